Context: an optimization exercise on an open-source flow, tuned for small area, a short achievable clock period and few clock cycles. The choices shown serve that exercise and are no tape-out recipe.
The RTL was checked by simulation tests, not by an equivalence proof against the original design.
Order is by start time. A run may have started before the one above it ended, and the first run may already hold edits.
The series may have gaps, and a smaller design here may also do less where the tests do not look.

**flow/design.v**
```verilog
module cscp_seq (
   input  logic        clock,
   input  logic        reset,
   input  logic        req_valid,
   input  logic [4:0]  stat,
   output logic [10:0] ctrl,
   output logic        req_stall
);
   localparam integer TIME_BITS     = 32;
   localparam integer COEF_BITS     = 16;
   localparam integer LEN_BITS      = 24;
   localparam integer LANE_BITS     = 16;
   localparam integer COEFS_BITS    = 4 * LANE_BITS;
   localparam integer CEIL_BITS     = 16;
   localparam integer DT_BITS       = 16;
   localparam integer FRAC_BITS     = 16;
   localparam integer S_BITS        = FRAC_BITS + 1;
   localparam integer ACC_BITS      = 32;
   localparam integer PROD_BITS     = ACC_BITS + S_BITS + 1;
   localparam integer SUM_BITS      = PROD_BITS - FRAC_BITS + 1;
   localparam integer END_BITS      = LEN_BITS + 2;
   localparam integer TCMP_BITS     = (TIME_BITS > END_BITS) ? TIME_BITS : END_BITS;
   localparam integer CNT_BITS      = 4;
   localparam integer STEP_BITS     = 4;
   localparam integer CSR_IDX_BITS  = 3;
   localparam integer CSR_DATA_BITS = 64;
   localparam integer REQ_BITS      = DT_BITS + 2;      
   localparam integer RSP_BITS      = CEIL_BITS + 1;    
   localparam integer CTRL_BITS     = 11;               
   localparam integer STAT_BITS     = 5;                
   localparam [CNT_BITS-1:0] CNT_INIT = FRAC_BITS - 1;
   localparam [S_BITS-1:0]   S_ONE    = {1'b1, {FRAC_BITS{1'b0}}};
   localparam [2:0] CSR_RAMP_UP   = 3'd0;
   localparam [2:0] CSR_HOLD      = 3'd1;
   localparam [2:0] CSR_RAMP_DOWN = 3'd2;
   localparam [2:0] CSR_UP_COEF   = 3'd3;
   localparam [2:0] CSR_DOWN_COEF = 3'd4;
   localparam [2:0] CSR_CEILING   = 3'd5;
   localparam [1:0] SEG_UP   = 2'd0;
   localparam [1:0] SEG_HOLD = 2'd1;
   localparam [1:0] SEG_DOWN = 2'd2;
   localparam [3:0] OP_NOP       = 4'd0;
   localparam [3:0] OP_ACCEPT    = 4'd1;
   localparam [3:0] OP_CHECK     = 4'd2;
   localparam [3:0] OP_LOAD      = 4'd3;
   localparam [3:0] OP_DIV_STEP  = 4'd4;
   localparam [3:0] OP_HINIT     = 4'd5;
   localparam [3:0] OP_MUL       = 4'd6;
   localparam [3:0] OP_ADD       = 4'd7;
   localparam [3:0] OP_EMIT_RUN  = 4'd8;
   localparam [3:0] OP_EMIT_IDLE = 4'd9;
   localparam [2:0] COND_NEVER       = 3'd0;
   localparam [2:0] COND_ALWAYS      = 3'd1;
   localparam [2:0] COND_NO_REQ      = 3'd2;
   localparam [2:0] COND_IDLE        = 3'd3;
   localparam [2:0] COND_HOLD        = 3'd4;
   localparam [2:0] COND_DIV_MORE    = 3'd5;
   localparam [2:0] COND_HORNER_MORE = 3'd6;
   localparam [2:0] COND_OUT_BUSY    = 3'd7;
   localparam [3:0] STEP_WAIT      = 4'd0;
   localparam [3:0] STEP_CHECK     = 4'd1;
   localparam [3:0] STEP_LOAD      = 4'd2;
   localparam [3:0] STEP_DIV       = 4'd3;
   localparam [3:0] STEP_HINIT     = 4'd4;
   localparam [3:0] STEP_MUL       = 4'd5;
   localparam [3:0] STEP_ADD       = 4'd6;
   localparam [3:0] STEP_EMIT_RUN  = 4'd7;
   localparam [3:0] STEP_RET_RUN   = 4'd8;
   localparam [3:0] STEP_EMIT_IDLE = 4'd9;
   localparam [3:0] STEP_RET_IDLE  = 4'd10;
   logic [STEP_BITS-1:0] step_ff;
   logic [STEP_BITS-1:0] step_in;
   logic                 take;
   logic [3:0]           op;
   logic [2:0]           cond;
   logic [3:0]           target;
   always_comb begin
      case (step_ff)
         STEP_WAIT:      begin op = OP_ACCEPT;    cond = COND_NO_REQ;      target = STEP_WAIT;      end
         STEP_CHECK:     begin op = OP_CHECK;     cond = COND_IDLE;        target = STEP_EMIT_IDLE; end
         STEP_LOAD:      begin op = OP_LOAD;      cond = COND_HOLD;        target = STEP_HINIT;     end
         STEP_DIV:       begin op = OP_DIV_STEP;  cond = COND_DIV_MORE;    target = STEP_DIV;       end
         STEP_HINIT:     begin op = OP_HINIT;     cond = COND_NEVER;       target = STEP_WAIT;      end
         STEP_MUL:       begin op = OP_MUL;       cond = COND_NEVER;       target = STEP_WAIT;      end
         STEP_ADD:       begin op = OP_ADD;       cond = COND_HORNER_MORE; target = STEP_MUL;       end
         STEP_EMIT_RUN:  begin op = OP_EMIT_RUN;  cond = COND_OUT_BUSY;    target = STEP_EMIT_RUN;  end
         STEP_RET_RUN:   begin op = OP_NOP;       cond = COND_ALWAYS;      target = STEP_WAIT;      end
         STEP_EMIT_IDLE: begin op = OP_EMIT_IDLE; cond = COND_OUT_BUSY;    target = STEP_EMIT_IDLE; end
         STEP_RET_IDLE:  begin op = OP_NOP;       cond = COND_ALWAYS;      target = STEP_WAIT;      end
         default:        begin op = OP_NOP;       cond = COND_ALWAYS;      target = STEP_WAIT;      end
      endcase
   end
   assign ctrl      = {op, cond, target};
   assign req_stall = (step_ff != STEP_WAIT);
   always_comb begin
      case (cond)
         COND_NEVER:       take = 1'b0;
         COND_ALWAYS:      take = 1'b1;
         COND_NO_REQ:      take = !req_valid;
         COND_IDLE:        take = !stat[4];
         COND_HOLD:        take = stat[3];
         COND_DIV_MORE:    take = stat[2];
         COND_HORNER_MORE: take = stat[1];
         COND_OUT_BUSY:    take = stat[0];
         default:          take = 1'b1;
      endcase
      step_in = take ? target : step_ff + 1'b1;
   end
   always_ff @(posedge clock) begin
      if (reset) begin
         step_ff <= STEP_WAIT;
      end else begin
         step_ff <= step_in;
      end
   end
endmodule
module cscp_dpath (
   input  logic         clock,
   input  logic         reset,
   input  logic [10:0]  ctrl,
   input  logic [23:0]  cfg_up_len,
   input  logic [23:0]  cfg_hold_len,
   input  logic [23:0]  cfg_down_len,
   input  logic [63:0]  cfg_up_coef,
   input  logic [63:0]  cfg_down_coef,
   input  logic [15:0]  cfg_ceiling,
   input  logic [17:0]  req_data,
   input  logic         rsp_stall,
   output logic [4:0]   stat,
   output logic         rsp_valid,
   output logic [16:0]  rsp_data
);
   localparam integer TIME_BITS     = 32;
   localparam integer COEF_BITS     = 16;
   localparam integer LEN_BITS      = 24;
   localparam integer LANE_BITS     = 16;
   localparam integer COEFS_BITS    = 4 * LANE_BITS;
   localparam integer CEIL_BITS     = 16;
   localparam integer DT_BITS       = 16;
   localparam integer FRAC_BITS     = 16;
   localparam integer S_BITS        = FRAC_BITS + 1;
   localparam integer ACC_BITS      = 32;
   localparam integer PROD_BITS     = ACC_BITS + S_BITS + 1;
   localparam integer SUM_BITS      = PROD_BITS - FRAC_BITS + 1;
   localparam integer END_BITS      = LEN_BITS + 2;
   localparam integer TCMP_BITS     = (TIME_BITS > END_BITS) ? TIME_BITS : END_BITS;
   localparam integer CNT_BITS      = 4;
   localparam integer STEP_BITS     = 4;
   localparam integer CSR_IDX_BITS  = 3;
   localparam integer CSR_DATA_BITS = 64;
   localparam integer REQ_BITS      = DT_BITS + 2;      
   localparam integer RSP_BITS      = CEIL_BITS + 1;    
   localparam integer CTRL_BITS     = 11;               
   localparam integer STAT_BITS     = 5;                
   localparam [CNT_BITS-1:0] CNT_INIT = FRAC_BITS - 1;
   localparam [S_BITS-1:0]   S_ONE    = {1'b1, {FRAC_BITS{1'b0}}};
   localparam [2:0] CSR_RAMP_UP   = 3'd0;
   localparam [2:0] CSR_HOLD      = 3'd1;
   localparam [2:0] CSR_RAMP_DOWN = 3'd2;
   localparam [2:0] CSR_UP_COEF   = 3'd3;
   localparam [2:0] CSR_DOWN_COEF = 3'd4;
   localparam [2:0] CSR_CEILING   = 3'd5;
   localparam [1:0] SEG_UP   = 2'd0;
   localparam [1:0] SEG_HOLD = 2'd1;
   localparam [1:0] SEG_DOWN = 2'd2;
   localparam [3:0] OP_NOP       = 4'd0;
   localparam [3:0] OP_ACCEPT    = 4'd1;
   localparam [3:0] OP_CHECK     = 4'd2;
   localparam [3:0] OP_LOAD      = 4'd3;
   localparam [3:0] OP_DIV_STEP  = 4'd4;
   localparam [3:0] OP_HINIT     = 4'd5;
   localparam [3:0] OP_MUL       = 4'd6;
   localparam [3:0] OP_ADD       = 4'd7;
   localparam [3:0] OP_EMIT_RUN  = 4'd8;
   localparam [3:0] OP_EMIT_IDLE = 4'd9;
   localparam [2:0] COND_NEVER       = 3'd0;
   localparam [2:0] COND_ALWAYS      = 3'd1;
   localparam [2:0] COND_NO_REQ      = 3'd2;
   localparam [2:0] COND_IDLE        = 3'd3;
   localparam [2:0] COND_HOLD        = 3'd4;
   localparam [2:0] COND_DIV_MORE    = 3'd5;
   localparam [2:0] COND_HORNER_MORE = 3'd6;
   localparam [2:0] COND_OUT_BUSY    = 3'd7;
   localparam [3:0] STEP_WAIT      = 4'd0;
   localparam [3:0] STEP_CHECK     = 4'd1;
   localparam [3:0] STEP_LOAD      = 4'd2;
   localparam [3:0] STEP_DIV       = 4'd3;
   localparam [3:0] STEP_HINIT     = 4'd4;
   localparam [3:0] STEP_MUL       = 4'd5;
   localparam [3:0] STEP_ADD       = 4'd6;
   localparam [3:0] STEP_EMIT_RUN  = 4'd7;
   localparam [3:0] STEP_RET_RUN   = 4'd8;
   localparam [3:0] STEP_EMIT_IDLE = 4'd9;
   localparam [3:0] STEP_RET_IDLE  = 4'd10;
   logic [3:0] op;
   assign op = ctrl[10:7];
   logic                 run_ff, run_in;
   logic                 last_en_ff, last_en_in;
   logic                 last_relay_ff, last_relay_in;
   logic [TIME_BITS-1:0] elapsed_ff, elapsed_in;
   logic                 rsp_valid_ff, rsp_valid_in;
   logic [REQ_BITS-1:0]         item_ff, item_in;
   logic [END_BITS-1:0]         down_start_ff, down_start_in;
   logic [END_BITS-1:0]         run_end_ff, run_end_in;
   logic [LEN_BITS-1:0]         dlen_ff, dlen_in;
   logic [1:0]                  seg_ff, seg_in;
   logic [LEN_BITS-1:0]         rem_ff, rem_in;
   logic [LEN_BITS-1:0]         div_ff, div_in;
   logic [FRAC_BITS-1:0]        quo_ff, quo_in;
   logic [CNT_BITS-1:0]         cnt_ff, cnt_in;
   logic [S_BITS-1:0]           s_ff, s_in;
   logic signed [ACC_BITS-1:0]  acc_ff, acc_in;
   logic signed [PROD_BITS-1:0] prod_ff, prod_in;
   logic [1:0]                  lane_ff, lane_in;
   logic [RSP_BITS-1:0]         rsp_ff, rsp_in;
   logic                       en, relay, start, run_a, run_go, out_busy;
   logic [TIME_BITS-1:0]       t_chk;
   logic [TCMP_BITS-1:0]       te_chk, te_cur, trel_wide;
   logic                       in_up, in_hold, in_down;
   logic [LEN_BITS:0]          r2, r2_diff;
   logic [COEFS_BITS-1:0]      coefs;
   logic signed [S_BITS:0]     s_sgn;
   logic signed [COEF_BITS-1:0] lane_raw, top_raw;
   logic signed [ACC_BITS-1:0] lane_c, top_c;
   logic signed [PROD_BITS-1:0] prod_sh;
   logic signed [SUM_BITS-1:0] sum;
   logic [TIME_BITS:0]         tsum;
   logic [CEIL_BITS-1:0]       y;
   logic [LEN_BITS-1:0]        dlen_eff;
   assign en       = item_ff[1];
   assign relay    = item_ff[0];
   assign start    = en && !relay && !run_ff && (!last_en_ff || (last_relay_ff && !relay));
   assign run_a    = (start || run_ff) && en && !relay;
   assign t_chk    = start ? {TIME_BITS{1'b0}} : elapsed_ff;
   assign te_chk   = t_chk;
   assign in_up    = te_chk < {8'd0, cfg_up_len};
   assign in_hold  = te_chk < {6'd0, down_start_ff};
   assign in_down  = te_chk < {6'd0, run_end_ff};
   assign run_go   = run_a && in_down;
   assign out_busy = rsp_valid_ff && rsp_stall;
   assign dlen_eff  = (cfg_down_len == {LEN_BITS{1'b0}}) ? 24'd1 : cfg_down_len;
   assign te_cur    = elapsed_ff;
   assign trel_wide = te_cur - {6'd0, down_start_ff};
   assign r2        = {rem_ff, 1'b0};
   assign r2_diff   = r2 - {1'b0, div_ff};
   assign coefs     = (seg_ff == SEG_DOWN) ? cfg_down_coef : cfg_up_coef;
   assign s_sgn     = {1'b0, s_ff};
   assign lane_raw  = coefs[lane_ff*LANE_BITS +: LANE_BITS];
   assign top_raw   = coefs[3*LANE_BITS +: LANE_BITS];
   assign lane_c    = lane_raw;
   assign top_c     = top_raw;
   assign prod_sh   = prod_ff >>> FRAC_BITS;
   assign sum       = $signed(prod_sh[SUM_BITS-1:0]) + lane_c;
   assign tsum      = {1'b0, elapsed_ff} + {17'd0, item_ff[REQ_BITS-1:2]};
   always_comb begin
      if (acc_ff[ACC_BITS-1]) begin
         y = {CEIL_BITS{1'b0}};
      end else if (acc_ff[ACC_BITS-2:0] > {15'd0, cfg_ceiling}) begin
         y = cfg_ceiling;
      end else begin
         y = acc_ff[CEIL_BITS-1:0];
      end
   end
   assign stat = {run_go, (seg_ff == SEG_HOLD), (cnt_ff != {CNT_BITS{1'b0}}),
                  (lane_ff != 2'd0), out_busy};
   always_comb begin
      run_in        = run_ff;
      last_en_in    = last_en_ff;
      last_relay_in = last_relay_ff;
      elapsed_in    = elapsed_ff;
      rsp_valid_in  = out_busy;
      item_in       = item_ff;
      down_start_in = down_start_ff;
      run_end_in    = run_end_ff;
      dlen_in       = dlen_ff;
      seg_in        = seg_ff;
      rem_in        = rem_ff;
      div_in        = div_ff;
      quo_in        = quo_ff;
      cnt_in        = cnt_ff;
      s_in          = s_ff;
      acc_in        = acc_ff;
      prod_in       = prod_ff;
      lane_in       = lane_ff;
      rsp_in        = rsp_ff;
      case (op)
         OP_ACCEPT: begin
            item_in       = req_data;
            dlen_in       = dlen_eff;
            down_start_in = {2'd0, cfg_up_len} + {2'd0, cfg_hold_len};
            run_end_in    = {2'd0, cfg_up_len} + {2'd0, cfg_hold_len} + {2'd0, dlen_eff};
         end
         OP_CHECK: begin
            last_en_in    = en;
            last_relay_in = relay;
            run_in        = run_go;
            elapsed_in    = t_chk;
            if (in_up) begin
               seg_in = SEG_UP;
            end else if (in_hold) begin
               seg_in = SEG_HOLD;
            end else begin
               seg_in = SEG_DOWN;
            end
         end
         OP_LOAD: begin
            if (seg_ff == SEG_DOWN) begin
               rem_in = trel_wide[LEN_BITS-1:0];
               div_in = dlen_ff;
            end else begin
               rem_in = elapsed_ff[LEN_BITS-1:0];
               div_in = cfg_up_len;
            end
            cnt_in = CNT_INIT;
         end
         OP_DIV_STEP: begin
            if (!r2_diff[LEN_BITS]) begin
               rem_in = r2_diff[LEN_BITS-1:0];
               quo_in = {quo_ff[FRAC_BITS-2:0], 1'b1};
            end else begin
               rem_in = r2[LEN_BITS-1:0];
               quo_in = {quo_ff[FRAC_BITS-2:0], 1'b0};
            end
            cnt_in = cnt_ff - 1'b1;
         end
         OP_HINIT: begin
            s_in    = (seg_ff == SEG_HOLD) ? S_ONE : {1'b0, quo_ff};
            acc_in  = top_c;
            lane_in = 2'd2;
         end
         OP_MUL: begin
            prod_in = acc_ff * s_sgn;
         end
         OP_ADD: begin
            if ((sum[SUM_BITS-1:ACC_BITS-1] == {(SUM_BITS-ACC_BITS+1){1'b0}}) ||
                (sum[SUM_BITS-1:ACC_BITS-1] == {(SUM_BITS-ACC_BITS+1){1'b1}})) begin
               acc_in = sum[ACC_BITS-1:0];
            end else if (sum[SUM_BITS-1]) begin
               acc_in = {1'b1, {(ACC_BITS-1){1'b0}}};
            end else begin
               acc_in = {1'b0, {(ACC_BITS-1){1'b1}}};
            end
            lane_in = lane_ff - 1'b1;
         end
         OP_EMIT_RUN: begin
            if (!out_busy) begin
               rsp_in       = {y, 1'b1};
               rsp_valid_in = 1'b1;
               elapsed_in   = tsum[TIME_BITS] ? {TIME_BITS{1'b1}} : tsum[TIME_BITS-1:0];
            end
         end
         OP_EMIT_IDLE: begin
            if (!out_busy) begin
               rsp_in       = {RSP_BITS{1'b0}};
               rsp_valid_in = 1'b1;
            end
         end
         default: begin
         end
      endcase
   end
   always_ff @(posedge clock) begin
      if (reset) begin
         run_ff        <= 1'b0;
         last_en_ff    <= 1'b0;
         last_relay_ff <= 1'b0;
         elapsed_ff    <= {TIME_BITS{1'b0}};
         rsp_valid_ff  <= 1'b0;
      end else begin
         run_ff        <= run_in;
         last_en_ff    <= last_en_in;
         last_relay_ff <= last_relay_in;
         elapsed_ff    <= elapsed_in;
         rsp_valid_ff  <= rsp_valid_in;
      end
   end
   always_ff @(posedge clock) begin
      item_ff       <= item_in;
      down_start_ff <= down_start_in;
      run_end_ff    <= run_end_in;
      dlen_ff       <= dlen_in;
      seg_ff        <= seg_in;
      rem_ff        <= rem_in;
      div_ff        <= div_in;
      quo_ff        <= quo_in;
      cnt_ff        <= cnt_in;
      s_ff          <= s_in;
      acc_ff        <= acc_in;
      prod_ff       <= prod_in;
      lane_ff       <= lane_in;
      rsp_ff        <= rsp_in;
   end
   assign rsp_valid = rsp_valid_ff;
   assign rsp_data  = rsp_ff;
endmodule
module cubic_segment_current_profile_top (
   input  logic         clock,
   input  logic         reset,
   input  logic         req_valid,
   output logic         req_stall,
   input  logic [17:0]  req_data,
   output logic         rsp_valid,
   input  logic         rsp_stall,
   output logic [16:0]  rsp_data,
   input  logic         csr_wr_en,
   input  logic [2:0]   csr_index,
   input  logic [63:0]  csr_wdata
);
   localparam integer TIME_BITS     = 32;
   localparam integer COEF_BITS     = 16;
   localparam integer LEN_BITS      = 24;
   localparam integer LANE_BITS     = 16;
   localparam integer COEFS_BITS    = 4 * LANE_BITS;
   localparam integer CEIL_BITS     = 16;
   localparam integer DT_BITS       = 16;
   localparam integer FRAC_BITS     = 16;
   localparam integer S_BITS        = FRAC_BITS + 1;
   localparam integer ACC_BITS      = 32;
   localparam integer PROD_BITS     = ACC_BITS + S_BITS + 1;
   localparam integer SUM_BITS      = PROD_BITS - FRAC_BITS + 1;
   localparam integer END_BITS      = LEN_BITS + 2;
   localparam integer TCMP_BITS     = (TIME_BITS > END_BITS) ? TIME_BITS : END_BITS;
   localparam integer CNT_BITS      = 4;
   localparam integer STEP_BITS     = 4;
   localparam integer CSR_IDX_BITS  = 3;
   localparam integer CSR_DATA_BITS = 64;
   localparam integer REQ_BITS      = DT_BITS + 2;      
   localparam integer RSP_BITS      = CEIL_BITS + 1;    
   localparam integer CTRL_BITS     = 11;               
   localparam integer STAT_BITS     = 5;                
   localparam [CNT_BITS-1:0] CNT_INIT = FRAC_BITS - 1;
   localparam [S_BITS-1:0]   S_ONE    = {1'b1, {FRAC_BITS{1'b0}}};
   localparam [2:0] CSR_RAMP_UP   = 3'd0;
   localparam [2:0] CSR_HOLD      = 3'd1;
   localparam [2:0] CSR_RAMP_DOWN = 3'd2;
   localparam [2:0] CSR_UP_COEF   = 3'd3;
   localparam [2:0] CSR_DOWN_COEF = 3'd4;
   localparam [2:0] CSR_CEILING   = 3'd5;
   localparam [1:0] SEG_UP   = 2'd0;
   localparam [1:0] SEG_HOLD = 2'd1;
   localparam [1:0] SEG_DOWN = 2'd2;
   localparam [3:0] OP_NOP       = 4'd0;
   localparam [3:0] OP_ACCEPT    = 4'd1;
   localparam [3:0] OP_CHECK     = 4'd2;
   localparam [3:0] OP_LOAD      = 4'd3;
   localparam [3:0] OP_DIV_STEP  = 4'd4;
   localparam [3:0] OP_HINIT     = 4'd5;
   localparam [3:0] OP_MUL       = 4'd6;
   localparam [3:0] OP_ADD       = 4'd7;
   localparam [3:0] OP_EMIT_RUN  = 4'd8;
   localparam [3:0] OP_EMIT_IDLE = 4'd9;
   localparam [2:0] COND_NEVER       = 3'd0;
   localparam [2:0] COND_ALWAYS      = 3'd1;
   localparam [2:0] COND_NO_REQ      = 3'd2;
   localparam [2:0] COND_IDLE        = 3'd3;
   localparam [2:0] COND_HOLD        = 3'd4;
   localparam [2:0] COND_DIV_MORE    = 3'd5;
   localparam [2:0] COND_HORNER_MORE = 3'd6;
   localparam [2:0] COND_OUT_BUSY    = 3'd7;
   localparam [3:0] STEP_WAIT      = 4'd0;
   localparam [3:0] STEP_CHECK     = 4'd1;
   localparam [3:0] STEP_LOAD      = 4'd2;
   localparam [3:0] STEP_DIV       = 4'd3;
   localparam [3:0] STEP_HINIT     = 4'd4;
   localparam [3:0] STEP_MUL       = 4'd5;
   localparam [3:0] STEP_ADD       = 4'd6;
   localparam [3:0] STEP_EMIT_RUN  = 4'd7;
   localparam [3:0] STEP_RET_RUN   = 4'd8;
   localparam [3:0] STEP_EMIT_IDLE = 4'd9;
   localparam [3:0] STEP_RET_IDLE  = 4'd10;
   logic [LEN_BITS-1:0]   up_len_ff, hold_len_ff, down_len_ff;
   logic [COEFS_BITS-1:0] up_coef_ff, down_coef_ff;
   logic [CEIL_BITS-1:0]  ceiling_ff;
   logic [10:0]           ctrl;
   logic [4:0]            stat;
   always_ff @(posedge clock) begin
      if (reset) begin
         up_len_ff    <= {LEN_BITS{1'b0}};
         hold_len_ff  <= {LEN_BITS{1'b0}};
         down_len_ff  <= {LEN_BITS{1'b0}};
         up_coef_ff   <= {COEFS_BITS{1'b0}};
         down_coef_ff <= {COEFS_BITS{1'b0}};
         ceiling_ff   <= {CEIL_BITS{1'b1}};
      end else if (csr_wr_en) begin
         case (csr_index)
            CSR_RAMP_UP:   up_len_ff    <= csr_wdata[LEN_BITS-1:0];
            CSR_HOLD:      hold_len_ff  <= csr_wdata[LEN_BITS-1:0];
            CSR_RAMP_DOWN: down_len_ff  <= csr_wdata[LEN_BITS-1:0];
            CSR_UP_COEF:   up_coef_ff   <= csr_wdata[COEFS_BITS-1:0];
            CSR_DOWN_COEF: down_coef_ff <= csr_wdata[COEFS_BITS-1:0];
            CSR_CEILING:   ceiling_ff   <= csr_wdata[CEIL_BITS-1:0];
            default: begin
            end
         endcase
      end
   end
   cscp_seq u_seq (
      .clock     (clock),
      .reset     (reset),
      .req_valid (req_valid),
      .stat      (stat),
      .ctrl      (ctrl),
      .req_stall (req_stall)
   );
   cscp_dpath u_dpath (
      .clock         (clock),
      .reset         (reset),
      .ctrl          (ctrl),
      .cfg_up_len    (up_len_ff),
      .cfg_hold_len  (hold_len_ff),
      .cfg_down_len  (down_len_ff),
      .cfg_up_coef   (up_coef_ff),
      .cfg_down_coef (down_coef_ff),
      .cfg_ceiling   (ceiling_ff),
      .req_data      (req_data),
      .rsp_stall     (rsp_stall),
      .stat          (stat),
      .rsp_valid     (rsp_valid),
      .rsp_data      (rsp_data)
   );
endmodule
```
**flow/constraint.sdc**
```tcl
create_clock -name core_clock -period 9.0 [get_ports {clock}]
set_input_delay 1.8000 -clock core_clock [delete_from_list [all_inputs] [get_ports {clock}]]
set_output_delay 1.8000 -clock core_clock [all_outputs]
set_load 0.01 [all_outputs]
```
**flow/config.mk**
```make
export PLATFORM = sky130hd
export DESIGN_NAME = cubic_segment_current_profile_top
export DESIGN_NICKNAME = cubic_segment_current_profile_top
export VERILOG_FILES = /design/flow/design.v
export SDC_FILE = /design/flow/constraint.sdc
export NUM_CORES = 4
export LEC_CHECK = 0
export CAP_MARGIN = 20
export CORE_MARGIN = 2
export CORE_UTILIZATION = 40
export SLEW_MARGIN = 20
```
**flow/run.sh**
```bash
#!/bin/bash
# synth_recipe.tcl (not shown) runs the flow's synth.tcl, then flattens the netlist and writes it again
# the make line also repeats each setting of config.mk as NAME=value (left out here)
make -C /OpenROAD-flow-scripts/flow DESIGN_CONFIG=/design/flow/config.mk WORK_HOME=/design/flow/orfs CLKGATE_MAP_FILE= SYNTH_SCRIPT=/design/flow/synth_recipe.tcl finish
```
==> results of run 1 <==
==> path summary, 6_finish.rpt <==
| check | startpoint | end | slack (ps) | cells after the start |
|---|---|---|---|---|
| max | u_dpath.s_ff[6] | u_dpath.prod_ff[49] | 1530 | 21 |
| max reg2reg | u_dpath.s_ff[6] | u_dpath.prod_ff[49] | 1530 | 21 |
| min reg2reg | u_dpath.quo_ff[1] | u_dpath.quo_ff[2] | 440 | 0 |
| min | u_dpath.quo_ff[1] | u_dpath.quo_ff[2] | 440 | 0 |
==> placed cells by master, fill, tap and decap left out, drive strengths merged, types with 33 or more instances in the layout <==
cell type	count
clkbuf	76
fa	525
inv	777
and2	371
nand3	52
a21oi	404
clkdlybuf4s50	107
dfxtp	267
nor3	46
nor2b	33
buf	61
o21a	39
ha	356
xor2	51
xnor2	104
mux2i	53
o21ai	137
nand2	848
a21o	104
a211oi	41
nor2	183
edfxtp	265
==> worst max-delay path, cell delays in order, from the launching register on <==
cell and delay [ps]:
edfxtp_1 790, buf_4 380, and2_1 190, fa_1 390, inv_1 80, fa_1 430
fa_1 510, inv_1 50, ha_1 300, fa_1 500, fa_1 420, ha_1 310
a211oi_1 540, nand2b_1 210, o2111ai_1 450, a21oi_1 230, nor3_1 350, o21ai_1 270
a211o_1 370, a21o_1 210, a21oi_1 170, xnor2_1 80
==> through the flow <==
stage | hold WS [ps] | std cells
2_1_floorplan | 417 | 5305
5_1_grt | 460 | 6948
4_1_cts | 440 | 6947
3_5_place_dp | 425 | 6838
6_report | 445 | 6951
3_3_place_gp | 423 | 6837
==> area by class of cell <==
cell class / count / share of cell area
Sequential cell: 532 / 0.251
Antenna cell: 3 / 0.000141
Tap cell: 1612 / 0.0380
Clock buffer: 76 / 0.0304
Multi-Input combinational cell: 3749 / 0.590
Clock inverter: 33 / 0.00601
Timing Repair Buffer: 168 / 0.0296
Inverter: 778 / 0.0550
==> routing by layer <==
layer | GRT usage | up-vias | share of wire
met5 | 0 | - | 0.00019
met2 | 0.336 | 1203 | 0.44
met3 | 0.0471 | 156 | 0.084
met1 | 0.320 | 18145 | 0.46
met4 | 0.0496 | 4 | 0.022
li1 | - | 17288 | -
==> logic make-up after synthesis <==
family                   synth area share
AO/OA/AOI/OAI                       0.125
buffers and inverters              0.0799
XOR/XNOR                           0.0280
flip-flops                          0.275
adder cells (fa/ha/maj)             0.309
multiplexers                       0.0189
AND/OR/NAND/NOR                     0.165
==> state kept, by name, summed over array words and instances (netlist names), 16 cells and up <==
register and flops:
up_len_ff 24, u_dpath.dlen_ff 24, u_dpath.s_ff 17, hold_len_ff 24, u_dpath.down_start_ff 25, u_dpath.div_ff 24, u_dpath.item_ff 18, u_dpath.run_end_ff 26
u_dpath.elapsed_ff 32, u_dpath.rem_ff 24, down_coef_ff 64, up_coef_ff 64, ceiling_ff 16, u_dpath.quo_ff 16, u_dpath.prod_ff 34, u_dpath.rsp_ff 17
u_dpath.acc_ff 32, down_len_ff 24
==> reports/results.ini, run 1 <==
[drt]
drt-total-wl_mm = 137
drt_pass1_iterations = 6
via_per_inst = 5.29
drc = 0
wl_per_cell_um = 19.7
ant_nets = 0
drt-initial-drc-count = 2851
via_count = 36796

[setup_path]
critPathMaxFanout = 18
cp.arrival_ps = 7880
required_ps = 9410
cp-start-kind = flip-flop
worst-setup-path-type = reg2reg
worstSetupEndpointType = flip-flop

[synthesis]
synth_top_area_frac = 0.217
synth_ff_type = dfxtp_1
ys_ff_latch = 532
synthArstFlopShare = 0
synth_cell_types = 99
yosysWarnings = 3
seq_area_frac_synth = 0.275
synth_edf_count = 265
synth_nets = 6276
synthCells = 5305
syn_area_per_cell_um2 = 9.13
synth_area_leaders = fa_1 (22%), edfxtp_1 (16%), dfxtp_1 (11%), ha_1 (9.2%), nand2_1 (6.6%)
synth.most_common_cell = nand2_1
synth_area_mm2 = 0.0484
synth_common_cells = nand2_1 (848), inv_1 (775), fa_1 (525)
yosys.area.top_type = fa_1

[global_route]
antenna_found_initial = 7
grt_usage = 0.220
overflow = 0
grt_pass1_wl_mm = 214
grt_pass1_vias = 36450
grt_max_degree = 205

[cts]
cts_resized = 0
cts_tree = done
clk-insertion-delay-late_ps = 690
clk_pin_slew_worst_paths_ps = 60
clockRootBuffer = clkbuf_16
clock_sinks = 532
post_cts.repair.setup_buffers = 0
postCtsHoldBufs = 0
numCtsBuffers = 60
clockBufferDepth = 3
htreeDepth = 2

[timing]
worstMarginPinSlew_ps = 1270
slew_headroom = 0.156
period_share = 0.830
period_minus_slack_ps = 7470
layout_setup_ws_ps = 1530
max_freq_ghz = 0.134
rsz0062_at_grt = no
tns_ps = 0
setup_violations = 0
hold_viol = 0
skew_ps = 62.6
slew_viol_final = 0

[finish]
final_area_mm2 = 0.0531
drive_gt1_frac = 0.0469
final_nets = 6260
post-route-util = 0.442
seqCellArea_mm2 = 0.0133
multi_input_area_mm2 = 0.0313
area_growth_pct = 9.59
fillers = 11683

[placement]
port_buffers = 108
dp_hpwl_mm = 104
gp_congestion = 0.917
dp_slack_ps = 1620
place_area_mm2 = 0.0511

[floorplanning]
initial_core_util = 0.404
row_count = 127
die_x_um = 352
dieArea_mm2 = 0.124
core_mm2 = 0.120
io_pins = 109
fp.dieH_um = 352

[hold_path]
min_path_type = reg2reg

[run_status]
status = timing/DRC/antenna clean

[job]
maxCapViolations = 0

Testbench counts, summed over its fixed seeds: cycles 90,864.
Power of run 1 is not shown: default switching activity piles up to over one toggle a cycle in this logic, so the estimate is an artifact.
==> run 2: changes to the inputs <==
==> flow/design.v (replaced) <==
module cscp_outq (
   input  logic        clock,
   input  logic        reset,
   input  logic        push,
   input  logic [16:0] push_data,
   input  logic        rsp_stall,
   output logic        rsp_valid,
   output logic [16:0] rsp_data,
   output logic        adv_q
);
   logic        hd_v, sk_v;
   logic [16:0] hd_d, sk_d;
   logic        pop, hd_free;
   logic        hd_v_n, sk_v_n;
   assign pop     = hd_v && !rsp_stall;
   assign hd_free = !hd_v || pop;
   always_comb begin
      if (hd_free) begin
         hd_v_n = sk_v || push;
         sk_v_n = sk_v && push;
      end else begin
         hd_v_n = 1'b1;
         sk_v_n = sk_v || push;
      end
   end
   always_ff @(posedge clock) begin
      if (reset) begin
         hd_v  <= 1'b0;
         sk_v  <= 1'b0;
         adv_q <= 1'b1;
      end else begin
         hd_v  <= hd_v_n;
         sk_v  <= sk_v_n;
         adv_q <= !(hd_v_n && sk_v_n);
      end
   end
   always_ff @(posedge clock) begin
      if (hd_free) hd_d <= sk_v ? sk_d : push_data;
      if (hd_free ? (sk_v && push) : (!sk_v && push)) sk_d <= push_data;
   end
   assign rsp_valid = hd_v;
   assign rsp_data  = hd_d;
endmodule
module cscp_div_step #(
   parameter integer BIT = 15
) (
   input  logic [23:0] rem_i,
   input  logic [15:0] q_i,
   input  logic [23:0] dvsr,
   output logic [23:0] rem_o,
   output logic [15:0] q_o
);
   logic [24:0] r2;
   logic [25:0] d;
   assign r2 = {rem_i, 1'b0};
   assign d  = {1'b0, r2} - {2'b0, dvsr};
   always_comb begin
      q_o      = q_i;
      q_o[BIT] = !d[25];
      rem_o    = d[25] ? r2[23:0] : d[23:0];
   end
endmodule
module cscp_mac (
   input  logic signed [17:0] acc,
   input  logic [16:0]        s,
   input  logic signed [15:0] c,
   output logic signed [17:0] y
);
   logic signed [35:0] p;
   assign p = acc * $signed({1'b0, s}) + ($signed(c) <<< 16);
   assign y = p[33:16];
endmodule
module cscp_mac_lo (
   input  logic signed [17:0] acc,
   input  logic [7:0]         s_lo,
   input  logic signed [15:0] c,
   output logic signed [25:0] y
);
   logic signed [33:0] p;
   assign p = acc * $signed({1'b0, s_lo}) + ($signed(c) <<< 16);
   assign y = p[33:8];
endmodule
module cscp_mac_hi (
   input  logic signed [17:0] acc,
   input  logic [8:0]         s_hi,
   input  logic signed [25:0] lo,
   output logic signed [17:0] y
);
   logic signed [28:0] p;
   assign p = acc * $signed({1'b0, s_hi}) + lo;
   assign y = p[25:8];
endmodule
module cubic_segment_current_profile_top #(
   parameter logic [15:0] DIV_REGS = 16'b1010_1010_1010_1010,
   parameter bit          H_SPLIT  = 1'b1
) (
   input  logic         clock,
   input  logic         reset,
   input  logic         req_valid,
   output logic         req_stall,
   input  logic [17:0]  req_data,
   output logic         rsp_valid,
   input  logic         rsp_stall,
   output logic [16:0]  rsp_data,
   input  logic         csr_wr_en,
   input  logic [2:0]   csr_index,
   input  logic [63:0]  csr_wdata
);
   localparam [2:0] CSR_RAMP_UP   = 3'd0;
   localparam [2:0] CSR_HOLD      = 3'd1;
   localparam [2:0] CSR_RAMP_DOWN = 3'd2;
   localparam [2:0] CSR_UP_COEF   = 3'd3;
   localparam [2:0] CSR_DOWN_COEF = 3'd4;
   localparam [2:0] CSR_CEILING   = 3'd5;
   logic [23:0] up_len_ff, hold_len_ff, down_len_ff;
   logic [63:0] up_coef_ff, down_coef_ff;
   logic [15:0] ceiling_ff;
   always_ff @(posedge clock) begin
      if (reset) begin
         up_len_ff    <= '0;
         hold_len_ff  <= '0;
         down_len_ff  <= '0;
         up_coef_ff   <= '0;
         down_coef_ff <= '0;
         ceiling_ff   <= '1;
      end else if (csr_wr_en) begin
         case (csr_index)
            CSR_RAMP_UP:   up_len_ff    <= csr_wdata[23:0];
            CSR_HOLD:      hold_len_ff  <= csr_wdata[23:0];
            CSR_RAMP_DOWN: down_len_ff  <= csr_wdata[23:0];
            CSR_UP_COEF:   up_coef_ff   <= csr_wdata;
            CSR_DOWN_COEF: down_coef_ff <= csr_wdata;
            CSR_CEILING:   ceiling_ff   <= csr_wdata[15:0];
            default: ;
         endcase
      end
   end
   logic [23:0] dlen_q;       
   logic [24:0] ds_q;         
   logic [25:0] re_q;         
   always_ff @(posedge clock) begin
      dlen_q <= (down_len_ff == '0) ? 24'd1 : down_len_ff;
      ds_q   <= {1'b0, up_len_ff} + {1'b0, hold_len_ff};
      re_q   <= {2'b0, up_len_ff} + {2'b0, hold_len_ff} +
                {2'b0, (down_len_ff == '0) ? 24'd1 : down_len_ff};
   end
   logic adv_q;               
   logic in_v;
   logic [17:0] in_d;
   assign req_stall = ~adv_q;
   always_ff @(posedge clock) begin
      if (reset)      in_v <= 1'b0;
      else if (adv_q) in_v <= req_valid;
   end
   always_ff @(posedge clock) begin
      if (adv_q) in_d <= req_data;
   end
   logic        run_q, last_en_q, last_relay_q;
   logic [31:0] t_q;
   logic        en, relay, start, run_a, run_n, lt_up, lt_ds, lt_re;
   logic [31:0] t0, t_n;
   logic [32:0] tsum;
   logic [24:0] tdown;
   assign en     = in_d[1];
   assign relay  = in_d[0];
   assign start  = en && !relay && !run_q && (!last_en_q || (last_relay_q && !relay));
   assign t0     = start ? 32'd0 : t_q;
   assign run_a  = (start || run_q) && en && !relay;
   assign lt_up  = t0 < {8'd0, up_len_ff};
   assign lt_ds  = t0 < {7'd0, ds_q};
   assign lt_re  = t0 < {6'd0, re_q};
   assign run_n  = run_a && lt_re;
   assign tsum   = {1'b0, t0} + {17'd0, in_d[17:2]};
   assign t_n    = !run_n ? t0 : (tsum[32] ? 32'hFFFF_FFFF : tsum[31:0]);
   assign tdown  = t0[24:0] - ds_q;
   always_ff @(posedge clock) begin
      if (reset) begin
         run_q        <= 1'b0;
         last_en_q    <= 1'b0;
         last_relay_q <= 1'b0;
         t_q          <= '0;
      end else if (adv_q && in_v) begin
         run_q        <= run_n;
         last_en_q    <= en;
         last_relay_q <= relay;
         t_q          <= t_n;
      end
   end
   logic        s1_v;
   logic [3:0]  s1_m;
   logic [23:0] s1_x;
   always_ff @(posedge clock) begin
      if (reset)      s1_v <= 1'b0;
      else if (adv_q) s1_v <= in_v;
   end
   always_ff @(posedge clock) begin
      if (adv_q) begin
         s1_m <= {run_n, lt_ds && !lt_up, !lt_ds, !lt_up};
         s1_x <= lt_up ? t0[23:0] : (lt_ds ? 24'd0 : tdown[23:0]);
      end
   end
   logic        dv_v [0:16];
   logic [3:0]  dv_m [0:16];
   logic [23:0] dv_r [0:16];
   logic [15:0] dv_q [0:16];
   assign dv_v[0] = s1_v;
   assign dv_m[0] = s1_m;
   assign dv_r[0] = s1_x;
   assign dv_q[0] = 16'd0;
   genvar gi;
   generate
      for (gi = 0; gi < 16; gi++) begin : g_div
         logic [23:0] r_c;
         logic [15:0] q_c;
         cscp_div_step #(.BIT(15 - gi)) u_step (
            .rem_i (dv_r[gi]),
            .q_i   (dv_q[gi]),
            .dvsr  (dv_m[gi][0] ? dlen_q : up_len_ff),
            .rem_o (r_c),
            .q_o   (q_c)
         );
         if (DIV_REGS[gi]) begin : g_reg
            always_ff @(posedge clock) begin
               if (reset)      dv_v[gi+1] <= 1'b0;
               else if (adv_q) dv_v[gi+1] <= dv_v[gi];
            end
            always_ff @(posedge clock) begin
               if (adv_q) begin
                  dv_m[gi+1] <= dv_m[gi];
                  dv_r[gi+1] <= r_c;
                  dv_q[gi+1] <= q_c;
               end
            end
         end else begin : g_wire
            assign dv_v[gi+1] = dv_v[gi];
            assign dv_m[gi+1] = dv_m[gi];
            assign dv_r[gi+1] = r_c;
            assign dv_q[gi+1] = q_c;
         end
      end
   endgenerate
   logic [63:0] coefs;
   logic [16:0] s17;
   assign coefs = dv_m[16][1] ? down_coef_ff : up_coef_ff;
   assign s17   = {dv_m[16][2], dv_q[16]};
   logic        h_v   [0:3];
   logic        h_run [0:3];
   logic [16:0] h_s   [0:3];
   logic signed [17:0] h_acc [0:3];
   logic        h_cd  [0:3];       
   assign h_v[0]   = dv_v[16];
   assign h_run[0] = dv_m[16][3];
   assign h_s[0]   = s17;
   assign h_acc[0] = {{2{coefs[63]}}, coefs[63:48]};
   assign h_cd[0]  = dv_m[16][1];
   generate
      for (gi = 0; gi < 3; gi++) begin : g_h
         logic [63:0]        cf;
         logic signed [15:0] ck;
         logic signed [17:0] acc_o;
         logic               v_m, run_m, cd_m;
         logic [16:0]        s_m;
         assign cf = h_cd[gi] ? down_coef_ff : up_coef_ff;
         assign ck = cf[(2 - gi) * 16 +: 16];
         if (H_SPLIT) begin : g_split
            logic signed [25:0] lo_c, lo_q;
            logic signed [17:0] a_q;
            cscp_mac_lo u_lo (.acc(h_acc[gi]), .s_lo(h_s[gi][7:0]), .c(ck), .y(lo_c));
            always_ff @(posedge clock) begin
               if (reset)      v_m <= 1'b0;
               else if (adv_q) v_m <= h_v[gi];
            end
            always_ff @(posedge clock) begin
               if (adv_q) begin
                  run_m <= h_run[gi];
                  cd_m  <= h_cd[gi];
                  s_m   <= h_s[gi];
                  a_q   <= h_acc[gi];
                  lo_q  <= lo_c;
               end
            end
            cscp_mac_hi u_hi (.acc(a_q), .s_hi(s_m[16:8]), .lo(lo_q), .y(acc_o));
         end else begin : g_one
            cscp_mac u_mac (.acc(h_acc[gi]), .s(h_s[gi]), .c(ck), .y(acc_o));
            assign v_m   = h_v[gi];
            assign run_m = h_run[gi];
            assign cd_m  = h_cd[gi];
            assign s_m   = h_s[gi];
         end
         always_ff @(posedge clock) begin
            if (reset)      h_v[gi+1] <= 1'b0;
            else if (adv_q) h_v[gi+1] <= v_m;
         end
         always_ff @(posedge clock) begin
            if (adv_q) begin
               h_run[gi+1] <= run_m;
               h_cd[gi+1]  <= cd_m;
               h_s[gi+1]   <= s_m;
               h_acc[gi+1] <= acc_o;
            end
         end
      end
   endgenerate
   logic [16:0] res;
   always_comb begin
      if (!h_run[3])                        res = 17'd0;
      else if (h_acc[3][17])                res = {16'd0, 1'b1};
      else if (h_acc[3][16:0] > {1'b0, ceiling_ff}) res = {ceiling_ff, 1'b1};
      else                                  res = {h_acc[3][15:0], 1'b1};
   end
   cscp_outq u_outq (
      .clock     (clock),
      .reset     (reset),
      .push      (adv_q && h_v[3]),
      .push_data (res),
      .rsp_stall (rsp_stall),
      .rsp_valid (rsp_valid),
      .rsp_data  (rsp_data),
      .adv_q     (adv_q)
   );
endmodule
==> run 2 against run 1 <==
Clock skew increased by 30 ps. Highest routed layer is now met4. Maximum frequency is 6.2% lower. Area after synthesis increased by 92%. Sequential cell count grew 432. Critical endpoint is now dv_r[8][1]. Global-route usage is essentially flat. Non-clock buffer count rose by 39. Clock-buffer cell count increased by 67. First-iteration DRC count up 59%.
==> reports/results.ini, run 2 <==
[run_status]
status = timing/DRC/antenna clean

[floorplanning]
row_count = 177
initial_core_util = 0.401
fp.dieH_um = 486
core_mm2 = 0.232
dieArea_mm2 = 0.237
io_pins = 109
die_x_um = 486

[setup_path]
startpoint = dv_m[6][0]
required_ps = 9480
cpPeakStageDelay_ps = 770
cp-start-kind = flip-flop
slowest_stage = edfxtp_1
crit_buf_inv = 3
critPathMaxFanout = 25
cp.arrival_ps = 8440
crit-reg2reg-launch = dv_m[6][0]
crit_family = compound AO/OA/AOI/OAI gates
worstSetupEndpointType = flip-flop
worst-setup-path-type = reg2reg

[cts]
htreeDepth = 3
clk-insertion-delay-late_ps = 820
post_cts.repair.setup_buffers = 0
clock_sinks = 964
numCtsBuffers = 116
clockBufferDepth = 3
cts_tree = done
clk_pin_slew_worst_paths_ps = 60
postCtsHoldBufs = 0
clockRootBuffer = clkbuf_16
cts_resized = 0

[finish]
regMostFlops = dv_r
post-route-util = 0.437
final_cell_mix = nand2_1 (1192), inv_1 (1184), ha_1 (888)
drive_gt1_frac = 0.0609
fillers = 22127
largest_reg_flops = 168
largestRegisters = dv_r (168), g_h.g_split.lo_q (75), dv_q (72)
final_nets = 11463
final_common_cell = nand2_1
area_growth_pct = 8.89

[synthesis]
yosysWarnings = 92
synth_comb_area_leader = adder cells
synthSimpleGateAreaFrac = 0.135
synth_area_mm2 = 0.0931
synth_nets = 11508
synthCells = 9661
synthXorXnorAreaFrac = 0.0452
yosys.area.top_type = edfxtp_1
synth_area_leaders = edfxtp_1 (20%), fa_1 (19%), ha_1 (12%), dfxtp_1 (7.4%), nand2_1 (4.8%)
synth.most_common_cell = nand2_1
synthArstFlopShare = 0
synth_fa_ha_area_frac = 0.306
seq_area_frac_synth = 0.274
synth_edf_count = 619
ys_ff_latch = 964
synth_cell_types = 104
synth_compound_area_frac = 0.117
synth_common_cells = nand2_1 (1192), inv_1 (1184), ha_1 (888)
muxShareOfSynthArea = 0.0579
synth_top_area_frac = 0.200
syn_area_per_cell_um2 = 9.64
synth_ff_type = edfxtp_1

[drt]
via_per_inst = 5.37
drt_pass1_iterations = 5
drt-initial-drc-count = 4521
wl_per_cell_um = 20.4
drc = 0
drt-total-wl_mm = 261
via_count = 68553
ant_nets = 0

[global_route]
use_met3 = 0.0277
met2_usage = 0.379
grt_busiest_layer = met2
grt_pass1_wl_mm = 406
grt_use_met1 = 0.275
overflow = 0
grt_usage = 0.220
grt_pass1_vias = 70419
antenna_found_initial = 6
grt_max_degree = 143

[placement]
dp_hpwl_mm = 204
dp_slack_ps = 1210
port_buffers = 108
gp_congestion = 0.946

[timing]
max_freq_ghz = 0.126
skew_ps = 92.8
slew_viol_final = 0
worstMarginPinSlew_ps = 1200
layout_setup_ws_ps = 1040
tns_ps = 0
period_minus_slack_ps = 7960
rsz0062_at_grt = no
setup_violations = 0
slew_headroom = 0.201
hold_viol = 0
period_share = 0.885

[hold_path]
min_from = g_h[1].run_m
min_path_type = reg2reg

[job]
maxCapViolations = 0

[run 2: routing by layer]
layer | vias to the layer above | part of all wire
met5 | - | 0
met4 | 0 | 0.052
li1 | 32445 | -
met2 | 1629 | 0.49
met3 | 491 | 0.045
met1 | 33988 | 0.42
[run 2: logic make-up after synthesis]
| kind of cell | after synthesis |
|---|---|
| flops | 964 |
| mux | 500 |
| xor+xnor | 480 |
| compound gates | 1714 |
| simple gates | 2686 |
| buf+inv | 1560 |
| fa+ha+maj | 1757 |
[run 2: path summary, 6_finish.rpt]
kind	to	slack, ps	cells past startpoint
max	dv_r[8][1]	1040	25
min	h_run[2]	380	0
max reg2reg	dv_r[8][1]	1040	25
min reg2reg	h_run[2]	380	0
[run 2: worst reg2reg max path: stages, from the launching register on]
cell and delay [ps]:
edfxtp_1 770, buf_4 400, mux2i_1 360, ha_1 350
o21a_1 210, a21oi_1 270, nand4_1 130, o21ai_1 320
a211oi_2 160, a221o_1 380, o22ai_1 280, o21a_2 450
inv_2 280, mux2_1 400, ha_1 360, o21ai_0 90
a21boi_0 310, o41ai_4 160, a41oi_2 330, a41o_1 290
nand3_1 120, a21boi_1 310, o41ai_2 110, o21ai_2 60
buf_4 360, mux2_2 410
[run 2: metrics by stage]
stage | hold WS [ps] | instance area [um2] | cells
finish | 385 | 101000 | 12765
global route | 407 | 101000 | 12763
CTS | 384 | 101000 | 12760
detailed placement | 405 | 97200 | 12539
global placement | 400 | 97200 | 12538
floorplan | 400 | 93100 | 9661
[run 2: layout make-up]
cell class / count / area [um2] / share of cell area
Antenna cell: 3 / 7.51 / 0.0000740
Clock buffer: 143 / 3120 / 0.0308
Clock inverter: 78 / 986 / 0.00972
Inverter: 1190 / 4470 / 0.0441
Multi-Input combinational cell: 7137 / 61600 / 0.608
Sequential cell: 964 / 25500 / 0.252
Tap cell: 3043 / 3810 / 0.0376
Timing Repair Buffer: 207 / 1870 / 0.0184
Testbench counts for the RTL of run 2, summed over its fixed seeds: cycles 4,520.
Power of run 2 is left out for the same reason.
==> run 3: changes to the inputs <==
--- a/flow/config.mk
+++ b/flow/config.mk
@@ -10,2 +10,3 @@
 export CORE_UTILIZATION = 40
+export SETUP_SLACK_MARGIN = 3.5
 export SLEW_MARGIN = 20
==> run 3 against run 2 <==
Die area unchanged. Critical endpoint is now dv_r[8][5]. Global-route usage up 0.68 points. Critical path depth up 3. Sequential share of layout area down 3.3 points. Area after synthesis is the same. Non-clock buffer count is 828 higher. Synthesized cell count did not move. Cell area rose by 16%. Register-to-register slack gained 1900 ps. Sequential cell count unchanged. Critical path type unchanged.
==> reports/results.ini, run 3 <==
[drt]
via_per_inst = 5.41
ant_nets = 0
drt_pass1_iterations = 8
drc = 0
drt-initial-drc-count = 4581
via_count = 73554
wl_per_cell_um = 20.5
drt-total-wl_mm = 279

[setup_path]
crit_buf_inv = 5
crit_family = compound AO/OA/AOI/OAI gates
cp-start-kind = flip-flop
worstSetupEndpointType = flip-flop
slowest_stage = a221o_1
worst-setup-path-type = reg2reg
required_ps = 9520
cp.arrival_ps = 6620
critPathMaxFanout = 8
cpPeakStageDelay_ps = 430

[finish]
largestRegisters = dv_r (168), g_h.g_split.lo_q (75), dv_q (72)
drive_gt1_frac = 0.227
seqCellArea_mm2 = 0.0256
final_common_cell = inv_1
largest_reg_flops = 168
layoutNonFillerInstCount = 13599
area_growth_pct = 25.9
final_cell_mix = inv_1 (1150), nand2_1 (1128), fa_1 (827)
fillers = 20443
final_nets = 12298
regMostFlops = dv_r
multi_input_area_mm2 = 0.0691

[global_route]
grt_pass1_wl_mm = 422
grt_usage = 0.227
antenna_found_initial = 14
overflow = 0
grt_max_degree = 169
grt_pass1_vias = 74599

[placement]
dp_hpwl_mm = 191
gp_congestion = 0.903
dp_slack_ps = 1500
port_buffers = 108
dp_cells = 12530

[cts]
postCtsHoldBufs = 0
numCtsBuffers = 114
clock_sinks = 964
clk-insertion-delay-late_ps = 820
clockBufferDepth = 3
clk_pin_slew_worst_paths_ps = 60
cts_tree = done
clockRootBuffer = clkbuf_16
htreeDepth = 3

[synthesis]
synth.most_common_cell = nand2_1
synth_ff_type = edfxtp_1
synthCells = 9661
synth_nets = 11508
synth_common_cells = nand2_1 (1192), inv_1 (1184), ha_1 (888)
synth_edf_count = 619
seq_area_frac_synth = 0.274
ys_ff_latch = 964
synth_top_area_frac = 0.200
synth_cell_types = 104
syn_area_per_cell_um2 = 9.64
synthArstFlopShare = 0
synth_area_leaders = edfxtp_1 (20%), fa_1 (19%), ha_1 (12%), dfxtp_1 (7.4%), nand2_1 (4.8%)
yosysWarnings = 92
synth_area_mm2 = 0.0931
yosys.area.top_type = edfxtp_1

[timing]
rsz0062_at_grt = yes
setup_violations = 0
slew_viol_final = 0
max_freq_ghz = 0.164
tns_ps = 0
skew_ps = 82.1
worstMarginPinSlew_ps = 1290
period_minus_slack_ps = 6100
slew_headroom = 0.138
layout_setup_ws_ps = 2900
hold_viol = 0
period_share = 0.678

[floorplanning]
io_pins = 109
dieArea_mm2 = 0.237
core_mm2 = 0.232
fp.dieH_um = 486
die_x_um = 486
row_count = 177
initial_core_util = 0.401

[hold_path]
min_path_type = reg2reg

[job]
maxCapViolations = 0

[run_status]
status = timing/DRC/antenna clean

run 3: cell count changes in the layout (fill, tap and decap cells not counted), sizes merged:
cell	previous run	this run
buf	99	914
clkbuf	144	158
bufinv	17	11
bufbuf	0	5
inv	1196	1201
clkinv	44	41
clkinvlp	11	8
nand2	1192	1195
diode	3	4
nand2b	84	85
o21a	105	106
o21ai	277	278
run 3: metal layers:
layer	vias to the layer above	GRT usage	part of all wire
met5	-	0	0.00016
met1	36806	0.280	0.41
met3	615	0.0341	0.054
met4	6	0.109	0.053
met2	1958	0.389	0.49
li1	34169	-	-
run 3: cell type report:
cell class	count	share of cell area
repair buffers	1035	0.0860
flip-flops and latches	964	0.218
clock buffers	149	0.0279
multi-input cells	7143	0.590
clock inverters	68	0.00660
diodes	4	0.0000854
inverters	1190	0.0386
repair inverters	3	0.000331
well taps	3043	0.0325
run 3: worst paths after layout:
kind | from | end | slack (ps) | depth (start not counted)
worst max-delay path | dv_m[6][0] | dv_r[8][5] | 2900 | 28
worst min-delay path | dv_q[14][8] | dv_q[16][8] | 390 | 0
worst max register to register | dv_m[6][0] | dv_r[8][5] | 2900 | 28
worst min register to register | dv_q[14][8] | dv_q[16][8] | 390 | 0
run 3: cell families after synthesis:
kind of cell               Yosys count  share of synthesized area
AOI/OAI and AO/OA                 1714                      0.117
xor gates and xnor gates           480                     0.0452
adders and majority gates         1757                      0.306
buffers and inverters             1560                     0.0647
DFF                                964                      0.274
muxes                              500                     0.0579
and+or+nand+nor                   2686                      0.135
run 3: timing repair:
action | 4_1_cts | 5_1_grt
gates cloned | 34 | 8
setup buffers | 583 | 223
pin swaps | 274 | 374
endpoints found under the hold margin | 0 | 0
setup endpoints to repair | 288 | 259
gates resized for setup | 1042 | 628
run 3: metrics by stage:
step	utilization	area (um2)	hold WS [ps]
3_3_place_gp	0.422	97800	390
3_5_place_dp	0.422	97800	388
4_1_cts	0.484	112000	395
5_1_grt	0.505	117000	407
2_1_floorplan	-	94200	400
6_report	0.505	117000	394
run 3: worst reg2reg max path, delay by kind of cell, from the launching register on:
kind,cells,cell delay [ps]
compound gates,14,2770
flops,1,340
mux,3,930
fa+ha+maj,2,540
simple gates,4,520
buf+inv,5,740
Power of run 3 is left out for the same reason.
==> run 4: changes to the inputs <==
==> flow/design.v (replaced) <==
module cscp_outq (
   input  logic        clock,
   input  logic        reset,
   input  logic        push,
   input  logic [16:0] push_data,
   input  logic        rsp_stall,
   output logic        rsp_valid,
   output logic [16:0] rsp_data,
   output logic        adv_q
);
   logic        hd_v, sk_v;
   logic [16:0] hd_d, sk_d;
   logic        pop, hd_free;
   logic        hd_v_n, sk_v_n;
   assign pop     = hd_v && !rsp_stall;
   assign hd_free = !hd_v || pop;
   always_comb begin
      if (hd_free) begin
         hd_v_n = sk_v || push;
         sk_v_n = sk_v && push;
      end else begin
         hd_v_n = 1'b1;
         sk_v_n = sk_v || push;
      end
   end
   always_ff @(posedge clock) begin
      if (reset) begin
         hd_v  <= 1'b0;
         sk_v  <= 1'b0;
         adv_q <= 1'b1;
      end else begin
         hd_v  <= hd_v_n;
         sk_v  <= sk_v_n;
         adv_q <= !(hd_v_n && sk_v_n);
      end
   end
   always_ff @(posedge clock) begin
      if (hd_free) hd_d <= sk_v ? sk_d : push_data;
      if (hd_free ? (sk_v && push) : (!sk_v && push)) sk_d <= push_data;
   end
   assign rsp_valid = hd_v;
   assign rsp_data  = hd_d;
endmodule
module cscp_div_step4 #(
   parameter integer POS = 14
) (
   input  logic [23:0] rem_i,
   input  logic [15:0] q_i,
   input  logic [23:0] dvsr,
   input  logic [25:0] dvsr3,
   output logic [23:0] rem_o,
   output logic [15:0] q_o
);
   logic [25:0] r4;
   logic [26:0] d1, d2, d3;
   assign r4 = {rem_i, 2'b00};
   assign d1 = {1'b0, r4} - {3'b0, dvsr};
   assign d2 = {1'b0, r4} - {2'b0, dvsr, 1'b0};
   assign d3 = {1'b0, r4} - {1'b0, dvsr3};
   always_comb begin
      q_o = q_i;
      if (!d3[26]) begin
         q_o[POS +: 2] = 2'd3;
         rem_o         = d3[23:0];
      end else if (!d2[26]) begin
         q_o[POS +: 2] = 2'd2;
         rem_o         = d2[23:0];
      end else if (!d1[26]) begin
         q_o[POS +: 2] = 2'd1;
         rem_o         = d1[23:0];
      end else begin
         q_o[POS +: 2] = 2'd0;
         rem_o         = r4[23:0];
      end
   end
endmodule
module cscp_mac_cs (
   input  logic signed [17:0] acc,
   input  logic [16:0]        s,
   output logic [17:0]        sa,
   output logic [17:0]        sb,
   output logic               cin
);
   localparam integer W = 34;
   logic [18:0]  sx;
   logic [W-1:0] rows [0:8];
   logic [8:0]   negs;
   assign sx = {2'b00, s};
   genvar j;
   generate
      for (j = 0; j < 9; j++) begin : g_row
         logic b2, b1, b0, neg, one, two;
         logic [18:0] m, r;
         logic [W-1:0] base;
         assign b2  = sx[2*j+1];
         assign b1  = sx[2*j];
         if (j == 0) begin : g_first
            assign b0 = 1'b0;
         end else begin : g_next
            assign b0 = sx[2*j-1];
         end
         assign neg = b2 && !(b1 && b0);
         assign one = b1 ^ b0;
         assign two = (b2 && !b1 && !b0) || (!b2 && b1 && b0);
         assign m   = one ? {acc[17], acc} : (two ? {acc, 1'b0} : 19'd0);
         assign r   = m ^ {19{neg}};
         assign negs[j] = neg;
         if (j < 8) begin : g_full
            assign base = {{(W-19-2*j){1'b0}}, !r[18], r[17:0], {(2*j){1'b0}}};
         end else begin : g_top
            assign base = {r[17:0], {(2*j){1'b0}}};
         end
         if (j == 0) begin : g_r0
            assign rows[j] = base;
         end else begin : g_rn
            assign rows[j] = base | ({{(W-1){1'b0}}, negs[j-1]} << (2*j-2));
         end
      end
   endgenerate
   logic [W-1:0] l1 [0:5];
   logic [W-1:0] l2 [0:3];
   logic [W-1:0] l3 [0:2];
   logic [W-1:0] l4 [0:1];
   cscp_csa #(W) u10 (rows[0], rows[1], rows[2], l1[0], l1[1]);
   cscp_csa #(W) u11 (rows[3], rows[4], rows[5], l1[2], l1[3]);
   cscp_csa #(W) u12 (rows[6], rows[7], rows[8], l1[4], l1[5]);
   cscp_csa #(W) u20 (l1[0], l1[1], l1[2], l2[0], l2[1]);
   cscp_csa #(W) u21 (l1[3], l1[4], l1[5], l2[2], l2[3]);
   cscp_csa #(W) u30 (l2[0], l2[1], l2[2], l3[0], l3[1]);
   assign l3[2] = l2[3];
   cscp_csa #(W) u40 (l3[0], l3[1], l3[2], l4[0], l4[1]);
   logic [16:0] lo;
   assign lo  = {1'b0, l4[0][15:0]} + {1'b0, l4[1][15:0]};
   assign cin = lo[16];
   assign sa  = l4[0][33:16];
   assign sb  = l4[1][33:16];
endmodule
module cscp_csa #(
   parameter integer W = 34
) (
   input  logic [W-1:0] a,
   input  logic [W-1:0] b,
   input  logic [W-1:0] c,
   output logic [W-1:0] s,
   output logic [W-1:0] y
);
   assign s = a ^ b ^ c;
   assign y = {((a[W-2:0] & b[W-2:0]) | (a[W-2:0] & c[W-2:0]) | (b[W-2:0] & c[W-2:0])), 1'b0};
endmodule
module cubic_segment_current_profile_top #(
   parameter logic [7:0]  DIV_REGS = 8'b1111_1111
) (
   input  logic         clock,
   input  logic         reset,
   input  logic         req_valid,
   output logic         req_stall,
   input  logic [17:0]  req_data,
   output logic         rsp_valid,
   input  logic         rsp_stall,
   output logic [16:0]  rsp_data,
   input  logic         csr_wr_en,
   input  logic [2:0]   csr_index,
   input  logic [63:0]  csr_wdata
);
   localparam [2:0] CSR_RAMP_UP   = 3'd0;
   localparam [2:0] CSR_HOLD      = 3'd1;
   localparam [2:0] CSR_RAMP_DOWN = 3'd2;
   localparam [2:0] CSR_UP_COEF   = 3'd3;
   localparam [2:0] CSR_DOWN_COEF = 3'd4;
   localparam [2:0] CSR_CEILING   = 3'd5;
   logic [23:0] up_len_ff, hold_len_ff, down_len_ff;
   logic [63:0] up_coef_ff, down_coef_ff;
   logic [15:0] ceiling_ff;
   logic        dzero_ff;      
   always_ff @(posedge clock) begin
      if (reset) begin
         up_len_ff    <= '0;
         hold_len_ff  <= '0;
         down_len_ff  <= '0;
         up_coef_ff   <= '0;
         down_coef_ff <= '0;
         ceiling_ff   <= '1;
         dzero_ff     <= 1'b1;
      end else if (csr_wr_en) begin
         case (csr_index)
            CSR_RAMP_UP:   up_len_ff    <= csr_wdata[23:0];
            CSR_HOLD:      hold_len_ff  <= csr_wdata[23:0];
            CSR_RAMP_DOWN: begin
               down_len_ff <= csr_wdata[23:0];
               dzero_ff    <= csr_wdata[23:0] == 24'd0;
            end
            CSR_UP_COEF:   up_coef_ff   <= csr_wdata;
            CSR_DOWN_COEF: down_coef_ff <= csr_wdata;
            CSR_CEILING:   ceiling_ff   <= csr_wdata[15:0];
            default: ;
         endcase
      end
   end
   logic [23:0] dlen_c, dlen_q;    
   logic [24:0] ds_q;              
   logic [25:0] re_q;              
   logic [25:0] up3_q, dlen3_q;    
   assign dlen_c = {down_len_ff[23:1], down_len_ff[0] | dzero_ff};
   always_ff @(posedge clock) begin
      dlen_q  <= dlen_c;
      ds_q    <= {1'b0, up_len_ff} + {1'b0, hold_len_ff};
      re_q    <= {2'b0, up_len_ff} + {2'b0, hold_len_ff} + {2'b0, down_len_ff} +
                 {25'd0, dzero_ff};
      up3_q   <= {1'b0, up_len_ff, 1'b0} + {2'b0, up_len_ff};
      dlen3_q <= {1'b0, dlen_q, 1'b0} + {2'b0, dlen_q};
   end
   logic adv_q;               
   logic in_v;
   logic [17:0] in_d;
   assign req_stall = ~adv_q;
   always_ff @(posedge clock) begin
      if (reset)      in_v <= 1'b0;
      else if (adv_q) in_v <= req_valid;
   end
   always_ff @(posedge clock) begin
      if (adv_q) in_d <= req_data;
   end
   logic        run_q, last_en_q, last_relay_q;
   logic [31:0] t_q;
   logic        en, relay, go, start, cont, run_n;
   logic [31:0] t_n;
   logic [32:0] tsum;
   assign en     = in_d[1];
   assign relay  = in_d[0];
   assign go     = en && !relay;
   assign start  = go && !run_q && (!last_en_q || last_relay_q);
   assign cont   = go && run_q && (t_q < {6'd0, re_q});
   assign run_n  = start || cont;
   assign tsum   = {1'b0, t_q} + {17'd0, in_d[17:2]};
   always_comb begin
      if (start)     t_n = {16'd0, in_d[17:2]};
      else if (cont) t_n = tsum[32] ? 32'hFFFF_FFFF : tsum[31:0];
      else           t_n = t_q;
   end
   always_ff @(posedge clock) begin
      if (reset) begin
         run_q        <= 1'b0;
         last_en_q    <= 1'b0;
         last_relay_q <= 1'b0;
         t_q          <= '0;
      end else if (adv_q && in_v) begin
         run_q        <= run_n;
         last_en_q    <= en;
         last_relay_q <= relay;
         t_q          <= t_n;
      end
   end
   logic        lt_up, lt_ds;
   logic [25:0] tdown;
   assign lt_up = start ? (up_len_ff != 24'd0) : (t_q[25:0] < {2'd0, up_len_ff});
   assign lt_ds = start ? (ds_q != 25'd0)      : (t_q[25:0] < {1'd0, ds_q});
   assign tdown = t_q[25:0] - {1'b0, ds_q};
   logic        s1_v;
   logic [3:0]  s1_m;
   logic [23:0] s1_x;
   always_ff @(posedge clock) begin
      if (reset)      s1_v <= 1'b0;
      else if (adv_q) s1_v <= in_v;
   end
   always_ff @(posedge clock) begin
      if (adv_q) begin
         s1_m <= {run_n, lt_ds && !lt_up, !lt_ds, !lt_up};
         s1_x <= start ? 24'd0 : (lt_up ? t_q[23:0] : (lt_ds ? 24'd0 : tdown[23:0]));
      end
   end
   logic        dv_v [0:8];
   logic [3:0]  dv_m [0:8];
   logic [23:0] dv_r [0:8];
   logic [15:0] dv_q [0:8];
   assign dv_v[0] = s1_v;
   assign dv_m[0] = s1_m;
   assign dv_r[0] = s1_x;
   assign dv_q[0] = 16'd0;
   genvar gi;
   generate
      for (gi = 0; gi < 8; gi++) begin : g_div
         logic [23:0] r_c;
         logic [15:0] q_c;
         cscp_div_step4 #(.POS(14 - 2 * gi)) u_step (
            .rem_i (dv_r[gi]),
            .q_i   (dv_q[gi]),
            .dvsr  (dv_m[gi][0] ? dlen_q : up_len_ff),
            .dvsr3 (dv_m[gi][0] ? dlen3_q : up3_q),
            .rem_o (r_c),
            .q_o   (q_c)
         );
         if (DIV_REGS[gi]) begin : g_reg
            always_ff @(posedge clock) begin
               if (reset)      dv_v[gi+1] <= 1'b0;
               else if (adv_q) dv_v[gi+1] <= dv_v[gi];
            end
            always_ff @(posedge clock) begin
               if (adv_q) begin
                  dv_m[gi+1] <= dv_m[gi];
                  dv_r[gi+1] <= r_c;
                  dv_q[gi+1] <= q_c;
               end
            end
         end else begin : g_wire
            assign dv_v[gi+1] = dv_v[gi];
            assign dv_m[gi+1] = dv_m[gi];
            assign dv_r[gi+1] = r_c;
            assign dv_q[gi+1] = q_c;
         end
      end
   endgenerate
   localparam logic [33:0] KFULL = -((34'd1 << 18) + (34'd1 << 20) + (34'd1 << 22) +
                                     (34'd1 << 24) + (34'd1 << 26) + (34'd1 << 28) +
                                     (34'd1 << 30) + (34'd1 << 32) + (34'd1 << 31));
   localparam logic [17:0] KHI   = KFULL[33:16];
   logic        h_v   [0:2];
   logic        h_run [0:2];
   logic        h_cd  [0:2];       
   logic [16:0] h_s   [0:2];       
   logic signed [17:0] h_acc [0:2];
   logic        c_v   [0:2];
   logic        c_run [0:2];
   logic        c_cd  [0:2];
   logic [16:0] c_s   [0:2];
   logic [17:0] c_a   [0:2];
   logic [17:0] c_b   [0:2];
   logic        c_c   [0:2];
   logic [63:0] cf0;
   assign cf0      = dv_m[8][1] ? down_coef_ff : up_coef_ff;
   assign h_v[0]   = dv_v[8];
   assign h_run[0] = dv_m[8][3];
   assign h_cd[0]  = dv_m[8][1];
   assign h_s[0]   = {dv_m[8][2], dv_q[8]};
   assign h_acc[0] = {{2{cf0[63]}}, cf0[63:48]};
   generate
      for (gi = 0; gi < 3; gi++) begin : g_h
         logic [17:0]        pa, pb;
         logic               pc;
         cscp_mac_cs u_mac (.acc(h_acc[gi]), .s(h_s[gi]), .sa(pa), .sb(pb), .cin(pc));
         always_ff @(posedge clock) begin
            if (reset)      c_v[gi] <= 1'b0;
            else if (adv_q) c_v[gi] <= h_v[gi];
         end
         always_ff @(posedge clock) begin
            if (adv_q) begin
               c_run[gi] <= h_run[gi];
               c_cd[gi]  <= h_cd[gi];
               c_s[gi]   <= h_s[gi];
               c_a[gi]   <= pa;
               c_b[gi]   <= pb;
               c_c[gi]   <= pc;
            end
         end
         logic [63:0] cf_m;
         logic [17:0] crow;
         assign cf_m = c_cd[gi] ? down_coef_ff : up_coef_ff;
         assign crow = {2'd0, !cf_m[(2 - gi) * 16 + 15], cf_m[(2 - gi) * 16 +: 15]};
         if (gi < 2) begin : g_add
            always_ff @(posedge clock) begin
               if (reset)      h_v[gi+1] <= 1'b0;
               else if (adv_q) h_v[gi+1] <= c_v[gi];
            end
            always_ff @(posedge clock) begin
               if (adv_q) begin
                  h_run[gi+1] <= c_run[gi];
                  h_cd[gi+1]  <= c_cd[gi];
                  h_s[gi+1]   <= c_s[gi];
                  h_acc[gi+1] <= c_a[gi] + c_b[gi] + crow + KHI + {17'd0, c_c[gi]};
               end
            end
         end
      end
   endgenerate
   logic signed [17:0] acc3;
   logic [17:0]        cdiff;
   logic [16:0]        res;
   assign acc3  = c_a[2] + c_b[2] + g_h[2].crow + KHI + {17'd0, c_c[2]};
   assign cdiff = {2'b0, ceiling_ff} + ~c_a[2] + ~c_b[2] + ~g_h[2].crow + (18'd2 - KHI) +
                  {17'd0, !c_c[2]};
   always_comb begin
      if (!c_run[2])     res = 17'd0;
      else if (acc3[17]) res = {16'd0, 1'b1};
      else if (cdiff[17]) res = {ceiling_ff, 1'b1};
      else               res = {acc3[15:0], 1'b1};
   end
   cscp_outq u_outq (
      .clock     (clock),
      .reset     (reset),
      .push      (adv_q && c_v[2]),
      .push_data (res),
      .rsp_stall (rsp_stall),
      .rsp_valid (rsp_valid),
      .rsp_data  (rsp_data),
      .adv_q     (adv_q)
   );
endmodule
--- a/flow/config.mk
+++ b/flow/config.mk
@@ -10,3 +10,3 @@
 export CORE_UTILIZATION = 40
-export SETUP_SLACK_MARGIN = 3.5
+export SETUP_SLACK_MARGIN = 4.2
 export SLEW_MARGIN = 20
==> run 4 against run 3 <==
Still clean on timing, DRC and antenna. Die area is 6.7% higher. Critical path depth is 9 lower. Worst hold slack worse by 2.2 ps. Highest routed layer unchanged.
==> reports/results.ini, run 4 <==
[run_status]
status = timing/DRC/antenna clean

[finish]
regMostFlops = dv_r
final_common_cell = ha_1
drive_gt1_frac = 0.0849
largest_reg_flops = 168
area_growth_pct = 11.4
final_nets = 12487
final_cell_mix = ha_1 (1056), nand2_1 (990), a21oi_1 (797)
largestRegisters = dv_r (168), dv_q (72)

[synthesis]
synth_area_leaders = edfxtp_1 (17%), ha_1 (14%), fa_1 (9.0%), dfxtp_1 (8.0%), mux2i_1 (7.8%)
synth.most_common_cell = ha_1
yosysWarnings = 50
synthCells = 10894
yosys.area.top_type = edfxtp_1
synth_top_area_frac = 0.174
ys_ff_latch = 973
syn_area_per_cell_um2 = 9.12
synth_cell_types = 112
synth_ff_type = edfxtp_1
synth_area_mm2 = 0.0994
synth_nets = 12508
synthArstFlopShare = 0
synth_common_cells = ha_1 (1076), nand2_1 (991), a21oi_1 (810)
synth_edf_count = 576
seq_area_frac_synth = 0.254

[timing]
skew_ps = 43.6
hold_viol = 0
slew_headroom = 0.104
max_freq_ghz = 0.203
period_minus_slack_ps = 4920
period_share = 0.546
worstMarginPinSlew_ps = 1340
slew_viol_final = 0
setup_violations = 0
rsz0062_at_grt = yes
tns_ps = 0

[setup_path]
critPathMaxFanout = 18
required_ps = 9580
reg2reg_slack_ps = 4080
reg2reg_depth = 19
worst-setup-path-type = reg2reg
cp-start-kind = flip-flop
worstSetupEndpointType = flip-flop
worst_r2r_endpoint = c_c[2]
crit-reg2reg-launch = h_acc[2][3]
startpoint = h_acc[2][3]
endpoint = c_c[2]
cp.arrival_ps = 5490

[cts]
clockRootBuffer = clkbuf_16
clock_sinks = 973
clk_pin_slew_worst_paths_ps = 70
clockBufferDepth = 3
clk-insertion-delay-late_ps = 830
cts_tree = done
htreeDepth = 3
numCtsBuffers = 114

[floorplanning]
die_x_um = 502
dieArea_mm2 = 0.252
io_pins = 109
core_mm2 = 0.246
row_count = 182
initial_core_util = 0.403
fp.dieH_um = 502

[job]
maxCapViolations = 0

[drt]
route.top_layer_used = met5
drt_pass1_iterations = 5
via_per_inst = 5.84
drt-initial-drc-count = 8401
wl_per_cell_um = 24.0
drt-total-wl_mm = 343
drc = 0
met1_length_mm = 147
wl_met2_mm = 150
ant_nets = 0
via_count = 83547
wl_met3_mm = 27.0

[global_route]
grt_pass1_wl_mm = 507
grt_max_degree = 155
antenna_found_initial = 37
overflow = 0
grt_pass1_vias = 80643
grt_usage = 0.264

[hold_path]
min_from = down_len_ff[2]
whs_path_depth = 0
min_path_type = reg2reg

[placement]
dp_hpwl_mm = 246
gp_congestion = 0.967
port_buffers = 108

-- run 4: logic make-up (layout without fill, tap and decap cells) --
group                      Yosys count  in the layout  share of synthesized area
DFF                                973            973                      0.254
muxes                              902            902                     0.0927
adders and majority gates         1524           1524                      0.226
other                                0             19                          0
and+or+nand+nor                   2576           2576                      0.116
buffers and inverters             1335           1415                     0.0521
AOI/OAI and AO/OA                 2604           2605                      0.173
xor gates and xnor gates           980            980                     0.0864
-- run 4: critical path, cell delays in order, from the launching register on --
cell	delay [ps]
edfxtp_1	1010
mux2i_1	220
nor2_1	170
xnor2_1	100
fa_2	380
fa_1	520
inv_1	40
ha_1	270
ha_1	280
ha_1	290
nand2b_1	90
a2111oi_2	40
a41o_1	260
a21o_1	160
a21o_1	160
a21o_1	160
a21o_1	160
a21oi_2	160
a2bb2oi_2	160
a21oi_2	70
-- run 4: how the worst min path moves through the flow --
stage | end | slack (ps)
after floorplan | dlen_q[10] | 360
after global placement | dlen_q[15] | 370
after detailed placement | dlen_q[14] | 380
after CTS | dlen_q[1] | 390
after global routing | dlen_q[1] | 400
final | dlen_q[2] | 390
-- run 4: what timing repair did --
action,in CTS,in global routing
setup buffers,56,73
cloned,2,4
hold endpoints to repair,0,0
pin swaps,14,65
hold buffers,0,0
gates resized for setup,103,162
setup endpoints to repair,175,149
-- run 4: through the flow --
stage,hold WS [ps],setup slack [ps],instance area [um2],util,std cells
6_report,392,4080,111000,0.449,14306
5_1_grt,398,3890,111000,0.449,14300
4_1_cts,390,3950,109000,0.443,14209
3_5_place_dp,385,2810,104000,0.423,13933
3_3_place_gp,371,2820,104000,0.422,13930
2_1_floorplan,364,2700,99500,-,10894
-- run 4: cell type report --
cell class / instances / area [um2]
flip-flops and latches: 973 / 25300
repair buffers: 437 / 4130
clock buffers: 153 / 3270
multi-input cells: 8587 / 70100
clock inverters: 65 / 817
well taps: 3312 / 4140
diodes: 19 / 47.5
fillers: 23427 / 136000
inverters: 760 / 2880
-- run 4: layer usage --
metal,global-route usage,up-vias
met5,0,-
met3,0.0355,713
met4,0.136,8
met1,0.360,40622
li1,-,38670
met2,0.407,3534
Testbench counts for the RTL of run 4, summed over its fixed seeds: cycles 4,480.
Power of run 4 is left out for the same reason.
==> run 5: changes to the inputs <==
--- a/flow/config.mk
+++ b/flow/config.mk
@@ -10,3 +10,3 @@
 export CORE_UTILIZATION = 40
-export SETUP_SLACK_MARGIN = 4.2
+export SETUP_SLACK_MARGIN = 2.5
 export SLEW_MARGIN = 20
==> run 5 against run 4 <==
Routed wire length about the same. First-iteration DRC count shrank 19%. Final cell count is 0.52% lower. Maximum frequency fell by 19%. Utilization decreased by 0.86 points. Area after synthesis is the same. Sequential share of layout area grew 0.41 points. Clock skew rose by 34 ps. Worst hold slack worse by 9.2 ps. Register-to-register slack worse by 1100 ps. Critical endpoint is now c_c[1]. Largest cell class unchanged. Highest routed layer unchanged.
==> reports/results.ini, run 5 <==
[synthesis]
synth_top_area_frac = 0.174
yosys.area.top_type = edfxtp_1
seq_area_frac_synth = 0.254
synth_cell_types = 112
synth_area_leaders = edfxtp_1 (17%), ha_1 (14%), fa_1 (9.0%), dfxtp_1 (8.0%), mux2i_1 (7.8%)
synth_nets = 12508
synthArstFlopShare = 0
synth_area_mm2 = 0.0994
yosysWarnings = 50
syn_area_per_cell_um2 = 9.12
synth_common_cells = ha_1 (1076), nand2_1 (991), a21oi_1 (810)
ys_ff_latch = 973
synth.most_common_cell = ha_1
synth_edf_count = 576
synth_ff_type = edfxtp_1
synthCells = 10894

[finish]
regMostFlops = dv_r
fillers = 23717
final_nets = 12393
final_cell_mix = ha_1 (1076), nand2_1 (991), a21oi_1 (809)
largestRegisters = dv_r (168), dv_q (72)
largest_reg_flops = 168
drive_gt1_frac = 0.0653
final_common_cell = ha_1
area_growth_pct = 9.27

[floorplanning]
dieArea_mm2 = 0.252
fp.dieH_um = 502
row_count = 182
initial_core_util = 0.403
die_x_um = 502
core_mm2 = 0.246
io_pins = 109

[global_route]
grt_pass1_wl_mm = 511
antenna_found_initial = 26
grt_pass1_vias = 82268
grt_max_degree = 177
overflow = 0
grt_usage = 0.266

[timing]
skew_ps = 78.0
setup_violations = 0
hold_viol = 0
tns_ps = 0
period_share = 0.671
max_freq_ghz = 0.166
slew_headroom = 0.164
slew_viol_final = 0
rsz0062_at_grt = no
period_minus_slack_ps = 6040
worstMarginPinSlew_ps = 1250

[cts]
postCtsHoldBufs = 0
clockRootBuffer = clkbuf_16
cts_tree = done
clock_sinks = 973
numCtsBuffers = 120
clockBufferDepth = 3
clk_pin_slew_worst_paths_ps = 80
htreeDepth = 3
clk-insertion-delay-late_ps = 850

[setup_path]
worst-setup-path-type = reg2reg
cp.arrival_ps = 6580
required_ps = 9540
crit-reg2reg-launch = h_s[1][3]
worstSetupEndpointType = flip-flop
reg2reg_depth = 16
cp-start-kind = flip-flop
critPathMaxFanout = 14
startpoint = h_s[1][3]

[drt]
drc = 0
drt-initial-drc-count = 6833
via_count = 82521
ant_nets = 0
wl_per_cell_um = 24.1
via_per_inst = 5.80
drt_pass1_iterations = 6
drt-total-wl_mm = 343

[hold_path]
min_from = down_len_ff[21]
min_path_type = reg2reg
whs_path_depth = 0

[job]
maxCapViolations = 0

[placement]
port_buffers = 108
gp_congestion = 0.975
dp_hpwl_mm = 254

[run_status]
status = timing/DRC/antenna clean

==> run 5: cell counts after synthesis <==
Identical to the previous run, type by type.
==> run 5: what timing repair did <==
action                     CTS  global route
setup endpoints to repair    0             1
setup buffers                0             1
gates resized for setup      0             0
==> run 5: per-stage QoR <==
step | setup WS (ps) | hold slack (ps) | cell area, um2 | util | cells
floorplan | 2660 | 364 | 99400 | - | 10894
global route | 2640 | 392 | 109000 | 0.440 | 14211
CTS | 2700 | 389 | 108000 | 0.440 | 14197
finish | 2960 | 383 | 109000 | 0.441 | 14231
detailed placement | 2740 | 379 | 104000 | 0.423 | 13967
global placement | 2670 | 376 | 104000 | 0.423 | 13967
==> run 5: cell type report <==
type	instances	area, um2	area share
Multi-Input combinational cell	8586	69200	0.637
Sequential cell	973	25300	0.233
Tap cell	3312	4140	0.0382
Clock buffer	152	3360	0.0310
Inverter	760	2850	0.0263
Timing Repair Buffer	338	2830	0.0261
Clock inverter	78	850	0.00783
Antenna cell	32	80.1	0.000738
==> run 5: logic make-up after synthesis <==
logic type / after synthesis / share of synthesized area
adder cells (fa/ha/maj): 1524 / 0.226
AO/OA/AOI/OAI: 2604 / 0.173
AND/OR/NAND/NOR: 2576 / 0.116
buffers and inverters: 1335 / 0.0521
XOR/XNOR: 980 / 0.0864
flip-flops: 973 / 0.254
multiplexers: 902 / 0.0927
==> run 5: path summary, 6_finish.rpt <==
check / end / slack [ps]
worst max-delay path: c_c[1] / 2960
worst max register to register: c_c[1] / 2960
worst min-delay path: dlen_q[21] / 380
worst min register to register: dlen_q[21] / 380
==> run 5: metal layers <==
metal  share of wire  track usage  routed length (um)  vias to the layer above
li1                -            -                   -                    38477
met1            0.42        0.338              142000                    40372
met2            0.46        0.435              157000                     2931
met3           0.073       0.0463               24900                      733
met4           0.053        0.132               18200                        8
met5         0.00017            0                  59                        -
==> run 5: worst max-delay path, stage by stage, from the launching register on <==
cell and delay [ps]:
edfxtp_1 490, ha_1 230, nor2b_1 580, clkinv_1 800
xnor2_1 460, fa_1 450, fa_1 530, fa_1 450
ha_1 290, ha_1 290, a21o_1 170, a21o_1 180
a21o_1 190, a21o_1 210, a21oi_1 170, a2bb2oi_1 200
a21oi_1 80
Power of run 5 is left out for the same reason.
==> run 6: changes to the inputs <==
--- a/flow/design.v
+++ b/flow/design.v
@@ -79,5 +79,4 @@
    input  logic [16:0]        s,
-   output logic [17:0]        sa,
-   output logic [17:0]        sb,
-   output logic               cin
+   output logic [33:0]        sa,
+   output logic [33:0]        sb
 );
@@ -131,7 +130,4 @@
    cscp_csa #(W) u40 (l3[0], l3[1], l3[2], l4[0], l4[1]);
-   logic [16:0] lo;
-   assign lo  = {1'b0, l4[0][15:0]} + {1'b0, l4[1][15:0]};
-   assign cin = lo[16];
-   assign sa  = l4[0][33:16];
-   assign sb  = l4[1][33:16];
+   assign sa = l4[0];
+   assign sb = l4[1];
 endmodule
@@ -324,5 +320,4 @@
    logic [16:0] c_s   [0:2];
-   logic [17:0] c_a   [0:2];
-   logic [17:0] c_b   [0:2];
-   logic        c_c   [0:2];
+   logic [33:0] c_a   [0:2];
+   logic [33:0] c_b   [0:2];
    logic [63:0] cf0;
@@ -336,5 +331,4 @@
       for (gi = 0; gi < 3; gi++) begin : g_h
-         logic [17:0]        pa, pb;
-         logic               pc;
-         cscp_mac_cs u_mac (.acc(h_acc[gi]), .s(h_s[gi]), .sa(pa), .sb(pb), .cin(pc));
+         logic [33:0]        pa, pb;
+         cscp_mac_cs u_mac (.acc(h_acc[gi]), .s(h_s[gi]), .sa(pa), .sb(pb));
          always_ff @(posedge clock) begin
@@ -350,3 +344,2 @@
                c_b[gi]   <= pb;
-               c_c[gi]   <= pc;
             end
@@ -357,2 +350,4 @@
          assign crow = {2'd0, !cf_m[(2 - gi) * 16 + 15], cf_m[(2 - gi) * 16 +: 15]};
+         logic [33:0] tsum;
+         assign tsum = c_a[gi] + c_b[gi] + {crow, 16'd0} + KFULL;
          if (gi < 2) begin : g_add
@@ -367,3 +362,3 @@
                   h_s[gi+1]   <= c_s[gi];
-                  h_acc[gi+1] <= c_a[gi] + c_b[gi] + crow + KHI + {17'd0, c_c[gi]};
+                  h_acc[gi+1] <= tsum[33:16];
                end
@@ -376,5 +371,7 @@
    logic [16:0]        res;
-   assign acc3  = c_a[2] + c_b[2] + g_h[2].crow + KHI + {17'd0, c_c[2]};
-   assign cdiff = {2'b0, ceiling_ff} + ~c_a[2] + ~c_b[2] + ~g_h[2].crow + (18'd2 - KHI) +
-                  {17'd0, !c_c[2]};
+   logic [34:0] dfull;
+   assign acc3  = g_h[2].tsum[33:16];
+   assign dfull = {3'b0, ceiling_ff, 16'hFFFF} + {1'b1, ~c_a[2]} + {1'b1, ~c_b[2]} +
+                  {1'b1, ~g_h[2].crow, 16'hFFFF} + 35'd3 - {1'b0, KFULL};
+   assign cdiff = dfull[33:16];
    always_comb begin
--- a/flow/config.mk
+++ b/flow/config.mk
@@ -10,3 +10,3 @@
 export CORE_UTILIZATION = 40
-export SETUP_SLACK_MARGIN = 2.5
+export SETUP_SLACK_MARGIN = 5
 export SLEW_MARGIN = 20
==> run 6 against run 5 <==
Utilization up 6.2 points. Register-to-register slack better by 1200 ps. Die area up 2.0%.
==> reports/results.ini, run 6 <==
[setup_path]
path_common_cell = inv_2
startpoint = c_cd[2]
cp-start-kind = flip-flop
required_ps = 9540
crit-reg2reg-launch = c_cd[2]
worst-setup-path-type = reg2reg
worstSetupEndpointType = flip-flop
slowest_stage = fa_1
cpPeakStageDelay_ps = 510
cp.arrival_ps = 5390
critPathMaxFanout = 6
path_cells = buf_12 > buf_8 > mux2_4 > ha_4 > inv_2 > fa_1 > inv_2 > fa_1 > inv_2 > ha_4 > a21o_1 > a211oi_2 > buf_4 > a211oi_4 > o21ai_2 > a31oi_2 > xnor2_2 > buf_6 > clkbuf_16 > mux2i_4 > o31ai_1

[timing]
period_minus_slack_ps = 4850
rsz0062_at_grt = yes
period_share = 0.539
setup_violations = 0
skew_ps = 58.6
layout_setup_ws_ps = 4150
tns_ps = 0
slew_viol_final = 0
hold_viol = 0
slew_headroom = 0.0661
max_freq_ghz = 0.206
worstMarginPinSlew_ps = 1390

[finish]
fillers = 22504
drive_gt1_frac = 0.197
regMostFlops = dv_r
area_growth_pct = 24.7
final_cell_mix = ha_1 (1043), nand2_1 (914), nor2_1 (700)
largest_reg_flops = 168
largestRegisters = dv_r (168), c_a (90), c_b (87)
final_common_cell = ha_1
final_nets = 13249

[synthesis]
synth_cell_types = 110
seq_area_frac_synth = 0.269
synth_ff_type = edfxtp_1
synthArstFlopShare = 0
synth_edf_count = 642
synth_common_cells = ha_1 (1167), nand2_1 (928), a21oi_1 (788)
yosysWarnings = 48
yosys.area.top_type = edfxtp_1
synth_area_leaders = edfxtp_1 (19%), ha_1 (14%), fa_1 (8.8%), dfxtp_1 (7.8%), mux2i_1 (7.3%)
synth_area_mm2 = 0.101
ys_ff_latch = 1039
syn_area_per_cell_um2 = 9.26
synth_top_area_frac = 0.190
synth.most_common_cell = ha_1
synthCells = 10942
synth_nets = 12645

[drt]
drt-initial-drc-count = 7536
ant_nets = 0
via_count = 88331
drt_pass1_iterations = 6
wl_per_cell_um = 25.2
drt-total-wl_mm = 379
drc = 0
via_per_inst = 5.88

[global_route]
grt_usage = 0.273
overflow = 0
grt_max_degree = 155
antenna_found_initial = 17
grt_pass1_wl_mm = 538
grt_pass1_vias = 87352

[placement]
gp_congestion = 0.938
port_buffers = 108
dp_slack_ps = 3250
dp_hpwl_mm = 254

[floorplanning]
die_x_um = 507
io_pins = 109
fp.dieH_um = 507
core_mm2 = 0.252
initial_core_util = 0.403
row_count = 184
dieArea_mm2 = 0.257

[cts]
clock_sinks = 1039
numCtsBuffers = 136
clockBufferDepth = 3
cts_tree = done
clk_pin_slew_worst_paths_ps = 60
clk-insertion-delay-late_ps = 850
clockRootBuffer = clkbuf_16
postCtsHoldBufs = 0
htreeDepth = 4

[job]
maxCapViolations = 0

[run_status]
status = timing/DRC/antenna clean

[hold_path]
min_from = down_len_ff[15]
min_path_type = reg2reg

## run 6: cell types whose count changed after synthesis, moves of 23 or more
cell	change
o21ai_0	+78
o21ai_1	-31
mux2i_1	-38
inv_1	-31
mux2_2	-35
xor2_1	+23
clkbuf_1	+33
ha_1	+91
nand3b_1	+23
edfxtp_1	+66
xnor2_1	-24
nand2_1	-63
## run 6: final cells by class
cell class | instances | area, um2 | area share
sequential | 1039 | 27300 | 0.216
timing repair buffer | 1038 | 11700 | 0.0924
antenna | 7 | 17.5 | 0.000139
inverter | 726 | 2760 | 0.0218
clock buffer | 180 | 3810 | 0.0301
tap | 3348 | 4190 | 0.0331
multi-input combinational | 8605 | 75800 | 0.599
clock inverter | 70 | 858 | 0.00679
## run 6: worst paths after layout
path / slack, ps / endpoint / depth (start not counted)
setup / recovery: 4150 / u_outq.hd_d[16] / 21
hold / removal: 380 / dlen_q[15] / 0
setup reg to reg: 4150 / u_outq.hd_d[16] / 21
hold reg to reg: 380 / dlen_q[15] / 0
## run 6: kinds of logic (layout without fill, tap and decap cells)
| kind of cell | Yosys count | after routing | share of synthesized area |
|---|---|---|---|
| flops | 1039 | 1039 | 0.269 |
| fa+ha+maj | 1613 | 1613 | 0.232 |
| mux | 826 | 828 | 0.0828 |
| compound gates | 2576 | 2585 | 0.165 |
| xor+xnor | 979 | 979 | 0.0846 |
| other cells | 0 | 7 | 0 |
| simple gates | 2597 | 2600 | 0.117 |
| buf+inv | 1312 | 2014 | 0.0495 |
## run 6: metal layers
layer | GRT usage | vias to the layer above | part of all wire
met3 | 0.0331 | 1122 | 0.061
li1 | - | 40246 | -
met5 | 0 | - | 0.000034
met4 | 0.138 | 2 | 0.072
met1 | 0.336 | 43417 | 0.39
met2 | 0.469 | 3544 | 0.48
## run 6: repair_timing
action                                  4_1_cts  5_1_grt
gates cloned                                 52       50
gates resized for setup                     711      908
setup buffers                               380      291
pin swaps                                   243      507
endpoints found under the setup margin      512      393
## run 6: metrics by stage
step           hold WS, ps  area, um2  cells   util
2_1_floorplan          364     102000  10942      -
3_3_place_gp           372     106000  13983  0.422
3_5_place_dp           377     106000  13983  0.422
4_1_cts                378     119000  14665  0.472
5_1_grt                389     126000  15010  0.502
6_report               378     126000  15013  0.502
## run 6: worst max-delay path, delay by kind of cell (launching register included)
family / cells / cell delay (ps)
AOI/OAI and AO/OA: 6 / 860
xor gates and xnor gates: 1 / 140
adders and majority gates: 4 / 1550
buffers and inverters: 8 / 960
DFF: 1 / 430
muxes: 2 / 610
Testbench counts for the RTL of run 6, summed over its fixed seeds: cycles 4,480.
Power of run 6 is left out for the same reason.
==> run 7: changes to the inputs <==
--- a/flow/config.mk
+++ b/flow/config.mk
@@ -9,3 +9,3 @@
 export CORE_MARGIN = 2
-export CORE_UTILIZATION = 40
+export CORE_UTILIZATION = 60
 export SETUP_SLACK_MARGIN = 5
==> run 7 against run 6 <==
Register-to-register slack improved by 98 ps. Routed wire length fell by 3.2%. Cell area fell by 1.9%. Worst hold slack improved by 15 ps. Global-route usage rose by 12 points. Maximum frequency rose by 2.1%. Critical path depth fell by 1. Final cell count fell by 7.9%. Area after synthesis did not move. Critical endpoint is now u_outq.hd_d[14]. Highest routed layer unchanged.
==> reports/results.ini, run 7 <==
[cts]
cts_tree = done
clk_pin_slew_worst_paths_ps = 60
clockRootBuffer = clkbuf_16
clockBufferDepth = 3
numCtsBuffers = 120
clk-insertion-delay-late_ps = 820
htreeDepth = 3
postCtsHoldBufs = 0
clock_sinks = 1039

[timing]
skew_ps = 51.0
worstMarginPinSlew_ps = 1170
setup_violations = 0
max_freq_ghz = 0.211
slew_headroom = 0.222
period_share = 0.528
rsz0062_at_grt = yes
period_minus_slack_ps = 4750
tns_ps = 0
slew_viol_final = 0
hold_viol = 0

[synthesis]
synth_nets = 12645
ys_ff_latch = 1039
synth_area_mm2 = 0.101
synth_area_leaders = edfxtp_1 (19%), ha_1 (14%), fa_1 (8.8%), dfxtp_1 (7.8%), mux2i_1 (7.3%)
yosysWarnings = 48
synth_common_cells = ha_1 (1167), nand2_1 (928), a21oi_1 (788)
yosys.area.top_type = edfxtp_1
synth.most_common_cell = ha_1
synthCells = 10942
synthArstFlopShare = 0
synth_top_area_frac = 0.190
synth_ff_type = edfxtp_1
synth_edf_count = 642
seq_area_frac_synth = 0.269
syn_area_per_cell_um2 = 9.26
synth_cell_types = 110

[setup_path]
required_ps = 9550
reg2reg_slack_ps = 4250
worstSetupEndpointType = flip-flop
worst-setup-path-type = reg2reg
critPathMaxFanout = 6
cp-start-kind = flip-flop
cp.arrival_ps = 5300

[finish]
multi_input_area_mm2 = 0.0755
largestRegisters = dv_r (168), c_a (90), c_b (87)
drive_gt1_frac = 0.191
largest_reg_flops = 168
final_nets = 13214
seqCellArea_mm2 = 0.0273
area_growth_pct = 22.4
fillers = 11600
regMostFlops = dv_r
final_cell_mix = ha_1 (1070), nand2_1 (912), a21oi_1 (713)
final_common_cell = ha_1

[hold_path]
min_path_type = reg2reg

[floorplanning]
io_pins = 109
core_mm2 = 0.167
initial_core_util = 0.605
die_x_um = 415
fp.dieH_um = 415
dieArea_mm2 = 0.172
row_count = 150

[global_route]
overflow = 0
grt_pass1_vias = 85509
grt_max_degree = 187
grt_usage = 0.394
antenna_found_initial = 26
grt_pass1_wl_mm = 520

[placement]
gp_congestion = 0.984
dp_hpwl_mm = 240
port_buffers = 108

[drt]
ant_nets = 0
drt_pass1_iterations = 6
drc = 0
drt-total-wl_mm = 367
via_count = 90586
wl_per_cell_um = 26.5
drt-initial-drc-count = 10556
via_per_inst = 6.55

[job]
maxCapViolations = 0

[run_status]
status = timing/DRC/antenna clean

-- run 7: area by class of cell --
cell class / count / area share
repair buffers: 1016 / 0.0908
inverters: 726 / 0.0223
well taps: 2204 / 0.0222
flip-flops and latches: 1039 / 0.220
multi-input cells: 8608 / 0.609
diodes: 13 / 0.000262
clock buffers: 145 / 0.0261
clock inverters: 83 / 0.00918
-- run 7: path summary, 6_finish.rpt --
check	startpoint	end	cells past startpoint
max reg2reg	c_cd[2]	u_outq.hd_d[14]	20
min	down_len_ff[17]	dlen_q[17]	0
min reg2reg	down_len_ff[17]	dlen_q[17]	0
max	c_cd[2]	u_outq.hd_d[14]	20
-- run 7: layer usage --
metal  vias up  GRT usage  routed length (um)
met2      5387      0.593              157000
met1     43764      0.543              144000
met3      1266     0.0766               41200
met5         -          0                 180
met4        10      0.191               23600
li1      40159          -                   -
-- run 7: critical path, cell delays in order (launching register included) --
cell	delay, ps
edfxtp_1	420
buf_12	160
buf_6	170
mux2_2	400
ha_1	280
inv_1	50
fa_1	480
inv_1	60
fa_1	470
inv_1	40
ha_1	290
a21o_1	170
a21o_1	170
a21oi_1	290
a31oi_4	140
xnor2_2	150
buf_6	170
buf_12	130
buf_16	150
a21oi_4	210
o31ai_1	90
-- run 7: per-stage QoR --
stage                     instances  hold WS [ps]  instance area (um2)  setup slack, ps   util
after CTS                     13450           386               117000             4370  0.698
final                         13834           393               124000             4250  0.741
after global placement        12833           380               105000             3470  0.625
after floorplan               10942           364               102000             2250      -
after detailed placement      12833           381               105000             3380  0.625
after global routing          13831           405               124000             4140  0.741
-- run 7: timing repair --
item | CTS | global route
setup buffers | 331 | 334
endpoints found under the setup margin | 419 | 333
gates resized for setup | 781 | 785
pin swaps | 229 | 491
gates cloned | 58 | 35
-- run 7: kinds of logic (layout without fill, tap and decap cells) --
family	Yosys count	after routing	synth area share
and+or+nand+nor	2597	2601	0.117
AOI/OAI and AO/OA	2576	2586	0.165
adders and majority gates	1613	1613	0.232
buffers and inverters	1312	1970	0.0495
DFF	1039	1039	0.269
xor gates and xnor gates	979	979	0.0846
muxes	826	829	0.0828
other	0	13	0
Power of run 7 is left out for the same reason.
==> run 8: changes to the inputs <==
--- a/flow/design.v
+++ b/flow/design.v
@@ -4,6 +4,6 @@
    input  logic        push,
-   input  logic [16:0] push_data,
+   input  logic [18:0] push_data,
    input  logic        rsp_stall,
    output logic        rsp_valid,
-   output logic [16:0] rsp_data,
+   output logic [18:0] rsp_data,
    output logic        adv_q
@@ -11,3 +11,3 @@
    logic        hd_v, sk_v;
-   logic [16:0] hd_d, sk_d;
+   logic [18:0] hd_d, sk_d;
    logic        pop, hd_free;
@@ -79,4 +79,5 @@
    input  logic [16:0]        s,
-   output logic [33:0]        sa,
-   output logic [33:0]        sb
+   output logic [33:8]        sa,
+   output logic [33:8]        sb,
+   output logic               cin
 );
@@ -130,4 +131,7 @@
    cscp_csa #(W) u40 (l3[0], l3[1], l3[2], l4[0], l4[1]);
-   assign sa = l4[0];
-   assign sb = l4[1];
+   logic [8:0] lo;
+   assign lo  = {1'b0, l4[0][7:0]} + {1'b0, l4[1][7:0]};
+   assign cin = lo[8];
+   assign sa  = l4[0][33:8];
+   assign sb  = l4[1][33:8];
 endmodule
@@ -194,3 +198,3 @@
    end
-   logic [23:0] dlen_c, dlen_q;    
+   logic [23:0] dlen_c;            
    logic [24:0] ds_q;              
@@ -200,3 +204,2 @@
    always_ff @(posedge clock) begin
-      dlen_q  <= dlen_c;
       ds_q    <= {1'b0, up_len_ff} + {1'b0, hold_len_ff};
@@ -205,3 +208,3 @@
       up3_q   <= {1'b0, up_len_ff, 1'b0} + {2'b0, up_len_ff};
-      dlen3_q <= {1'b0, dlen_q, 1'b0} + {2'b0, dlen_q};
+      dlen3_q <= {1'b0, dlen_c, 1'b0} + {2'b0, dlen_c};
    end
@@ -282,3 +285,3 @@
             .q_i   (dv_q[gi]),
-            .dvsr  (dv_m[gi][0] ? dlen_q : up_len_ff),
+            .dvsr  (dv_m[gi][0] ? dlen_c : up_len_ff),
             .dvsr3 (dv_m[gi][0] ? dlen3_q : up3_q),
@@ -320,4 +323,5 @@
    logic [16:0] c_s   [0:2];
-   logic [33:0] c_a   [0:2];
-   logic [33:0] c_b   [0:2];
+   logic [33:8] c_a   [0:2];
+   logic [33:8] c_b   [0:2];
+   logic        c_c   [0:2];
    logic [63:0] cf0;
@@ -331,4 +335,5 @@
       for (gi = 0; gi < 3; gi++) begin : g_h
-         logic [33:0]        pa, pb;
-         cscp_mac_cs u_mac (.acc(h_acc[gi]), .s(h_s[gi]), .sa(pa), .sb(pb));
+         logic [33:8]        pa, pb;
+         logic               pc;
+         cscp_mac_cs u_mac (.acc(h_acc[gi]), .s(h_s[gi]), .sa(pa), .sb(pb), .cin(pc));
          always_ff @(posedge clock) begin
@@ -344,2 +349,3 @@
                c_b[gi]   <= pb;
+               c_c[gi]   <= pc;
             end
@@ -351,3 +357,4 @@
          logic [33:0] tsum;
-         assign tsum = c_a[gi] + c_b[gi] + {crow, 16'd0} + KFULL;
+         assign tsum = {c_a[gi], 8'd0} + {c_b[gi], 8'd0} + {crow, 16'd0} + KFULL +
+                       {25'd0, c_c[gi], 8'd0};
          if (gi < 2) begin : g_add
@@ -370,14 +377,12 @@
    logic [17:0]        cdiff;
-   logic [16:0]        res;
+   logic [18:0]        res;
    logic [34:0] dfull;
    assign acc3  = g_h[2].tsum[33:16];
-   assign dfull = {3'b0, ceiling_ff, 16'hFFFF} + {1'b1, ~c_a[2]} + {1'b1, ~c_b[2]} +
-                  {1'b1, ~g_h[2].crow, 16'hFFFF} + 35'd3 - {1'b0, KFULL};
+   assign dfull = {3'b0, ceiling_ff, 16'hFFFF} + {1'b1, ~c_a[2], 8'hFF} + {1'b1, ~c_b[2], 8'hFF} +
+                  {1'b1, ~g_h[2].crow, 16'hFFFF} + 35'd3 - {1'b0, KFULL} -
+                  {26'd0, c_c[2], 8'd0};
    assign cdiff = dfull[33:16];
-   always_comb begin
-      if (!c_run[2])     res = 17'd0;
-      else if (acc3[17]) res = {16'd0, 1'b1};
-      else if (cdiff[17]) res = {ceiling_ff, 1'b1};
-      else               res = {acc3[15:0], 1'b1};
-   end
+   assign res = {c_run[2], acc3[17], cdiff[17], acc3[15:0]};
+   logic [18:0] qd;
+   logic        qv;
    cscp_outq u_outq (
@@ -388,6 +393,13 @@
       .rsp_stall (rsp_stall),
-      .rsp_valid (rsp_valid),
-      .rsp_data  (rsp_data),
+      .rsp_valid (qv),
+      .rsp_data  (qd),
       .adv_q     (adv_q)
    );
+   assign rsp_valid = qv;
+   always_comb begin
+      if (!qd[18])     rsp_data = 17'd0;
+      else if (qd[17]) rsp_data = {16'd0, 1'b1};
+      else if (qd[16]) rsp_data = {ceiling_ff, 1'b1};
+      else             rsp_data = {qd[15:0], 1'b1};
+   end
 endmodule
--- a/flow/config.mk
+++ b/flow/config.mk
@@ -9,4 +9,4 @@
 export CORE_MARGIN = 2
-export CORE_UTILIZATION = 60
-export SETUP_SLACK_MARGIN = 5
+export CORE_UTILIZATION = 40
+export SETUP_SLACK_MARGIN = 4.0
 export SLEW_MARGIN = 20
==> run 8 against run 7 <==
Still clean on timing, DRC and antenna. Setup slack worse by 120 ps. Cell area decreased by 11%. Routed wire length fell by 4.2%. Clock-buffer cell count up 29. Critical path depth decreased by 6. Critical path type unchanged.
==> reports/results.ini, run 8 <==
[finish]
final_cell_mix = ha_1 (1128), nand2_1 (988), a21oi_1 (824)
regMostFlops = dv_r
final_area_mm2 = 0.111
largest_reg_flops = 168
final_nets = 12641
fillers = 24057
area_growth_pct = 9.41
largestRegisters = dv_r (168), c_a (78), c_b (78)
final_common_cell = ha_1
drive_gt1_frac = 0.0599

[cts]
numCtsBuffers = 130
htreeDepth = 4
clock_sinks = 1001
clk_pin_slew_worst_paths_ps = 60
clk-insertion-delay-late_ps = 830
clockRootBuffer = clkbuf_16
cts_tree = done
clockBufferDepth = 3
postCtsHoldBufs = 0

[synthesis]
ys_ff_latch = 1001
synth_cell_types = 99
yosysWarnings = 50
synth_ff_type = edfxtp_1
synth_common_cells = ha_1 (1136), nand2_1 (990), a21oi_1 (827)
seq_area_frac_synth = 0.261
yosys.area.top_type = edfxtp_1
synth_nets = 12779
synthArstFlopShare = 0
synthCells = 11106
synth.most_common_cell = ha_1
synth_top_area_frac = 0.187
syn_area_per_cell_um2 = 9.10
synth_area_leaders = edfxtp_1 (19%), ha_1 (14%), fa_1 (8.9%), mux2i_1 (7.5%), dfxtp_1 (7.4%)
synth_edf_count = 628
synth_area_mm2 = 0.101

[drt]
via_count = 84768
drc = 0
wl_per_cell_um = 24.3
wl_met3_mm = 23.9
drt_pass1_iterations = 6
met1_length_mm = 146
drt-initial-drc-count = 6843
ant_nets = 0
via_per_inst = 5.87
drt-total-wl_mm = 351
route.top_layer_used = met5
wl_met2_mm = 162

[timing]
slew_viol_final = 0
period_minus_slack_ps = 4870
worstMarginPinSlew_ps = 1160
setup_violations = 0
max_freq_ghz = 0.205
hold_viol = 0
whs_ps = 408
period_share = 0.541
slew_headroom = 0.228
rsz0062_at_grt = no
skew_ps = 46.1
tns_ps = 0

[setup_path]
reg2reg_depth = 14
cp.depth = 14
cp-start-kind = flip-flop
cpPeakStageDelay_ps = 490
crit_buf_inv = 3
required_ps = 9650
cp.arrival_ps = 5530
worst_r2r_endpoint = dv_r[6][23]
slowest_stage = a311o_1
worstSetupEndpointType = flip-flop
reg2reg_slack_ps = 4130
crit-reg2reg-launch = dv_m[5][0]
startpoint = dv_m[5][0]
worst-setup-path-type = reg2reg
critPathMaxFanout = 50
crit_family = compound AO/OA/AOI/OAI gates
path_cells = buf_4 > buf_8 > mux2i_1 > ha_1 > a21oi_1 > o21ai_1 > a31oi_1 > a21oi_1 > a311o_1 > a311o_1 > o211ai_1 > buf_4 > nand2_1 > o211ai_1
endpoint = dv_r[6][23]

[job]
maxCapViolations = 0

[global_route]
grt_usage = 0.266
grt_pass1_wl_mm = 523
grt_max_degree = 165
grt_pass1_vias = 84317
overflow = 0
antenna_found_initial = 22

[floorplanning]
initial_core_util = 0.402
dieArea_mm2 = 0.257
fp.dieH_um = 507
core_mm2 = 0.251
die_x_um = 507
row_count = 184
io_pins = 109

[hold_path]
min_path_type = reg2reg

[placement]
place_area_mm2 = 0.106
port_buffers = 108
dp_hpwl_mm = 264
gp_congestion = 0.971

[run_status]
status = timing/DRC/antenna clean

## run 8: changes by cell type after synthesis, sizes merged, moves of 21 or more
cell    delta
o221ai    +24
dfxtp     -24
nand2     +62
inv      +108
a21oi     +38
nand3     +32
nand2b    +21
xor2      -78
o31ai     -34
ha        -31
## run 8: timing repair
action,in CTS,in global routing
gates resized for setup,17,20
endpoints found under the setup margin,166,72
cloned,0,0
setup buffers,10,5
## run 8: cell type report
| cell class | instances | area, um2 | share of cell area |
|---|---|---|---|
| clock inverters | 67 | 870 | 0.00787 |
| well taps | 3348 | 4190 | 0.0379 |
| diodes | 11 | 27.5 | 0.000249 |
| clock buffers | 174 | 3670 | 0.0332 |
| flip-flops and latches | 1001 | 26300 | 0.238 |
| multi-input cells | 8699 | 69700 | 0.630 |
| repair buffers | 305 | 2650 | 0.0240 |
| inverters | 831 | 3120 | 0.0282 |
## run 8: how the worst min path moves through the flow
stage                      from  slack (ps)  cells after the start           to
CTS                   c_s[1][7]         410                      0    h_s[2][7]
detailed placement   dv_m[3][3]         400                      0   dv_m[4][3]
global placement    dv_q[6][14]         400                      0  dv_q[7][14]
floorplan               h_cd[1]         400                      0      c_cd[1]
global route          c_s[0][5]         420                      0    h_s[1][5]
finish                c_s[1][8]         410                      0    h_s[2][8]
## run 8: metal layers
layer  GRT usage  vias up
met5           0        -
met4       0.129        8
met3      0.0397      749
met2       0.438     3281
met1       0.341    41550
li1            -    39180
## run 8: worst register-to-register path, cell delays in order (launching register included)
cell	delay, ps
edfxtp_1	330
buf_4	200
buf_8	440
mux2i_1	290
ha_1	320
a21oi_1	280
o21ai_1	150
a31oi_1	360
a21oi_1	230
a311o_1	490
a311o_1	360
o211ai_1	120
buf_4	470
nand2_1	430
o211ai_1	270
## run 8: cell families after synthesis
family                   share of synthesized area
multiplexers                                0.0851
flip-flops                                   0.261
buffers and inverters                       0.0530
adder cells (fa/ha/maj)                      0.229
AO/OA/AOI/OAI                                0.171
XOR/XNOR                                    0.0792
AND/OR/NAND/NOR                              0.122
## run 8: stage by stage
step           cells   util  setup WS (ps)
2_1_floorplan  11106      -           2460
3_3_place_gp   14168  0.421           3400
3_5_place_dp   14169  0.421           3360
4_1_cts        14420  0.439           4000
5_1_grt        14433  0.440           3990
6_report       14436  0.440           4130
Testbench counts for the RTL of run 8, summed over its fixed seeds: cycles 4,480.
Power of run 8 is left out for the same reason.
==> run 9: changes to the inputs <==
--- a/flow/config.mk
+++ b/flow/config.mk
@@ -9,4 +9,5 @@
 export CORE_MARGIN = 2
-export CORE_UTILIZATION = 40
-export SETUP_SLACK_MARGIN = 4.0
+export CORE_UTILIZATION = 60
+export SETUP_SLACK_MARGIN = 5
 export SLEW_MARGIN = 20
+export TNS_END_PERCENT = 5
==> run 9 against run 8 <==
Critical endpoint is now dv_r[3][19]. Highest routed layer unchanged. Clock skew grew 70 ps. Final cell count shrank 6.7%. First-iteration DRC count grew 32%. Critical path depth shrank 1. Non-clock buffer count grew 180.
==> reports/results.ini, run 9 <==
[synthesis]
synth_top_area_frac = 0.187
yosys.area.top_type = edfxtp_1
synth_ff_type = edfxtp_1
synth_edf_count = 628
yosysWarnings = 50
seq_area_frac_synth = 0.261
synthCells = 11106
synth_common_cells = ha_1 (1136), nand2_1 (990), a21oi_1 (827)
synth_nets = 12779
synth.most_common_cell = ha_1
syn_area_per_cell_um2 = 9.10
synth_area_mm2 = 0.101
synth_area_leaders = edfxtp_1 (19%), ha_1 (14%), fa_1 (8.9%), mux2i_1 (7.5%), dfxtp_1 (7.4%)
synthArstFlopShare = 0
synth_cell_types = 99
ys_ff_latch = 1001

[global_route]
grt_max_degree = 144
grt_pass1_vias = 85661
antenna_found_initial = 15
grt_pass1_wl_mm = 534
overflow = 0
grt_usage = 0.409

[cts]
clockBufferDepth = 3
clk_pin_slew_worst_paths_ps = 60
clk-insertion-delay-late_ps = 840
cts_tree = done
clockRootBuffer = clkbuf_16
htreeDepth = 3
clock_sinks = 1001
numCtsBuffers = 115

[setup_path]
cp.arrival_ps = 4800
worst-setup-path-type = reg2reg
critPathMaxFanout = 27
worstSetupEndpointType = flip-flop
cp-start-kind = flip-flop
required_ps = 9520

[job]
maxCapViolations = 0

[floorplanning]
core_mm2 = 0.167
initial_core_util = 0.604
fp.dieH_um = 414
io_pins = 109
dieArea_mm2 = 0.172
row_count = 150
die_x_um = 414

[timing]
period_minus_slack_ps = 4280
tns_ps = 0
worstMarginPinSlew_ps = 1280
hold_viol = 0
max_freq_ghz = 0.233
period_share = 0.476
skew_ps = 116
setup_violations = 0
rsz0062_at_grt = yes
slew_headroom = 0.143
slew_viol_final = 0

[finish]
final_common_cell = ha_1
regMostFlops = dv_r
fillers = 13337
largest_reg_flops = 168
final_area_mm2 = 0.112
final_cell_mix = ha_1 (1100), nand2_1 (983), inv_1 (814)
drive_gt1_frac = 0.0947
area_growth_pct = 11.2
layoutNonFillerInstCount = 13462
largestRegisters = dv_r (168), c_a (78), c_b (78)
final_nets = 12814

[drt]
via_count = 88029
drt-total-wl_mm = 364
drc = 0
drt_pass1_iterations = 6
ant_nets = 0
wl_per_cell_um = 27.1
via_per_inst = 6.54
drt-initial-drc-count = 9008

[placement]
place_area_mm2 = 0.104
gp_congestion = 0.989
dp_cells = 13041
port_buffers = 108
dp_hpwl_mm = 256

[run_status]
status = timing/DRC/antenna clean

[hold_path]
min_path_type = reg2reg

-- run 9: final cells by class --
cell class / instances / area [um2] / area share
multi-input cells: 8706 / 71200 / 0.634
repair inverters: 1 / 7.51 / 0.0000668
diodes: 16 / 40.0 / 0.000357
inverters: 831 / 3140 / 0.0280
flip-flops and latches: 1001 / 26400 / 0.235
repair buffers: 485 / 4820 / 0.0429
well taps: 2204 / 2760 / 0.0246
clock buffers: 171 / 3470 / 0.0309
clock inverters: 47 / 467 / 0.00416
-- run 9: path summary, 6_finish.rpt --
check / to / slack (ps) / depth (start not counted) / start
worst max-delay path: dv_r[3][19] / 4720 / 13 / dv_m[2][0]
worst min-delay path: dv_m[4][2] / 420 / 0 / dv_m[3][2]
worst max register to register: dv_r[3][19] / 4720 / 13 / dv_m[2][0]
worst min register to register: dv_m[4][2] / 420 / 0 / dv_m[3][2]
-- run 9: worst max-delay path, stage by stage, from the launching register on --
cell	delay (ps)
edfxtp_1	430
buf_12	270
mux2i_1	590
ha_1	380
o211ai_1	110
a21o_1	170
o211a_1	300
a211oi_2	340
o21ai_1	130
and2_1	180
o21ai_1	140
buf_4	320
mux2_2	380
a221o_1	280
-- run 9: cell families after synthesis --
logic type / Yosys count / synth area share
flip-flops: 1001 / 0.261
buffers and inverters: 1406 / 0.0530
adder cells (fa/ha/maj): 1583 / 0.229
multiplexers: 847 / 0.0851
AND/OR/NAND/NOR: 2704 / 0.122
XOR/XNOR: 913 / 0.0792
AO/OA/AOI/OAI: 2652 / 0.171
-- run 9: metrics by stage --
stage,setup WS (ps),hold WS [ps],util
floorplan,2460,400,-
global placement,3240,401,0.624
detailed placement,3530,405,0.624
CTS,4780,410,0.662
global route,4640,418,0.671
finish,4720,418,0.672
-- run 9: routing by layer --
metal	track usage	part of all wire
met1	0.506	0.38
met2	0.635	0.44
met3	0.0858	0.096
met4	0.292	0.083
met5	0.00139	0.00038
-- run 9: what timing repair did --
| action | in CTS | in global routing |
|---|---|---|
| resized for setup | 293 | 183 |
| pin swaps | 43 | 47 |
| cloned | 12 | 12 |
| setup endpoints to repair | 400 | 356 |
| setup buffers | 103 | 60 |
| hold buffers | 0 | 0 |
Power of run 9 is left out for the same reason.
==> run 10: changes to the inputs <==
--- a/flow/config.mk
+++ b/flow/config.mk
@@ -9,5 +9,5 @@
 export CORE_MARGIN = 2
-export CORE_UTILIZATION = 60
+export CORE_UTILIZATION = 65
 export SETUP_SLACK_MARGIN = 5
 export SLEW_MARGIN = 20
-export TNS_END_PERCENT = 5
+export TNS_END_PERCENT = 2
==> run 10 against run 9 <==
Non-clock buffer count down 2. Synthesized cell count unchanged. Die area down 7.6%. Worst hold slack worse by 20 ps. Sequential share of layout area up 0.073 points. Final cell count down 1.2%. Maximum frequency up 0.39%. Setup slack better by 17 ps. Cell area down 0.36%. Utilization up 5.4 points. Sequential cell count unchanged.
==> reports/results.ini, run 10 <==
[timing]
period_share = 0.474
tns_ps = 0
worstMarginPinSlew_ps = 1260
rsz0062_at_grt = yes
max_freq_ghz = 0.234
slew_viol_final = 0
skew_ps = 55.1
period_minus_slack_ps = 4270
setup_violations = 0
slew_headroom = 0.160
hold_viol = 0

[drt]
wl_per_cell_um = 26.8
drt-initial-drc-count = 9808
via_count = 89284
drt_pass1_iterations = 9
drc = 0
drt-total-wl_mm = 356
via_per_inst = 6.71
ant_nets = 0

[cts]
cts_tree = done
htreeDepth = 3
clk-insertion-delay-late_ps = 790
numCtsBuffers = 111
clock_sinks = 1001
clockBufferDepth = 3
clk_pin_slew_worst_paths_ps = 60
postCtsHoldBufs = 0
clockRootBuffer = clkbuf_16

[finish]
largestRegisters = dv_r (168), c_a (78), c_b (78)
final_nets = 12804
area_growth_pct = 10.8
drive_gt1_frac = 0.0953
final_common_cell = ha_1
final_cell_mix = ha_1 (1092), nand2_1 (984), inv_1 (811)
regMostFlops = dv_r
largest_reg_flops = 168

[placement]
port_buffers = 108
gp_congestion = 0.982
dp_hpwl_mm = 249

[setup_path]
crit-reg2reg-launch = dv_m[1][0]
reg2reg_slack_ps = 4730
cp.arrival_ps = 4760
startpoint = dv_m[1][0]
cpPeakStageDelay_ps = 590
worst_r2r_endpoint = dv_r[2][18]
reg2reg_depth = 12
critPathMaxFanout = 27
required_ps = 9490
slowest_stage = o31ai_4
endpoint = dv_r[2][18]
path_cells = buf_12 > mux2i_2 > ha_1 > inv_1 > o31ai_1 > a31oi_2 > o31ai_2 > a31o_2 > a21oi_2 > o31ai_4 > nand3_1 > a31oi_1
worstSetupEndpointType = flip-flop
cp-start-kind = flip-flop
worst-setup-path-type = reg2reg

[synthesis]
synthArstFlopShare = 0
synth.most_common_cell = ha_1
synthCells = 11106
synth_common_cells = ha_1 (1136), nand2_1 (990), a21oi_1 (827)
syn_area_per_cell_um2 = 9.10
synth_ff_type = edfxtp_1
synth_area_mm2 = 0.101
synth_nets = 12779
synth_cell_types = 99
seq_area_frac_synth = 0.261
ys_ff_latch = 1001
synth_edf_count = 628
synth_top_area_frac = 0.187
yosysWarnings = 50
yosys.area.top_type = edfxtp_1
synth_area_leaders = edfxtp_1 (19%), ha_1 (14%), fa_1 (8.9%), mux2i_1 (7.5%), dfxtp_1 (7.4%)

[floorplanning]
core_mm2 = 0.154
dieArea_mm2 = 0.159
fp.dieH_um = 398
die_x_um = 398
initial_core_util = 0.655
row_count = 144
io_pins = 109

[job]
maxCapViolations = 0

[global_route]
grt_usage = 0.438
antenna_found_initial = 21
grt_pass1_wl_mm = 525
overflow = 0
grt_max_degree = 159
grt_pass1_vias = 86867

[hold_path]
min_path_type = reg2reg

[run_status]
status = timing/DRC/antenna clean

run 10: cell counts after synthesis:
Identical to the previous run, type by type.
run 10: area by class of cell:
class,instances,area [um2]
Clock buffer,144,3100
Clock inverter,68,713
Multi-Input combinational cell,8702,71300
Timing Repair Buffer,483,4620
Timing Repair inverter,1,7.51
Sequential cell,1001,26400
Inverter,831,3140
Fill cell,11430,42300
Antenna cell,27,67.6
Tap cell,2044,2560
run 10: how the worst min path moves through the flow:
stage	startpoint	endpoint	cells after the start
finish	c_s[0][8]	h_s[1][8]	0
global route	c_s[0][8]	h_s[1][8]	0
CTS	c_s[0][8]	h_s[1][8]	0
detailed placement	h_run[1]	c_run[1]	0
global placement	dv_m[3][2]	dv_m[4][2]	0
floorplan	h_cd[1]	c_cd[1]	0
run 10: timing repair:
action / CTS / global route
resized for setup: 377 / 119
cloned: 9 / 6
pin swaps: 87 / 56
setup buffers: 142 / 46
setup endpoints to repair: 399 / 354
run 10: per-layer routing:
metal / GRT usage / vias to the layer above / part of all wire
met5: 0 / - / 0.00023
met4: 0.336 / 8 / 0.090
met3: 0.111 / 1613 / 0.12
met2: 0.657 / 5512 / 0.43
met1: 0.540 / 42549 / 0.37
li1: - / 39602 / -
run 10: cells by family after synthesis:
kind of cell	Yosys count	synth area share
adder cells (fa/ha/maj)	1583	0.229
buffers and inverters	1406	0.0530
AO/OA/AOI/OAI	2652	0.171
AND/OR/NAND/NOR	2704	0.122
XOR/XNOR	913	0.0792
multiplexers	847	0.0851
flip-flops	1001	0.261
run 10: worst max-delay path: cells and delay by family, from the launching register on:
kind	cells	cell delay (ps)
AOI/OAI and AO/OA	7	2480
and+or+nand+nor	1	140
buffers and inverters	2	300
muxes	1	380
DFF	1	470
adders and majority gates	1	200
run 10: per-stage QoR:
| stage | hold slack (ps) | cell area [um2] | setup slack [ps] | utilization | instances |
|---|---|---|---|---|---|
| 4_1_cts | 390 | 111000 | 4890 | 0.718 | 13222 |
| 6_report | 398 | 112000 | 4730 | 0.726 | 13301 |
| 3_3_place_gp | 400 | 104000 | 3280 | 0.674 | 12859 |
| 5_1_grt | 400 | 112000 | 4630 | 0.725 | 13276 |
| 2_1_floorplan | 400 | 101000 | 2460 | - | 11106 |
| 3_5_place_dp | 405 | 104000 | 3500 | 0.674 | 12859 |
Power of run 10 is left out for the same reason.
==> run 11: changes to the inputs <==
--- a/flow/design.v
+++ b/flow/design.v
@@ -208,3 +208,3 @@
       up3_q   <= {1'b0, up_len_ff, 1'b0} + {2'b0, up_len_ff};
-      dlen3_q <= {1'b0, dlen_c, 1'b0} + {2'b0, dlen_c};
+      dlen3_q <= {1'b0, down_len_ff, 1'b0} + {2'b0, down_len_ff} + {24'd0, dzero_ff, dzero_ff};
    end
@@ -258,2 +258,3 @@
    logic [3:0]  s1_m;
+   logic        s1_u;        
    logic [23:0] s1_x;
@@ -266,2 +267,3 @@
          s1_m <= {run_n, lt_ds && !lt_up, !lt_ds, !lt_up};
+         s1_u <= lt_up;
          s1_x <= start ? 24'd0 : (lt_up ? t_q[23:0] : (lt_ds ? 24'd0 : tdown[23:0]));
@@ -271,2 +273,3 @@
    logic [3:0]  dv_m [0:8];
+   logic        dv_u [0:8];
    logic [23:0] dv_r [0:8];
@@ -275,2 +278,3 @@
    assign dv_m[0] = s1_m;
+   assign dv_u[0] = s1_u;
    assign dv_r[0] = s1_x;
@@ -286,3 +290,3 @@
             .dvsr  (dv_m[gi][0] ? dlen_c : up_len_ff),
-            .dvsr3 (dv_m[gi][0] ? dlen3_q : up3_q),
+            .dvsr3 (dv_u[gi] ? up3_q : dlen3_q),
             .rem_o (r_c),
@@ -298,2 +302,3 @@
                   dv_m[gi+1] <= dv_m[gi];
+                  dv_u[gi+1] <= dv_u[gi];
                   dv_r[gi+1] <= r_c;
@@ -305,2 +310,3 @@
             assign dv_m[gi+1] = dv_m[gi];
+            assign dv_u[gi+1] = dv_u[gi];
             assign dv_r[gi+1] = r_c;
@@ -384,3 +390,4 @@
    assign cdiff = dfull[33:16];
-   assign res = {c_run[2], acc3[17], cdiff[17], acc3[15:0]};
+   assign res = {c_run[2], c_run[2] && !acc3[17] && cdiff[17],
+                 c_run[2] && !acc3[17] && !cdiff[17], acc3[15:0]};
    logic [18:0] qd;
@@ -398,8 +405,3 @@
    assign rsp_valid = qv;
-   always_comb begin
-      if (!qd[18])     rsp_data = 17'd0;
-      else if (qd[17]) rsp_data = {16'd0, 1'b1};
-      else if (qd[16]) rsp_data = {ceiling_ff, 1'b1};
-      else             rsp_data = {qd[15:0], 1'b1};
-   end
+   assign rsp_data = {({16{qd[17]}} & ceiling_ff) | ({16{qd[16]}} & qd[15:0]), qd[18]};
 endmodule
--- a/flow/config.mk
+++ b/flow/config.mk
@@ -9,5 +9,5 @@
 export CORE_MARGIN = 2
-export CORE_UTILIZATION = 65
+export CORE_UTILIZATION = 60
 export SETUP_SLACK_MARGIN = 5
 export SLEW_MARGIN = 20
-export TNS_END_PERCENT = 2
+export TNS_END_PERCENT = 5
==> run 11 against run 10 <==
Still clean. Global-route usage down 2.8 points. Critical path depth shrank 3. Cell area increased by 2.4%. Register-to-register slack got worse by 80 ps. Sequential cell count grew 8. Setup slack lost 80 ps. Maximum frequency shrank 1.8%. Area after synthesis up 1.0%. Clock skew shrank 20 ps. Utilization down 4.8 points.
==> reports/results.ini, run 11 <==
[synthesis]
syn_area_per_cell_um2 = 9.15
synthArstFlopShare = 0
synth_common_cells = ha_1 (1158), nand2_1 (1004), a21oi_1 (801)
synth_edf_count = 636
synth.most_common_cell = ha_1
synth_nets = 12850
ys_ff_latch = 1009
synth_area_mm2 = 0.102
synth_cell_types = 106
seq_area_frac_synth = 0.260
yosys.area.top_type = edfxtp_1
synth_top_area_frac = 0.187
synth_area_leaders = edfxtp_1 (19%), ha_1 (14%), fa_1 (8.8%), mux2i_1 (7.6%), dfxtp_1 (7.3%)
synthCells = 11154
yosysWarnings = 52
synth_ff_type = edfxtp_1

[timing]
whs_ps = 403
period_minus_slack_ps = 4350
rsz0062_at_grt = yes
period_share = 0.483
worstMarginPinSlew_ps = 1190
max_freq_ghz = 0.230
slew_headroom = 0.206
skew_ps = 34.6
tns_ps = 0
hold_viol = 0
slew_viol_final = 0
setup_violations = 0

[global_route]
overflow = 0
grt_pass1_vias = 86177
grt_usage = 0.410
grt_max_degree = 132
grt_pass1_wl_mm = 537
antenna_found_initial = 30

[cts]
clk_pin_slew_worst_paths_ps = 70
clk-insertion-delay-late_ps = 820
postCtsHoldBufs = 0
clock_sinks = 1009
clockRootBuffer = clkbuf_16
clockBufferDepth = 3
cts_tree = done
htreeDepth = 3
numCtsBuffers = 118

[floorplanning]
io_pins = 109
row_count = 151
dieArea_mm2 = 0.173
fp.dieH_um = 416
core_mm2 = 0.169
initial_core_util = 0.604
die_x_um = 416

[finish]
final_cell_mix = ha_1 (1116), nand2_1 (1000), a21oi_1 (781)
drive_gt1_frac = 0.104
final_common_cell = ha_1
layoutNonFillerInstCount = 13605
fillers = 13361
area_growth_pct = 12.2
seqCellArea_mm2 = 0.0266
largest_reg_flops = 168
multi_input_area_mm2 = 0.0724
final_area_mm2 = 0.115
largestRegisters = dv_r (168), c_a (78), c_b (78)
final_nets = 12956
regMostFlops = dv_r

[drt]
wl_per_cell_um = 27.1
wl_met3_mm = 34.2
met1_length_mm = 140
via_per_inst = 6.55
drt_pass1_iterations = 6
wl_met2_mm = 163
route.top_layer_used = met5
drt-total-wl_mm = 368
drc = 0
via_count = 89123
drt-initial-drc-count = 10059
ant_nets = 0

[hold_path]
min_path_type = reg2reg
whs_path_depth = 0
min_from = dv_q[3][12]

[placement]
port_buffers = 108
place_area_mm2 = 0.106
dp_hpwl_mm = 264
gp_congestion = 1.05
dp_cells = 13116

[setup_path]
reg2reg_slack_ps = 4650
crit-reg2reg-launch = dlen3_q[20]
required_ps = 9550
slowest_stage = dfxtp_1
cp.arrival_ps = 4890
cpPeakStageDelay_ps = 990
cp-start-kind = flip-flop
startpoint = dlen3_q[20]
path_cells = mux2i_1 > ha_1 > a21o_1 > a21o_1 > a21o_1 > a2111oi_2 > o2bb2ai_4 > inv_4 > a32o_1
worstSetupEndpointType = flip-flop
reg2reg_depth = 9
path_common_cell = a21o_1
critPathMaxFanout = 19
worst-setup-path-type = reg2reg

[run_status]
status = timing/DRC/antenna clean

[job]
maxCapViolations = 0

## run 11: critical path: cells and delay by family (launching register included)
| family | cells | cell delay (ps) |
|---|---|---|
| buffers and inverters | 1 | 180 |
| AO/OA/AOI/OAI | 6 | 2270 |
| adder cells (fa/ha/maj) | 1 | 440 |
| multiplexers | 1 | 200 |
| flip-flops | 1 | 990 |
## run 11: final timing paths
check / to
setup / recovery: dv_r[6][21]
setup reg to reg: dv_r[6][21]
hold / removal: dv_q[4][12]
hold reg to reg: dv_q[4][12]
## run 11: through the flow
| stage | worst slack, ps | utilization |
|---|---|---|
| floorplan | 2320 | - |
| global route | 4590 | 0.677 |
| finish | 4650 | 0.677 |
| detailed placement | 3660 | 0.624 |
| CTS | 4730 | 0.664 |
| global placement | 3740 | 0.624 |
## run 11: timing repair
action                                  4_1_cts  5_1_grt
resized for setup                           239      277
pin swaps                                    35       76
endpoints found under the setup margin      418      370
cloned                                        6       13
setup buffers                               142       81
## run 11: area by class of cell
cell class / count / share of cell area
multi-input combinational: 8777 / 0.633
clock buffer: 148 / 0.0290
timing repair buffer: 561 / 0.0473
tap: 2218 / 0.0242
sequential: 1009 / 0.232
clock inverter: 78 / 0.00773
inverter: 793 / 0.0264
antenna: 21 / 0.000459
## run 11: metal layers
layer / global-route usage / vias to the layer above
met3: 0.0740 / 1339
met2: 0.639 / 4617
met1: 0.514 / 43255
met4: 0.290 / 8
met5: 0 / -
li1: - / 39904
## run 11: cells by family after synthesis
| group | share of synthesized area |
|---|---|
| mux | 0.0877 |
| fa+ha+maj | 0.230 |
| buf+inv | 0.0516 |
| simple gates | 0.122 |
| flops | 0.260 |
| xor+xnor | 0.0802 |
| compound gates | 0.168 |
Testbench counts for the RTL of run 11, summed over its fixed seeds: cycles 4,480.
Power of run 11 is left out for the same reason.
==> run 12: changes to the inputs <==
--- a/flow/design.v
+++ b/flow/design.v
@@ -208,3 +208,3 @@
       up3_q   <= {1'b0, up_len_ff, 1'b0} + {2'b0, up_len_ff};
-      dlen3_q <= {1'b0, down_len_ff, 1'b0} + {2'b0, down_len_ff} + {24'd0, dzero_ff, dzero_ff};
+      dlen3_q <= {1'b0, dlen_c, 1'b0} + {2'b0, dlen_c};
    end
@@ -258,3 +258,2 @@
    logic [3:0]  s1_m;
-   logic        s1_u;        
    logic [23:0] s1_x;
@@ -267,3 +266,2 @@
          s1_m <= {run_n, lt_ds && !lt_up, !lt_ds, !lt_up};
-         s1_u <= lt_up;
          s1_x <= start ? 24'd0 : (lt_up ? t_q[23:0] : (lt_ds ? 24'd0 : tdown[23:0]));
@@ -273,3 +271,2 @@
    logic [3:0]  dv_m [0:8];
-   logic        dv_u [0:8];
    logic [23:0] dv_r [0:8];
@@ -278,3 +275,2 @@
    assign dv_m[0] = s1_m;
-   assign dv_u[0] = s1_u;
    assign dv_r[0] = s1_x;
@@ -290,3 +286,3 @@
             .dvsr  (dv_m[gi][0] ? dlen_c : up_len_ff),
-            .dvsr3 (dv_u[gi] ? up3_q : dlen3_q),
+            .dvsr3 (dv_m[gi][0] ? dlen3_q : up3_q),
             .rem_o (r_c),
@@ -302,3 +298,2 @@
                   dv_m[gi+1] <= dv_m[gi];
-                  dv_u[gi+1] <= dv_u[gi];
                   dv_r[gi+1] <= r_c;
@@ -310,3 +305,2 @@
             assign dv_m[gi+1] = dv_m[gi];
-            assign dv_u[gi+1] = dv_u[gi];
             assign dv_r[gi+1] = r_c;
@@ -390,4 +384,3 @@
    assign cdiff = dfull[33:16];
-   assign res = {c_run[2], c_run[2] && !acc3[17] && cdiff[17],
-                 c_run[2] && !acc3[17] && !cdiff[17], acc3[15:0]};
+   assign res = {c_run[2], acc3[17], cdiff[17], acc3[15:0]};
    logic [18:0] qd;
@@ -405,3 +398,8 @@
    assign rsp_valid = qv;
-   assign rsp_data = {({16{qd[17]}} & ceiling_ff) | ({16{qd[16]}} & qd[15:0]), qd[18]};
+   always_comb begin
+      if (!qd[18])     rsp_data = 17'd0;
+      else if (qd[17]) rsp_data = {16'd0, 1'b1};
+      else if (qd[16]) rsp_data = {ceiling_ff, 1'b1};
+      else             rsp_data = {qd[15:0], 1'b1};
+   end
 endmodule
--- a/flow/config.mk
+++ b/flow/config.mk
@@ -12,2 +12,2 @@
 export SLEW_MARGIN = 20
-export TNS_END_PERCENT = 5
+export TNS_END_PERCENT = 1
==> run 12 against run 11 <==
Still clean. Register-to-register slack gained 50 ps. Area after synthesis shrank 1.0%. Setup slack gained 51 ps. Worst hold slack gained 9.7 ps. Critical path depth grew 6. Global-route usage shrank 0.77 points. Utilization shrank 1.1 points. Clock skew grew 46 ps. Sequential share of layout area grew 0.47 points. Critical endpoint is now dv_r[3][11].
==> reports/results.ini, run 12 <==
[drt]
ant_nets = 0
drt-initial-drc-count = 8908
drt_pass1_iterations = 6
wl_per_cell_um = 26.5
via_per_inst = 6.50
drc = 0
via_count = 87229
drt-total-wl_mm = 355

[finish]
largestRegisters = dv_r (168), c_a (78), c_b (78)
seqCellArea_mm2 = 0.0264
area_growth_pct = 10.3
final_common_cell = ha_1
final_cell_mix = ha_1 (1107), nand2_1 (983), inv_1 (816)
regMostFlops = dv_r
multi_input_area_mm2 = 0.0708
final_nets = 12772
largest_reg_flops = 168
drive_gt1_frac = 0.0863
fillers = 13566

[floorplanning]
row_count = 150
fp.dieH_um = 414
core_mm2 = 0.167
dieArea_mm2 = 0.172
io_pins = 109
die_x_um = 414
initial_core_util = 0.604

[synthesis]
synth_top_area_frac = 0.187
synth_ff_type = edfxtp_1
synth_nets = 12779
yosysWarnings = 50
yosys.area.top_type = edfxtp_1
synth_edf_count = 628
syn_area_per_cell_um2 = 9.10
synth.most_common_cell = ha_1
synthArstFlopShare = 0
synth_area_mm2 = 0.101
synth_common_cells = ha_1 (1136), nand2_1 (990), a21oi_1 (827)
ys_ff_latch = 1001
seq_area_frac_synth = 0.261
synth_area_leaders = edfxtp_1 (19%), ha_1 (14%), fa_1 (8.9%), mux2i_1 (7.5%), dfxtp_1 (7.4%)
synthCells = 11106
synth_cell_types = 99

[setup_path]
critPathMaxFanout = 30
cp-start-kind = flip-flop
worst-setup-path-type = reg2reg
cp.arrival_ps = 4870
worstSetupEndpointType = flip-flop
reg2reg_depth = 15
required_ps = 9580

[placement]
dp_hpwl_mm = 255
port_buffers = 108
gp_congestion = 1.01

[global_route]
grt_pass1_wl_mm = 525
grt_max_degree = 142
grt_pass1_vias = 84521
overflow = 0
grt_usage = 0.402
antenna_found_initial = 24

[cts]
postCtsHoldBufs = 0
numCtsBuffers = 115
clk-insertion-delay-late_ps = 820
cts_tree = done
clk_pin_slew_worst_paths_ps = 60
clockBufferDepth = 3
clock_sinks = 1001
htreeDepth = 3
clockRootBuffer = clkbuf_16

[run_status]
status = timing/DRC/antenna clean

[hold_path]
min_path_type = reg2reg
whs_path_depth = 0

[timing]
skew_ps = 80.5
slew_viol_final = 0
worstMarginPinSlew_ps = 1320
period_share = 0.477
rsz0062_at_grt = yes
hold_viol = 0
tns_ps = 0
setup_violations = 0
period_minus_slack_ps = 4300
slew_headroom = 0.120
max_freq_ghz = 0.233

[job]
maxCapViolations = 0

==> run 12: cell types whose count changed in the layout (fill, tap and decap cells not counted), sizes merged, moves of 19 or more <==
| cell | delta |
|---|---|
| buf | -111 |
| o31ai | -58 |
| nand3 | +47 |
| inv | +37 |
| nor2b | -36 |
| xor2 | -35 |
| ha | -22 |
| nor3 | -22 |
| a21oi | +19 |
==> run 12: stage by stage <==
step	worst slack (ps)	instance area [um2]	utilization	std cells	hold WS [ps]
2_1_floorplan	2460	101000	-	11106	400
3_3_place_gp	3290	104000	0.624	13049	400
3_5_place_dp	3530	104000	0.625	13050	405
4_1_cts	4780	110000	0.660	13359	412
5_1_grt	4640	111000	0.666	13409	422
6_report	4700	111000	0.666	13421	413
==> run 12: final cells by class <==
type | count | share of cell area
tap | 2204 | 0.0248
antenna | 16 | 0.000359
timing repair buffer | 448 | 0.0389
sequential | 1001 | 0.237
inverter | 831 | 0.0282
timing repair inverter | 1 | 0.0000449
clock inverter | 72 | 0.00616
multi-input combinational | 8701 | 0.636
clock buffer | 147 | 0.0289
==> run 12: timing repair <==
action / 4_1_cts / 5_1_grt
endpoints found under the hold margin: 0 / 0
setup buffers: 83 / 40
pin swaps: 34 / 41
cloned: 7 / 5
gates resized for setup: 248 / 121
endpoints found under the setup margin: 400 / 363
==> run 12: cell families after synthesis <==
group | synth area share
adder cells (fa/ha/maj) | 0.229
AO/OA/AOI/OAI | 0.171
AND/OR/NAND/NOR | 0.122
flip-flops | 0.261
multiplexers | 0.0851
buffers and inverters | 0.0530
XOR/XNOR | 0.0792
==> run 12: worst max-delay path, stage by stage (launching register included) <==
cell	delay [ps]
edfxtp_1	460
buf_12	260
mux2i_2	360
ha_1	340
nand2_1	110
o211ai_1	200
a21o_1	220
a31oi_2	250
o21ai_1	180
a311o_1	390
a211oi_2	320
o21bai_2	120
buf_6	200
nor2_1	200
inv_2	190
o221ai_1	290
==> run 12: worst paths after layout <==
kind,startpoint,to,slack (ps)
max,dv_m[2][0],dv_r[3][11],4700
min,dv_q[7][12],dv_q[8][12],410
max reg2reg,dv_m[2][0],dv_r[3][11],4700
min reg2reg,dv_q[7][12],dv_q[8][12],410
==> run 12: layer usage <==
| metal | track usage | share of wire |
|---|---|---|
| met5 | 0 | 0.00031 |
| met3 | 0.0834 | 0.094 |
| met1 | 0.510 | 0.39 |
| met4 | 0.276 | 0.078 |
| met2 | 0.617 | 0.44 |
Testbench counts for the RTL of run 12, summed over its fixed seeds: cycles 4,480.
Power of run 12 is left out for the same reason.
==> run 13: changes to the inputs <==
--- a/flow/config.mk
+++ b/flow/config.mk
@@ -10,4 +10,5 @@
 export CORE_UTILIZATION = 60
+export CTS_CLUSTER_SIZE = 20
 export SETUP_SLACK_MARGIN = 5
 export SLEW_MARGIN = 20
-export TNS_END_PERCENT = 1
+export TNS_END_PERCENT = 5
==> run 13 against run 12 <==
Still clean. Routed wire length grew 2.4%. Non-clock buffer count grew 31. Critical path depth shrank 3. Worst hold slack gained 5.4 ps. Die area is the same. Utilization grew 0.48 points. Maximum frequency is essentially flat. Critical path type unchanged. Highest routed layer unchanged.
==> reports/results.ini, run 13 <==
[synthesis]
synth_area_mm2 = 0.101
synth_ff_type = edfxtp_1
seq_area_frac_synth = 0.261
synth_area_leaders = edfxtp_1 (19%), ha_1 (14%), fa_1 (8.9%), mux2i_1 (7.5%), dfxtp_1 (7.4%)
ys_ff_latch = 1001
syn_area_per_cell_um2 = 9.10
synth_common_cells = ha_1 (1136), nand2_1 (990), a21oi_1 (827)
yosysWarnings = 50
synth_cell_types = 99
synthArstFlopShare = 0
synth.most_common_cell = ha_1
synth_top_area_frac = 0.187
synth_nets = 12779
yosys.area.top_type = edfxtp_1
synth_edf_count = 628
synthCells = 11106

[run_status]
status = timing/DRC/antenna clean

[finish]
seqCellArea_mm2 = 0.0264
post-route-util = 0.671
final_nets = 12806
largest_reg_flops = 168
area_growth_pct = 11.1
drive_gt1_frac = 0.0933
final_cell_mix = ha_1 (1104), nand2_1 (984), inv_1 (814)
multi_input_area_mm2 = 0.0711
final_common_cell = ha_1
fillers = 13367
largestRegisters = dv_r (168), c_a (78), c_b (78)
regMostFlops = dv_r

[job]
maxCapViolations = 0

[placement]
dp_hpwl_mm = 256
port_buffers = 108
gp_congestion = 0.989

[setup_path]
required_ps = 9460
cp-start-kind = flip-flop
worst-setup-path-type = reg2reg
critPathMaxFanout = 28
cp.arrival_ps = 4760
worstSetupEndpointType = flip-flop

[timing]
slew_viol_final = 0
skew_ps = 114
slew_headroom = 0.153
rsz0062_at_grt = yes
tns_ps = 0
setup_violations = 0
max_freq_ghz = 0.233
worstMarginPinSlew_ps = 1270
hold_viol = 0
period_minus_slack_ps = 4300
period_share = 0.477

[cts]
htreeDepth = 3
cts_tree = done
clockBufferDepth = 3
clk_pin_slew_worst_paths_ps = 70
clockRootBuffer = clkbuf_16
clk-insertion-delay-late_ps = 830
clock_sinks = 1001
numCtsBuffers = 115

[global_route]
overflow = 0
antenna_found_initial = 20
grt_max_degree = 144
grt_usage = 0.409
grt_pass1_wl_mm = 534
grt_pass1_vias = 85705

[floorplanning]
core_mm2 = 0.167
row_count = 150
fp.dieH_um = 414
initial_core_util = 0.604
io_pins = 109
dieArea_mm2 = 0.172
die_x_um = 414

[drt]
drt-initial-drc-count = 8811
drc = 0
via_per_inst = 6.55
ant_nets = 0
drt_pass1_iterations = 9
wl_per_cell_um = 27.1
drt-total-wl_mm = 364
via_count = 88096

[hold_path]
min_path_type = reg2reg

-- run 13: cell counts after synthesis --
No cell type changed its count.
-- run 13: logic make-up (layout without fill, tap and decap cells) --
logic type / Yosys count / in the layout / synth area share
AO/OA/AOI/OAI: 2652 / 2657 / 0.171
buffers and inverters: 1406 / 1529 / 0.0530
XOR/XNOR: 913 / 913 / 0.0792
AND/OR/NAND/NOR: 2704 / 2704 / 0.122
flip-flops: 1001 / 1001 / 0.261
multiplexers: 847 / 847 / 0.0851
adder cells (fa/ha/maj): 1583 / 1583 / 0.229
other: 0 / 11 / 0
-- run 13: final timing paths --
| path | from | endpoint | slack, ps | cells after the start |
|---|---|---|---|---|
| min reg2reg | dv_m[8][3] | c_run[0] | 420 | 0 |
| min | dv_m[8][3] | c_run[0] | 420 | 0 |
| max reg2reg | up_len_ff[17] | dv_r[6][0] | 4700 | 12 |
| max | up_len_ff[17] | dv_r[6][0] | 4700 | 12 |
-- run 13: cell type report --
type,instances,area share
Antenna cell,11,0.000245
Clock buffer,171,0.0310
Clock inverter,47,0.00416
Inverter,831,0.0280
Multi-Input combinational cell,8704,0.634
Sequential cell,1001,0.235
Tap cell,2204,0.0246
Timing Repair Buffer,479,0.0424
Timing Repair inverter,1,0.0000669
-- run 13: repair_timing --
item / 4_1_cts / 5_1_grt
pin swaps: 43 / 46
setup buffers: 104 / 54
resized for setup: 293 / 180
hold buffers: 0 / 0
cloned: 11 / 10
endpoints found under the setup margin: 400 / 356
-- run 13: stage by stage --
| stage | setup WS [ps] | cells | area, um2 | hold WS (ps) |
|---|---|---|---|---|
| 4_1_cts | 4780 | 13374 | 111000 | 409 |
| 3_3_place_gp | 3240 | 13040 | 104000 | 401 |
| 5_1_grt | 4640 | 13443 | 112000 | 418 |
| 6_report | 4700 | 13449 | 112000 | 418 |
| 3_5_place_dp | 3530 | 13041 | 104000 | 405 |
| 2_1_floorplan | 2460 | 11106 | 101000 | 400 |
-- run 13: metal layers --
layer,global-route usage,vias to the layer above,wire length (um)
met4,0.292,14,30400
met5,0.00139,-,80
met1,0.506,42613,137000
li1,-,39577,-
met2,0.636,4577,160000
met3,0.0865,1315,36100
-- run 13: worst max-delay path, cell delays in order (launching register included) --
cell and delay (ps):
dfxtp_1 330, buf_4 540, mux2i_1 230, ha_1 480, nand3_1 200, or3_1 410, a211oi_1 290, o32a_1 320
a41o_1 280, buf_6 280, nor2_1 100, nand2_1 270, o22ai_1 150
Power of run 13 is left out for the same reason.

[re-timing with driven ports]
No port has a modelled driver above. Below, the same layouts with a new extraction and two added sets of constraints. Step 1: set_driving_cell puts a clkbuf_16 on clock and a buf_2 on each other input, an assumption about the parent block. Step 2, shift: input delay + t, output delay - t, t = (earliest + latest rising clock arrival at the registers) / 2. This alone moves slack from input paths to output paths. Three values: ideal ports, drivers, drivers and shift; two values: the first two.
| run | t (ns) | slack for setup (ns) | worst hold slack (ns) | latest minus earliest clock arrival (ns) | worst data-port slew with drivers (ns) |
|---|---|---|---|---|---|
| run 1 | 0.731 | 1.530 / 1.530 / 1.530 | 0.445 / 0.445 / 0.445 | 0.064 / 0.064 | 0.10 |
| run 2 | 0.860 | 1.038 / 1.038 / 1.038 | 0.385 / 0.385 / 0.385 | 0.093 / 0.094 | 0.17 |
| run 3 | 0.864 | 2.899 / 2.899 / 2.899 | 0.394 / 0.394 / 0.394 | 0.085 / 0.084 | 0.16 |
| run 4 | 0.891 | 4.082 / 4.082 / 4.082 | 0.392 / 0.392 / 0.392 | 0.045 / 0.045 | 0.29 |
| run 5 | 0.909 | 2.958 / 2.958 / 2.958 | 0.383 / 0.383 / 0.383 | 0.080 / 0.079 | 0.26 |
| run 6 | 0.914 | 4.153 / 4.153 / 4.153 | 0.378 / 0.378 / 0.378 | 0.059 / 0.058 | 0.15 |
| run 7 | 0.880 | 4.251 / 4.251 / 4.251 | 0.393 / 0.393 / 0.393 | 0.054 / 0.054 | 0.19 |
| run 8 | 0.907 | 4.127 / 4.070 / 4.127 | 0.408 / 0.408 / 0.408 | 0.047 / 0.046 | 0.14 |
| run 9 | 0.866 | 4.716 / 4.716 / 4.512 | 0.418 / 0.418 / 0.418 | 0.118 / 0.118 | 0.25 |
| run 10 | 0.849 | 4.733 / 4.733 / 4.317 | 0.398 / 0.398 / 0.398 | 0.058 / 0.059 | 0.18 |
| run 11 | 0.888 | 4.653 / 4.653 / 4.411 | 0.403 / 0.403 / 0.403 | 0.039 / 0.038 | 0.15 |
| run 12 | 0.872 | 4.703 / 4.703 / 4.224 | 0.413 / 0.413 / 0.413 | 0.081 / 0.082 | 0.29 |
| run 13 | 0.861 | 4.703 / 4.703 / 4.543 | 0.418 / 0.418 / 0.418 | 0.115 / 0.114 | 0.23 |
After both steps every run listed still meets setup and hold. For run 12, which loses most, drivers alone change the setup slack by 0.000 ns; drivers and shift together by -0.479 ns.
